From an optimization exercise on the open Yosys and OpenROAD flow, aimed at small area and a short achievable clock period; shortcuts taken in it are not production practice. RTL that was checked went through simulation tests only; none was proved equivalent to the original. Order is by start time. A run may have started before the one above it ended, and the first run may already hold edits. The series may have gaps, and a smaller design here may also do less where the tests do not look. Only the layout flow was run in runs 3, 5 and 7; the RTL was not checked for function there. No driver is modelled on the clock port, so clocking that relies on it looks cheaper here than on a real chip.

$ cat design/flow/design.v
module qpi_rd_stream #(
  parameter int TAGS   = 8,
  parameter int ADDR_W = 20
) (
  input  logic              clk,
  input  logic              reset,
  input  logic              io_start,
  input  logic [ADDR_W-1:0] io_base_addr,
  input  logic [ADDR_W-1:0] io_num_lines,
  input  logic              io_qpi_rd_req_almostfull,
  output logic [ADDR_W-1:0] io_qpi_rd_req_addr,
  output logic [13:0]       io_qpi_rd_req_mdata,
  output logic              io_qpi_rd_req_valid,
  input  logic [13:0]       io_qpi_rd_rsp_mdata,
  input  logic [511:0]      io_qpi_rd_rsp_data,
  input  logic              io_qpi_rd_rsp_valid,
  output logic              io_out_valid,
  output logic [511:0]      io_out_data,
  input  logic              io_out_ready,
  output logic              io_busy,
  output logic              io_done
);
  localparam int TAG_W  = $clog2(TAGS);
  localparam int LINE_W = 512;
  typedef enum logic [1:0] {
    IDLE = 2'd0,
    RUN  = 2'd1,
    DONE = 2'd2
  } state_t;
  state_t              state;
  logic                busy_q;
  logic                done_q;
  logic [ADDR_W-1:0]   base_q;
  logic [ADDR_W-1:0]   num_q;
  logic [ADDR_W-1:0]   issued_q;
  logic [ADDR_W-1:0]   delivered_q;
  logic [TAGS-1:0]     full_q;
  logic [LINE_W-1:0]   slot_data [TAGS];
  logic [TAG_W-1:0]    head;
  logic [TAG_W-1:0]    rsp_tag;
  logic [TAG_W-1:0]    rsp_off;
  logic [ADDR_W-1:0]   outstanding;
  logic [ADDR_W-1:0]   delivered_nxt;
  logic                want_issue;
  logic                issue;
  logic                rsp_expected;
  logic                rsp_accept;
  logic                pop;
  logic                last_pop;
  logic                unused_mdata;
  assign head          = delivered_q[TAG_W-1:0];
  assign outstanding   = issued_q - delivered_q;
  assign want_issue    = (state == RUN) && (issued_q < num_q);
  assign issue         = want_issue && !io_qpi_rd_req_almostfull &&
                         (outstanding < ADDR_W'(TAGS));
  assign io_qpi_rd_req_valid = issue;
  assign io_qpi_rd_req_addr  = base_q + issued_q;
  assign io_qpi_rd_req_mdata = {{(14-TAG_W){1'b0}}, issued_q[TAG_W-1:0]};
  assign rsp_tag       = io_qpi_rd_rsp_mdata[TAG_W-1:0];
  assign rsp_off       = rsp_tag - head;
  assign rsp_expected  = ADDR_W'(rsp_off) < outstanding;
  assign rsp_accept    = io_qpi_rd_rsp_valid && (state == RUN) && rsp_expected &&
                         !full_q[rsp_tag];
  assign unused_mdata  = ^io_qpi_rd_rsp_mdata[13:TAG_W];
  assign io_out_valid  = full_q[head];
  assign io_out_data   = io_out_valid ? slot_data[head] : '0;
  assign pop           = io_out_valid && io_out_ready;
  assign delivered_nxt = delivered_q + ADDR_W'(pop);
  assign last_pop      = (issued_q == num_q) && (delivered_nxt == num_q);
  assign io_busy       = busy_q;
  assign io_done       = done_q;
  always_ff @(posedge clk or negedge reset) begin
    if (!reset) begin
      state       <= IDLE;
      busy_q      <= 1'b0;
      done_q      <= 1'b0;
      base_q      <= '0;
      num_q       <= '0;
      issued_q    <= '0;
      delivered_q <= '0;
    end else begin
      case (state)
        IDLE: begin
          if (io_start) begin
            base_q      <= io_base_addr;
            num_q       <= io_num_lines;
            issued_q    <= '0;
            delivered_q <= '0;
            busy_q      <= 1'b1;
            if (io_num_lines == '0) begin
              state  <= DONE;
              done_q <= 1'b1;
            end else begin
              state  <= RUN;
            end
          end
        end
        RUN: begin
          if (issue) issued_q <= issued_q + 1'b1;
          delivered_q <= delivered_nxt;
          if (last_pop) begin
            state  <= DONE;
            done_q <= 1'b1;
          end
        end
        DONE: begin
          state  <= IDLE;
          busy_q <= 1'b0;
          done_q <= 1'b0;
        end
        default: begin
          state  <= IDLE;
          busy_q <= 1'b0;
          done_q <= 1'b0;
        end
      endcase
    end
  end
  always_ff @(posedge clk or negedge reset) begin
    if (!reset) begin
      full_q <= '0;
    end else begin
      if (pop)        full_q[head]    <= 1'b0;
      if (rsp_accept) full_q[rsp_tag] <= 1'b1;
    end
  end
  always_ff @(posedge clk) begin
    if (rsp_accept) slot_data[rsp_tag] <= io_qpi_rd_rsp_data;
  end
endmodule
$ cat design/flow/run.sh
#!/bin/bash
# synth_recipe.tcl (not shown) runs the flow's synth.tcl, then flattens the netlist and writes it again
# the make line also repeats each setting of config.mk as NAME=value (left out here)
make -C /OpenROAD-flow-scripts/flow DESIGN_CONFIG=/design/flow/config.mk WORK_HOME=/design/flow/orfs CLKGATE_MAP_FILE= SYNTH_SCRIPT=/design/flow/synth_recipe.tcl finish
$ cat design/flow/config.mk
export PLATFORM = sky130hd
export DESIGN_NAME = qpi_rd_stream
export DESIGN_NICKNAME = qpi_rd_stream
export VERILOG_FILES = /design/flow/design.v
export SDC_FILE = /design/flow/constraint.sdc
export NUM_CORES = 4
export LEC_CHECK = 0
export CAP_MARGIN = 20
export CORE_MARGIN = 2
export CORE_UTILIZATION = 40
export SLEW_MARGIN = 20
$ cat design/flow/constraint.sdc
create_clock -name core_clock -period 5.5 [get_ports {clk}]
set_input_delay 1.1000 -clock core_clock [delete_from_list [all_inputs] [get_ports {clk}]]
set_output_delay 1.1000 -clock core_clock [all_outputs]
set_load 0.01 [all_outputs]
==> results of run 1 <==
cell families after synthesis:
logic type / Yosys count
fa+ha+maj: 74
other cells: 1
simple gates: 1403
buf+inv: 517
flops: 4188
compound gates: 747
xor+xnor: 66
mux: 1032
layer usage:
metal / global-route usage / vias up / part of all wire
met5: 0 / - / 0.0010
met4: 0.0882 / 66 / 0.044
met3: 0.0336 / 820 / 0.057
met2: 0.351 / 2877 / 0.51
met1: 0.264 / 44800 / 0.39
li1: - / 35300 / -
sequential cells by signal, summed over array words and instances, names as in the netlist:
signal,flops
base_q,20
busy_q,1
delivered_q,20
done_q,1
full_q,8
issued_q,20
num_q,20
slot_data,4096
state,2
cell usage after synthesis (18+ instances only):
master    number  area [µm²]
inv_1         65         244
a21oi_1      571        2860
nor2_1        58         218
nand4_1       18         113
clkbuf_1     256         961
xnor2_1       46         403
edfxtp_1    4096      123000
and3_1        18         113
xor2_1        20         175
nand2_1     1167        4380
o21ai_0       77         385
nor3_1        22         110
buf_1        175         657
mux4_2      1026       23100
dfrtp_1       92        2300
ha_1          71         888
nand3_1       29         145
worst max path at each step:
| stage | end | start | depth (start not counted) | slack (ns) |
|---|---|---|---|---|
| detailed placement | io_out_data[449] | delivered_q[0]$_DFFE_PN0P_ | 7 | 0.48 |
| finish | io_out_data[434] | delivered_q[2]$_DFFE_PN0P_ | 5 | 0.07 |
| global route | io_out_data[506] | delivered_q[1]$_DFFE_PN0P_ | 9 | -0.03 |
| global placement | io_out_data[449] | delivered_q[0]$_DFFE_PN0P_ | 7 | 0.43 |
| CTS | io_out_data[506] | delivered_q[1]$_DFFE_PN0P_ | 9 | -0.03 |
| floorplan | slot_data[4][0]$_DFFE_PP_ | delivered_q[1]$_DFFE_PN0P_ | 13 | -1.40 |
critical path: cells and delay by family (launching register included):
kind / cells / cell delay, ns
flops: 1 / 0.51
buf+inv: 3 / 1.80
simple gates: 1 / 0.18
compound gates: 1 / 0.56
cells in the final DEF (no fill, tap or decap), types with 9 or more instances in the layout:
cell / netlist / layout
nor3_1: 22 / 21
conb_1: 1 / 11
clkbuf_16: 0 / 431
buf_12: 0 / 122
buf_4: 14 / 152
nand2_1: 1167 / 1167
ha_1: 71 / 68
a21oi_1: 571 / 554
a21o_1: 17 / 17
xor2_1: 20 / 20
nor2b_1: 16 / 14
diode_2: 0 / 55
a21oi_2: 0 / 16
dfrtp_1: 92 / 89
clkdlybuf4s50_1: 0 / 1092
buf_16: 0 / 15
xnor2_1: 46 / 45
and3_1: 18 / 11
or3_1: 17 / 17
nand4_1: 18 / 18
clkinv_2: 0 / 66
edfxtp_1: 4096 / 4096
inv_1: 65 / 63
a31oi_1: 11 / 9
clkinv_1: 1 / 130
mux4_2: 1026 / 1026
o21ai_0: 77 / 76
inv_6: 0 / 11
clkinv_16: 0 / 12
clkbuf_1: 256 / 79
nor4_1: 10 / 10
clkinvlp_4: 0 / 9
bufbuf_16: 0 / 10
nor2_1: 58 / 58
buf_6: 2 / 11
bufinv_16: 0 / 29
a211oi_1: 10 / 10
nand3_1: 29 / 29
through the flow:
stage          setup WS (ns)  hold WS [ns]   util
6_report              0.0725         0.295  0.487
3_5_place_dp           0.484         0.469  0.452
5_1_grt              -0.0276         0.288  0.487
2_1_floorplan          -1.40         0.450      -
4_1_cts              -0.0292         0.216  0.487
3_3_place_gp           0.427         0.472  0.452
repair_timing:
action                                  CTS  global route
pin swaps                                 3             3
hold buffers                              0             0
resized for setup                        76            12
gates cloned                             10             1
setup buffers                             4             0
endpoints found under the setup margin  376            26
cell type report:
class / count / area [µm²] / area share
flip-flops and latches: 4188 / 125000 / 0.638
well taps: 5405 / 6760 / 0.0345
inverters: 67 / 285 / 0.00145
diodes: 55 / 138 / 0.000701
clock inverters: 269 / 2370 / 0.0121
repair buffers: 1416 / 15600 / 0.0793
clock buffers: 509 / 11100 / 0.0563
multi-input cells: 3333 / 34800 / 0.177
==> summary.txt, run 1 <==
STA:
- The slew at the pin closest to its max-slew limit is 1.19 ns.
- For the final routed database, the setup TNS stands at 0 ns.
- The final hold violation count is 0.
- Headroom to the max-slew limit came out at 0.205.
- The peak clock frequency supported by timing is 184 MHz.
- Setup repair after global routing could not meet its margin everywhere.
- Setup violations remaining at the end of the flow were counted as 0.
- The count of final max-slew check failures is 0.
- Of the available clock period, the critical path in the final layout requires 0.987.
- The setup skew after layout is 0.108 ns.
- The shortest period the worst path allows is 5.43 ns.

Critical path:
- The capturing point of the worst reg2reg path is slot_data[5][368]$_DFFE_PP_.
- The sort of element at the end of the critical path is an output port.
- The launching point of the worst reg2reg path is delivered_q[2]$_DFFE_PN0P_.
- In this design, the critical path's most frequently occurring cell is buf_12.
- Traced cell by cell, the critical path runs through buf_12 -> buf_12 -> nand2_1 -> a21oi_1 -> clkdlybuf4s50_1.
- The slowest stage of the critical path belongs to the cell buf_12.
- The kind of critical path is register to output port.
- The worst setup path is launched from a register.
- The data arrival time of the critical path is 4.33 ns.
- Data on the critical path is required at its endpoint by 4.40 ns.
- Along the worst path, the maximum fanout reaches 145.
- Across all register-to-register paths, the minimum setup slack is 0.79 ns.
- In this design, the stage delay of the slowest critical-path cell is 0.68 ns.
- The path depth of the worst reg2reg path is 14.

Global routing:
- The initial antenna violation count is 153.
- The number of global-route vias before repair is 86500.
- Entering global routing, the biggest net connects 153 pins.
- The total grt overflow is 0.
- The all-layer global routing usage is 0.207.
- The wire length of the first global-routing pass is 618000 µm.

Synth:
- Yosys mapped a number of flops with a built-in enable equal to 4096.
- The async set-reset flop share out of synthesis is 0.0220.
- The compound-gate portion of the synthesized area is 0.0251.
- The mean area per synthesized cell is 20.2 µm².
- The share of synthesized cell area in and, or, nand and nor gates is 0.0356.
- The distinct cell type count after synthesis is 76.
- The leading register cell type out of synthesis is edfxtp_1.
- Of the total synthesized cell area, the portion taken by full adders, half adders and majority gates is 0.00586.
- Counting flops and latches in the post-synthesis netlist gives 4188.
- For this run, the number of Yosys warnings is 1.
- Measured against the total synthesized area, the mux share comes to 0.143.
- The combinational family with the most area after synthesis is multiplexers.
- The synthesized netlist occupies a cell area of 162000 µm².
- The synthesized netlist cell count is 8028.
- The share of the yosys chip area belonging to registers is 0.774.
- Of the total synthesized cell area, the portion taken by XOR and XNOR cells is 0.00357.

Drt:
- The wire length reported by the detailed router is 433000 µm.
- In this run the remaining antenna-violating nets after routing total 0.
- The number of DRC violations after detailed-routing iteration 0 is 7763.
- After detailed routing, the number of remaining DRC violations is 0.
- The detailed-route vias per instance is 5.50.
- After detailed routing, the average wire length per cell comes to 28.4 µm.
- The detailed-router iteration count before antenna repair is 6.
- Detailed routing inserted a total of 83900 vias.

Clock network:
- The worst-skew pair later-pin latency is 0.96 ns.
- The clock passes through at most 4 buffers.
- The CTS clock-pin slew for the worst setup and hold paths is 0.06 ns.
- TritonCTS built the clock tree.
- The H-tree generated during clock tree synthesis spans 5 levels.
- Counting every sink on the clock net gives 4188.
- The cell sitting at the root of the clock tree is a clkbuf_16.
- The number of buffers created by CTS is 427.

Die:
- The number of standard-cell rows in the floorplan is 233.
- For this design the top-level I/O count stands at 1122.
- The die height is 640 µm.
- The horizontal extent of the die is 640 µm.
- The die footprint is 410000 µm².
- The initial core utilization is 0.402.
- The core region area is 403000 µm².

Outcome:
- The flow ran to the end and the layout has no timing, DRC or antenna violations.

Hold path:
- The tightest min-delay check is of the input port to asynchronous set/reset pin type.

Finish:
- The area added between synthesis and finish is 21.3%.
- The fraction of layout instances using a drive strength above 1 is 0.202.
- The net count of the finished layout is 10100.
- After routing the design area is 196000 µm².
- The count of non-filler cells in the finished layout is 15200.
- The layout has 33000 filler cells.

Job:
- Across the run, the number of max-cap violations was 0.

Placed design:
- Buffers placed on the I/O ports in this run total 1099.
- After detailed placement, the total cell area comes to 182000 µm².
- The placed instance count is 14400.
- At the end of routability-driven placement, the weighted congestion stood at 0.833.
- The half-perimeter wire length after detailed placement is 267000 µm.
Power of run 1 is not shown: the default activity estimate is doubtful for this run.
==> run 2, diff against run 1 <==
==> design/flow/design.v (replaced) <==
module qpi_rd_stream #(
  parameter int TAGS   = 8,
  parameter int ADDR_W = 20
) (
  input  logic              clk,
  input  logic              reset,
  input  logic              io_start,
  input  logic [ADDR_W-1:0] io_base_addr,
  input  logic [ADDR_W-1:0] io_num_lines,
  input  logic              io_qpi_rd_req_almostfull,
  output logic [ADDR_W-1:0] io_qpi_rd_req_addr,
  output logic [13:0]       io_qpi_rd_req_mdata,
  output logic              io_qpi_rd_req_valid,
  input  logic [13:0]       io_qpi_rd_rsp_mdata,
  input  logic [511:0]      io_qpi_rd_rsp_data,
  input  logic              io_qpi_rd_rsp_valid,
  output logic              io_out_valid,
  output logic [511:0]      io_out_data,
  input  logic              io_out_ready,
  output logic              io_busy,
  output logic              io_done
);
  localparam int TAG_W  = $clog2(TAGS);
  localparam int LINE_W = 512;
  logic                busy_q;      
  logic                done_q;      
  logic [ADDR_W-1:0]   addr_q;      
  logic [ADDR_W-1:0]   rem_q;       
  logic                left_q;      
  logic [TAG_W-1:0]    tail_q;      
  logic [TAGS-1:0]     head_q;      
  logic [TAGS-1:0]     await_q;
  logic [TAGS-1:0]     full_q;
  logic [LINE_W-1:0]   slot_data [TAGS];
  logic                run;
  logic [TAGS-1:0]     occ;
  logic [TAGS-1:0]     tail_oh;
  logic [TAGS-1:0]     tag_oh;
  logic [TAGS-1:0]     acc;
  logic                want_issue;
  logic                issue;
  logic                pop;
  logic                last_pop;
  logic                start;
  logic                unused_mdata;
  assign run        = busy_q & ~done_q;
  assign occ        = await_q | full_q;
  assign tail_oh    = TAGS'(1) << tail_q;
  assign tag_oh     = TAGS'(1) << io_qpi_rd_rsp_mdata[TAG_W-1:0];
  assign want_issue = run & left_q;
  assign issue      = want_issue & ~io_qpi_rd_req_almostfull & ~|(occ & tail_oh);
  assign start      = ~busy_q & io_start;
  assign io_qpi_rd_req_valid = issue;
  assign io_qpi_rd_req_addr  = addr_q;
  assign io_qpi_rd_req_mdata = {{(14-TAG_W){1'b0}}, tail_q};
  assign acc          = {TAGS{io_qpi_rd_rsp_valid}} & tag_oh & await_q;
  assign unused_mdata = ^io_qpi_rd_rsp_mdata[13:TAG_W];
  assign io_out_valid = |(full_q & head_q);
  assign pop          = io_out_valid & io_out_ready;
  assign last_pop     = pop & ~left_q & ~|(occ & {head_q[TAGS-2:0], head_q[TAGS-1]});
  assign io_busy = busy_q;
  assign io_done = done_q;
  always_comb begin
    io_out_data = '0;
    for (int i = 0; i < TAGS; i++)
      io_out_data = io_out_data | ({LINE_W{head_q[i]}} & slot_data[i]);
  end
  always_ff @(posedge clk or negedge reset) begin
    if (!reset) begin
      busy_q <= 1'b0;
      done_q <= 1'b0;
      addr_q <= '0;
      rem_q  <= '0;
      left_q <= 1'b0;
      tail_q <= '0;
      head_q <= TAGS'(1);
    end else begin
      if (start) begin
        busy_q <= 1'b1;
        done_q <= (io_num_lines == '0);
        addr_q <= io_base_addr;
        rem_q  <= io_num_lines;
        left_q <= (io_num_lines != '0);
        tail_q <= '0;
        head_q <= TAGS'(1);
      end else begin
        if (done_q) begin
          busy_q <= 1'b0;
          done_q <= 1'b0;
        end else if (last_pop) begin
          done_q <= 1'b1;
        end
        if (issue) begin
          addr_q <= addr_q + 1'b1;
          rem_q  <= rem_q - 1'b1;
          left_q <= (rem_q != ADDR_W'(1));
          tail_q <= tail_q + 1'b1;
        end
        if (pop) head_q <= {head_q[TAGS-2:0], head_q[TAGS-1]};
      end
    end
  end
  always_ff @(posedge clk or negedge reset) begin
    if (!reset) begin
      await_q <= '0;
      full_q  <= '0;
    end else begin
      await_q <= (await_q & ~acc) | (issue ? tail_oh : '0);
      full_q  <= (full_q & ~(pop ? head_q : '0)) | acc;
    end
  end
  for (genvar g = 0; g < TAGS; g++) begin : g_slot
    always_ff @(posedge clk) begin
      if (acc[g]) slot_data[g] <= io_qpi_rd_rsp_data;
    end
  end
endmodule
==> run 2 against run 1 <==
Setup slack improved by 0.39 ns. Synthesized cell count decreased by 5.8%. Count of clock-buffer cells in the layout grew 8. Critical path depth fell by 1. Sequential share of layout area increased by 5.6 points. Hold slack got worse by 0.046 ns. Via count is 0.75% lower. Core utilization up 0.34 points. Synthesized area fell by 9.0%. Non-clock buffer count decreased by 39. Register-to-register slack better by 1.9 ns. Critical path type unchanged. Critical endpoint is now io_out_data[2].
==> summary.txt, run 2 <==
Outcome:
- The run finished with no timing, DRC or antenna violations.

Die:
- The core region area is 366000 µm² (-9.1%).
- The boundary pin count came to 1122 (unchanged).
- The die height is 611 µm (-4.6%).
- The initial core utilization was 0.402 (+0.000740).
- The die footprint is 373000 µm² (-8.9%).
- The number of standard-cell rows in the floorplan is 222 (-4.7%).
- The horizontal extent of the die is 611 µm (-4.6%).

STA:
- The aggregate negative setup slack came to 0 ns (unchanged).
- Setup repair after global routing left no endpoint under its margin.
- The peak clock frequency supported by timing came to 199 MHz (+7.7%).
- The remaining max-slew budget at the tightest pin is 0.171 (-0.0342).
- The count of final max-slew check failures was 0 (unchanged).
- The setup skew after layout is 0.0609 ns (-0.0472 ns).
- The final hold violation count came to 0 (unchanged).
- The shortest period the worst path allows came to 5.04 ns (-0.390 ns).
- The final clock period utilization by the worst path is 0.916 (-0.0709).
- The number of setup violations in the final report was 0 (unchanged).
- The slew at the pin closest to its max-slew limit was 1.24 ns (+0.0513 ns).

Critical path:
- The category of the worst setup path launch point is a register.
- The data arrival time of the critical path is 3.94 ns (-0.39 ns).
- The sort of element at the end of the critical path is an output port.
- The largest fanout on the critical path is 38 (-74%).
- In this run the critical register-to-register path is launched from tail_q[2]$_DFFE_PN0P_.
- The capturing point of the worst reg2reg path is addr_q[19]$_DFFE_PN0P_.
- The path depth of the worst reg2reg path is 9 (-5).
- The kind of critical path is register to output port.
- The register-to-register setup slack is 2.68 ns (+1.89 ns).
- The required time at the endpoint of the critical path was 4.40 ns (about the same).

Synth:
- The mean area per synthesized cell is 19.5 µm² (-3.3%).
- Ranked by instance count, the synthesized netlist is headed by 4096 x edfxtp_1, 2053 x a22oi_1, 522 x nand4_1.
- The area of the mapped netlist is 147000 µm² (-9.0%).
- The distinct cell type count after synthesis came to 59 (-22%).
- The share of the yosys chip area belonging to registers is 0.847 (+0.0725).
- The number of enable-type register cells in the synthesized netlist came to 4096 (unchanged).
- The synthesis warning total is 2 (+1).
- The share of the synthesized area in the top cell type came to 0.835 (+0.0749).
- The synthesized design spends more area on one cell type than any other, namely edfxtp_1.
- Yosys attributes the largest share of cell area to edfxtp_1 83%, a22oi_1 10%, nand4_1 2.2%.
- The async set-reset flop share out of synthesis is 0.0168 (-0.00516).
- edfxtp_1 is the most common cell in the netlist.
- The synthesized netlist cell count is 7559 (-5.8%).
- The count of state elements after synthesis is 4166 (-0.53%).
- The leading register cell type out of synthesis is edfxtp_1.

Placed design:
- The placed instance count is 13300 (-7.8%).
- The number of port buffers came to 1099 (unchanged).
- The routability-driven placement congestion ratio was 0.842 (+1.1%).
- The half-perimeter wire length after detailed placement is 247000 µm (-7.4%).
- The cell area after placement is 166000 µm² (-8.7%).

Clock network:
- The TritonCTS clock tree is done.
- The total of cells resized after clock tree synthesis came to 0 (-100%).
- The CTS clock-pin slew for the worst setup and hold paths was 0.07 ns (about the same).
- The clock root buffer master is clkbuf_16.
- The number of buffers created by CTS was 416 (-2.6%).
- The number of clock sinks is 4166 (-0.53%).
- The number of buffers inserted by hold repair at cts came to 0 (unchanged).
- The largest buffer count on any clock path is 4 (unchanged).
- The number of setup buffers added after CTS came to 0 (-4).
- The number of H-tree levels is 5 (unchanged).
- The worst-skew pair later-pin latency is 0.94 ns (-0.02 ns).

Global routing:
- The wire length of the first global-routing pass is 607000 µm (-1.9%).
- The all-layer global routing usage is 0.221 (+0.0148).
- The total grt overflow is 0 (unchanged).
- The number of global-route vias before repair was 81700 (-5.6%).
- The initial antenna violation count is 128 (-16%).
- The pin count of the biggest net entering global routing is 116 (-24%).

Finish:
- The most common cell after layout, fill and taps aside is edfxtp_1.
- The fraction of layout instances using a drive strength above 1 is 0.0959 (-0.106).
- The cell area after layout is 180000 µm² (-8.5%).
- In the layout the commonest cells are 4096 x edfxtp_1, 2053 x a22oi_1, 1098 x clkdlybuf4s50_1.
- The number of nets in the layout is 9453 (-6.2%).
- The area added between synthesis and finish is 21.9%.
- The flip-flop count of the largest register after layout is 4096 (unchanged).
- The largest registers in the layout are slot_data x4096, addr_q x20, rem_q x20.
- The utilization after layout is 0.491 (+0.00345).
- The count of non-filler cells in the finished layout is 14100 (-7.5%).
- The most flop-heavy register is slot_data.

Job:
- The number of max-cap violations is 0 (unchanged).

Drt:
- The number of DRC violations after detailed routing came to 0 (unchanged).
- The count of antenna-violating nets left after detailed routing came to 0 (unchanged).
- The routed length per placed instance is 30.6 µm (+7.7%).
- The detailed-route vias per instance is 5.91 (+7.4%).
- The wire length reported by the detailed router was 431000 µm (-0.47%).
- The count of vias placed by the detailed router is 83200 (-0.75%).
- The number of DRC violations after detailed-routing iteration 0 is 9389 (+21%).
- The detailed-router iteration count before antenna repair is 8 (+2).

Hold path:
- The worst hold path class is input port to asynchronous set/reset pin.
==> run 2: cell count changes in the layout (fill, tap and decap cells not counted), sizes merged, moves of 20 or more <==
cell / change
buf: -29
nand4: +503
o21ai: -57
ha: -62
dfrtp: -23
xor2: -20
clkinv: -36
a22oi: +2052
inv: -52
nand2: -1117
mux4: -1026
a21oi: -559
xnor2: -46
==> run 2: kinds of logic (layout without fill, tap and decap cells) <==
logic type,count (synthesis),count (layout),share of synthesized area
mux,5,5,0.000357
flops,4166,4166,0.847
fa+ha+maj,9,9,0.000764
compound gates,2167,2167,0.110
simple gates,706,706,0.0286
buf+inv,505,2147,0.0133
other cells,1,76,0.0000255
==> run 2: worst max path at each step <==
| stage | depth (start not counted) | end | slack [ns] | start |
|---|---|---|---|---|
| after floorplan | 3 | slot_data[3][0]$_DFFE_PP_ | -3.92 | io_qpi_rd_rsp_valid |
| after global placement | 4 | io_out_data[2] | 1.35 | head_q[0]$_DFFE_PN1P_ |
| after detailed placement | 4 | io_out_data[2] | 1.36 | head_q[0]$_DFFE_PN1P_ |
| after CTS | 4 | io_out_data[2] | 0.33 | head_q[0]$_DFFE_PN1P_ |
| after global routing | 4 | io_out_data[2] | 0.34 | head_q[0]$_DFFE_PN1P_ |
| final | 4 | io_out_data[2] | 0.46 | head_q[0]$_DFFE_PN1P_ |
==> run 2: stage by stage <==
step | hold slack [ns] | setup WS, ns
final | 0.249 | 0.462
after global placement | 0.517 | 1.35
after detailed placement | 0.521 | 1.36
after global routing | 0.246 | 0.337
after CTS | 0.159 | 0.331
after floorplan | 0.483 | -3.92
==> run 2: critical path, stage by stage (launching register included) <==
cell and delay [ns]:
dfstp_4 1.28, buf_4 0.62, a22oi_1 0.18, nand4_1 0.30
clkdlybuf4s50_1 0.61
==> run 2: final cells by class <==
type / instances / area [µm²]
fill: 29700 / 186000
sequential: 4166 / 125000
multi-input combinational: 2898 / 20700
timing repair buffer: 1377 / 14600
clock buffer: 517 / 10900
tap: 4816 / 6030
clock inverter: 240 / 2300
antenna: 65 / 163
inverter: 13 / 48.8
==> run 2: metal layers <==
layer | vias up | GRT usage | share of wire | wire [µm]
li1 | 35000 | - | - | -
met1 | 43500 | 0.295 | 0.40 | 171000
met2 | 3870 | 0.351 | 0.48 | 206000
met3 | 781 | 0.0523 | 0.087 | 37400
met4 | 80 | 0.0899 | 0.038 | 16300
met5 | - | 0 | 0.0012 | 511
Power of run 2 is not shown: the default activity estimate is doubtful for this run.
==> run 3, diff against run 2 <==
==> design/flow/design.v (replaced) <==
module qpi_rd_stream #(
  parameter int TAGS   = 8,
  parameter int ADDR_W = 20
) (
  input  logic              clk,
  input  logic              reset,
  input  logic              io_start,
  input  logic [ADDR_W-1:0] io_base_addr,
  input  logic [ADDR_W-1:0] io_num_lines,
  input  logic              io_qpi_rd_req_almostfull,
  output logic [ADDR_W-1:0] io_qpi_rd_req_addr,
  output logic [13:0]       io_qpi_rd_req_mdata,
  output logic              io_qpi_rd_req_valid,
  input  logic [13:0]       io_qpi_rd_rsp_mdata,
  input  logic [511:0]      io_qpi_rd_rsp_data,
  input  logic              io_qpi_rd_rsp_valid,
  output logic              io_out_valid,
  output logic [511:0]      io_out_data,
  input  logic              io_out_ready,
  output logic              io_busy,
  output logic              io_done
);
  localparam int TAG_W  = $clog2(TAGS);
  localparam int LINE_W = 512;
  logic                busy_q;      
  logic                done_q;      
  logic [ADDR_W-1:0]   addr_q;      
  logic [ADDR_W-1:0]   rem_q;       
  logic                left_q;      
  logic [TAG_W-1:0]    tail_q;      
  logic [TAGS-1:0]     head_q;      
  logic [TAGS-1:0]     await_q;
  logic [TAGS-1:0]     full_q;
  logic                can_q;       
  logic                valid_q;     
  logic [LINE_W-1:0]   slot_data [TAGS];
  logic                busy_n;
  logic                done_n;
  logic                left_n;
  logic [TAG_W-1:0]    tail_n;
  logic [TAGS-1:0]     head_n;
  logic [TAGS-1:0]     await_n;
  logic [TAGS-1:0]     full_n;
  logic [TAGS-1:0]     tail_oh;
  logic [TAGS-1:0]     tag_oh;
  logic [TAGS-1:0]     acc;
  logic                want_issue;
  logic                issue;
  logic                pop;
  logic                last_pop;
  logic                start;
  logic                unused_mdata;
  assign tail_oh    = TAGS'(1) << tail_q;
  assign tag_oh     = TAGS'(1) << io_qpi_rd_rsp_mdata[TAG_W-1:0];
  assign want_issue = busy_q & ~done_q & left_q;
  assign issue      = can_q & ~io_qpi_rd_req_almostfull;
  assign start      = ~busy_q & io_start;
  assign io_qpi_rd_req_valid = issue;
  assign io_qpi_rd_req_addr  = addr_q;
  assign io_qpi_rd_req_mdata = {{(14-TAG_W){1'b0}}, tail_q};
  assign acc          = {TAGS{io_qpi_rd_rsp_valid}} & tag_oh & await_q;
  assign unused_mdata = ^io_qpi_rd_rsp_mdata[13:TAG_W];
  assign io_out_valid = valid_q;
  assign pop          = valid_q & io_out_ready;
  assign last_pop     = pop & ~left_q &
                        ~|((await_q | full_q) & {head_q[TAGS-2:0], head_q[TAGS-1]});
  assign io_busy = busy_q;
  assign io_done = done_q;
  always_comb begin
    io_out_data = '0;
    for (int i = 0; i < TAGS; i++)
      io_out_data = io_out_data | ({LINE_W{head_q[i]}} & slot_data[i]);
  end
  always_comb begin
    busy_n  = busy_q;
    done_n  = done_q;
    left_n  = left_q;
    tail_n  = tail_q;
    head_n  = head_q;
    if (start) begin
      busy_n = 1'b1;
      done_n = (io_num_lines == '0);
      left_n = (io_num_lines != '0);
      tail_n = '0;
      head_n = TAGS'(1);
    end else begin
      if (done_q) begin
        busy_n = 1'b0;
        done_n = 1'b0;
      end else if (last_pop) begin
        done_n = 1'b1;
      end
      if (issue) begin
        left_n = (rem_q != ADDR_W'(1));
        tail_n = tail_q + 1'b1;
      end
      if (pop) head_n = {head_q[TAGS-2:0], head_q[TAGS-1]};
    end
    await_n = (await_q & ~acc) | (issue ? tail_oh : '0);
    full_n  = (full_q & ~(pop ? head_q : '0)) | acc;
  end
  always_ff @(posedge clk or negedge reset) begin
    if (!reset) begin
      busy_q  <= 1'b0;
      done_q  <= 1'b0;
      addr_q  <= '0;
      rem_q   <= '0;
      left_q  <= 1'b0;
      tail_q  <= '0;
      head_q  <= TAGS'(1);
      await_q <= '0;
      full_q  <= '0;
      can_q   <= 1'b0;
      valid_q <= 1'b0;
    end else begin
      busy_q  <= busy_n;
      done_q  <= done_n;
      left_q  <= left_n;
      tail_q  <= tail_n;
      head_q  <= head_n;
      await_q <= await_n;
      full_q  <= full_n;
      can_q   <= busy_n & ~done_n & left_n & ~|((await_n | full_n) & (TAGS'(1) << tail_n));
      valid_q <= |(full_n & head_n);
      if (start) begin
        addr_q <= io_base_addr;
        rem_q  <= io_num_lines;
      end else if (issue) begin
        addr_q <= addr_q + 1'b1;
        rem_q  <= rem_q - 1'b1;
      end
    end
  end
  for (genvar g = 0; g < TAGS; g++) begin : g_slot
    always_ff @(posedge clk) begin
      if (acc[g]) slot_data[g] <= io_qpi_rd_rsp_data;
    end
  end
endmodule
--- a/design/flow/config.mk
+++ b/design/flow/config.mk
@@ -8,4 +8,5 @@
 export CAP_MARGIN = 20
 export CORE_MARGIN = 2
 export CORE_UTILIZATION = 40
+export SETUP_SLACK_MARGIN = 2.5
 export SLEW_MARGIN = 20
==> run 3 against run 2 <==
Still clean. Clock skew increased by 0.0078 ns. Wire length increased by 23%. Die area about the same. Cell count increased by 5.3%. Critical path depth increased by 2. Design area increased by 9.4%. Synthesized cell count about the same. Critical endpoint is now io_out_data[172].
==> summary.txt, run 3 <==
Drt:
- The detailed-router iteration count before antenna repair is 8 (unchanged).
- The routed length per placed instance is 35.6 µm (+16%).
- The wire length reported by the detailed router is 528000 µm (+23%).
- The count of antenna-violating nets left after detailed routing was 0 (unchanged).
- The count of vias placed by the detailed router is 90600 (+8.8%).
- The detailed-route vias per instance is 6.11 (+3.4%).
- The number of DRC violations after detailed-routing iteration 0 was 12500 (+33%).
- The number of DRC violations after detailed routing is 0 (unchanged).

Synth:
- The most area-hungry cell type in the Yosys netlist is edfxtp_1.
- For this run, the leading register cell type out of synthesis is edfxtp_1.
- The count of state elements after synthesis is 4168 (+0.048%).
- The distinct cell type count after synthesis is 43 (-27%).
- The mean area per synthesized cell is 19.5 µm² (about the same).
- Ranked by total cell area, the synthesized netlist is headed by edfxtp_1 84%, a22oi_1 10%, nand4_1 2.2%.
- The fraction of the mapped netlist area in adder cells is 0.000765 (about the same).
- The async set-reset flop share out of synthesis is 0.0173 (+0.000472).
- The number of enable-type register cells in the synthesized netlist is 4096 (unchanged).
- The share of the yosys chip area belonging to registers is 0.848 (+0.000945).
- The synthesized netlist cell count is 7555 (-0.053%).
- The synthesis warning total is 2 (unchanged).
- The proportion of synthesized area in mux cells was 0.0000765 (-0.000280).
- The share of synthesized cell area in and, or, nand and nor gates is 0.0280 (-0.000609).
- The xor-xnor portion of the synthesized cell area was 0.00220 (+0.00220).
- The area of the mapped netlist is 147000 µm² (about the same).
- The share of the synthesized area in the top cell type is 0.836 (about the same).
- The compound-gate portion of the synthesized area is 0.108 (-0.00183).
- The combinational family with the most area after synthesis is compound AO/OA/AOI/OAI gates.
- The most numerous cell in the Yosys netlist is edfxtp_1.
- Sorting the synthesized cells by how often they occur yields 4096 x edfxtp_1, 2051 x a22oi_1, 524 x nand4_1.

Finish:
- The flip-flop count of the largest register after layout is 4096 (unchanged).
- The cell area after layout is 196000 µm² (+9.4%).
- Relative to the synthesized area, the layout overhead comes to 33.4%.
- In the layout the commonest cells are 4096 x edfxtp_1, 1196 x a22oi_1, 855 x a22oi_2.
- The register cell area after layout is 125000 µm² (about the same).
- The largest registers in the layout are slot_data x4096, addr_q x20, rem_q x20.
- The fraction of layout instances using a drive strength above 1 is 0.300 (+0.205).
- Ranked by flip-flop count, first place goes to slot_data.
- The area taken by multi-input logic gates is 24900 µm² (+20%).
- The number of nets in the layout is 10200 (+7.6%).
- The most common cell after layout, fill and taps aside is edfxtp_1.
- The filler cell count in the final layout is 27800 (-6.2%).
- The utilization after layout was 0.537 (+0.0459).

Global routing:
- The layer flagged by global routing as most heavily used is met2.
- The initial antenna violation count came to 153 (+20%).
- The number of global-route vias before repair is 85300 (+4.4%).
- The global routing met3 resource utilization is 0.0517 (-0.000600).
- The met1 global-route usage is 0.350 (+0.0548).
- The total grt overflow is 0 (unchanged).
- The pin count of the biggest net entering global routing is 98 (-16%).
- The all-layer global routing usage is 0.259 (+0.0376).
- The met2 usage in global routing is 0.405 (+0.0544).
- The wire length of the first global-routing pass is 686000 µm (+13%).

Critical path:
- The required time at the endpoint of the critical path is 4.40 ns (about the same).
- The largest fanout on the critical path was 10 (-74%).
- The most critical setup path has its startpoint at head_q[5]$_DFF_PN0_.
- The startpoint identified for the worst register-to-register timing path is head_q[0]$_DFF_PN1_.
- The critical path is of the register to output port type.
- The data arrival time of the critical path is 2.93 ns (-1.01 ns).
- The register-to-register setup slack is 3.08 ns (+0.40 ns).
- STA classifies the critical path endpoint as an output port.
- The category of the worst setup path launch point is a register.

STA:
- The setup slack of the critical path after layout is 1.47 ns (+1.01 ns).
- The setup skew after layout is 0.0687 ns (+0.00780 ns).
- The count of final max-slew check failures is 0 (unchanged).
- The slew at the pin closest to its max-slew limit is 1.00 ns (-0.240 ns).
- The number of setup violations in the final report is 0 (unchanged).
- The shortest period the worst path allows is 4.03 ns (-1.01 ns).
- The final hold violation count is 0 (unchanged).
- The aggregate negative setup slack is 0 ns (unchanged).
- The peak clock frequency supported by timing is 248 MHz (+25%).
- The remaining max-slew budget at the tightest pin came to 0.331 (+0.160).
- The final clock period utilization by the worst path was 0.732 (-0.184).
- Setup repair after global routing could not meet its margin everywhere.

Die:
- The die footprint is 373000 µm² (about the same).
- The boundary pin count was 1122 (unchanged).
- The die height is 611 µm (about the same).
- The horizontal extent of the die came to 611 µm (about the same).
- The initial core utilization was 0.402 (about the same).
- The core region area is 366000 µm² (unchanged).
- The number of standard-cell rows in the floorplan is 222 (unchanged).

Clock network:
- The number of H-tree levels is 5 (unchanged).
- The largest buffer count on any clock path was 4 (unchanged).
- The TritonCTS clock tree is done.
- The number of buffers inserted by hold repair at cts is 0 (unchanged).
- The number of buffers created by CTS is 415 (-0.24%).
- The CTS clock-pin slew for the worst setup and hold paths is 0.06 ns (about the same).
- The clock root buffer master is clkbuf_16.
- The worst-skew pair later-pin latency is 0.96 ns (+0.02 ns).
- The number of clock sinks came to 4168 (+0.048%).

Placed design:
- The number of port buffers was 1099 (unchanged).
- The cell area after placement was 166000 µm² (about the same).
- The worst setup slack before clock tree synthesis came to 1.46 ns (+0.105 ns).
- The half-perimeter wire length after detailed placement was 257000 µm (+3.8%).
- The routability-driven placement congestion ratio came to 0.871 (+3.4%).

Hold path:
- In this run the worst hold path is classified as input port to asynchronous set/reset pin.

Outcome:
- The run finished with no timing, DRC or antenna violations.

Job:
- The number of max-cap violations was 0 (unchanged).
run 3: cell types whose count changed after synthesis, sizes merged, moves of 17 or more:
cell	delta
nand2	+39
o21ai	+28
nor2	-20
xor2	+20
a31oi	-17
xnor2	+17
run 3: what timing repair did:
| action | 4_1_cts | 5_1_grt |
|---|---|---|
| gates cloned | 152 | 89 |
| resized for setup | 3298 | 908 |
| pin swaps | 337 | 463 |
| setup endpoints to repair | 539 | 571 |
| endpoints found under the hold margin | 0 | 0 |
| setup buffers | 293 | 147 |
run 3: path summary, 6_finish.rpt:
kind / to / cells past startpoint
min: addr_q[10]$_DFFE_PN0P_ / 2
max: io_out_data[172] / 6
min reg2reg: await_q[5]$_DFF_PN0_ / 2
max reg2reg: can_q$_DFF_PN0_ / 9
max in group asynchronous: head_q[1]$_DFF_PN0_ / 2
min in group core_clock: await_q[5]$_DFF_PN0_ / 2
run 3: logic make-up after synthesis:
| logic type | Yosys count |
|---|---|
| AOI/OAI and AO/OA | 2142 |
| xor gates and xnor gates | 37 |
| other | 1 |
| muxes | 1 |
| buffers and inverters | 494 |
| adders and majority gates | 9 |
| and+or+nand+nor | 703 |
| DFF | 4168 |
run 3: critical path, cell delays in order, from the launching register on:
cell and delay, ns:
dfrtp_4 0.60, buf_12 0.21, buf_16 0.21, buf_16 0.18, a22oi_2 0.11, nand4_1 0.28
buf_2 0.26
run 3: metal layers:
metal | share of wire | vias to the layer above
li1 | - | 36600
met1 | 0.39 | 47400
met2 | 0.47 | 5571
met3 | 0.098 | 987
met4 | 0.050 | 56
met5 | 0.00065 | -
run 3: final cells by class:
class / instances / area share
Clock inverter: 247 / 0.0132
Antenna cell: 84 / 0.00107
Tap cell: 4816 / 0.0307
Sequential cell: 4168 / 0.636
Timing Repair Buffer: 2091 / 0.137
Multi-Input combinational cell: 2905 / 0.127
Inverter: 11 / 0.000210
Clock buffer: 514 / 0.0554
run 3: metrics by stage:
stage	hold slack, ns	cells
4_1_cts	0.316	14500
3_3_place_gp	0.510	13300
5_1_grt	0.400	14800
2_1_floorplan	0.462	7565
3_5_place_dp	0.485	13300
6_report	0.356	14800
Power of run 3 is not shown: the default activity estimate is doubtful for this run.
==> run 4, diff against run 3 <==
--- a/design/flow/design.v
+++ b/design/flow/design.v
@@ -22,6 +22,8 @@
 );
   localparam int TAG_W  = $clog2(TAGS);
   localparam int LINE_W = 512;
+  localparam int HCOPY  = 8;                
+  localparam int HPART  = LINE_W / HCOPY;   
   logic                busy_q;      
   logic                done_q;      
   logic [ADDR_W-1:0]   addr_q;      
@@ -34,6 +36,7 @@
   logic                can_q;       
   logic                valid_q;     
   logic [LINE_W-1:0]   slot_data [TAGS];
+  logic [TAGS-1:0]     hsel_q [HCOPY];   
   logic                busy_n;
   logic                done_n;
   logic                left_n;
@@ -68,8 +71,17 @@
   assign io_done = done_q;
   always_comb begin
     io_out_data = '0;
-    for (int i = 0; i < TAGS; i++)
-      io_out_data = io_out_data | ({LINE_W{head_q[i]}} & slot_data[i]);
+    for (int c = 0; c < HCOPY; c++)
+      for (int i = 0; i < TAGS; i++)
+        io_out_data[c*HPART +: HPART] = io_out_data[c*HPART +: HPART] |
+                                        ({HPART{hsel_q[c][i]}} & slot_data[i][c*HPART +: HPART]);
+  end
+  for (genvar c = 0; c < HCOPY; c++) begin : g_hsel
+    always_ff @(posedge clk or negedge reset) begin
+      if (!reset)      hsel_q[c] <= TAGS'(1);
+      else if (start)  hsel_q[c] <= TAGS'(1);
+      else if (pop)    hsel_q[c] <= {hsel_q[c][TAGS-2:0], hsel_q[c][TAGS-1]};
+    end
   end
   always_comb begin
     busy_n  = busy_q;
==> design/flow/flow/run.sh (new file) <==
#!/bin/bash
# Layout: the standard flow (standard.sh: the standard synthesis, floorplan, power grid,
# placement, CTS and routing), with ports buffered by plain buffers instead of the delay cells
# buffer_ports picks by default, and the resizer free to change a cell's footprint.
set -euo pipefail
bash standard.sh \
  MATCH_CELL_FOOTPRINT=0 \
  "BUFFER_PORTS_ARGS=-buffer_cell sky130_fd_sc_hd__buf_2" \
  finish > standard_flow.log 2>&1
==> design/flow/standard.sh (new file) <==
#!/bin/bash
# synth_recipe.tcl (not shown) runs the flow's synth.tcl, then flattens the netlist and writes it again
# the make line also repeats each setting of config.mk as NAME=value (left out here)
make -C /OpenROAD-flow-scripts/flow DESIGN_CONFIG=/design/flow/config.mk WORK_HOME=/design/flow/orfs CLKGATE_MAP_FILE= SYNTH_SCRIPT=/design/flow/synth_recipe.tcl "${@:-finish}"
--- a/design/flow/config.mk
+++ b/design/flow/config.mk
@@ -7,6 +7,7 @@
 export LEC_CHECK = 0
 export CAP_MARGIN = 20
 export CORE_MARGIN = 2
-export CORE_UTILIZATION = 40
-export SETUP_SLACK_MARGIN = 2.5
+export CORE_UTILIZATION = 60
+export PLACE_DENSITY = 0.68
+export SETUP_SLACK_MARGIN = 2.0
 export SLEW_MARGIN = 20
removed: design/flow/run.sh
==> run 4 against run 3 <==
Core utilization rose by 20 points. Count of clock-buffer cells in the layout rose by 7. Sequential share of layout area rose by 5.5 points. Critical path depth fell by 2. Register-to-register slack got worse by 0.38 ns. Non-clock buffer count fell by 442. Global-route usage rose by 8.3 points. Synthesized cell count rose by 3.6%. Synthesized area rose by 1.8%. Cell count fell by 11%. Setup slack improved by 0.34 ns. Critical path type unchanged. Highest routed layer unchanged.
==> summary.txt, run 4 <==
Outcome:
- The run finished with no timing, DRC or antenna violations.

Finish:
- The filler cell count in the final layout is 14200 (-49%).
- More flip-flops sit in one register than any other, and that register is slot_data.
- The fraction of layout instances using a drive strength above 1 came to 0.285 (-0.0156).
- The number of nets in the layout was 9988 (-1.8%).
- The flip-flop count of the largest register after layout was 4096 (unchanged).
- The area added between synthesis and finish is 22.4%.
- The largest registers in the layout are slot_data x4096, hsel_q x64.
- Leaving out fill and tap cells, the most frequent cell in the layout is edfxtp_1.
- The utilization after layout is 0.738 (+0.202).
- Leaving out fill and tap cells, the most frequent cells in the layout are 4096 x edfxtp_1, 1599 x a22oi_1, 980 x buf_2.

STA:
- The aggregate negative setup slack came to 0 ns (unchanged).
- The setup slack of the critical path after layout is 1.81 ns (+0.342 ns).
- The peak clock frequency supported by timing is 271 MHz (+9.3%).
- The final hold violation count came to 0 (unchanged).
- Setup repair after global routing could not meet its margin everywhere.
- The number of setup violations in the final report is 0 (unchanged).
- The slew at the pin closest to its max-slew limit was 1.16 ns (+0.155 ns).
- The count of final max-slew check failures is 0 (unchanged).
- The remaining max-slew budget at the tightest pin was 0.227 (-0.104).
- The shortest period the worst path allows is 3.69 ns (-0.342 ns).
- The setup skew after layout is 0.0995 ns (+0.0309 ns).
- The final clock period utilization by the worst path is 0.670 (-0.0622).
- The final-layout worst hold slack is 0.298 ns (-0.0584 ns).

Drt:
- The wire length reported by the detailed router is 454000 µm (-14%).
- The number of DRC violations after detailed-routing iteration 0 is 12300 (-1.0%).
- The count of vias placed by the detailed router was 89400 (-1.3%).
- The number of DRC violations after detailed routing is 0 (unchanged).
- The detailed-route vias per instance is 6.78 (+11%).
- The detailed-router iteration count before antenna repair is 8 (unchanged).
- The routed length per placed instance is 34.4 µm (-3.2%).
- The count of antenna-violating nets left after detailed routing is 0 (unchanged).

Placed design:
- The number of port buffers came to 1099 (unchanged).
- The worst setup slack before clock tree synthesis is 2.04 ns (+0.573 ns).
- The half-perimeter wire length after detailed placement is 225000 µm (-12%).
- The routability-driven placement congestion ratio came to 0.942 (+8.2%).

Synth:
- The share of the yosys chip area belonging to registers was 0.844 (-0.00402).
- Among all flip-flop cells after synthesis, the most frequent one is edfxtp_1.
- The distinct cell type count after synthesis came to 57 (+33%).
- The share of the synthesized area in the top cell type is 0.821 (-0.0146).
- Of all cell types, the one taking the most synthesized area is edfxtp_1.
- The number of enable-type register cells in the synthesized netlist is 4096 (unchanged).
- The count of state elements after synthesis was 4232 (+1.5%).
- The synthesis warning total was 3 (+1).
- The area of the mapped netlist is 150000 µm² (+1.8%).
- The synthesized netlist cell count is 7826 (+3.6%).
- The mean area per synthesized cell is 19.1 µm² (-1.8%).
- Ranked by instance count, the synthesized netlist is headed by 4096 x edfxtp_1, 2050 x a22oi_1, 518 x nand4_1.
- The async set-reset flop share out of synthesis is 0.0321 (+0.0149).
- In the post-synthesis netlist, the cell with the most instances is edfxtp_1.
- After synthesis, the cell types taking the most area are edfxtp_1 82%, a22oi_1 10%, nand4_1 2.2%.

Die:
- The initial core utilization is 0.603 (+0.201).
- The number of standard-cell rows in the floorplan is 183 (-18%).
- The boundary pin count is 1122 (unchanged).
- The core region area came to 248000 µm² (-32%).
- The horizontal extent of the die was 504 µm (-18%).
- The die height is 504 µm (-18%).
- The die footprint was 254000 µm² (-32%).

Critical path:
- The delay of the slowest cell on the worst path is 0.57 ns (-0.03 ns).
- The worst setup path is launched from a register.
- Walking the worst path, the cells encountered are buf_6 -> a22oi_2 -> nand4_1 -> buf_4.
- The data arrival time of the critical path is 2.59 ns (-0.34 ns).
- The required time at the endpoint of the critical path is 4.40 ns (about the same).
- The largest fanout on the critical path is 5 (-5).
- The critical path in this run is classified as register to output port.
- The worst setup path is captured at an output port.
- The worst-path cell with the longest stage delay is dfrtp_4.

Clock network:
- The CTS clock-pin slew for the worst setup and hold paths came to 0.07 ns (about the same).
- The worst-skew pair later-pin latency is 1.03 ns (+0.07 ns).
- The TritonCTS clock tree is done.
- The largest buffer count on any clock path was 4 (unchanged).
- The tree is rooted in a clkbuf_16.
- The number of buffers created by CTS came to 420 (+1.2%).
- The number of H-tree levels is 5 (unchanged).
- The number of clock sinks is 4232 (+1.5%).

Global routing:
- The all-layer global routing usage is 0.342 (+0.0831).
- The wire length of the first global-routing pass is 624000 µm (-9.0%).
- The total grt overflow is 0 (unchanged).
- The pin count of the biggest net entering global routing is 114 (+16%).
- The initial antenna violation count is 205 (+34%).
- The number of global-route vias before repair is 85100 (-0.22%).

Hold path:
- The worst hold path class is input port to register.

Job:
- The number of max-cap violations was 0 (unchanged).
## run 4: timing repair
item,4_1_cts,5_1_grt
resized for setup,726,371
setup endpoints to repair,512,240
pin swaps,138,160
hold buffers,1,0
setup buffers,246,39
cloned,51,27
endpoints found under the hold margin,29,0
## run 4: cells by family (layout without fill, tap and decap cells)
kind of cell	after synthesis	after routing	share of synthesized area
buf+inv	509	2416	0.0132
flops	4232	4232	0.844
fa+ha+maj	9	9	0.000752
other cells	1	134	0.0000250
mux	1	1	0.0000668
compound gates	2202	2202	0.109
simple gates	833	833	0.0313
xor+xnor	39	39	0.00228
## run 4: metal layers
layer	vias to the layer above	GRT usage	wire [µm]
met5	-	0	737
met4	116	0.161	21600
met3	924	0.0953	55700
met2	5917	0.522	213000
met1	46000	0.462	163000
li1	36500	-	-
## run 4: area by class of cell
cell class                 instances  area, µm²  share of cell area
sequential                      4232     127000               0.690
antenna                          123        308             0.00168
inverter                           9       36.3            0.000198
clock inverter                   237       2480              0.0135
timing repair buffer            1649      14900              0.0811
tap                             3330       4170              0.0227
multi-input combinational       3095      23800               0.130
clock buffer                     521      11200              0.0608
## run 4: through the flow
stage | std cells | cell area (µm²)
5_1_grt | 13100 | 183000
2_1_floorplan | 7836 | 150000
3_5_place_dp | 12000 | 160000
3_3_place_gp | 12000 | 160000
4_1_cts | 13000 | 180000
6_report | 13200 | 183000
## run 4: final timing paths
check                                         start                        to  slack [ns]  depth (start not counted)
setup / recovery           hsel_q[2][2]$_DFFE_PN0P_          io_out_data[128]        1.81                          4
hold / removal                      io_base_addr[5]     addr_q[5]$_DFFE_PN0P_        0.30                          3
setup reg to reg                  valid_q$_DFF_PN0_           can_q$_DFF_PN0_        2.70                          6
hold reg to reg                 full_q[7]$_DFF_PN0_       full_q[7]$_DFF_PN0_        0.54                          1
max in group asynchronous                     reset  hsel_q[1][2]$_DFFE_PN0P_        3.65                          3
min in group asynchronous                     reset     addr_q[5]$_DFFE_PN0P_        0.54                          2
## run 4: critical path: cells and delay by family (launching register included)
family	cells	cell delay (ns)
DFF	1	0.57
buffers and inverters	2	0.49
and+or+nand+nor	1	0.41
AOI/OAI and AO/OA	1	0.14
Power of run 4 is not shown: the default activity estimate is doubtful for this run.
==> run 5, diff against run 4 <==
--- a/design/flow/design.v
+++ b/design/flow/design.v
@@ -22,7 +22,7 @@
 );
   localparam int TAG_W  = $clog2(TAGS);
   localparam int LINE_W = 512;
-  localparam int HCOPY  = 8;                
+  localparam int HCOPY  = 16;               
   localparam int HPART  = LINE_W / HCOPY;   
   logic                busy_q;      
   logic                done_q;      
@@ -77,10 +77,9 @@
                                         ({HPART{hsel_q[c][i]}} & slot_data[i][c*HPART +: HPART]);
   end
   for (genvar c = 0; c < HCOPY; c++) begin : g_hsel
-    always_ff @(posedge clk or negedge reset) begin
-      if (!reset)      hsel_q[c] <= TAGS'(1);
-      else if (start)  hsel_q[c] <= TAGS'(1);
-      else if (pop)    hsel_q[c] <= {hsel_q[c][TAGS-2:0], hsel_q[c][TAGS-1]};
+    always_ff @(posedge clk) begin
+      if (start)      hsel_q[c] <= TAGS'(1);
+      else if (pop)   hsel_q[c] <= {hsel_q[c][TAGS-2:0], hsel_q[c][TAGS-1]};
     end
   end
   always_comb begin
==> design/flow/flow/run.sh (replaced) <==
#!/bin/bash
# Layout: the standard flow (standard.sh: the standard synthesis, floorplan, power grid,
# placement, CTS and routing), with ports buffered by plain buffers instead of the delay cells
# buffer_ports picks by default, the resizer free to change a cell's footprint, and, after CTS,
# the gates in front of the io_out_data port buffers one drive strength stronger
# (flow/post_cts.tcl). The whole make output goes to standard_flow.log; ORFS keeps each step's
# log under orfs/logs/.
set -euo pipefail
here=$(pwd)
bash standard.sh \
  MATCH_CELL_FOOTPRINT=0 \
  "BUFFER_PORTS_ARGS=-buffer_cell sky130_fd_sc_hd__buf_2" \
  "POST_CTS_TCL=$here/flow/post_cts.tcl" \
  finish > standard_flow.log 2>&1
==> design/flow/flow/post_cts.tcl (new file) <==
# After CTS: each io_out_data port is driven by its port buffer, which is driven by the last
# gate of the read multiplexer, usually far from the pin. Give that gate the next drive
# strength so it drives the wire to the port buffer faster, then legalize the placement.
proc my_driver_of { net } {
  foreach iterm [$net getITerms] {
    if {[$iterm isOutputSignal]} { return [$iterm getInst] }
  }
  return ""
}
set upsized 0
set block [ord::get_db_block]
foreach bterm [$block getBTerms] {
  if {![string match "io_out_data*" [$bterm getName]]} { continue }
  set buf [my_driver_of [$bterm getNet]]
  if {$buf == ""} { continue }
  foreach iterm [$buf getITerms] {
    if {![$iterm isInputSignal]} { continue }
    set gate [my_driver_of [$iterm getNet]]
    if {$gate == ""} { continue }
    set master [[$gate getMaster] getName]
    if {[regexp {^(sky130_fd_sc_hd__[a-z0-9]+)_[01]$} $master -> base]} {
      set bigger "${base}_2"
      if {[llength [get_lib_cells -quiet */$bigger]] > 0} {
        replace_cell [$gate getName] $bigger
        incr upsized
      }
    }
  }
}
puts "post_cts.tcl: upsized $upsized gates in front of io_out_data port buffers"
detailed_placement
check_placement -verbose
estimate_parasitics -placement
report_worst_slack -max
--- a/design/flow/config.mk
+++ b/design/flow/config.mk
@@ -7,7 +7,6 @@
 export LEC_CHECK = 0
 export CAP_MARGIN = 20
 export CORE_MARGIN = 2
-export CORE_UTILIZATION = 60
-export PLACE_DENSITY = 0.68
-export SETUP_SLACK_MARGIN = 2.0
+export CORE_UTILIZATION = 40
+export SETUP_SLACK_MARGIN = 2.2
 export SLEW_MARGIN = 20
==> run 5 against run 4 <==
Design area increased by 4.4%. Synthesized area increased by 1.3%. First-iteration DRC count decreased by 25%. Cell count increased by 15%. Die area increased by 51%. Critical path type unchanged. Largest cell class unchanged.
==> summary.txt, run 5 <==
Die:
- The number of standard-cell rows in the floorplan is 226 (+23%).
- The initial core utilization is 0.401 (-0.202).
- The horizontal extent of the die is 620 µm (+23%).
- The die footprint came to 384000 µm² (+51%).
- The core region area came to 378000 µm² (+52%).
- The boundary pin count is 1122 (unchanged).
- The die height is 620 µm (+23%).

Finish:
- The number of nets in the layout came to 10300 (+2.8%).
- Leaving out fill and tap cells, the most frequent cell in the layout is edfxtp_1.
- Counting flops per register, the top entry is slot_data.
- The flip-flop count of the largest register after layout is 4096 (unchanged).
- The area added between synthesis and finish is 26.1%.
- In the layout the commonest cells are 4096 x edfxtp_1, 1485 x a22oi_1, 984 x buf_2.
- The filler cell count in the final layout came to 30100 (+110%).
- The largest registers in the layout are slot_data x4096, hsel_q x128.
- The fraction of layout instances using a drive strength above 1 is 0.350 (+0.0651).

Critical path:
- The path depth of the worst reg2reg path is 6 (unchanged).
- In this run the critical register-to-register path is captured at can_q$_DFF_PN0_.
- The largest fanout on the critical path came to 5 (unchanged).
- The worst setup path is of the register to output port kind.
- The startpoint identified for the worst register-to-register timing path is valid_q$_DFF_PN0_.
- The category of the worst setup path launch point is a register.
- The required time at the endpoint of the critical path is 4.40 ns (about the same).
- STA classifies the critical path endpoint as an output port.
- The register-to-register setup slack is 2.97 ns (+0.27 ns).
- The data arrival time of the critical path came to 2.22 ns (-0.37 ns).

Global routing:
- The initial antenna violation count is 194 (-5.4%).
- The all-layer global routing usage was 0.232 (-0.110).
- The total grt overflow is 0 (unchanged).
- The pin count of the biggest net entering global routing is 122 (+7.0%).
- The wire length of the first global-routing pass is 647000 µm (+3.6%).
- The number of global-route vias before repair was 87000 (+2.3%).

Synth:
- The synthesis warning total is 3 (unchanged).
- The async set-reset flop share out of synthesis is 0.0168 (-0.0154).
- The most numerous cell in the Yosys netlist is edfxtp_1.
- The mean area per synthesized cell is 18.6 µm² (-2.9%).
- The number of enable-type register cells in the synthesized netlist is 4096 (unchanged).
- The count of state elements after synthesis is 4296 (+1.5%).
- The area of the mapped netlist is 152000 µm² (+1.3%).
- The leading register cell type out of synthesis is edfxtp_1.
- The commonest cells after synthesis are 4096 x edfxtp_1, 2050 x a22oi_1, 567 x clkbuf_1.
- The most area-hungry cell type in the Yosys netlist is edfxtp_1.
- The distinct cell type count after synthesis is 53 (-7.0%).
- Yosys attributes the largest share of cell area to edfxtp_1 81%, a22oi_1 10%, nand4_1 2.1%.
- The synthesized netlist cell count is 8163 (+4.3%).
- The share of the yosys chip area belonging to registers is 0.839 (-0.00456).
- The share of the synthesized area in the top cell type is 0.810 (-0.0105).

Drt:
- The count of vias placed by the detailed router is 88100 (-1.5%).
- The routed length per placed instance was 30.9 µm (-10%).
- The number of DRC violations after detailed-routing iteration 0 is 9211 (-25%).
- The wire length reported by the detailed router is 468000 µm (+3.0%).
- The detailed-route vias per instance was 5.81 (-14%).
- The count of antenna-violating nets left after detailed routing is 0 (unchanged).
- The detailed-router iteration count before antenna repair was 6 (-2).
- The number of DRC violations after detailed routing is 0 (unchanged).

STA:
- The final clock period utilization by the worst path is 0.605 (-0.0656).
- The setup skew after layout is 0.0629 ns (-0.0367 ns).
- The slew at the pin closest to its max-slew limit is 1.03 ns (-0.133 ns).
- The remaining max-slew budget at the tightest pin was 0.316 (+0.0886).
- The shortest period the worst path allows is 3.32 ns (-0.361 ns).
- Setup repair after global routing could not meet its margin everywhere.
- The number of setup violations in the final report was 0 (unchanged).
- The aggregate negative setup slack is 0 ns (unchanged).
- The final hold violation count came to 0 (unchanged).
- The count of final max-slew check failures is 0 (unchanged).
- The peak clock frequency supported by timing is 301 MHz (+11%).

Clock network:
- TritonCTS built the clock tree.
- The worst-skew pair later-pin latency was 0.99 ns (-0.04 ns).
- The CTS clock-pin slew for the worst setup and hold paths is 0.06 ns (about the same).
- The number of clock sinks was 4296 (+1.5%).

Hold path:
- The worst hold path class is input port to asynchronous set/reset pin.

Job:
- The number of max-cap violations was 0 (unchanged).

Placed design:
- The number of port buffers came to 1099 (unchanged).
- The half-perimeter wire length after detailed placement came to 245000 µm (+8.9%).
- The routability-driven placement congestion ratio is 0.838 (-11%).

Outcome:
- The run finished with no timing, DRC or antenna violations.
run 5: area by class of cell:
| cell class | count | area, µm² | share of cell area |
|---|---|---|---|
| flip-flops and latches | 4296 | 128000 | 0.668 |
| multi-input cells | 3282 | 28300 | 0.148 |
| repair buffers | 1670 | 14700 | 0.0770 |
| clock buffers | 561 | 11600 | 0.0604 |
| well taps | 5016 | 6280 | 0.0328 |
| clock inverters | 234 | 2450 | 0.0128 |
| diodes | 96 | 240 | 0.00125 |
| inverters | 12 | 48.8 | 0.000255 |
| repair inverters | 1 | 5.00 | 0.0000261 |
run 5: how the worst max path moves through the flow:
stage	startpoint	to	slack [ns]	depth (start not counted)
detailed placement	io_qpi_rd_req_almostfull	io_qpi_rd_req_valid	1.83	4
finish	hsel_q[3][4]$_SDFFE_PP0N_	io_out_data[116]	2.18	6
global placement	io_qpi_rd_req_almostfull	io_qpi_rd_req_valid	1.84	4
floorplan	io_qpi_rd_rsp_valid	slot_data[7][0]$_DFFE_PP_	-3.97	4
global route	hsel_q[3][1]$_SDFFE_PP0N_	io_out_data[102]	2.07	6
run 5: routing by layer:
layer  share of wire  global-route usage
met4           0.049               0.104
met3           0.079              0.0504
met5          0.0011                   0
met2            0.49               0.387
met1            0.38               0.290
run 5: kinds of logic (layout without fill, tap and decap cells):
group                    count (synthesis)  after routing  share of synthesized area
AO/OA/AOI/OAI                         2251           2251                      0.109
XOR/XNOR                                37             37                    0.00214
adder cells (fa/ha/maj)                  9              9                   0.000742
buffers and inverters                  595           2478                     0.0150
flip-flops                            4296           4296                      0.839
multiplexers                             2              2                   0.000148
other                                    1            107                  0.0000247
AND/OR/NAND/NOR                        972            972                     0.0341
run 5: stage by stage:
stage               cell area [µm²]  hold slack (ns)  cells   util  setup WS, ns
global placement             164000            0.442  13900  0.433          1.84
floorplan                    152000            0.462   8173      -         -3.97
global route                 191000            0.326  15100  0.506          2.07
finish                       191000            0.291  15200  0.506          2.18
detailed placement           164000            0.447  13900  0.433          1.83
run 5: critical path: stages, from the launching register on:
cell,delay [ns]
dfxtp_4,0.36
buf_12,0.13
buf_12,0.14
buf_12,0.14
a22oi_2,0.17
nand4_2,0.15
buf_6,0.17
Power of run 5 is not shown: the default activity estimate is doubtful for this run.
==> run 6, diff against run 5 <==
--- a/design/flow/design.v
+++ b/design/flow/design.v
@@ -22,7 +22,7 @@
 );
   localparam int TAG_W  = $clog2(TAGS);
   localparam int LINE_W = 512;
-  localparam int HCOPY  = 16;               
+  localparam int HCOPY  = 8;                
   localparam int HPART  = LINE_W / HCOPY;   
   logic                busy_q;      
   logic                done_q;      
@@ -77,9 +77,10 @@
                                         ({HPART{hsel_q[c][i]}} & slot_data[i][c*HPART +: HPART]);
   end
   for (genvar c = 0; c < HCOPY; c++) begin : g_hsel
-    always_ff @(posedge clk) begin
-      if (start)      hsel_q[c] <= TAGS'(1);
-      else if (pop)   hsel_q[c] <= {hsel_q[c][TAGS-2:0], hsel_q[c][TAGS-1]};
+    always_ff @(posedge clk or negedge reset) begin
+      if (!reset)      hsel_q[c] <= TAGS'(1);
+      else if (start)  hsel_q[c] <= TAGS'(1);
+      else if (pop)    hsel_q[c] <= {hsel_q[c][TAGS-2:0], hsel_q[c][TAGS-1]};
     end
   end
   always_comb begin
==> design/flow/flow/run.sh (replaced) <==
#!/bin/bash
# Layout: the standard flow (standard.sh: the standard synthesis, floorplan, power grid,
# placement, CTS and routing), with ports buffered by plain buffers instead of the delay cells
# buffer_ports picks by default, and the resizer free to change a cell's footprint.
set -euo pipefail
bash standard.sh \
  MATCH_CELL_FOOTPRINT=0 \
  "BUFFER_PORTS_ARGS=-buffer_cell sky130_fd_sc_hd__buf_2" \
  finish > standard_flow.log 2>&1
--- a/design/flow/config.mk
+++ b/design/flow/config.mk
@@ -8,5 +8,5 @@
 export CAP_MARGIN = 20
 export CORE_MARGIN = 2
 export CORE_UTILIZATION = 40
-export SETUP_SLACK_MARGIN = 2.2
+export SETUP_SLACK_MARGIN = 2.0
 export SLEW_MARGIN = 20
removed: design/flow/flow/post_cts.tcl
==> run 6 against run 5 <==
Still clean on timing, DRC and antenna. Setup slack worse by 0.40 ns. Via count down 0.47%. Design area down 2.7%. Die area down 1.3%. Critical endpoint is now io_out_data[61].
==> summary.txt, run 6 <==
STA:
- The slew at the pin closest to its max-slew limit is 1.13 ns (+0.0989 ns).
- The count of final max-slew check failures is 0 (unchanged).
- The peak clock frequency supported by timing is 268 MHz (-11%).
- The final clock period utilization by the worst path is 0.677 (+0.0729).
- The final hold violation count is 0 (unchanged).
- The setup skew after layout is 0.0917 ns (+0.0288 ns).
- The shortest period the worst path allows is 3.73 ns (+0.401 ns).
- The number of setup violations in the final report is 0 (unchanged).
- Setup repair after global routing could not meet its margin everywhere.
- The remaining max-slew budget at the tightest pin came to 0.250 (-0.0659).
- The setup slack of the critical path after layout is 1.77 ns (-0.401 ns).

Clock network:
- The root buffer cell chosen for the clock tree is clkbuf_16.
- The number of H-tree levels is 5.
- The TritonCTS clock tree is done.
- The number of buffers inserted by hold repair at cts is 0.
- The number of clock sinks is 4232 (-1.5%).
- The clock passes through at most 4 buffers.
- The number of buffers created by CTS is 421.
- The worst-skew pair later-pin latency is 1.00 ns (about the same).
- The CTS clock-pin slew for the worst setup and hold paths is 0.07 ns (about the same).

Drt:
- The detailed-router iteration count before antenna repair is 6 (unchanged).
- The count of vias placed by the detailed router is 87700 (-0.47%).
- The count of antenna-violating nets left after detailed routing is 0 (unchanged).
- The number of DRC violations after detailed-routing iteration 0 is 10300 (+12%).
- The detailed-route vias per instance was 5.90 (+1.6%).
- The number of DRC violations after detailed routing came to 0 (unchanged).
- The routed length per placed instance is 32.4 µm (+4.9%).
- The wire length reported by the detailed router was 481000 µm (+2.8%).

Synth:
- By count the netlist is led by 4096 x edfxtp_1, 2050 x a22oi_1, 518 x nand4_1.
- The most numerous cell in the Yosys netlist is edfxtp_1.
- The leading register cell type out of synthesis is edfxtp_1.
- Of all cell types, the one taking the most synthesized area is edfxtp_1.
- Ranked by total cell area, the synthesized netlist is headed by edfxtp_1 82%, a22oi_1 10%, nand4_1 2.2%.
- The mean area per synthesized cell is 19.1 µm² (+3.0%).
- The share of the synthesized area in the top cell type was 0.821 (+0.0105).
- The synthesized netlist cell count came to 7826 (-4.1%).
- The number of enable-type register cells in the synthesized netlist is 4096 (unchanged).
- The area of the mapped netlist is 150000 µm² (-1.3%).
- The async set-reset flop share out of synthesis was 0.0321 (+0.0154).
- The distinct cell type count after synthesis is 57 (+7.5%).
- The count of state elements after synthesis is 4232 (-1.5%).
- The synthesis warning total is 3 (unchanged).
- The share of the yosys chip area belonging to registers is 0.844 (+0.00456).

Critical path:
- The category of the worst setup path launch point is a register.
- The path depth of the worst reg2reg path is 6 (unchanged).
- The capturing point of the worst reg2reg path is valid_q$_DFF_PN0_.
- The register-to-register setup slack is 2.83 ns (-0.14 ns).
- In this run the critical register-to-register path is launched from busy_q$_DFF_PN0_.
- The required time at the endpoint of the critical path came to 4.40 ns (about the same).
- The kind of critical path is register to output port.
- The sort of element at the end of the critical path is an output port.
- The data arrival time of the critical path came to 2.63 ns (+0.41 ns).
- The largest fanout on the critical path is 6 (+1).

Finish:
- The flip-flop count of the largest register after layout came to 4096 (unchanged).
- The library cell used most frequently in the layout, excluding fill and tap cells, is edfxtp_1.
- The fraction of layout instances using a drive strength above 1 is 0.287 (-0.0625).
- The largest registers in the layout are slot_data x4096, hsel_q x64.
- More flip-flops sit in one register than any other, and that register is slot_data.
- The library cells used most frequently in the layout, excluding fill and tap cells, are 4096 x edfxtp_1, 1576 x a22oi_1, 908 x buf_2.
- The number of nets in the layout was 10000 (-2.4%).
- The area added between synthesis and finish is 24.3%.
- The filler cell count in the final layout is 29900 (-0.74%).

Global routing:
- The number of global-route vias before repair came to 84700 (-2.7%).
- The total grt overflow is 0 (unchanged).
- The all-layer global routing usage was 0.239 (+0.00737).
- The initial antenna violation count was 218 (+12%).
- The pin count of the biggest net entering global routing was 109 (-11%).
- The wire length of the first global-routing pass is 654000 µm (+1.0%).

Placed design:
- The routability-driven placement congestion ratio was 0.819 (-2.2%).
- The worst setup slack before clock tree synthesis is 1.75 ns (-0.0754 ns).
- The number of port buffers is 1099 (unchanged).
- The half-perimeter wire length after detailed placement is 250000 µm (+2.1%).

Outcome:
- The run finished with no timing, DRC or antenna violations.

Hold path:
- The worst hold path class is input port to asynchronous set/reset pin.

Die:
- The boundary pin count is 1122 (unchanged).
- The core region area is 372000 µm² (-1.6%).
- The number of standard-cell rows in the floorplan is 224 (-0.88%).
- The horizontal extent of the die came to 616 µm (-0.64%).
- The die height came to 616 µm (-0.64%).
- The initial core utilization came to 0.402 (+0.00110).
- The die footprint is 379000 µm² (-1.3%).

Job:
- The number of max-cap violations is 0 (unchanged).
-- run 6: kinds of logic after synthesis --
group,count (synthesis),synth area share
buffers and inverters,509,0.0132
DFF,4232,0.844
xor gates and xnor gates,39,0.00228
adders and majority gates,9,0.000752
and+or+nand+nor,833,0.0313
muxes,1,0.0000668
AOI/OAI and AO/OA,2202,0.109
other,1,0.0000250
-- run 6: how the worst max path moves through the flow --
stage,from,cells past startpoint,to
after floorplan,io_qpi_rd_rsp_valid,3,slot_data[5][0]$_DFFE_PP_
after global placement,io_qpi_rd_rsp_mdata[1],4,slot_data[3][343]$_DFFE_PP_
after detailed placement,io_qpi_rd_rsp_mdata[1],4,slot_data[3][343]$_DFFE_PP_
after CTS,hsel_q[0][3]$_DFFE_PN0P_,3,io_out_data[0]
after global routing,hsel_q[0][3]$_DFFE_PN0P_,3,io_out_data[30]
final,hsel_q[0][6]$_DFFE_PN0P_,3,io_out_data[61]
-- run 6: cell type report --
cell class / instances / area (µm²) / share of cell area
flip-flops and latches: 4232 / 127000 / 0.680
multi-input cells: 3095 / 23900 / 0.128
repair buffers: 1681 / 15800 / 0.0847
clock buffers: 521 / 11000 / 0.0590
well taps: 4972 / 6220 / 0.0334
clock inverters: 245 / 2400 / 0.0129
diodes: 111 / 278 / 0.00149
inverters: 9 / 36.3 / 0.000195
-- run 6: critical path: stages (launching register included) --
cell and delay, ns:
dfrtp_4 0.56, a22oi_2 0.19, nand4_1 0.54, buf_2 0.36
-- run 6: layer usage --
metal | GRT usage | part of all wire | wire [µm] | vias up
met5 | 0 | 0.0010 | 493 | -
met4 | 0.120 | 0.050 | 23800 | 80
met3 | 0.0521 | 0.084 | 40600 | 977
met2 | 0.387 | 0.48 | 233000 | 4549
met1 | 0.306 | 0.38 | 183000 | 45600
li1 | - | - | - | 36500
-- run 6: per-stage QoR --
step	instances	util	instance area, µm²	hold slack (ns)	TNS (ns)
after floorplan	7836	-	150000	0.486	-5967.26
after global placement	13600	0.436	162000	0.519	0
after detailed placement	13600	0.436	162000	0.525	0
after CTS	14700	0.492	183000	0.0156	0
after global routing	14800	0.500	186000	0.0577	0
final	14900	0.500	186000	0.0910	0
-- run 6: repair_timing --
action | 4_1_cts | 5_1_grt
setup buffers | 211 | 22
pin swaps | 186 | 163
gates cloned | 78 | 39
endpoints found under the setup margin | 512 | 315
resized for setup | 903 | 412
Power of run 6 is not shown: the default activity estimate is doubtful for this run.
==> run 7, diff against run 6 <==
--- a/design/flow/design.v
+++ b/design/flow/design.v
@@ -22,7 +22,7 @@
 );
   localparam int TAG_W  = $clog2(TAGS);
   localparam int LINE_W = 512;
-  localparam int HCOPY  = 8;                
+  localparam int HCOPY  = 16;               
   localparam int HPART  = LINE_W / HCOPY;   
   logic                busy_q;      
   logic                done_q;      
@@ -34,6 +34,8 @@
   logic [TAGS-1:0]     await_q;
   logic [TAGS-1:0]     full_q;
   logic                can_q;       
+  logic                cani_q;      
+  logic [TAGS-1:0]     occ_n;
   logic                valid_q;     
   logic [LINE_W-1:0]   slot_data [TAGS];
   logic [TAGS-1:0]     hsel_q [HCOPY];   
@@ -56,9 +58,9 @@
   assign tail_oh    = TAGS'(1) << tail_q;
   assign tag_oh     = TAGS'(1) << io_qpi_rd_rsp_mdata[TAG_W-1:0];
   assign want_issue = busy_q & ~done_q & left_q;
-  assign issue      = can_q & ~io_qpi_rd_req_almostfull;
+  assign issue      = cani_q & ~io_qpi_rd_req_almostfull;
   assign start      = ~busy_q & io_start;
-  assign io_qpi_rd_req_valid = issue;
+  assign io_qpi_rd_req_valid = can_q & ~io_qpi_rd_req_almostfull;
   assign io_qpi_rd_req_addr  = addr_q;
   assign io_qpi_rd_req_mdata = {{(14-TAG_W){1'b0}}, tail_q};
   assign acc          = {TAGS{io_qpi_rd_rsp_valid}} & tag_oh & await_q;
@@ -77,10 +79,9 @@
                                         ({HPART{hsel_q[c][i]}} & slot_data[i][c*HPART +: HPART]);
   end
   for (genvar c = 0; c < HCOPY; c++) begin : g_hsel
-    always_ff @(posedge clk or negedge reset) begin
-      if (!reset)      hsel_q[c] <= TAGS'(1);
-      else if (start)  hsel_q[c] <= TAGS'(1);
-      else if (pop)    hsel_q[c] <= {hsel_q[c][TAGS-2:0], hsel_q[c][TAGS-1]};
+    always_ff @(posedge clk) begin
+      if (start)      hsel_q[c] <= TAGS'(1);
+      else if (pop)   hsel_q[c] <= {hsel_q[c][TAGS-2:0], hsel_q[c][TAGS-1]};
     end
   end
   always_comb begin
@@ -110,6 +111,7 @@
     end
     await_n = (await_q & ~acc) | (issue ? tail_oh : '0);
     full_n  = (full_q & ~(pop ? head_q : '0)) | acc;
+    occ_n   = await_n | full_n;
   end
   always_ff @(posedge clk or negedge reset) begin
     if (!reset) begin
@@ -123,6 +125,7 @@
       await_q <= '0;
       full_q  <= '0;
       can_q   <= 1'b0;
+      cani_q  <= 1'b0;
       valid_q <= 1'b0;
     end else begin
       busy_q  <= busy_n;
@@ -132,7 +135,8 @@
       head_q  <= head_n;
       await_q <= await_n;
       full_q  <= full_n;
-      can_q   <= busy_n & ~done_n & left_n & ~|((await_n | full_n) & (TAGS'(1) << tail_n));
+      can_q   <= busy_n & ~done_n & left_n & ~occ_n[tail_n];
+      cani_q  <= busy_n & ~done_n & left_n & ~|(occ_n & (TAGS'(1) << tail_n));
       valid_q <= |(full_n & head_n);
       if (start) begin
         addr_q <= io_base_addr;
==> design/flow/flow/run.sh (replaced) <==
#!/bin/bash
# Layout: the standard flow (standard.sh: the standard synthesis, floorplan, power grid,
# placement, CTS and routing), with ports buffered by plain buffers instead of the delay cells
# buffer_ports picks by default, the resizer free to change a cell's footprint, and, after CTS,
# the gates in front of the io_out_data port buffers one drive strength stronger
# (flow/post_cts.tcl). The whole make output goes to standard_flow.log; ORFS keeps each step's
# log under orfs/logs/.
set -euo pipefail
here=$(pwd)
bash standard.sh \
  MATCH_CELL_FOOTPRINT=0 \
  "BUFFER_PORTS_ARGS=-buffer_cell sky130_fd_sc_hd__buf_2" \
  "POST_CTS_TCL=$here/flow/post_cts.tcl" \
  finish > standard_flow.log 2>&1
==> design/flow/flow/post_cts.tcl (new file) <==
# After CTS: each io_out_data port is driven by its port buffer, which is driven by the last
# gate of the read multiplexer, usually far from the pin. Give that gate the next drive
# strength so it drives the wire to the port buffer faster, then legalize the placement.
proc my_driver_of { net } {
  foreach iterm [$net getITerms] {
    if {[$iterm isOutputSignal]} { return [$iterm getInst] }
  }
  return ""
}
set upsized 0
set block [ord::get_db_block]
foreach bterm [$block getBTerms] {
  if {![string match "io_out_data*" [$bterm getName]]} { continue }
  set buf [my_driver_of [$bterm getNet]]
  if {$buf == ""} { continue }
  foreach iterm [$buf getITerms] {
    if {![$iterm isInputSignal]} { continue }
    set gate [my_driver_of [$iterm getNet]]
    if {$gate == ""} { continue }
    set master [[$gate getMaster] getName]
    if {[regexp {^(sky130_fd_sc_hd__[a-z0-9]+)_[01]$} $master -> base]} {
      set bigger "${base}_2"
      if {[llength [get_lib_cells -quiet */$bigger]] > 0} {
        replace_cell [$gate getName] $bigger
        incr upsized
      }
    }
  }
}
puts "post_cts.tcl: upsized $upsized gates in front of io_out_data port buffers"
detailed_placement
check_placement -verbose
estimate_parasitics -placement
report_worst_slack -max
--- a/design/flow/config.mk
+++ b/design/flow/config.mk
@@ -8,5 +8,7 @@
 export CAP_MARGIN = 20
 export CORE_MARGIN = 2
 export CORE_UTILIZATION = 40
-export SETUP_SLACK_MARGIN = 2.0
+export CTS_CLUSTER_DIAMETER = 100
+export CTS_CLUSTER_SIZE = 30
+export SETUP_SLACK_MARGIN = 2.2
 export SLEW_MARGIN = 20
==> run 7 against run 6 <==
Still clean on timing, DRC and antenna. Register-to-register slack gained 0.12 ns. Hold slack gained 0.074 ns. Synthesized cell count up 4.3%. First-iteration DRC count fell by 4.4%. Flip-flop and latch count rose by 65. Wire length shrank 2.2%. Global-route usage down 0.56 points. Via count up 0.53%. Setup slack better by 0.37 ns. Cell count decreased by 0.21%. Design area down 0.71%. Count of clock-buffer cells in the layout decreased by 248. Critical path type unchanged. Critical endpoint is now io_out_data[253]. Highest routed layer unchanged.
==> summary.txt, run 7 <==
Outcome:
- The flow ran to the end and the layout has no timing, DRC or antenna violations.

Die:
- The die footprint is 385000 µm² (+1.3%).
- The horizontal extent of the die was 620 µm (+0.66%).
- The core region area is 378000 µm² (+1.6%).
- The die height is 620 µm (+0.66%).
- The initial core utilization is 0.401 (-0.000927).
- The boundary pin count is 1122 (unchanged).
- The number of standard-cell rows in the floorplan is 226 (+0.89%).

Drt:
- The count of antenna-violating nets left after detailed routing was 0 (unchanged).
- The number of DRC violations after detailed-routing iteration 0 is 9887 (-4.4%).
- The detailed-route vias per instance is 5.94 (+0.74%).
- The count of vias placed by the detailed router came to 88200 (+0.53%).
- The detailed-router iteration count before antenna repair came to 6 (unchanged).
- The routed length per placed instance is 31.7 µm (-2.0%).
- The wire length reported by the detailed router is 470000 µm (-2.2%).
- The number of DRC violations after detailed routing is 0 (unchanged).

Finish:
- The number of nets in the layout is 10200 (+1.4%).
- The library cells used most frequently in the layout, excluding fill and tap cells, are 4096 x edfxtp_1, 1382 x a22oi_1, 981 x buf_2.
- The flip-flop count of the largest register after layout is 4096 (unchanged).
- The largest registers in the layout are slot_data x4096, hsel_q x128.
- slot_data holds more flip-flops than any other register.
- Compared with the post-synthesis result, the final layout area differs by 21.8%.
- The fraction of layout instances using a drive strength above 1 came to 0.344 (+0.0568).
- The most common cell after layout, fill and taps aside is edfxtp_1.

STA:
- The final clock period utilization by the worst path is 0.610 (-0.0672).
- Setup repair after global routing could not meet its margin everywhere.
- The final hold violation count is 0 (unchanged).
- The shortest period the worst path allows came to 3.36 ns (-0.370 ns).
- The slew at the pin closest to its max-slew limit is 1.10 ns (-0.0271 ns).
- The peak clock frequency supported by timing is 298 MHz (+11%).
- The number of setup violations in the final report came to 0 (unchanged).
- The remaining max-slew budget at the tightest pin is 0.268 (+0.0181).
- The setup skew after layout came to 0.0617 ns (-0.0300 ns).
- The count of final max-slew check failures is 0 (unchanged).
- The aggregate negative setup slack is 0 ns (unchanged).

Synth:
- The share of the synthesized area in the top cell type is 0.810 (-0.0109).
- Counting instances in the post-synthesis netlist gives the leading cell types as 4096 x edfxtp_1, 2052 x a22oi_1, 565 x clkbuf_1.
- The synthesized netlist cell count was 8162 (+4.3%).
- edfxtp_1 takes more of the synthesized area than any other cell.
- Among all flip-flop cells after synthesis, the most frequent one is edfxtp_1.
- The synthesis warning total is 3 (unchanged).
- Yosys attributes the largest share of cell area to edfxtp_1 81%, a22oi_1 10%, nand4_1 2.1%.
- The distinct cell type count after synthesis is 49 (-14%).
- The share of the yosys chip area belonging to registers is 0.839 (-0.00475).
- The area of the mapped netlist is 152000 µm² (+1.3%).
- The count of state elements after synthesis is 4297 (+1.5%).
- The mean area per synthesized cell is 18.6 µm² (-2.8%).
- The async set-reset flop share out of synthesis is 0.0170 (-0.0151).
- The most numerous cell in the Yosys netlist is edfxtp_1.
- The number of enable-type register cells in the synthesized netlist is 4096 (unchanged).

Critical path:
- The worst setup path is launched from a register.
- The largest fanout on the critical path is 5 (-1).
- The worst setup path startpoint is hsel_q[7][0]$_SDFFE_PP1N_.
- The worst register-to-register path ends at rem_q[18]$_DFFE_PN0P_.
- The data arrival time of the critical path is 2.26 ns (-0.37 ns).
- The required time at the endpoint of the critical path was 4.40 ns (about the same).
- The worst register-to-register path begins at cani_q$_DFF_PN0_.
- The sum of buffers and inverters on the critical path came to 3 (+2).
- The kind of critical path is register to output port.
- The delay of the slowest cell on the worst path is 0.40 ns (-0.16 ns).
- The path depth of the worst reg2reg path is 7 (+1).
- For this design, the slowest cell found on the critical path is dfxtp_4.
- The register-to-register setup slack is 2.95 ns (+0.12 ns).
- The end point of the critical path is io_out_data[253].
- The sort of element at the end of the critical path is an output port.
- The critical path goes through buf_4 -> buf_12 -> a22oi_2 -> nand4_2 -> buf_2.
- The gate family responsible for the most delay along the worst path is buffers and inverters.
- The number of cells on the critical path is 5 (+2).

Clock network:
- The number of clock sinks came to 4297 (+1.5%).
- The worst-skew pair later-pin latency is 0.96 ns (-0.04 ns).
- TritonCTS built the clock tree.
- The CTS clock-pin slew for the worst setup and hold paths was 0.11 ns (+0.04 ns).

Placed design:
- The number of port buffers is 1099 (unchanged).
- The routability-driven placement congestion ratio was 0.853 (+4.2%).
- The half-perimeter wire length after detailed placement is 257000 µm (+2.6%).

Global routing:
- The total grt overflow is 0 (unchanged).
- The initial antenna violation count is 207 (-5.0%).
- The wire length of the first global-routing pass is 650000 µm (-0.48%).
- The all-layer global routing usage is 0.234 (-0.00555).
- The number of global-route vias before repair was 85000 (+0.41%).
- The pin count of the biggest net entering global routing is 137 (+26%).

Job:
- The number of max-cap violations is 0 (unchanged).

Hold path:
- The path class of the tightest hold or removal check is input port to asynchronous set/reset pin.
run 7: cell count changes after synthesis, moves of 6 or more:
| cell | change |
|---|---|
| nor2_1 | +12 |
| buf_2 | -8 |
| mux2i_1 | +6 |
| clkbuf_1 | +230 |
| dfstp_2 | -8 |
| a21o_1 | +7 |
| buf_1 | -138 |
| a21oi_1 | +57 |
| nand2_1 | +129 |
| dfrtp_1 | -55 |
| dfxtp_1 | +128 |
run 7: metrics by stage:
step | setup slack (ns) | std cells | area, µm² | util | hold slack, ns
after floorplan | -3.92 | 8172 | 152000 | - | 0.470
after global placement | 1.80 | 14000 | 164000 | 0.435 | 0.435
after detailed placement | 1.81 | 14000 | 165000 | 0.435 | 0.445
final | 2.14 | 14800 | 185000 | 0.489 | 0.165
after global routing | 2.09 | 14800 | 185000 | 0.488 | 0.156
run 7: worst min-delay path by stage:
stage / from / cells after the start / endpoint
after floorplan: await_q[6]$_DFF_PN0_ / 2 / await_q[6]$_DFF_PN0_
after global placement: hsel_q[0][5]$_SDFFE_PP0N_ / 2 / hsel_q[0][6]$_SDFFE_PP0N_
after detailed placement: hsel_q[0][5]$_SDFFE_PP0N_ / 2 / hsel_q[0][6]$_SDFFE_PP0N_
after global routing: reset / 1 / cani_q$_DFF_PN0_
final: reset / 1 / addr_q[5]$_DFFE_PN0P_
run 7: cell type report:
class                      count  area (µm²)
clock buffer                 273        4740
clock inverter                30         500
timing repair buffer        1821       16400
fill                       30800      193000
antenna                      107         268
inverter                      12        45.0
tap                         5016        6280
multi-input combinational   3279       28900
sequential                  4297      128000
run 7: per-layer routing:
layer,vias up,track usage,wire [µm]
met4,98,0.0979,20700
met1,46300,0.307,182000
li1,36800,-,-
met3,828,0.0460,38400
met5,-,0,608
met2,4139,0.381,229000
run 7: cells by family after synthesis:
logic type	count (synthesis)	share of synthesized area
buffers and inverters	596	0.0151
DFF	4297	0.839
and+or+nand+nor	964	0.0339
other	1	0.0000247
muxes	7	0.000462
AOI/OAI and AO/OA	2250	0.109
adders and majority gates	9	0.000742
xor gates and xnor gates	38	0.00219
run 7: worst reg2reg max path, cell delays in order, from the launching register on:
cell	delay [ns]
dfrtp_1	0.48
nor2b_1	0.53
buf_4	0.28
nand3b_1	0.19
or2_2	0.40
nor4_1	0.27
xnor2_1	0.16
o21ai_1	0.07
Power of run 7 is not shown: the default activity estimate is doubtful for this run.
==> run 8, diff against run 7 <==
--- a/design/flow/design.v
+++ b/design/flow/design.v
@@ -22,8 +22,8 @@
 );
   localparam int TAG_W  = $clog2(TAGS);
   localparam int LINE_W = 512;
-  localparam int HCOPY  = 16;               
-  localparam int HPART  = LINE_W / HCOPY;   
+  localparam int SLOTS  = TAGS - 1;
+  localparam int SLOT_W = $clog2(SLOTS);
   logic                busy_q;      
   logic                done_q;      
   logic [ADDR_W-1:0]   addr_q;      
@@ -35,10 +35,15 @@
   logic [TAGS-1:0]     full_q;
   logic                can_q;       
   logic                cani_q;      
-  logic [TAGS-1:0]     occ_n;
   logic                valid_q;     
-  logic [LINE_W-1:0]   slot_data [TAGS];
-  logic [TAGS-1:0]     hsel_q [HCOPY];   
+  logic [SLOT_W-1:0]   nslot_q;     
+  logic [SLOT_W-1:0]   tslot_q [TAGS];  
+  logic [SLOTS-1:0]    rslot_q;     
+  logic [LINE_W-1:0]   slot_data [SLOTS];
+  logic [TAGS-1:0]     ah0_q;       
+  logic [TAGS-1:0]     ah1_q;       
+  logic [SLOTS-1:0]    aws_q [TAGS];  
+  logic [LINE_W-1:0]   out_q;       
   logic                busy_n;
   logic                done_n;
   logic                left_n;
@@ -46,9 +51,15 @@
   logic [TAGS-1:0]     head_n;
   logic [TAGS-1:0]     await_n;
   logic [TAGS-1:0]     full_n;
+  logic [TAGS-1:0]     occ_n;
   logic [TAGS-1:0]     tail_oh;
   logic [TAGS-1:0]     tag_oh;
   logic [TAGS-1:0]     acc;
+  logic                hit;
+  logic                hsel;
+  logic [TAGS-1:0]     ah1_n;
+  logic [SLOTS-1:0]    we;
+  logic [LINE_W-1:0]   rdata;
   logic                want_issue;
   logic                issue;
   logic                pop;
@@ -64,25 +75,24 @@
   assign io_qpi_rd_req_addr  = addr_q;
   assign io_qpi_rd_req_mdata = {{(14-TAG_W){1'b0}}, tail_q};
   assign acc          = {TAGS{io_qpi_rd_rsp_valid}} & tag_oh & await_q;
+  assign hsel         = ah0_q[io_qpi_rd_rsp_mdata[TAG_W-1:0]] |
+                        (pop & ah1_q[io_qpi_rd_rsp_mdata[TAG_W-1:0]]);
+  assign hit          = io_qpi_rd_rsp_valid & hsel;
   assign unused_mdata = ^io_qpi_rd_rsp_mdata[13:TAG_W];
+  for (genvar p = 0; p < SLOTS; p++) begin : g_we
+    assign we[p] = io_qpi_rd_rsp_valid & ~hsel & aws_q[io_qpi_rd_rsp_mdata[TAG_W-1:0]][p];
+  end
   assign io_out_valid = valid_q;
+  assign io_out_data  = out_q;
   assign pop          = valid_q & io_out_ready;
   assign last_pop     = pop & ~left_q &
                         ~|((await_q | full_q) & {head_q[TAGS-2:0], head_q[TAGS-1]});
   assign io_busy = busy_q;
   assign io_done = done_q;
   always_comb begin
-    io_out_data = '0;
-    for (int c = 0; c < HCOPY; c++)
-      for (int i = 0; i < TAGS; i++)
-        io_out_data[c*HPART +: HPART] = io_out_data[c*HPART +: HPART] |
-                                        ({HPART{hsel_q[c][i]}} & slot_data[i][c*HPART +: HPART]);
-  end
-  for (genvar c = 0; c < HCOPY; c++) begin : g_hsel
-    always_ff @(posedge clk) begin
-      if (start)      hsel_q[c] <= TAGS'(1);
-      else if (pop)   hsel_q[c] <= {hsel_q[c][TAGS-2:0], hsel_q[c][TAGS-1]};
-    end
+    rdata = '0;
+    for (int p = 0; p < SLOTS; p++)
+      rdata = rdata | ({LINE_W{rslot_q[p]}} & slot_data[p]);
   end
   always_comb begin
     busy_n  = busy_q;
@@ -112,6 +122,7 @@
     await_n = (await_q & ~acc) | (issue ? tail_oh : '0);
     full_n  = (full_q & ~(pop ? head_q : '0)) | acc;
     occ_n   = await_n | full_n;
+    ah1_n   = await_n & {head_n[TAGS-2:0], head_n[TAGS-1]};
   end
   always_ff @(posedge clk or negedge reset) begin
     if (!reset) begin
@@ -147,9 +158,34 @@
       end
     end
   end
-  for (genvar g = 0; g < TAGS; g++) begin : g_slot
-    always_ff @(posedge clk) begin
-      if (acc[g]) slot_data[g] <= io_qpi_rd_rsp_data;
+  always_ff @(posedge clk) begin
+    if (start) begin
+      nslot_q <= SLOT_W'(SLOTS - 1);
+      rslot_q <= SLOTS'(1);
+    end else begin
+      if (issue) begin
+        tslot_q[tail_q] <= nslot_q;
+        nslot_q         <= (nslot_q == SLOT_W'(SLOTS - 1)) ? '0 : nslot_q + 1'b1;
+      end
+      if (pop) rslot_q <= {rslot_q[SLOTS-2:0], rslot_q[SLOTS-1]};
     end
   end
+  always_ff @(posedge clk) begin
+    ah0_q <= await_n & head_n;
+    ah1_q <= ah1_n;
+    for (int t = 0; t < TAGS; t++) begin
+      if (issue && tail_q == TAG_W'(t))
+        aws_q[t] <= await_n[t] ? (SLOTS'(1) << nslot_q) : '0;
+      else
+        aws_q[t] <= await_n[t] ? (SLOTS'(1) << tslot_q[t]) : '0;
+    end
+  end
+  for (genvar p = 0; p < SLOTS; p++) begin : g_slot
+    always_ff @(posedge clk) begin
+      if (we[p]) slot_data[p] <= io_qpi_rd_rsp_data;
+    end
+  end
+  always_ff @(posedge clk) begin
+    if (pop | hit) out_q <= hit ? io_qpi_rd_rsp_data : rdata;
+  end
 endmodule
==> design/flow/flow/run.sh (replaced) <==
#!/bin/bash
# Layout: the standard flow (standard.sh: the standard synthesis, floorplan, power grid,
# placement, CTS and routing), with ports buffered by plain buffers instead of the delay cells
# buffer_ports picks by default, and the resizer free to change a cell's footprint. The whole
# make output goes to standard_flow.log; ORFS keeps each step's log under orfs/logs/.
set -euo pipefail
bash standard.sh \
  MATCH_CELL_FOOTPRINT=0 \
  "BUFFER_PORTS_ARGS=-buffer_cell sky130_fd_sc_hd__buf_2" \
  finish > standard_flow.log 2>&1
--- a/design/flow/config.mk
+++ b/design/flow/config.mk
@@ -10,5 +10,5 @@
 export CORE_UTILIZATION = 40
 export CTS_CLUSTER_DIAMETER = 100
 export CTS_CLUSTER_SIZE = 30
-export SETUP_SLACK_MARGIN = 2.2
+export SETUP_SLACK_MARGIN = 2.4
 export SLEW_MARGIN = 20
removed: design/flow/flow/post_cts.tcl
==> run 8 against run 7 <==
Via count is 2.6% lower. Setup slack better by 0.23 ns. Core utilization decreased by 3.9 points. Critical path depth rose by 3. Register-to-register slack got worse by 0.49 ns. Cell count fell by 4.4%. First-iteration DRC count grew 26%. Critical path type is now input port to register. Critical endpoint is now slot_data[4][475]$_DFFE_PP_. Largest cell class unchanged.
==> summary.txt, run 8 <==
Global routing:
- The all-layer global routing usage is 0.212 (-0.0222).
- The number of global-route vias before repair is 84100 (-1.0%).
- The wire length of the first global-routing pass is 608000 µm (-6.5%).
- The pin count of the biggest net entering global routing is 136 (-0.73%).
- The total grt overflow was 0 (unchanged).
- The initial antenna violation count was 169 (-18%).

Critical path:
- The capturing point of the worst reg2reg path is slot_data[4][475]$_DFFE_PP_.
- The register-to-register setup slack is 2.46 ns (-0.49 ns).
- The worst-path cell with the longest stage delay is mux4_2.
- Traced cell by cell, the critical path runs through buf_8 -> mux4_2 -> a21oi_2 -> mux2_4 -> nand2_8 -> a21oi_4 -> buf_12 -> buf_16.
- The required time at the endpoint of the critical path is 6.05 ns (+1.65 ns).
- The largest fanout on the critical path is 79 (+74).
- The launching point of the worst reg2reg path is valid_q$_DFF_PN0_.
- The data arrival time of the critical path is 3.68 ns (+1.42 ns).
- The kind of critical path is input port to register.
- The sort of element at the end of the critical path is a register.
- The category of the worst setup path launch point is an input port.
- The delay of the slowest cell on the worst path came to 0.55 ns (+0.15 ns).
- The path depth of the worst reg2reg path is 7 (unchanged).

Synth:
- By count the netlist is led by 4120 x edfxtp_1, 1028 x a22oi_1, 519 x a21o_1.
- The share of the yosys chip area belonging to registers is 0.831 (-0.00814).
- The share of the synthesized area in the top cell type is 0.808 (-0.00189).
- The leading register cell type out of synthesis is edfxtp_1.
- The count of state elements after synthesis came to 4275 (-0.51%).
- The most area-hungry cell type in the Yosys netlist is edfxtp_1.
- The async set-reset flop share out of synthesis is 0.0171 (+0.0000874).
- The area of the mapped netlist came to 153000 µm² (+0.82%).
- The most common cell in the synthesized netlist is edfxtp_1.
- The synthesis warning total was 3 (unchanged).
- The number of enable-type register cells in the synthesized netlist is 4120 (+0.59%).
- The distinct cell type count after synthesis came to 61 (+24%).
- The mean area per synthesized cell is 19.1 µm² (+2.7%).
- The synthesized netlist cell count is 8009 (-1.9%).
- In the post-synthesis netlist, the biggest area contributors are edfxtp_1 81%, a22oi_1 5.0%, a222oi_1 3.3%.

Clock network:
- The largest buffer count on any clock path is 4.
- The TritonCTS clock tree is done.
- The clock root buffer master is clkbuf_16.
- The CTS clock-pin slew for the worst setup and hold paths is 0.12 ns (about the same).
- The number of clock sinks was 4275 (-0.51%).
- The number of H-tree levels is 4.
- Buffers inserted during clock tree synthesis total 172.
- The worst-skew pair later-pin latency is 0.94 ns (-0.02 ns).

Drt:
- The detailed-route vias per instance was 6.05 (+1.8%).
- The routed length per placed instance is 30.4 µm (-4.3%).
- The met2 wire length came to 207000 µm (-9.5%).
- The wire length reported by the detailed router is 431000 µm (-8.5%).
- The number of DRC violations after detailed routing was 0 (unchanged).
- Signal routing reaches up to met5.
- The met3 layer wire length in the routed design was 39500 µm (+2.8%).
- The count of antenna-violating nets left after detailed routing is 0 (unchanged).
- The count of vias placed by the detailed router came to 85900 (-2.6%).
- The detailed-router iteration count before antenna repair is 10 (+4).
- The number of DRC violations after detailed-routing iteration 0 came to 12500 (+26%).
- The post-route met1 wirelength is 169000 µm (-7.1%).

Finish:
- The fraction of layout instances using a drive strength above 1 is 0.180 (-0.164).
- The library cell used most frequently in the layout, excluding fill and tap cells, is edfxtp_1.
- The area added between synthesis and finish is 12.2%.
- The library cells used most frequently in the layout, excluding fill and tap cells, are 4120 x edfxtp_1, 1097 x buf_2, 1028 x a22oi_1.
- The number of nets in the layout is 9602 (-5.5%).
- The largest registers in the layout are slot_data x3584, out_q x512, aws_q x56.
- The utilization after layout is 0.450 (-0.0387).
- The flip-flop count of the largest register after layout was 3584 (-13%).
- Ranked by flip-flop count, first place goes to slot_data.

STA:
- The final hold violation count is 0 (unchanged).
- The setup skew after layout is 0.0787 ns (+0.0170 ns).
- The peak clock frequency supported by timing was 320 MHz (+7.3%).
- The setup slack of the critical path after layout is 2.37 ns (+0.227 ns).
- The final clock period utilization by the worst path was 0.569 (-0.0413).
- The number of setup violations in the final report is 0 (unchanged).
- The count of final max-slew check failures is 0 (unchanged).
- The aggregate negative setup slack is 0 ns (unchanged).
- The remaining max-slew budget at the tightest pin is 0.196 (-0.0723).
- The shortest period the worst path allows was 3.13 ns (-0.227 ns).
- Setup repair after global routing could not meet its margin everywhere.
- The slew at the pin closest to its max-slew limit came to 1.21 ns (+0.109 ns).

Die:
- The initial core utilization is 0.401 (about the same).
- The horizontal extent of the die is 623 µm (+0.41%).
- The boundary pin count is 1122 (unchanged).
- The core region area is 382000 µm² (+0.89%).
- The die footprint is 388000 µm² (+0.82%).
- The die height is 623 µm (+0.41%).
- The number of standard-cell rows in the floorplan is 227 (+0.44%).

Outcome:
- The run finished with no timing, DRC or antenna violations.

Placed design:
- The number of port buffers is 1099 (unchanged).
- The routability-driven placement congestion ratio is 0.841 (-1.5%).
- The half-perimeter wire length after detailed placement is 247000 µm (-3.7%).
- The worst setup slack before clock tree synthesis is 0.935 ns (-0.874 ns).

Hold path:
- The path class of the tightest hold or removal check is input port to asynchronous set/reset pin.

Job:
- The number of max-cap violations is 0 (unchanged).
run 8: per-layer routing:
metal	up-vias	GRT usage
met5	-	0
met4	86	0.0697
met3	666	0.0430
met2	4418	0.346
met1	44700	0.284
li1	36100	-
run 8: repair_timing:
item	CTS	global route
setup buffers	10	0
resized for setup	13	23
pin swaps	2	0
hold buffers	0	0
endpoints found under the setup margin	3245	586
gates cloned	3	3
run 8: logic make-up (layout without fill, tap and decap cells):
kind of cell,count (synthesis),count (layout),synth area share
DFF,4275,4275,0.831
AOI/OAI and AO/OA,2766,2766,0.138
buffers and inverters,597,1640,0.0158
and+or+nand+nor,299,299,0.00986
xor gates and xnor gates,37,37,0.00212
muxes,24,24,0.00240
adders and majority gates,10,10,0.000817
other,1,99,0.0000245
run 8: how the worst max path moves through the flow:
| stage | endpoint | from | cells past startpoint | slack (ns) |
|---|---|---|---|---|
| finish | slot_data[4][475]$_DFFE_PP_ | io_qpi_rd_rsp_mdata[0] | 8 | 2.37 |
| global route | slot_data[4][475]$_DFFE_PP_ | io_qpi_rd_rsp_mdata[0] | 8 | 2.36 |
| CTS | io_out_data[511] | out_q[511]$_DFFE_PP_ | 1 | 2.37 |
| detailed placement | slot_data[0][72]$_DFFE_PP_ | io_qpi_rd_rsp_mdata[0] | 8 | 0.93 |
| global placement | slot_data[0][72]$_DFFE_PP_ | io_qpi_rd_rsp_mdata[0] | 8 | 0.95 |
| floorplan | slot_data[0][0]$_DFFE_PP_ | io_qpi_rd_rsp_mdata[0] | 6 | -9.97 |
run 8: critical path, delay by kind of cell:
family / cells / cell delay, ns
multiplexers: 2 / 0.77
AND/OR/NAND/NOR: 1 / 0.11
AO/OA/AOI/OAI: 2 / 0.47
buffers and inverters: 3 / 0.82
run 8: final cells by class:
cell class / instances / area [µm²]
antenna: 88 / 220
clock buffer: 195 / 4520
clock inverter: 21 / 443
fill: 32500 / 210000
inverter: 32 / 120
multi-input combinational: 3147 / 23700
sequential: 4275 / 127000
tap: 5038 / 6300
timing repair buffer: 1392 / 9310
run 8: metrics by stage:
| stage | area (µm²) | hold WS (ns) | std cells |
|---|---|---|---|
| after detailed placement | 166000 | 0.511 | 13900 |
| after floorplan | 153000 | 0.476 | 8019 |
| after CTS | 171000 | 0.314 | 14100 |
| after global placement | 166000 | 0.510 | 13900 |
| final | 172000 | 0.398 | 14200 |
| after global routing | 172000 | 0.361 | 14200 |
Power of run 8 is not shown: the default activity estimate is doubtful for this run.
==> run 9, diff against run 8 <==
--- a/design/flow/config.mk
+++ b/design/flow/config.mk
@@ -10,5 +10,5 @@
 export CORE_UTILIZATION = 40
 export CTS_CLUSTER_DIAMETER = 100
 export CTS_CLUSTER_SIZE = 30
-export SETUP_SLACK_MARGIN = 2.4
+export SETUP_SLACK_MARGIN = 2.8
 export SLEW_MARGIN = 20
==> run 9 against run 8 <==
Global-route usage is 0.36 points higher. Count of clock-buffer cells in the layout stayed put. Hold slack worse by 0.22 ns. Synthesized cell count stayed put. Flip-flop and latch count stayed put. Core utilization is 0.45 points higher.
==> summary.txt, run 9 <==
Job:
- The number of max-cap violations was 0 (unchanged).

Synth:
- The count of state elements after synthesis is 4275 (unchanged).
- The compound-gate portion of the synthesized area is 0.138 (unchanged).
- The most numerous cell in the Yosys netlist is edfxtp_1.
- The share of the synthesized area in the top cell type is 0.808 (unchanged).
- The combinational family with the most area after synthesis is compound AO/OA/AOI/OAI gates.
- The xor-xnor portion of the synthesized cell area is 0.00212 (unchanged).
- The fraction of the mapped netlist area in adder cells is 0.000817 (unchanged).
- By area the synthesized netlist is led by edfxtp_1 81%, a22oi_1 5.0%, a222oi_1 3.3%.
- The async set-reset flop share out of synthesis was 0.0171 (unchanged).
- The synthesized netlist cell count came to 8009 (unchanged).
- The distinct cell type count after synthesis came to 61 (unchanged).
- By count the netlist is led by 4120 x edfxtp_1, 1028 x a22oi_1, 519 x a21o_1.
- The biggest area contributor in the post-synthesis netlist is edfxtp_1.
- The synthesis warning total was 3 (unchanged).
- The share of the yosys chip area belonging to registers is 0.831 (unchanged).
- The number of enable-type register cells in the synthesized netlist is 4120 (unchanged).
- Among all flip-flop cells after synthesis, the most frequent one is edfxtp_1.
- The mean area per synthesized cell is 19.1 µm² (unchanged).
- The area of the mapped netlist came to 153000 µm² (unchanged).
- The proportion of synthesized area in mux cells is 0.00240 (unchanged).
- The share of synthesized cell area in and, or, nand and nor gates was 0.00986 (unchanged).

STA:
- The final clock period utilization by the worst path is 0.542 (-0.0265).
- The setup skew after layout is 0.0739 ns (-0.00488 ns).
- The peak clock frequency supported by timing is 335 MHz (+4.9%).
- The remaining max-slew budget at the tightest pin is 0.170 (-0.0256).
- The number of setup violations in the final report is 0 (unchanged).
- The aggregate negative setup slack is 0 ns (unchanged).
- The shortest period the worst path allows came to 2.98 ns (-0.146 ns).
- The final hold violation count is 0 (unchanged).
- The count of final max-slew check failures came to 0 (unchanged).
- The slew at the pin closest to its max-slew limit is 1.25 ns (+0.0385 ns).
- Setup repair after global routing could not meet its margin everywhere.

Finish:
- Leaving out fill and tap cells, the most frequent cells in the layout are 4120 x edfxtp_1, 1062 x buf_2, 1028 x a22oi_1.
- The number of nets in the layout is 9676 (+0.77%).
- The largest registers in the layout are slot_data x3584, out_q x512, aws_q x56.
- The flip-flop count of the largest register after layout is 3584 (unchanged).
- The utilization after layout is 0.455 (+0.00450).
- The library cell used most frequently in the layout, excluding fill and tap cells, is edfxtp_1.
- The filler cell count in the final layout is 32400 (-0.37%).
- The fraction of layout instances using a drive strength above 1 was 0.188 (+0.00806).
- The area added between synthesis and finish is 13.3%.
- The cell area after layout came to 174000 µm² (+1.0%).
- The most flop-heavy register is slot_data.

Drt:
- The routed length per placed instance came to 31.0 µm (+2.0%).
- The number of DRC violations after detailed routing was 0 (unchanged).
- The count of antenna-violating nets left after detailed routing is 0 (unchanged).
- The count of vias placed by the detailed router is 86500 (+0.76%).
- The detailed-route vias per instance was 6.07 (+0.29%).
- The detailed-router iteration count before antenna repair is 8 (-2).
- The wire length reported by the detailed router is 441000 µm (+2.5%).
- The number of DRC violations after detailed-routing iteration 0 is 12700 (+1.8%).

Clock network:
- The number of buffers inserted by hold repair at cts came to 0 (unchanged).
- The number of clock sinks came to 4275 (unchanged).
- The number of H-tree levels is 4 (unchanged).
- The worst-skew pair later-pin latency came to 0.94 ns (about the same).
- In this run the clock root is driven by a clkbuf_16.
- The number of buffers created by CTS was 172 (unchanged).
- The largest buffer count on any clock path is 4 (unchanged).
- The CTS clock-pin slew for the worst setup and hold paths is 0.11 ns (about the same).
- The TritonCTS clock tree is done.

Global routing:
- The number of global-route vias before repair is 84000 (-0.17%).
- The initial antenna violation count is 173 (+2.4%).
- The pin count of the biggest net entering global routing is 136 (unchanged).
- The wire length of the first global-routing pass is 616000 µm (+1.3%).
- The all-layer global routing usage is 0.215 (+0.00359).
- The total grt overflow is 0 (unchanged).

Critical path:
- The required time at the endpoint of the critical path is 4.40 ns (-1.65 ns).
- The sort of element at the end of the critical path is an output port.
- The slowest stage of the critical path is the edfxtp_1 cell.
- Among cell families on the critical path, the largest total delay comes from flip-flops.
- The category of the worst setup path launch point is a register.
- The critical path goes through buf_2.
- The sum of buffers and inverters on the critical path was 1 (-2).
- The worst setup path is of the register to output port kind.
- The largest fanout on the critical path came to 9 (-89%).
- The delay of the slowest cell on the worst path is 0.76 ns (+0.21 ns).
- The data arrival time of the critical path came to 1.88 ns (-1.80 ns).

Die:
- The initial core utilization was 0.401 (unchanged).
- The core region area is 382000 µm² (unchanged).
- The boundary pin count is 1122 (unchanged).
- The die height is 623 µm (unchanged).
- The number of standard-cell rows in the floorplan came to 227 (unchanged).
- The horizontal extent of the die is 623 µm (unchanged).
- The die footprint is 388000 µm² (unchanged).

Hold path:
- The worst hold path class is input port to asynchronous set/reset pin.

Placed design:
- The half-perimeter wire length after detailed placement came to 247000 µm (unchanged).
- The cell area after placement was 166000 µm² (unchanged).
- The number of port buffers is 1099 (unchanged).
- The routability-driven placement congestion ratio is 0.841 (unchanged).

Outcome:
- The flow ran to the end and the layout has no timing, DRC or antenna violations.
## run 9: metal layers
layer  GRT usage  vias to the layer above  routed length (µm)
met5           0                        -                 548
met4      0.0686                       84               13600
met3      0.0427                      654               40300
met2       0.352                     4538              214000
met1       0.290                    45000              172000
li1            -                    36200                   -
## run 9: cells by family after synthesis
kind of cell | count (synthesis)
flops | 4275
compound gates | 2766
buf+inv | 597
simple gates | 299
xor+xnor | 37
mux | 24
fa+ha+maj | 10
other cells | 1
## run 9: final cells by class
class	count	area (µm²)	area share
Clock inverter	21	443	0.00255
Tap cell	5038	6300	0.0363
Multi-Input combinational cell	3147	23700	0.137
Clock buffer	195	4520	0.0260
Sequential cell	4275	127000	0.733
Inverter	32	120	0.000692
Antenna cell	81	203	0.00117
Timing Repair Buffer	1466	11000	0.0634
## run 9: final timing paths
check | endpoint | start | depth (start not counted) | slack (ns)
max | io_out_data[511] | out_q[511]$_DFFE_PP_ | 1 | 2.52
min in group core_clock | addr_q[13]$_DFFE_PN0P_ | io_base_addr[13] | 3 | 0.40
max in group asynchronous | head_q[0]$_DFF_PN1_ | reset | 3 | 4.71
max reg2reg | out_q[292]$_DFFE_PP_ | rslot_q[0]$_SDFFE_PP1N_ | 5 | 2.77
min | addr_q[11]$_DFFE_PN0P_ | reset | 2 | 0.18
min reg2reg | aws_q[6][0]$_DFF_P_ | tslot_q[6][0]$_DFFE_PP_ | 1 | 0.55
## run 9: what timing repair did
action,4_1_cts,5_1_grt
hold endpoints to repair,0,0
cloned,28,14
pin swaps,3,3
setup buffers,29,18
endpoints found under the setup margin,4466,1922
gates resized for setup,125,48
## run 9: metrics by stage
step | hold slack [ns] | std cells | setup WS (ns)
after floorplan | 0.476 | 8019 | -9.97
after detailed placement | 0.511 | 13900 | 0.935
after global routing | 0.149 | 14200 | 2.36
after CTS | 0.314 | 14100 | 2.37
final | 0.180 | 14300 | 2.52
after global placement | 0.510 | 13900 | 0.946
Power of run 9 is not shown: the default activity estimate is doubtful for this run.
==> run 10, diff against run 9 <==
--- a/design/flow/config.mk
+++ b/design/flow/config.mk
@@ -10,5 +10,5 @@
 export CORE_UTILIZATION = 40
 export CTS_CLUSTER_DIAMETER = 100
 export CTS_CLUSTER_SIZE = 30
-export SETUP_SLACK_MARGIN = 2.8
+export SETUP_SLACK_MARGIN = 3.1
 export SLEW_MARGIN = 20
==> run 10 against run 9 <==
Design area rose by 10%. Critical path depth unchanged. Die area did not move. Cell count is 5.6% higher. Non-clock buffer count is 773 higher. Hold slack got worse by 0.0083 ns. Critical endpoint unchanged.
==> summary.txt, run 10 <==
STA:
- The shortest period the worst path allows is 3.00 ns (+0.0150 ns).
- The slew at the pin closest to its max-slew limit is 1.27 ns (+0.0295 ns).
- The remaining max-slew budget at the tightest pin is 0.150 (-0.0197).
- The aggregate negative setup slack is 0 ns (unchanged).
- The count of final max-slew check failures is 0 (unchanged).
- Setup repair after global routing could not meet its margin everywhere.
- The final hold violation count is 0 (unchanged).
- The peak clock frequency supported by timing is 333 MHz (-0.50%).
- The setup skew after layout came to 0.0825 ns (+0.00868 ns).
- The number of setup violations in the final report was 0 (unchanged).
- The final clock period utilization by the worst path is 0.545 (+0.00273).

Synth:
- The mean area per synthesized cell is 19.1 µm² (unchanged).
- The synthesized netlist cell count is 8009 (unchanged).
- After synthesis, the most frequently instantiated cells are 4120 x edfxtp_1, 1028 x a22oi_1, 519 x a21o_1.
- The share of the synthesized area in the top cell type is 0.808 (unchanged).
- The count of state elements after synthesis is 4275 (unchanged).
- The area of the mapped netlist is 153000 µm² (unchanged).
- The number of enable-type register cells in the synthesized netlist came to 4120 (unchanged).
- The most numerous cell in the Yosys netlist is edfxtp_1.
- The async set-reset flop share out of synthesis is 0.0171 (unchanged).
- After synthesis, the cell types taking the most area are edfxtp_1 81%, a22oi_1 5.0%, a222oi_1 3.3%.
- The leading register cell type out of synthesis is edfxtp_1.
- The share of the yosys chip area belonging to registers is 0.831 (unchanged).
- The most area-hungry cell type in the Yosys netlist is edfxtp_1.
- The synthesis warning total is 3 (unchanged).
- The distinct cell type count after synthesis is 61 (unchanged).

Finish:
- The number of nets in the layout is 10500 (+8.0%).
- The fraction of layout instances using a drive strength above 1 came to 0.256 (+0.0678).
- Leaving out fill and tap cells, the most frequent cells in the layout are 4120 x edfxtp_1, 1028 x a22oi_1, 940 x buf_2.
- The filler cell count in the final layout is 30500 (-5.9%).
- The most flop-heavy register is slot_data.
- The flip-flop count of the largest register after layout is 3584 (unchanged).
- The largest registers in the layout are slot_data x3584, out_q x512, aws_q x56.
- The most common cell after layout, fill and taps aside is edfxtp_1.
- Relative to the synthesized area, the layout overhead comes to 25.0%.
- The register cell area after layout came to 127000 µm² (about the same).
- The area taken by multi-input logic gates is 24100 µm² (+1.7%).

Global routing:
- The met1 global-route usage came to 0.332 (+0.0420).
- The global routing met3 resource utilization is 0.0454 (+0.00269).
- The met2 usage in global routing came to 0.399 (+0.0469).
- The all-layer global routing usage is 0.246 (+0.0306).
- The pin count of the biggest net entering global routing is 136 (unchanged).
- The initial antenna violation count is 172 (-0.58%).
- The wire length of the first global-routing pass came to 686000 µm (+11%).
- The number of global-route vias before repair is 87500 (+4.1%).
- The total grt overflow is 0 (unchanged).
- The global routing stage identified its most utilized layer as met2.

Clock network:
- The CTS clock-pin slew for the worst setup and hold paths is 0.11 ns (about the same).
- The number of H-tree levels is 4 (unchanged).
- The clock root buffer master is clkbuf_16.
- The number of buffers created by CTS is 172 (unchanged).
- The number of clock sinks is 4275 (unchanged).
- The worst-skew pair later-pin latency came to 0.95 ns (about the same).
- The largest buffer count on any clock path was 4 (unchanged).
- The number of buffers inserted by hold repair at cts came to 0 (unchanged).
- TritonCTS built the clock tree.

Critical path:
- The largest fanout on the critical path came to 9 (unchanged).
- The required time at the endpoint of the critical path came to 4.40 ns (about the same).
- Walking the worst path, the cells encountered are buf_2.
- The path depth of the worst reg2reg path is 10 (+5).
- The delay of the slowest cell on the worst path is 0.77 ns (about the same).
- The worst setup path is captured at an output port.
- The sum of buffers and inverters on the critical path was 1 (unchanged).
- The category of the worst setup path launch point is a register.
- The worst-path cell with the longest stage delay is edfxtp_1.
- The register-to-register setup slack came to 2.75 ns (-0.02 ns).
- The worst setup path is of the register to output port kind.
- Broken down by cell family, the worst path's largest delay share belongs to flip-flops.
- The number of cells on the critical path is 1 (unchanged).
- The data arrival time of the critical path was 1.90 ns (+0.02 ns).

Die:
- The horizontal extent of the die is 623 µm (unchanged).
- The core region area came to 382000 µm² (unchanged).
- The number of standard-cell rows in the floorplan is 227 (unchanged).
- The boundary pin count is 1122 (unchanged).
- The initial core utilization is 0.401 (unchanged).
- The die height was 623 µm (unchanged).
- The die footprint came to 388000 µm² (unchanged).

Drt:
- The count of antenna-violating nets left after detailed routing is 0 (unchanged).
- The wire length reported by the detailed router is 529000 µm (+20%).
- The count of vias placed by the detailed router is 94500 (+9.2%).
- The detailed-router iteration count before antenna repair is 9 (+1).
- The number of DRC violations after detailed-routing iteration 0 is 16300 (+28%).
- The detailed-route vias per instance came to 6.28 (+3.4%).
- The number of DRC violations after detailed routing is 0 (unchanged).
- The routed length per placed instance is 35.2 µm (+14%).

Placed design:
- The number of port buffers is 1099 (unchanged).
- The half-perimeter wire length after detailed placement was 247000 µm (unchanged).
- The routability-driven placement congestion ratio is 0.841 (unchanged).

Job:
- The number of max-cap violations is 0 (unchanged).

Hold path:
- The worst hold path class is input port to asynchronous set/reset pin.

Outcome:
- The run finished with no timing, DRC or antenna violations.
[run 10: kinds of logic (layout without fill, tap and decap cells)]
group / Yosys count / after routing / synth area share
xor gates and xnor gates: 37 / 37 / 0.00212
buffers and inverters: 597 / 2487 / 0.0158
other: 1 / 112 / 0.0000245
AOI/OAI and AO/OA: 2766 / 2766 / 0.138
muxes: 24 / 24 / 0.00240
adders and majority gates: 10 / 10 / 0.000817
and+or+nand+nor: 299 / 300 / 0.00986
DFF: 4275 / 4275 / 0.831
[run 10: per-stage QoR]
step,instances,hold slack (ns),cell area [µm²],setup slack (ns),utilization
final,15000,0.172,191000,2.50,0.501
after global routing,15000,0.150,191000,2.36,0.501
after CTS,14700,0.314,185000,2.37,0.484
after detailed placement,13900,0.511,166000,0.935,0.435
after global placement,13900,0.510,166000,0.946,0.435
after floorplan,8019,0.476,153000,-9.97,-
[run 10: worst reg2reg max path, cell delays in order (launching register included)]
cell and delay, ns:
dfxtp_1 0.32, mux4_2 0.50, a21oi_4 0.16, mux2_4 0.20, nand2_8 0.09, a211oi_4 0.26, clkbuf_16 0.23, buf_12 0.15
buf_16 0.15, buf_12 0.19, clkbuf_16 0.19
[run 10: metal layers]
metal / vias to the layer above / wire [µm]
met4: 76 / 22500
met5: - / 504
met3: 881 / 57300
met1: 49100 / 195000
met2: 6456 / 254000
li1: 38000 / -
[run 10: path summary, 6_finish.rpt]
| kind | from | end |
|---|---|---|
| hold / removal | reset | addr_q[10]$_DFFE_PN0P_ |
| setup reg to reg | ah1_q[4]$_DFF_P_ | slot_data[0][289]$_DFFE_PP_ |
| setup / recovery | out_q[511]$_DFFE_PP_ | io_out_data[511] |
| max in group asynchronous | reset | head_q[0]$_DFF_PN1_ |
| min in group core_clock | io_base_addr[13] | addr_q[13]$_DFFE_PN0P_ |
| hold reg to reg | full_q[0]$_DFF_PN0_ | full_q[0]$_DFF_PN0_ |
[run 10: layout make-up]
cell class                      instances  share of cell area
Antenna cell                          101             0.00132
Clock buffer                          195              0.0236
Clock inverter                         21             0.00231
Inverter                               32            0.000627
Multi-Input combinational cell       3148               0.126
Sequential cell                      4275               0.665
Tap cell                             5038              0.0329
Timing Repair Buffer                 2239               0.149
[run 10: what timing repair did]
item | CTS | global route
pin swaps | 6 | 15
endpoints found under the setup margin | 5137 | 4070
setup buffers | 266 | 83
gates cloned | 333 | 181
resized for setup | 987 | 394
Power of run 10 is not shown: the default activity estimate is doubtful for this run.
==> run 11, diff against run 10 <==
--- a/design/flow/config.mk
+++ b/design/flow/config.mk
@@ -7,8 +7,9 @@
 export LEC_CHECK = 0
 export CAP_MARGIN = 20
 export CORE_MARGIN = 2
-export CORE_UTILIZATION = 40
-export CTS_CLUSTER_DIAMETER = 100
-export CTS_CLUSTER_SIZE = 30
-export SETUP_SLACK_MARGIN = 3.1
+export CORE_UTILIZATION = 55
+export CTS_CLUSTER_DIAMETER = 80
+export CTS_CLUSTER_SIZE = 20
+export PLACE_DENSITY = 0.65
+export SETUP_SLACK_MARGIN = 2.8
 export SLEW_MARGIN = 20
==> run 11 against run 10 <==
Core utilization rose by 12 points. Count of clock-buffer cells in the layout rose by 73. Sequential share of layout area rose by 7.2 points. Largest cell class unchanged. Critical endpoint is now io_out_data[39]. Still clean. Via count fell by 8.2%. Flip-flop and latch count did not move. Register-to-register slack improved by 0.13 ns. Cell count fell by 14%. Setup slack improved by 0.18 ns. Synthesized area did not move. Design area fell by 9.7%. Clock skew fell by 0.0097 ns. Critical path depth did not move.
==> summary.txt, run 11 <==
Outcome:
- The flow ran to the end and the layout has no timing, DRC or antenna violations.

Placed design:
- The worst setup slack before clock tree synthesis came to 0.885 ns (-0.0498 ns).
- The routability-driven placement congestion ratio is 0.864 (+2.7%).
- The number of port buffers was 1099 (unchanged).
- The half-perimeter wire length after detailed placement is 232000 µm (-6.1%).

Synth:
- The synthesis warning total is 3 (unchanged).
- The mean area per synthesized cell was 19.1 µm² (unchanged).
- The async set-reset flop share out of synthesis is 0.0171 (unchanged).
- The share of the yosys chip area belonging to registers is 0.831 (unchanged).
- The commonest cells after synthesis are 4120 x edfxtp_1, 1028 x a22oi_1, 519 x a21o_1.
- The leading register cell type out of synthesis is edfxtp_1.
- The share of the synthesized area in the top cell type came to 0.808 (unchanged).
- By area the synthesized netlist is led by edfxtp_1 81%, a22oi_1 5.0%, a222oi_1 3.3%.
- The synthesized netlist cell count is 8009 (unchanged).
- The number of enable-type register cells in the synthesized netlist was 4120 (unchanged).
- Yosys instantiated no cell more often than edfxtp_1.
- The distinct cell type count after synthesis is 61 (unchanged).
- The most area-hungry cell type in the Yosys netlist is edfxtp_1.
- The count of state elements after synthesis was 4275 (unchanged).
- The area of the mapped netlist is 153000 µm² (unchanged).

Drt:
- The detailed-route vias per instance was 6.70 (+6.8%).
- The count of vias placed by the detailed router is 86700 (-8.2%).
- The detailed-router iteration count before antenna repair is 10 (+1).
- The number of DRC violations after detailed-routing iteration 0 is 12700 (-22%).
- The routed length per placed instance is 32.4 µm (-8.0%).
- The number of DRC violations after detailed routing came to 0 (unchanged).
- The count of antenna-violating nets left after detailed routing is 0 (unchanged).
- The wire length reported by the detailed router is 419000 µm (-21%).

STA:
- The peak clock frequency supported by timing is 355 MHz (+6.4%).
- The final hold violation count is 0 (unchanged).
- The remaining max-slew budget at the tightest pin is 0.274 (+0.124).
- Setup repair after global routing could not meet its margin everywhere.
- The setup slack of the critical path after layout is 2.68 ns (+0.181 ns).
- The number of setup violations in the final report is 0 (unchanged).
- The count of final max-slew check failures is 0 (unchanged).
- The shortest period the worst path allows is 2.82 ns (-0.181 ns).
- The aggregate negative setup slack was 0 ns (unchanged).
- The setup skew after layout was 0.0728 ns (-0.00973 ns).
- The slew at the pin closest to its max-slew limit was 1.09 ns (-0.186 ns).
- The final-layout worst hold slack is 0.388 ns (+0.216 ns).
- The final clock period utilization by the worst path is 0.512 (-0.0328).

Critical path:
- Traced cell by cell, the critical path runs through buf_2.
- The delay of the slowest cell on the worst path is 0.59 ns (-0.18 ns).
- The largest fanout on the critical path was 1 (-8).
- The number of cells on the critical path is 1 (unchanged).
- The slowest stage of the critical path is the edfxtp_1 cell.
- The category of the worst setup path launch point is a register.
- Following the worst setup path forward leads to its endpoint at io_out_data[39].
- The launching point of the worst reg2reg path is rslot_q[3]$_SDFFE_PP0N_.
- The path depth of the worst reg2reg path was 5 (-5).
- The required time at the endpoint of the critical path was 4.40 ns (about the same).
- The data arrival time of the critical path is 1.72 ns (-0.18 ns).
- The sum of buffers and inverters on the critical path came to 1 (unchanged).
- The gate family responsible for the most delay along the worst path is flip-flops.
- The worst setup path startpoint is out_q[39]$_DFFE_PP_.
- The worst setup path is captured at an output port.
- The register-to-register setup slack is 2.88 ns (+0.13 ns).
- The worst setup path is of the register to output port kind.
- The capturing point of the worst reg2reg path is out_q[429]$_DFFE_PP_.

Job:
- The number of max-cap violations is 0 (unchanged).

Global routing:
- The wire length of the first global-routing pass is 595000 µm (-13%).
- The pin count of the biggest net entering global routing came to 133 (-2.2%).
- The number of global-route vias before repair is 83600 (-4.4%).
- The initial antenna violation count was 211 (+23%).
- The total grt overflow is 0 (unchanged).
- The all-layer global routing usage was 0.286 (+0.0398).

Clock network:
- The largest buffer count on any clock path is 4 (unchanged).
- The number of clock sinks is 4275 (unchanged).
- The number of buffers created by CTS is 238 (+38%).
- The tree is rooted in a clkbuf_16.
- The number of H-tree levels is 4 (unchanged).
- The TritonCTS clock tree is done.
- The CTS clock-pin slew for the worst setup and hold paths is 0.08 ns (-0.03 ns).
- The worst-skew pair later-pin latency is 0.95 ns (about the same).

Finish:
- The most flop-heavy register is slot_data.
- The number of nets in the layout is 9675 (-7.4%).
- The top cell types in the final layout, fill and taps aside, are 4120 x edfxtp_1, 1068 x buf_2, 1028 x a22oi_1.
- The largest registers in the layout are slot_data x3584, out_q x512, aws_q x56.
- The flip-flop count of the largest register after layout is 3584 (unchanged).
- The fraction of layout instances using a drive strength above 1 is 0.187 (-0.0696).
- Leaving out fill and tap cells, the most frequent cell in the layout is edfxtp_1.
- The area added between synthesis and finish is 12.9%.

Die:
- The number of standard-cell rows in the floorplan is 193 (-15%).
- The core region area came to 277000 µm² (-28%).
- The die height was 532 µm (-15%).
- The horizontal extent of the die is 532 µm (-15%).
- The die footprint is 283000 µm² (-27%).
- The boundary pin count is 1122 (unchanged).
- The initial core utilization is 0.553 (+0.152).

Hold path:
- The worst hold path class is input port to asynchronous set/reset pin.
[run 11: repair_timing]
action	CTS	global route
gates cloned	36	9
hold buffers	0	0
endpoints found under the setup margin	4597	2436
pin swaps	4	3
setup buffers	22	10
gates resized for setup	131	28
[run 11: cell type report]
cell class                 instances  area, µm²
tap                             3705       4640
clock inverter                    16        233
antenna                           99        248
sequential                      4275     127000
fill                           19400     104000
multi-input combinational       3147      23700
clock buffer                     268       6110
inverter                          32        120
timing repair buffer            1399      10600
[run 11: metrics by stage]
stage	instances	util	area (µm²)
after CTS	12800	0.622	172000
final	12900	0.624	173000
after global routing	12900	0.624	173000
after global placement	12500	0.593	164000
after floorplan	8019	-	153000
after detailed placement	12500	0.593	164000
[run 11: per-layer routing]
layer	track usage	up-vias	share of wire	wire length (µm)
met1	0.397	44700	0.38	160000
met2	0.442	4821	0.47	196000
met4	0.105	144	0.038	15900
li1	-	36300	-	-
met5	0	-	0.0022	901
met3	0.0702	793	0.11	46300
[run 11: kinds of logic after synthesis]
group                    after synthesis  share of synthesized area
flip-flops                          4275                      0.831
adder cells (fa/ha/maj)               10                   0.000817
AND/OR/NAND/NOR                      299                    0.00986
other                                  1                  0.0000245
buffers and inverters                597                     0.0158
multiplexers                          24                    0.00240
XOR/XNOR                              37                    0.00212
AO/OA/AOI/OAI                       2766                      0.138
[run 11: how the worst min path moves through the flow]
| stage | start | end | slack (ns) | cells after the start |
|---|---|---|---|---|
| floorplan | full_q[5]$_DFF_PN0_ | full_q[5]$_DFF_PN0_ | 0.48 | 2 |
| global placement | full_q[1]$_DFF_PN0_ | full_q[1]$_DFF_PN0_ | 0.52 | 2 |
| detailed placement | full_q[1]$_DFF_PN0_ | full_q[1]$_DFF_PN0_ | 0.52 | 2 |
| CTS | io_base_addr[2] | addr_q[2]$_DFFE_PN0P_ | 0.31 | 3 |
| global route | io_base_addr[2] | addr_q[2]$_DFFE_PN0P_ | 0.36 | 3 |
| finish | reset | addr_q[13]$_DFFE_PN0P_ | 0.39 | 2 |
Power of run 11 is not shown: the default activity estimate is doubtful for this run.
==> run 12, diff against run 11 <==
--- a/design/flow/config.mk
+++ b/design/flow/config.mk
@@ -7,9 +7,9 @@
 export LEC_CHECK = 0
 export CAP_MARGIN = 20
 export CORE_MARGIN = 2
-export CORE_UTILIZATION = 55
-export CTS_CLUSTER_DIAMETER = 80
-export CTS_CLUSTER_SIZE = 20
-export PLACE_DENSITY = 0.65
+export CORE_UTILIZATION = 48
+export CTS_CLUSTER_DIAMETER = 100
+export CTS_CLUSTER_SIZE = 24
+export PLACE_DENSITY = 0.6
 export SETUP_SLACK_MARGIN = 2.8
 export SLEW_MARGIN = 20
==> run 12 against run 11 <==
Design area barely moved. Flip-flop and latch count did not move. Clock skew rose by 0.0045 ns. Via count fell by 0.51%. Hold slack improved by 0.0094 ns. Fmax fell by 1.8%. Highest routed layer unchanged. First-iteration DRC count fell by 1.5%. Wire length rose by 3.0%. Register-to-register slack got worse by 0.08 ns.
==> summary.txt, run 12 <==
Outcome:
- The run finished with no timing, DRC or antenna violations.

Drt:
- The routed length per placed instance came to 32.3 µm (-0.27%).
- The number of DRC violations after detailed-routing iteration 0 is 12500 (-1.5%).
- The wire length reported by the detailed router came to 432000 µm (+3.0%).
- The count of antenna-violating nets left after detailed routing came to 0 (unchanged).
- The detailed-router iteration count before antenna repair is 9 (-1).
- The detailed-route vias per instance was 6.46 (-3.7%).
- The count of vias placed by the detailed router is 86300 (-0.51%).
- The number of DRC violations after detailed routing came to 0 (unchanged).

Hold path:
- The worst hold path class is input port to register.
- Counting instances, the worst hold path has a depth of 3.
- The worst min-delay path endpoint is addr_q[9]$_DFFE_PN0P_.
- The launch point of the worst hold path is io_base_addr[9].

Synth:
- The share of the synthesized area in the top cell type is 0.808 (unchanged).
- Yosys instantiated no cell more often than edfxtp_1.
- The share of the yosys chip area belonging to registers came to 0.831 (unchanged).
- By count the netlist is led by 4120 x edfxtp_1, 1028 x a22oi_1, 519 x a21o_1.
- The async set-reset flop share out of synthesis is 0.0171 (unchanged).
- The count of state elements after synthesis is 4275 (unchanged).
- The distinct cell type count after synthesis is 61 (unchanged).
- After synthesis, the cell types taking the most area are edfxtp_1 81%, a22oi_1 5.0%, a222oi_1 3.3%.
- The most area-hungry cell type in the Yosys netlist is edfxtp_1.
- The area of the mapped netlist is 153000 µm² (unchanged).
- Among all flip-flop cells after synthesis, the most frequent one is edfxtp_1.
- The mean area per synthesized cell is 19.1 µm² (unchanged).
- The synthesis warning total is 3 (unchanged).
- The synthesized netlist cell count was 8009 (unchanged).
- The number of enable-type register cells in the synthesized netlist came to 4120 (unchanged).

Finish:
- The flip-flop count of the largest register after layout came to 3584 (unchanged).
- In the layout the commonest cells are 4120 x edfxtp_1, 1077 x buf_2, 1028 x a22oi_1.
- The most common cell after layout, fill and taps aside is edfxtp_1.
- The largest registers in the layout are slot_data x3584, out_q x512, aws_q x56.
- The utilization after layout is 0.544 (-0.0807).
- The cell area after layout was 173000 µm² (about the same).
- Ranked by flip-flop count, first place goes to slot_data.
- The fraction of layout instances using a drive strength above 1 was 0.186 (-0.000302).
- The number of nets in the layout is 9662 (-0.13%).
- The area added between synthesis and finish was 12.9% (about the same).
- The filler cell count in the final layout is 24600 (+26%).

Die:
- The horizontal extent of the die is 569 µm (+7.0%).
- The boundary pin count came to 1122 (unchanged).
- The number of standard-cell rows in the floorplan is 207 (+7.3%).
- The initial core utilization was 0.482 (-0.0715).
- The core region area is 318000 µm² (+15%).
- The die height came to 569 µm (+7.0%).
- The die footprint was 323000 µm² (+14%).

Global routing:
- The all-layer global routing usage is 0.255 (-0.0303).
- The met1 global-route usage is 0.354 (-0.0436).
- The number of global-route vias before repair is 82700 (-1.1%).
- The initial antenna violation count is 165 (-22%).
- The pin count of the biggest net entering global routing is 126 (-5.3%).
- The global routing met3 resource utilization is 0.0659 (-0.00428).
- The wire length of the first global-routing pass is 605000 µm (+1.7%).
- The met2 usage in global routing came to 0.402 (-0.0402).
- The total grt overflow is 0 (unchanged).
- After global routing, the most crowded layer is met2.

Critical path:
- The sum of buffers and inverters on the critical path is 1 (unchanged).
- The required time at the endpoint of the critical path was 4.40 ns (about the same).
- The signal on the critical path passes through buf_2.
- The register-to-register setup slack is 2.80 ns (-0.08 ns).
- The worst setup path is of the register to output port kind.
- The category of the worst setup path launch point is a register.
- The largest fanout on the critical path is 1 (unchanged).
- The delay of the slowest cell on the worst path is 0.63 ns (+0.04 ns).
- The sort of element at the end of the critical path is an output port.
- The endpoint identified for the worst register-to-register timing path is out_q[26]$_DFFE_PP_.
- In this run the critical register-to-register path is launched from rslot_q[1]$_SDFFE_PP0N_.
- The gate family responsible for the most delay along the worst path is flip-flops.
- The path depth of the worst reg2reg path is 4 (-1).
- The worst-path cell with the longest stage delay is edfxtp_1.
- The data arrival time of the critical path is 1.77 ns (+0.05 ns).

Clock network:
- TritonCTS built the clock tree.
- The number of buffers created by CTS is 202 (-15%).
- The largest buffer count on any clock path was 4 (unchanged).
- The number of H-tree levels is 4 (unchanged).
- The clock root buffer master is clkbuf_16.
- The number of clock sinks is 4275 (unchanged).
- The CTS clock-pin slew for the worst setup and hold paths came to 0.09 ns (about the same).
- The worst-skew pair later-pin latency came to 0.95 ns (about the same).

STA:
- The final-layout worst hold slack came to 0.398 ns (+0.00944 ns).
- The aggregate negative setup slack is 0 ns (unchanged).
- The final clock period utilization by the worst path is 0.522 (+0.00960).
- The count of final max-slew check failures is 0 (unchanged).
- The number of setup violations in the final report came to 0 (unchanged).
- The peak clock frequency supported by timing is 348 MHz (-1.8%).
- Setup repair after global routing could not meet its margin everywhere.
- The remaining max-slew budget at the tightest pin is 0.192 (-0.0824).
- The setup skew after layout is 0.0773 ns (+0.00446 ns).
- The shortest period the worst path allows was 2.87 ns (+0.0528 ns).
- The final hold violation count is 0 (unchanged).
- The slew at the pin closest to its max-slew limit came to 1.21 ns (+0.124 ns).

Placed design:
- The cell area after placement was 164000 µm² (+0.14%).
- The routability-driven placement congestion ratio is 0.838 (-3.0%).
- The half-perimeter wire length after detailed placement is 233000 µm (+0.48%).
- The number of port buffers came to 1099 (unchanged).

Job:
- The number of max-cap violations is 0 (unchanged).
==> run 12: stage by stage <==
| stage | cells | setup slack, ns |
|---|---|---|
| 2_1_floorplan | 8019 | -9.97 |
| 3_3_place_gp | 12900 | 0.835 |
| 3_5_place_dp | 12900 | 0.882 |
| 4_1_cts | 13300 | 2.57 |
| 5_1_grt | 13300 | 2.60 |
| 6_report | 13400 | 2.63 |
==> run 12: cells by family (layout without fill, tap and decap cells) <==
logic type / Yosys count / after routing / synth area share
flip-flops: 4275 / 4275 / 0.831
AO/OA/AOI/OAI: 2766 / 2766 / 0.138
buffers and inverters: 597 / 1703 / 0.0158
AND/OR/NAND/NOR: 299 / 299 / 0.00986
XOR/XNOR: 37 / 37 / 0.00212
multiplexers: 24 / 24 / 0.00240
adder cells (fa/ha/maj): 10 / 10 / 0.000817
other: 1 / 75 / 0.0000245
==> run 12: per-layer routing <==
| layer | vias up | part of all wire |
|---|---|---|
| li1 | 36200 | - |
| met1 | 44900 | 0.40 |
| met3 | 629 | 0.10 |
| met4 | 132 | 0.028 |
| met2 | 4444 | 0.47 |
| met5 | - | 0.0019 |
==> run 12: area by class of cell <==
type / count / area [µm²] / area share
Sequential cell: 4275 / 127000 / 0.736
Multi-Input combinational cell: 3147 / 23700 / 0.137
Timing Repair Buffer: 1422 / 10900 / 0.0631
Clock buffer: 233 / 5250 / 0.0304
Tap cell: 4180 / 5230 / 0.0303
Clock inverter: 16 / 221 / 0.00128
Antenna cell: 64 / 160 / 0.000927
Inverter: 32 / 120 / 0.000695
==> run 12: worst max-delay path by stage <==
| stage | startpoint | to | slack (ns) | cells past startpoint |
|---|---|---|---|---|
| after CTS | out_q[142]$_DFFE_PP_ | io_out_data[142] | 2.57 | 1 |
| after global placement | io_qpi_rd_rsp_mdata[0] | slot_data[3][37]$_DFFE_PP_ | 0.84 | 8 |
| after global routing | out_q[142]$_DFFE_PP_ | io_out_data[142] | 2.60 | 1 |
| after detailed placement | io_qpi_rd_rsp_mdata[0] | slot_data[3][136]$_DFFE_PP_ | 0.88 | 8 |
| final | out_q[142]$_DFFE_PP_ | io_out_data[142] | 2.63 | 1 |
| after floorplan | io_qpi_rd_rsp_mdata[0] | slot_data[0][0]$_DFFE_PP_ | -9.97 | 6 |
==> run 12: timing repair <==
| item | in CTS | in global routing |
|---|---|---|
| endpoints found under the setup margin | 4373 | 1291 |
| resized for setup | 151 | 47 |
| hold buffers | 1 | 0 |
| cloned | 49 | 13 |
| endpoints found under the hold margin | 5 | 0 |
| setup buffers | 37 | 14 |
| pin swaps | 3 | 3 |
Power of run 12 is not shown: the default activity estimate is doubtful for this run.
==> run 13, diff against run 12 <==
==> design/flow/config.mk (replaced) <==
export PLATFORM = sky130hd
export DESIGN_NAME = qpi_rd_stream
export DESIGN_NICKNAME = qpi_rd_stream
export VERILOG_FILES = /design/flow/design.v
export SDC_FILE = /design/flow/constraint.sdc
export NUM_CORES = 4
export LEC_CHECK = 0
export CAP_MARGIN = 20
export CORE_MARGIN = 2
export CORE_UTILIZATION = 65
export CTS_CLUSTER_DIAMETER = 80
export CTS_CLUSTER_SIZE = 20
export PLACE_DENSITY = 0.74
export SETUP_SLACK_MARGIN = 2.9
export SLEW_MARGIN = 20
==> run 13 against run 12 <==
Critical path type is now input port to register. Register-to-register slack lost 0.09 ns. Sequential share of layout area shrank 3.2 points. Non-clock buffer count grew 340. Still clean on timing, DRC and antenna. Cell count shrank 4.2%. Setup slack gained 0.044 ns. Count of clock-buffer cells in the layout grew 44. Core utilization grew 23 points. Via count grew 7.1%. Synthesized cell count is the same. First-iteration DRC count grew 41%. Die area shrank 26%. Fmax grew 1.6%.
==> summary.txt, run 13 <==
Outcome:
- The flow ran to the end and the layout has no timing, DRC or antenna violations.

Drt:
- The wire length reported by the detailed router was 459000 µm (+6.2%).
- The detailed-route vias per instance is 7.22 (+12%).
- The routed length per placed instance came to 35.8 µm (+11%).
- The number of DRC violations after detailed routing is 0 (unchanged).
- The count of vias placed by the detailed router is 92500 (+7.1%).
- The count of antenna-violating nets left after detailed routing is 0 (unchanged).
- The detailed-router iteration count before antenna repair came to 11 (+2).
- The number of DRC violations after detailed-routing iteration 0 is 17500 (+41%).

Die:
- The die footprint came to 239000 µm² (-26%).
- The die height is 489 µm (-14%).
- The horizontal extent of the die was 489 µm (-14%).
- The boundary pin count is 1122 (unchanged).
- The initial core utilization is 0.652 (+0.170).
- The number of standard-cell rows in the floorplan is 178 (-14%).
- The core region area was 235000 µm² (-26%).

Finish:
- More flip-flops sit in one register than any other, and that register is slot_data.
- Relative to the synthesized area, the layout overhead comes to 18.0%.
- The most common cell after layout, fill and taps aside is edfxtp_1.
- The filler cell count in the final layout is 12500 (-49%).
- Leaving out fill and tap cells, the most frequent cells in the layout are 4120 x edfxtp_1, 1028 x a22oi_1, 942 x buf_2.
- The area taken by multi-input logic gates was 23700 µm² (about the same).
- The fraction of layout instances using a drive strength above 1 is 0.219 (+0.0325).
- The register cell area after layout is 127000 µm² (unchanged).
- The number of nets in the layout is 10000 (+3.9%).
- The largest registers in the layout are slot_data x3584, out_q x512, aws_q x56.
- The flip-flop count of the largest register after layout was 3584 (unchanged).

Critical path:
- The worst-path cell with the longest stage delay is mux4_2.
- The register-to-register setup slack is 2.71 ns (-0.09 ns).
- The path depth of the worst reg2reg path was 11 (+7).
- The delay of the slowest cell on the worst path is 0.55 ns (-0.08 ns).
- The required time at the endpoint of the critical path came to 6.10 ns (+1.70 ns).
- The data arrival time of the critical path is 3.43 ns (+1.66 ns).
- The worst setup path is launched from an input port.
- The largest fanout on the critical path came to 8 (+7).
- The capturing point of the worst reg2reg path is slot_data[2][434]$_DFFE_PP_.
- The worst setup path startpoint is io_qpi_rd_rsp_mdata[0].
- In this run the critical register-to-register path is launched from ah0_q[5]$_DFF_P_.
- Walking the worst path, the cells encountered are buf_16 -> mux4_2 -> a21oi_4 -> mux2_4 -> nand2_8 -> buf_6 -> a21oi_4 -> buf_12 -> buf_16 -> buf_12 -> buf_12 -> buf_16.
- The kind of critical path is input port to register.
- The end point of the critical path is slot_data[2][434]$_DFFE_PP_.
- The sort of element at the end of the critical path is a register.

Synth:
- The leading register cell type out of synthesis is edfxtp_1.
- The share of the yosys chip area belonging to registers is 0.831 (unchanged).
- The most numerous cell in the Yosys netlist is edfxtp_1.
- The area of the mapped netlist is 153000 µm² (unchanged).
- The distinct cell type count after synthesis is 61 (unchanged).
- By area the synthesized netlist is led by edfxtp_1 81%, a22oi_1 5.0%, a222oi_1 3.3%.
- The synthesized netlist cell count is 8009 (unchanged).
- The synthesis warning total is 3 (unchanged).
- Counting instances in the post-synthesis netlist gives the leading cell types as 4120 x edfxtp_1, 1028 x a22oi_1, 519 x a21o_1.
- The most area-hungry cell type in the Yosys netlist is edfxtp_1.
- The share of the synthesized area in the top cell type was 0.808 (unchanged).
- The number of enable-type register cells in the synthesized netlist is 4120 (unchanged).
- The count of state elements after synthesis is 4275 (unchanged).
- The async set-reset flop share out of synthesis is 0.0171 (unchanged).
- The mean area per synthesized cell was 19.1 µm² (unchanged).

Global routing:
- The total grt overflow came to 0 (unchanged).
- The all-layer global routing usage is 0.341 (+0.0856).
- The number of global-route vias before repair was 84600 (+2.4%).
- The wire length of the first global-routing pass is 590000 µm (-2.5%).
- The pin count of the biggest net entering global routing was 162 (+29%).
- The initial antenna violation count is 200 (+21%).

Clock network:
- The number of H-tree levels is 4 (unchanged).
- The number of clock sinks is 4275 (unchanged).
- The clock root buffer master is clkbuf_16.
- TritonCTS built the clock tree.
- The worst-skew pair later-pin latency is 0.91 ns (-0.04 ns).
- The CTS clock-pin slew for the worst setup and hold paths was 0.09 ns (about the same).
- The largest buffer count on any clock path was 3 (-1).
- The number of buffers created by CTS is 235 (+16%).

STA:
- The count of final max-slew check failures came to 0 (unchanged).
- The final clock period utilization by the worst path was 0.514 (-0.00806).
- The shortest period the worst path allows is 2.83 ns (-0.0443 ns).
- Setup repair after global routing could not meet its margin everywhere.
- The peak clock frequency supported by timing was 354 MHz (+1.6%).
- The final-layout worst hold slack was 0.351 ns (-0.0468 ns).
- The aggregate negative setup slack is 0 ns (unchanged).
- The remaining max-slew budget at the tightest pin is 0.271 (+0.0798).
- The slew at the pin closest to its max-slew limit is 1.09 ns (-0.120 ns).
- The number of setup violations in the final report came to 0 (unchanged).
- The final hold violation count is 0 (unchanged).
- The setup skew after layout is 0.0611 ns (-0.0161 ns).

Placed design:
- The half-perimeter wire length after detailed placement is 226000 µm (-3.3%).
- The routability-driven placement congestion ratio is 0.878 (+4.8%).
- The number of port buffers is 1099 (unchanged).

Hold path:
- The worst hold path class is input port to asynchronous set/reset pin.

Job:
- The number of max-cap violations was 0 (unchanged).
run 13: cell counts after synthesis:
No cell type changed its count.
run 13: how the worst min path moves through the flow:
stage                     depth (start not counted)                    end  slack [ns]                 from
final                                             1  rem_q[14]$_DFFE_PN0P_        0.35                reset
after global routing                              1  addr_q[9]$_DFFE_PN0P_        0.40                reset
after CTS                                         1  addr_q[9]$_DFFE_PN0P_        0.30                reset
after detailed placement                          2    full_q[2]$_DFF_PN0_        0.52  full_q[2]$_DFF_PN0_
after global placement                            2    full_q[2]$_DFF_PN0_        0.50  full_q[2]$_DFF_PN0_
after floorplan                                   2    full_q[5]$_DFF_PN0_        0.48  full_q[5]$_DFF_PN0_
run 13: routing by layer:
layer / global-route usage / up-vias / wire (µm)
li1: - / 37200 / -
met1: 0.465 / 46500 / 155000
met2: 0.519 / 7538 / 215000
met3: 0.0911 / 1123 / 62800
met4: 0.163 / 124 / 24900
met5: 0 / - / 753
run 13: final cells by class:
type                       instances  area share
clock buffer                     277      0.0338
sequential                      4275       0.704
antenna                          137     0.00190
inverter                          32    0.000665
timing repair buffer            1762       0.104
clock inverter                    23     0.00222
multi-input combinational       3147       0.131
tap                             3150      0.0218
run 13: kinds of logic after synthesis:
kind of cell,after synthesis,share of synthesized area
AO/OA/AOI/OAI,2766,0.138
XOR/XNOR,37,0.00212
adder cells (fa/ha/maj),10,0.000817
buffers and inverters,597,0.0158
flip-flops,4275,0.831
multiplexers,24,0.00240
other,1,0.0000245
AND/OR/NAND/NOR,299,0.00986
run 13: what timing repair did:
item / CTS / global route
resized for setup: 458 / 272
pin swaps: 5 / 3
endpoints found under the setup margin: 4907 / 2767
hold buffers: 0 / 0
setup buffers: 77 / 107
cloned: 91 / 174
run 13: critical path, delay by kind of cell:
family / cells / cell delay [ns]
AOI/OAI and AO/OA: 2 / 0.37
buffers and inverters: 7 / 1.02
muxes: 2 / 0.76
and+or+nand+nor: 1 / 0.09
run 13: per-stage QoR:
stage | instance area (µm²) | std cells | setup slack, ns | utilization
2_1_floorplan | 153000 | 8019 | -9.97 | -
3_3_place_gp | 164000 | 11900 | 0.801 | 0.697
3_5_place_dp | 164000 | 11900 | 0.809 | 0.697
4_1_cts | 174000 | 12400 | 2.64 | 0.743
5_1_grt | 181000 | 12700 | 2.66 | 0.769
6_report | 181000 | 12800 | 2.67 | 0.770
Power of run 13 is not shown: the default activity estimate is doubtful for this run.
==> run 14, diff against run 13 <==
--- a/design/flow/config.mk
+++ b/design/flow/config.mk
@@ -7,9 +7,9 @@
 export LEC_CHECK = 0
 export CAP_MARGIN = 20
 export CORE_MARGIN = 2
-export CORE_UTILIZATION = 65
+export CORE_UTILIZATION = 60
 export CTS_CLUSTER_DIAMETER = 80
 export CTS_CLUSTER_SIZE = 20
-export PLACE_DENSITY = 0.74
-export SETUP_SLACK_MARGIN = 2.9
+export PLACE_DENSITY = 0.69
+export SETUP_SLACK_MARGIN = 2.8
 export SLEW_MARGIN = 20
==> run 14 against run 13 <==
Global-route usage shrank 3.6 points. First-iteration DRC count shrank 17%. Register-to-register slack gained 0.10 ns. Largest cell class unchanged. Cell count shrank 1.4%. Sequential share of layout area grew 3.4 points. Critical endpoint is now io_out_data[14].
==> summary.txt, run 14 <==
Finish:
- In the layout the commonest cells are 4120 x edfxtp_1, 1073 x buf_2, 1028 x a22oi_1.
- Relative to the synthesized area, the layout overhead comes to 12.6%.
- slot_data holds more flip-flops than any other register.
- The fraction of layout instances using a drive strength above 1 is 0.188 (-0.0313).
- The most common cell after layout, fill and taps aside is edfxtp_1.
- The count of non-filler cells in the finished layout is 12600 (-1.4%).
- The largest registers in the layout are slot_data x3584, out_q x512, aws_q x56.
- The flip-flop count of the largest register after layout is 3584 (unchanged).
- The number of nets in the layout was 9679 (-3.5%).

Clock network:
- The number of H-tree levels is 4 (unchanged).
- The TritonCTS clock tree is done.
- The worst-skew pair later-pin latency came to 0.94 ns (+0.03 ns).
- The number of buffers inserted by hold repair at cts is 0 (unchanged).
- The largest buffer count on any clock path is 3 (unchanged).
- The number of clock sinks is 4275 (unchanged).
- The CTS clock-pin slew for the worst setup and hold paths is 0.09 ns (about the same).
- The number of buffers created by CTS was 235 (unchanged).
- CTS placed an instance of clkbuf_16 at the clock tree root.

Synth:
- The number of enable-type register cells in the synthesized netlist came to 4120 (unchanged).
- The leading register cell type out of synthesis is edfxtp_1.
- The area of the mapped netlist is 153000 µm² (unchanged).
- The mean area per synthesized cell came to 19.1 µm² (unchanged).
- Counting instances in the post-synthesis netlist gives the leading cell types as 4120 x edfxtp_1, 1028 x a22oi_1, 519 x a21o_1.
- The share of the yosys chip area belonging to registers is 0.831 (unchanged).
- Sorting the synthesized cells by area gives the leading types as edfxtp_1 81%, a22oi_1 5.0%, a222oi_1 3.3%.
- The synthesis warning total is 3 (unchanged).
- The count of state elements after synthesis is 4275 (unchanged).
- The synthesized netlist cell count was 8009 (unchanged).
- The share of the synthesized area in the top cell type is 0.808 (unchanged).
- The synthesized design spends more area on one cell type than any other, namely edfxtp_1.
- The most numerous cell in the Yosys netlist is edfxtp_1.
- The distinct cell type count after synthesis came to 61 (unchanged).
- The async set-reset flop share out of synthesis is 0.0171 (unchanged).

STA:
- The remaining max-slew budget at the tightest pin was 0.164 (-0.107).
- The count of final max-slew check failures came to 0 (unchanged).
- The setup skew after layout came to 0.0669 ns (+0.00573 ns).
- The slew at the pin closest to its max-slew limit is 1.25 ns (+0.161 ns).
- The final hold violation count is 0 (unchanged).
- The peak clock frequency supported by timing is 363 MHz (+2.5%).
- The shortest period the worst path allows was 2.76 ns (-0.0693 ns).
- Setup repair after global routing could not meet its margin everywhere.
- The aggregate negative setup slack is 0 ns (unchanged).
- The number of setup violations in the final report is 0 (unchanged).
- The final clock period utilization by the worst path was 0.501 (-0.0126).

Die:
- The boundary pin count is 1122 (unchanged).
- The number of standard-cell rows in the floorplan came to 185 (+3.9%).
- The core region area is 254000 µm² (+8.2%).
- The horizontal extent of the die was 509 µm (+4.0%).
- The die footprint is 259000 µm² (+8.3%).
- The initial core utilization is 0.603 (-0.0493).
- The die height is 509 µm (+4.0%).

Critical path:
- The required time at the endpoint of the critical path was 4.40 ns (-1.70 ns).
- The largest fanout on the critical path is 1 (-7).
- The worst setup path is launched from a register.
- The data arrival time of the critical path came to 1.66 ns (-1.77 ns).
- The sum of buffers and inverters on the critical path was 1 (-6).
- The sort of element at the end of the critical path is an output port.
- The critical path goes through buf_2.
- The worst-path cell with the longest stage delay is edfxtp_1.
- The delay of the slowest cell on the worst path is 0.55 ns (about the same).
- Grouping stages by cell kind, the critical path spends the most delay in flip-flops.
- By startpoint and endpoint, the worst setup path is classified as register to output port.

Drt:
- The number of DRC violations after detailed-routing iteration 0 is 14500 (-17%).
- The detailed-route vias per instance came to 6.91 (-4.3%).
- The count of antenna-violating nets left after detailed routing came to 0 (unchanged).
- The detailed-router iteration count before antenna repair is 9 (-2).
- The count of vias placed by the detailed router is 87300 (-5.6%).
- The wire length reported by the detailed router is 413000 µm (-9.9%).
- The routed length per placed instance is 32.7 µm (-8.7%).
- The number of DRC violations after detailed routing was 0 (unchanged).

Global routing:
- The number of global-route vias before repair was 82400 (-2.6%).
- The initial antenna violation count came to 193 (-3.5%).
- The wire length of the first global-routing pass came to 577000 µm (-2.2%).
- The all-layer global routing usage is 0.305 (-0.0362).
- The pin count of the biggest net entering global routing came to 147 (-9.3%).
- The total grt overflow came to 0 (unchanged).

Placed design:
- The routability-driven placement congestion ratio is 0.869 (-1.0%).
- The half-perimeter wire length after detailed placement came to 226000 µm (about the same).
- The number of port buffers is 1099 (unchanged).
- The placed instance count came to 12100 (+1.8%).

Hold path:
- The tightest min-delay check is of the input port to asynchronous set/reset pin type.

Outcome:
- The flow ran to the end and the layout has no timing, DRC or antenna violations.

Job:
- The number of max-cap violations came to 0 (unchanged).
-- run 14: cell counts after synthesis --
Identical to the previous run, type by type.
-- run 14: final timing paths --
path / from / to / slack, ns / cells past startpoint
worst min register to register: full_q[1]$_DFF_PN0_ / full_q[1]$_DFF_PN0_ / 0.54 / 2
max in group asynchronous: reset / addr_q[10]$_DFFE_PN0P_ / 4.19 / 2
worst max-delay path: out_q[14]$_DFFE_PP_ / io_out_data[14] / 2.74 / 1
min in group core_clock: io_base_addr[17] / addr_q[17]$_DFFE_PN0P_ / 0.37 / 3
worst min-delay path: reset / addr_q[7]$_DFFE_PN0P_ / 0.28 / 1
worst max register to register: ah0_q[5]$_DFF_P_ / slot_data[3][21]$_DFFE_PP_ / 2.81 / 7
-- run 14: cell type report --
cell class | count | area (µm²)
Sequential cell | 4275 | 127000
Fill cell | 16300 | 81500
Multi-Input combinational cell | 3148 | 23700
Timing Repair Buffer | 1405 | 10500
Clock buffer | 276 | 6060
Tap cell | 3366 | 4210
Clock inverter | 26 | 367
Antenna cell | 101 | 253
Inverter | 32 | 120
-- run 14: through the flow --
step / hold slack [ns] / util / setup WS [ns] / cell area (µm²)
after floorplan: 0.476 / - / -9.97 / 153000
after global placement: 0.511 / 0.645 / 0.860 / 164000
after detailed placement: 0.506 / 0.645 / 0.835 / 164000
after CTS: 0.241 / 0.675 / 2.69 / 171000
after global routing: 0.307 / 0.679 / 2.70 / 172000
final: 0.284 / 0.679 / 2.74 / 172000
-- run 14: cell families (layout without fill, tap and decap cells) --
| logic type | Yosys count | after routing | synth area share |
|---|---|---|---|
| AND/OR/NAND/NOR | 299 | 300 | 0.00986 |
| adder cells (fa/ha/maj) | 10 | 10 | 0.000817 |
| flip-flops | 4275 | 4275 | 0.831 |
| buffers and inverters | 597 | 1739 | 0.0158 |
| other | 1 | 112 | 0.0000245 |
| XOR/XNOR | 37 | 37 | 0.00212 |
| AO/OA/AOI/OAI | 2766 | 2766 | 0.138 |
| multiplexers | 24 | 24 | 0.00240 |
-- run 14: layer usage --
metal	global-route usage	share of wire	wire [µm]
met5	0	0.0020	842
met4	0.129	0.041	16800
met3	0.0818	0.12	49000
met2	0.459	0.47	194000
met1	0.425	0.37	153000
-- run 14: timing repair --
action,CTS,global route
endpoints found under the setup margin,4720,1788
cloned,26,19
setup buffers,39,12
pin swaps,5,3
gates resized for setup,110,45
Power of run 14 is not shown: the default activity estimate is doubtful for this run.

re-timing with driven ports:
The results above use ideal ports. As a check the final layouts listed here were re-extracted and re-timed, cells and wires unchanged.
Step 1, drivers: a clkbuf_16 drives clk and a buf_2 each remaining input, both assumed.
Step 2 adds t to the input delays and takes it off the output delays; t is the mean of the earliest and latest rising clock arrival at the registers after step 1. Input paths then give back, and output paths get back, about the clock's delay inside the block.
Slacks: ideal ports / drivers / drivers and shift; pairs: ideal ports / drivers.
run	t (ns)	setup slack, ns	hold WS [ns]	clock arrival spread, ns	pins driven straight from the clock port
run 1	1.020	0.073 / -0.040 / 0.470	0.295 / 0.207 / 0.479	0.108 / 0.109	1
run 2	1.010	0.462 / 0.364 / 1.374	0.249 / 0.185 / 0.533	0.070 / 0.070	1
run 3	1.056	1.472 / 1.351 / 1.277	0.356 / 0.258 / 0.517	0.086 / 0.085	1
run 4	1.071	1.814 / 1.718 / 1.825	0.298 / 0.233 / 0.540	0.107 / 0.108	1
run 5	1.052	2.175 / 2.072 / 1.984	0.291 / 0.221 / 0.512	0.082 / 0.083	1
run 6	1.066	1.774 / 1.662 / 1.714	0.091 / 0.115 / 0.550	0.092 / 0.092	1
run 7	1.024	2.144 / 2.035 / 1.786	0.165 / 0.084 / 0.484	0.094 / 0.093	1
run 8	1.019	2.371 / 2.345 / 1.326	0.398 / 0.299 / 0.549	0.100 / 0.100	1
run 9	0.996	2.516 / 2.413 / 1.572	0.180 / 0.106 / 0.554	0.096 / 0.097	1
run 10	1.015	2.501 / 2.388 / 1.522	0.172 / 0.086 / 0.546	0.101 / 0.102	1
run 11	1.012	2.682 / 2.580 / 1.676	0.388 / 0.318 / 0.549	0.073 / 0.073	1
run 12	1.008	2.629 / 2.529 / 1.609	0.398 / 0.328 / 0.556	0.077 / 0.078	1
run 13	0.986	2.673 / 2.554 / 1.568	0.351 / 0.271 / 0.539	0.068 / 0.069	1
run 14	1.005	2.743 / 2.643 / 1.656	0.284 / 0.218 / 0.542	0.076 / 0.076	1
After both steps setup and hold are still met in every run listed. The setup slack of run 13, which loses most, moves by -0.119 ns with the drivers and by -1.105 ns with both steps.
